This design comes from an exercise in tuning for small area, a short achievable clock period and few clock cycles on the open sky130 flow, not from production work. Where RTL was checked, it was by simulation tests only, not by an equivalence proof against the original. Order is by start time. A run may have started before the one above it ended, and the first run may already hold edits. The series may have gaps, and a smaller design here may also do less where the tests do not look. Only the layout flow was run in runs 2 to 5, 7, 8, 15 and 17; the RTL was not checked for function there. No activity file was given, so power comes from the tool's default toggle rates.

## flow/constraint.sdc

```tcl
create_clock -name core_clock -period 6.0 [get_ports {clk}]
set_input_delay 1.2000 -clock core_clock [delete_from_list [all_inputs] [get_ports {clk}]]
set_output_delay 1.2000 -clock core_clock [all_outputs]
set_load 0.01 [all_outputs]
```

## flow/config.mk

```make
export PLATFORM = sky130hd
export DESIGN_NAME = reindeer_core
export DESIGN_NICKNAME = reindeer_core
export VERILOG_FILES = /design/flow/design.v
export SDC_FILE = /design/flow/constraint.sdc
export NUM_CORES = 4
export LEC_CHECK = 0
export CAP_MARGIN = 20
export CELL_PAD_IN_SITES_DETAIL_PLACEMENT = 2
export CELL_PAD_IN_SITES_GLOBAL_PLACEMENT = 2
export CORE_MARGIN = 2
export CORE_UTILIZATION = 30
export SLEW_MARGIN = 20
```

## flow/design.v

```verilog
package reindeer_pkg;
    localparam int XLEN          = 32;
    localparam int REG_ADDR_BITS = 5;
    localparam int MEM_ADDR_BITS = 10;
    localparam int PC_BITWIDTH   = MEM_ADDR_BITS + 2;
endpackage
`timescale 1ns/1ps
`default_nettype none
module reindeer_core (
    input  logic        clk,
    input  logic        arst_n_i,
    input  logic        start_i,
    input  logic [11:0] start_address_i,
    input  logic [31:0] mem_read_data_i,
    input  logic        mem_read_ack_i,
    input  logic [42:0] ocd_reg_i,
    output logic [9:0]  mem_addr_o,
    output logic        mem_read_en_o,
    output logic [31:0] ocd_reg_read_data_o,
    output logic        paused_o,
    output logic [11:0] peek_pc_o,
    output logic [31:0] peek_ir_o
);
    localparam logic [6:0] OPCODE_OP_IMM = 7'b0010011;
    localparam logic [6:0] OPCODE_OP     = 7'b0110011;
    localparam logic [6:0] OPCODE_LUI    = 7'b0110111;
    logic [4:0]  ocd_raddr;
    logic        ocd_we;
    logic [4:0]  ocd_waddr;
    logic [31:0] ocd_wdata;
    assign ocd_raddr = ocd_reg_i[42:38];
    assign ocd_we    = ocd_reg_i[37];
    assign ocd_waddr = ocd_reg_i[36:32];
    assign ocd_wdata = ocd_reg_i[31:0];
    logic        paused_q;    
    logic        out_q;       
    logic        live_q;      
    logic [9:0]  faddr_q;     
    logic [31:0] ir_q;        
    logic        irv_q;       
    logic        ir_legal_q;  
    logic        halt;        
    logic        req;
    logic        capture;
    assign halt    = irv_q & ~ir_legal_q;
    assign req     = ~paused_q & ~halt & (mem_read_ack_i | ~out_q);
    assign capture = mem_read_ack_i & live_q & ~halt;
    logic        in_legal;    
    assign in_legal = (mem_read_data_i[6:0] == OPCODE_OP_IMM) ||
                      (mem_read_data_i[6:0] == OPCODE_OP) ||
                      (mem_read_data_i[6:0] == OPCODE_LUI);
    always_ff @(posedge clk or negedge arst_n_i) begin
        if (!arst_n_i) begin
            paused_q   <= 1'b1;
            out_q      <= 1'b0;
            live_q     <= 1'b0;
            faddr_q    <= 10'd2;    
            ir_q       <= '0;
            irv_q      <= 1'b0;
            ir_legal_q <= 1'b0;
        end else begin
            paused_q <= paused_q ? ~start_i : halt;
            out_q    <= req | (out_q & ~mem_read_ack_i);
            live_q   <= req | (live_q & ~mem_read_ack_i & ~halt);
            if (paused_q && start_i) begin
                faddr_q <= start_address_i[11:2];
            end else if (req) begin
                faddr_q <= faddr_q + 10'd1;
            end
            irv_q <= capture;
            if (capture) begin
                ir_q       <= mem_read_data_i;
                ir_legal_q <= in_legal;
            end
        end
    end
    assign mem_addr_o    = faddr_q;
    assign mem_read_en_o = req;
    assign paused_o      = paused_q;
    assign peek_pc_o     = {faddr_q - 10'd2, 2'b00};
    assign peek_ir_o     = ir_q;
    logic [31:0] rf [1:31];
    logic        we;
    logic [4:0]  waddr;
    logic [31:0] wdata;
    logic [31:0] result;
    logic        ev_q;
    logic [4:0]  rd_q;
    assign we    = paused_q ? ocd_we : ev_q;
    assign waddr = paused_q ? ocd_waddr : rd_q;
    assign wdata = paused_q ? ocd_wdata : result;
    for (genvar i = 1; i < 32; i++) begin : g_rf
        always_ff @(posedge clk) begin
            if (we && (waddr == 5'(i))) begin
                rf[i] <= wdata;
            end
        end
    end
    logic [6:0]  opcode;
    logic [2:0]  f3;
    logic [4:0]  rs1, rs2, rd, rb;
    logic        is_op, is_lui;
    logic [31:0] imm;
    logic [31:0] rdata_a, rdata_b;
    logic        fwd_a, fwd_b;
    logic [31:0] a_q, b_q;
    logic [2:0]  f3_q;
    logic        alt_q;
    assign opcode = ir_q[6:0];
    assign f3     = ir_q[14:12];
    assign rd     = ir_q[11:7];
    assign rs1    = ir_q[19:15];
    assign rs2    = ir_q[24:20];
    assign is_op  = (opcode == OPCODE_OP);
    assign is_lui = (opcode == OPCODE_LUI);
    assign imm    = is_lui ? {ir_q[31:12], 12'b0} : {{20{ir_q[31]}}, ir_q[31:20]};
    assign rb      = paused_q ? ocd_raddr : rs2;
    logic [31:0] rf_r [0:31];
    always_comb begin
        rf_r[0] = '0;
        for (int i = 1; i < 32; i++) begin
            rf_r[i] = rf[i];
        end
    end
    assign rdata_a = rf_r[rs1];
    assign rdata_b = rf_r[rb];
    assign fwd_a   = ev_q && (rd_q == rs1);
    assign fwd_b   = ev_q && (rd_q == rs2);
    always_ff @(posedge clk) begin
        a_q  <= is_lui ? '0 : (fwd_a ? result : rdata_a);
        b_q  <= (is_op || paused_q) ? ((fwd_b && !paused_q) ? result : rdata_b) : imm;
        f3_q <= is_lui ? 3'b000 : f3;
        alt_q <= (ir_q[31:25] == 7'b0100000) && (is_op || (f3 == 3'b101)) && !is_lui;
        rd_q <= rd;
    end
    always_ff @(posedge clk or negedge arst_n_i) begin
        if (!arst_n_i) begin
            ev_q <= 1'b0;
        end else begin
            ev_q <= irv_q && ir_legal_q && (rd != 5'd0);
        end
    end
    logic        sub;
    logic [32:0] sum;
    logic        lt, ltu;
    logic        left;
    logic [31:0] sh_in, sh_out, sh_res;
    logic        fill;
    assign sub = alt_q || (f3_q == 3'b010) || (f3_q == 3'b011);
    assign sum = {1'b0, a_q} + {1'b0, b_q ^ {32{sub}}} + {32'd0, sub};
    assign ltu = ~sum[32];
    assign lt  = (a_q[31] ^ b_q[31]) ? a_q[31] : sum[31];
    assign left = (f3_q == 3'b001);
    always_comb begin
        for (int i = 0; i < 32; i++) begin
            sh_in[i] = left ? a_q[31-i] : a_q[i];
        end
    end
    assign fill   = alt_q & a_q[31] & ~left;
    assign sh_out = 32'($signed({fill, sh_in}) >>> b_q[4:0]);
    always_comb begin
        for (int i = 0; i < 32; i++) begin
            sh_res[i] = left ? sh_out[31-i] : sh_out[i];
        end
    end
    always_comb begin
        case (f3_q)
            3'b000:  result = sum[31:0];
            3'b010:  result = {31'd0, lt};
            3'b011:  result = {31'd0, ltu};
            3'b100:  result = a_q ^ b_q;
            3'b110:  result = a_q | b_q;
            3'b111:  result = a_q & b_q;
            default: result = sh_res;
        endcase
    end
    assign ocd_reg_read_data_o = b_q;
endmodule
`default_nettype wire
```

## flow/run.sh

```bash
#!/bin/bash
# synth_recipe.tcl (not shown) runs the flow's synth.tcl, then flattens the netlist and writes it again
# the make line also repeats each setting of config.mk as NAME=value (left out here)
make -C /OpenROAD-flow-scripts/flow DESIGN_CONFIG=/design/flow/config.mk WORK_HOME=/design/flow/orfs CLKGATE_MAP_FILE= SYNTH_SCRIPT=/design/flow/synth_recipe.tcl finish
```

==> flow_summary.json, run 1 <==
{
  "antenna_found_initial": 22,
  "firstDrtPassIters": 8,
  "clk_root_buffer_cell": "sky130_fd_sc_hd__clkbuf_16",
  "critical_path.n_buffers_inverters": 5,
  "ys.flop_type": "sky130_fd_sc_hd__edfxtp_1",
  "ff2ff_path_depth": 18,
  "grt_start_max_net_pins": 49,
  "vias_per_cell": 6.97,
  "power_switching_share": 0.478,
  "seq_power_share": 0.298,
  "power.combinational.fraction": 0.520,
  "clk_pin_slew_worst_paths_ns": 0.06,
  "die_y_um": 428,
  "cts.path.max_buffers": 3,
  "worst_setup_path_end_kind": "register",
  "max_clock_freq_mhz": 181,
  "report.final.hold_viol_count": 0,
  "design.die.area_um2": 183000,
  "whs_endpoint": "rd_q[3]",
  "final.min_clock_period_ns": 5.52,
  "core.rowCount": 155,
  "synth-edff-count": 992,
  "postSynth.asyncResetShare": 0.0431,
  "timing.hold.worst.start": "ir_q[10]",
  "place_hpwl_um": 220000,
  "timing.rr.start": "f3_q[1]",
  "cts_tree": "built",
  "drtAntennaViolNets": 0,
  "final.fill_count": 18245,
  "setup_repair_after_global_routing_missed_its_margin": "false",
  "ir_drop_uv": 278,
  "max_cap_viol_count": 0,
  "track_usage": 0.359,
  "run_status": "complete, no violations",
  "setup_slack_ns": 0.484,
  "timing.setup.tns_ns": 0,
  "worstHoldPathType": "reg -> reg",
  "total_leakage_power_uw": 0.0221,
  "htree_levels": 4,
  "synthMostInstantiatedCell": "sky130_fd_sc_hd__edfxtp_1",
  "synth.top_cells.by_area": "sky130_fd_sc_hd__edfxtp_1 (55%), sky130_fd_sc_hd__a22oi_1 (8.2%), sky130_fd_sc_hd__dfxtp_1 (2.7%)",
  "layout-area-overhead-vs-synth_pct": 21.5,
  "route.detailed.drc": 0,
  "post-route-period-util": 0.919,
  "grt_pass1_vias": 48433,
  "pwr-share-clk": 0.182,
  "synth_top_cells_by_count": "sky130_fd_sc_hd__edfxtp_1 (992), sky130_fd_sc_hd__a22oi_1 (586), sky130_fd_sc_hd__nand2_1 (337)",
  "finish.net_count": 4748,
  "synth.lib_cells_used.distinct": 92,
  "placed_cell_area_um2": 61100,
  "slew-limit-headroom": 0.103,
  "floorplan.die.width_um": 428,
  "worst_skew_pair.late_latency_ns": 0.82,
  "synth_largest_area_cell": "sky130_fd_sc_hd__edfxtp_1",
  "crit_type": "reg -> reg",
  "core_um2": 178000,
  "worst_path_most_repeated_cell": "sky130_fd_sc_hd__buf_4",
  "synthesis.area_um2": 53900,
  "cts_setup_buffers": 0,
  "timing.critical_path.required_ns": 6.49,
  "internal_power_uw": 23700,
  "worstSetupStartpoint": "f3_q[1]",
  "synth_area_per_cell_um2": 12.6,
  "cts_buffers": 131,
  "worstPathMaxFanout": 31,
  "i_o_pin_count": 179,
  "via_count": 48944,
  "post_synth_inst_count": 4261,
  "ys_seq_area_frac": 0.602,
  "critical_path.slowest_cell": "sky130_fd_sc_hd__o21ai_0",
  "tightest_slew_ns": 1.33,
  "layout-drive-gt1-share": 0.158,
  "place.gp.congestion": 0.957,
  "ctsHoldBuffers": 0,
  "global_route_wire_length_before_repair_um": 449000,
  "clock-sinks": 1113,
  "ff2ff_setup_slack_ns": 0.48,
  "initial_utilization": 0.302,
  "power_switching_uw": 21700,
  "worstHoldPathCells": 0,
  "worstPathCellList": "nor2b_1, nor2_4, buf_4, xnor2_1, ha_1, a211oi_1, o211ai_1, a21oi_1, o21ai_0, buf_4, a21oi_1, o31ai_1, buf_4, a21oi_1, a311oi_1, buf_4, a21oi_2, buf_4",
  "drt_first_iter_violations": 9013,
  "routed_wl_um": 340000,
  "detail_route.wl_per_cell_um": 48.3,
  "setup_violations": 0,
  "timing.hold.ws_ns": 0.420,
  "power_per_cell_area_nw_per_um2": 692,
  "worst_ep_arrival_time_ns": 6.01,
  "synthesis.yosys.warnings": 3,
  "final.setup_skew_ns": 0.0330,
  "final_area_um2": 65500,
  "regToRegEndpoint": "rf[8][30]",
  "synth_largest_type_area_fraction": 0.553,
  "final_core_util": 0.367,
  "final-max-slew-violation-count": 0,
  "worst_setup_path_start_kind": "register",
  "cpLargestDelayFamily": "compound AO/OA/AOI/OAI gates",
  "ys_ff_latch": 1113,
  "gr-total-overflow": 0,
  "post-place-ws_ns": 0.287,
  "numPortBuffers": 174,
  "critical_path.max_stage_delay_ns": 0.80
}
==> registers in the layout, indices dropped and copies added (netlist names) <==
signal and flops:
ir_legal_q 1, out_q 1, f3_q 3, rf 992
faddr_q 10, a_q 32, b_q 32, ir_q 32
rd_q 5, paused_q 1, ev_q 1, irv_q 1
alt_q 1, live_q 1
==> worst max path at each step <==
stage                     slack, ns  depth (start not counted)         end
final                          0.48                         18   rf[8][30]
after global routing           0.13                         18  rf[10][30]
after CTS                      0.26                         16  rf[12][26]
after detailed placement       0.29                         16  rf[13][26]
after global placement         0.35                         16  rf[12][26]
after floorplan                0.57                         15  rf[10][28]
==> area by class of cell <==
class                           count  area (um2)  share of cell area
Sequential cell                  1113       32500               0.496
Multi-Input combinational cell   2749       20800               0.318
Timing Repair Buffer              478        4670              0.0713
Clock buffer                      167        3470              0.0530
Tap cell                         2355        2950              0.0450
Clock inverter                     68         808              0.0123
Inverter                           84         315             0.00481
Antenna cell                        9        22.5            0.000344
==> routing by layer <==
metal / part of all wire / GRT usage
met1: 0.36 / 0.447
met2: 0.44 / 0.547
met3: 0.12 / 0.0920
met4: 0.081 / 0.245
met5: 0.00052 / 0
==> cell families (layout without fill, tap and decap cells) <==
family	count (synthesis)	in the layout	synth area share
fa+ha+maj	100	100	0.0234
mux	142	142	0.0377
simple gates	938	938	0.0843
buf+inv	400	797	0.0291
compound gates	1488	1488	0.211
xor+xnor	79	79	0.0128
flops	1113	1113	0.602
other cells	1	11	0.0000696
==> layout by cell type (no fill, tap or decap), types with 23 or more instances in the layout <==
master / n
sky130_fd_sc_hd__a21o_1: 32
sky130_fd_sc_hd__a21oi_1: 102
sky130_fd_sc_hd__a221o_1: 82
sky130_fd_sc_hd__a221oi_1: 83
sky130_fd_sc_hd__a222oi_1: 77
sky130_fd_sc_hd__a22o_1: 158
sky130_fd_sc_hd__a22oi_1: 577
sky130_fd_sc_hd__and3_1: 25
sky130_fd_sc_hd__buf_12: 49
sky130_fd_sc_hd__buf_4: 253
sky130_fd_sc_hd__clkbuf_1: 31
sky130_fd_sc_hd__clkbuf_16: 133
sky130_fd_sc_hd__clkdlybuf4s50_1: 173
sky130_fd_sc_hd__clkinv_1: 23
sky130_fd_sc_hd__dfrtp_1: 46
sky130_fd_sc_hd__dfxtp_1: 68
sky130_fd_sc_hd__edfxtp_1: 992
sky130_fd_sc_hd__ha_1: 99
sky130_fd_sc_hd__inv_1: 79
sky130_fd_sc_hd__mux2_2: 46
sky130_fd_sc_hd__mux2i_1: 50
sky130_fd_sc_hd__mux4_2: 44
sky130_fd_sc_hd__nand2_1: 337
sky130_fd_sc_hd__nand3_1: 90
sky130_fd_sc_hd__nand4_1: 80
sky130_fd_sc_hd__nor2_1: 110
sky130_fd_sc_hd__nor2_4: 73
sky130_fd_sc_hd__nor3_1: 45
sky130_fd_sc_hd__nor4_1: 46
sky130_fd_sc_hd__o211ai_1: 38
sky130_fd_sc_hd__o21ai_0: 117
sky130_fd_sc_hd__xnor2_1: 50
sky130_fd_sc_hd__xor2_1: 29
==> through the flow <==
stage	total power (uW)	std cells
after floorplan	23700	4262
after global placement	35700	6774
after detailed placement	36100	6777
after CTS	44300	7012
after global routing	46200	7019
final	45300	7023
==> repair_timing <==
| action | in CTS | in global routing |
|---|---|---|
| endpoints found under the setup margin | 0 | 23 |
| hold endpoints to repair | 0 | 0 |
| resized for setup | 0 | 1 |
==> power by group through the flow <==
stage	clock [uW]	sequential [uW]	combinational, uW
2_1_floorplan	0	12900	10800
3_3_place_gp	0	13600	22100
3_5_place_dp	0	13600	22500
4_1_cts	8250	13500	22600
5_1_grt	8500	13500	24200
6_report	8240	13500	23600
Testbench counts, summed over its fixed seeds: cycles 23,504.
==> run 2, diff against run 1 <==
==> flow/design.v (replaced) <==
package reindeer_pkg;
    localparam int XLEN          = 32;
    localparam int REG_ADDR_BITS = 5;
    localparam int MEM_ADDR_BITS = 10;
    localparam int PC_BITWIDTH   = MEM_ADDR_BITS + 2;
endpackage
`timescale 1ns/1ps
`default_nettype none
module reindeer_core (
    input  logic        clk,
    input  logic        arst_n_i,
    input  logic        start_i,
    input  logic [11:0] start_address_i,
    input  logic [31:0] mem_read_data_i,
    input  logic        mem_read_ack_i,
    input  logic [42:0] ocd_reg_i,
    output logic [9:0]  mem_addr_o,
    output logic        mem_read_en_o,
    output logic [31:0] ocd_reg_read_data_o,
    output logic        paused_o,
    output logic [11:0] peek_pc_o,
    output logic [31:0] peek_ir_o
);
    localparam logic [6:0] OPCODE_OP_IMM = 7'b0010011;
    localparam logic [6:0] OPCODE_OP     = 7'b0110011;
    localparam logic [6:0] OPCODE_LUI    = 7'b0110111;
    logic [4:0]  ocd_raddr;
    logic        ocd_we;
    logic [4:0]  ocd_waddr;
    logic [31:0] ocd_wdata;
    assign ocd_raddr = ocd_reg_i[42:38];
    assign ocd_we    = ocd_reg_i[37];
    assign ocd_waddr = ocd_reg_i[36:32];
    assign ocd_wdata = ocd_reg_i[31:0];
    logic        paused_q;    
    logic        out_q;       
    logic        live_q;      
    logic [9:0]  faddr_q;     
    logic [31:0] h_q, s_q;    
    logic        hv_q, sv_q;  
    logic        h_legal_q, h_op_q, s_legal_q, s_op_q;
    logic        dph_q;       
    logic        in_legal, in_op;
    logic        halt;        
    logic        issue;       
    logic        keep;        
    logic        req;
    logic        arrive;
    logic        refill;      
    assign in_op    = (mem_read_data_i[6:0] == OPCODE_OP);
    assign in_legal = (mem_read_data_i[6:0] == OPCODE_OP_IMM) || in_op ||
                      (mem_read_data_i[6:0] == OPCODE_LUI);
    assign halt   = hv_q & ~h_legal_q;
    assign issue  = hv_q & h_legal_q & (~h_op_q | dph_q);
    assign keep   = hv_q & h_legal_q & h_op_q & ~dph_q;
    assign refill = ~hv_q | issue;
    assign req    = ~paused_q & ~halt &
                    (~out_q | (mem_read_ack_i & ~(sv_q & issue & s_op_q)));
    assign arrive = mem_read_ack_i & live_q & ~halt;
    always_ff @(posedge clk or negedge arst_n_i) begin
        if (!arst_n_i) begin
            paused_q  <= 1'b1;
            out_q     <= 1'b0;
            live_q    <= 1'b0;
            faddr_q   <= '0;
            h_q       <= '0;
            hv_q      <= 1'b0;
            sv_q      <= 1'b0;
            dph_q     <= 1'b0;
        end else begin
            paused_q <= paused_q ? ~start_i : halt;
            out_q    <= req | (out_q & ~mem_read_ack_i);
            live_q   <= req | (live_q & ~mem_read_ack_i & ~halt);
            if (paused_q && start_i) begin
                faddr_q <= start_address_i[11:2];
            end else if (halt) begin
                faddr_q <= faddr_q - 10'd1 - {9'd0, sv_q} - {9'd0, live_q};
            end else if (req) begin
                faddr_q <= faddr_q + 10'd1;
            end
            dph_q <= keep;
            if (halt) begin
                hv_q <= 1'b0;
                sv_q <= 1'b0;
            end else if (refill) begin
                hv_q <= sv_q | arrive;
                sv_q <= sv_q & arrive;
                if (sv_q) begin
                    h_q <= s_q;
                end else if (arrive) begin
                    h_q <= mem_read_data_i;
                end
            end else if (arrive) begin
                sv_q <= 1'b1;
            end
        end
    end
    always_ff @(posedge clk) begin
        if (refill) begin
            h_legal_q <= sv_q ? s_legal_q : in_legal;
            h_op_q    <= sv_q ? s_op_q : in_op;
        end
        if (arrive && !(refill && !sv_q)) begin
            s_q       <= mem_read_data_i;
            s_legal_q <= in_legal;
            s_op_q    <= in_op;
        end
    end
    assign mem_addr_o    = faddr_q;
    assign mem_read_en_o = req;
    assign paused_o      = paused_q;
    assign peek_pc_o     = {faddr_q, 2'b00};
    assign peek_ir_o     = h_q;
    logic [31:0] rf [1:31];
    logic        we;
    logic [4:0]  waddr;
    logic [31:0] wdata;
    logic [31:0] result;
    logic        ev_q;
    logic [4:0]  rd_q;
    assign we    = paused_q ? ocd_we : ev_q;
    assign waddr = paused_q ? ocd_waddr : rd_q;
    assign wdata = result;
    for (genvar i = 1; i < 32; i++) begin : g_rf
        always_ff @(posedge clk) begin
            if (we && (waddr == 5'(i))) begin
                rf[i] <= wdata;
            end
        end
    end
    logic [4:0]  raddr_q;     
    logic        fwd_q;       
    logic [4:0]  raddr_d;
    logic [31:0] nxt;         
    logic        is_op, is_lui;
    logic [2:0]  f3;
    logic [4:0]  rd;
    logic [31:0] imm;
    logic [4:0]  ra;
    logic [31:0] rdata;
    logic [31:0] a_q, b_q;
    logic        sub_q, left_q, sra_q;
    logic        sel_add_q, sel_lt_q, sel_ltu_q, sel_xor_q, sel_or_q, sel_and_q, sel_sh_q;
    logic        ev_d;
    assign is_op  = h_op_q;
    assign is_lui = (h_q[6:0] == OPCODE_LUI);
    assign f3     = h_q[14:12];
    assign rd     = h_q[11:7];
    assign imm    = is_lui ? {h_q[31:12], 12'b0} : {{20{h_q[31]}}, h_q[31:20]};
    assign ev_d   = issue && (rd != 5'd0);
    assign nxt     = sv_q ? s_q : mem_read_data_i;
    assign raddr_d = keep ? h_q[24:20] : nxt[19:15];
    always_ff @(posedge clk) begin
        raddr_q <= raddr_d;
        fwd_q   <= ev_d && (rd == raddr_d);
    end
    logic [31:0] rf_r [0:31];
    always_comb begin
        rf_r[0] = '0;
        for (int i = 1; i < 32; i++) begin
            rf_r[i] = rf[i];
        end
    end
    assign ra    = paused_q ? ocd_raddr : raddr_q;
    assign rdata = rf_r[ra];
    logic        alt, sub, bsel;
    assign alt  = (h_q[31:25] == 7'b0100000) && (is_op || (f3 == 3'b101)) && !is_lui;
    assign sub  = !is_lui && (((f3 == 3'b000) && alt) || (f3 == 3'b010) || (f3 == 3'b011));
    assign bsel = is_op || paused_q;
    always_ff @(posedge clk) begin
        if (!dph_q) begin
            a_q <= is_lui ? '0 : (fwd_q ? result : rdata);
        end
        b_q      <= (bsel ? rdata : imm) ^ {32{sub && !paused_q}};
        sub_q    <= sub;
        sel_add_q <= issue && (is_lui || (f3 == 3'b000));
        sel_lt_q  <= issue && !is_lui && (f3 == 3'b010);
        sel_ltu_q <= issue && !is_lui && (f3 == 3'b011);
        sel_xor_q <= issue && !is_lui && (f3 == 3'b100);
        sel_or_q  <= issue && !is_lui && (f3 == 3'b110);
        sel_and_q <= issue && !is_lui && (f3 == 3'b111);
        sel_sh_q  <= issue && !is_lui && (f3[1:0] == 2'b01);
        left_q    <= (f3 == 3'b001);
        sra_q     <= alt && (f3 == 3'b101);
        rd_q     <= rd;
    end
    always_ff @(posedge clk or negedge arst_n_i) begin
        if (!arst_n_i) begin
            ev_q <= 1'b0;
        end else begin
            ev_q <= ev_d;
        end
    end
    logic [33:0] sum;
    logic        lt, ltu;
    logic [31:0] sh_in, sh_out, sh_res;
    assign sum = {1'b0, a_q, 1'b1} + {1'b0, b_q, sub_q};
    assign ltu = ~sum[33];
    assign lt  = (a_q[31] ^ ~b_q[31]) ? a_q[31] : sum[32];
    always_comb begin
        for (int i = 0; i < 32; i++) begin
            sh_in[i] = left_q ? a_q[31-i] : a_q[i];
        end
    end
    assign sh_out = 32'($signed({sra_q & a_q[31], sh_in}) >>> b_q[4:0]);
    always_comb begin
        for (int i = 0; i < 32; i++) begin
            sh_res[i] = left_q ? sh_out[31-i] : sh_out[i];
        end
    end
    assign result = ({32{sel_add_q}} & sum[32:1]) |
                    ({32{sel_xor_q}} & (a_q ^ b_q)) |
                    ({32{sel_or_q}}  & (a_q | b_q)) |
                    ({32{sel_and_q}} & (a_q & b_q)) |
                    ({32{sel_sh_q}}  & sh_res) |
                    {31'd0, (sel_lt_q & lt) | (sel_ltu_q & ltu)} |
                    ({32{paused_q}} & ocd_wdata);
    assign ocd_reg_read_data_o = b_q;
endmodule
`default_nettype wire
--- a/flow/config.mk
+++ b/flow/config.mk
@@ -11,3 +11,6 @@
 export CORE_MARGIN = 2
-export CORE_UTILIZATION = 30
+export CORE_UTILIZATION = 50
+export CTS_BUF_LIST = sky130_fd_sc_hd__clkbuf_8
+export CTS_CLUSTER_SIZE = 20
+export SETUP_SLACK_MARGIN = 2.5
 export SLEW_MARGIN = 20
==> run 2 against run 1 <==
  * The run now fails in clock tree synthesis (4_1_cts)
  * Synthesized area shrank 7.5%
  * Synthesized cell count fell by 18%
==> flow_summary.json, run 2 <==
{
  "run_status": "stopped before the end",
  "failing_step": "clock tree synthesis (4_1_cts)",
  "firstError": "[ERROR DPL-0033] detailed placement checks failed during check placement.",
  "placed_cell_area_um2": 54600,
  "synth_largest_area_cell": "sky130_fd_sc_hd__edfxtp_1",
  "clk_root_buffer_cell": "sky130_fd_sc_hd__clkbuf_8",
  "initial_utilization": 0.506,
  "ys_seq_area_frac": 0.684,
  "place.gp.congestion": 0.939,
  "post-place-ws_ns": 0.239,
  "core.rowCount": 115,
  "numPortBuffers": 174,
  "synth_largest_type_area_fraction": 0.638,
  "cts_buffers": 188,
  "ys_ff_latch": 1162,
  "synthMostInstantiatedCell": "sky130_fd_sc_hd__edfxtp_1",
  "ctsHoldBuffers": 0,
  "synth_top_cells_by_count": "sky130_fd_sc_hd__edfxtp_1 (1060), sky130_fd_sc_hd__nand2_1 (259), sky130_fd_sc_hd__a22oi_1 (230)",
  "place_hpwl_um": 170000,
  "synth.top_cells.by_area": "sky130_fd_sc_hd__edfxtp_1 (64%), sky130_fd_sc_hd__a22oi_1 (3.5%), sky130_fd_sc_hd__dfrtp_1 (2.4%)",
  "synthesis.yosys.warnings": 3,
  "synth_area_per_cell_um2": 14.2,
  "die_y_um": 320,
  "ys.flop_type": "sky130_fd_sc_hd__edfxtp_1",
  "clock-sinks": 1162,
  "floorplan.die.width_um": 320,
  "synth-edff-count": 1060,
  "cts.path.max_buffers": 3,
  "post_cts_resized": 664,
  "post_synth_inst_count": 3501,
  "postSynth.asyncResetShare": 0.0422,
  "htree_levels": 4,
  "cts_setup_buffers": 347,
  "synthesis.area_um2": 49900,
  "i_o_pin_count": 179,
  "synth.lib_cells_used.distinct": 84
}
## run 2: changes by cell type after synthesis, moves of 67 or more
| cell | previous run | this run |
|---|---|---|
| sky130_fd_sc_hd__a21oi_1 | 115 | 183 |
| sky130_fd_sc_hd__edfxtp_1 | 992 | 1060 |
| sky130_fd_sc_hd__a22oi_1 | 586 | 230 |
| sky130_fd_sc_hd__nand2_1 | 337 | 259 |
| sky130_fd_sc_hd__clkbuf_1 | 222 | 122 |
| sky130_fd_sc_hd__a22o_1 | 158 | 91 |
## run 2: power groups by stage
stage	Clock, uW	Combinational [uW]	Sequential [uW]
after detailed placement	0	12500	11800
after global placement	0	11300	11700
after floorplan	0	6730	11200
## run 2: logic make-up after synthesis
group / count (synthesis) / share of synthesized area
buf+inv: 339 / 0.0295
xor+xnor: 55 / 0.00966
compound gates: 1018 / 0.150
other cells: 1 / 0.0000752
fa+ha+maj: 71 / 0.0183
mux: 135 / 0.0396
simple gates: 720 / 0.0688
flops: 1162 / 0.684
## run 2: how the worst max path moves through the flow
stage,start,endpoint,slack (ns)
after floorplan,paused_q,rf[10][0],2.17
after global placement,ocd_reg_i[40],b_q[13],0.59
after detailed placement,ocd_reg_i[40],a_q[8],0.24
## run 2: through the flow
step,std cells,hold slack (ns)
2_1_floorplan,3502,0.454
3_5_place_dp,4917,0.497
3_3_place_gp,4914,0.464
==> run 3, diff against run 2 <==
--- a/flow/config.mk
+++ b/flow/config.mk
@@ -11,5 +11,3 @@
 export CORE_MARGIN = 2
-export CORE_UTILIZATION = 50
-export CTS_BUF_LIST = sky130_fd_sc_hd__clkbuf_8
-export CTS_CLUSTER_SIZE = 20
+export CORE_UTILIZATION = 30
 export SETUP_SLACK_MARGIN = 2.5
==> run 3 against run 2 <==
  * Now clean on timing, DRC and antenna
  * Synthesized cell count unchanged
  * Synthesized area unchanged
==> flow_summary.json, run 3 <==
{
  "worst_skew_pair.late_latency_ns": 0.83,
  "max_cap_viol_count": 0,
  "final.setup_skew_ns": 0.0555,
  "drtAntennaViolNets": 0,
  "ir_drop_uv": 265,
  "layout_commonest_cell": "sky130_fd_sc_hd__edfxtp_1",
  "initial_utilization": 0.302,
  "route.detailed.drc": 0,
  "cts_tree": "built",
  "ctsHoldBuffers": 0,
  "design.die.area_um2": 169000,
  "worstHoldPathType": "reg -> reg",
  "crit_type": "reg -> reg",
  "worst_setup_path_start_kind": "register",
  "tightest_slew_ns": 1.20,
  "ys_ff_latch": 1162,
  "finish.cell_count_without_fillers": 6562,
  "final_area_um2": 68300,
  "timing.rr.start": "a_q[1]",
  "ff2ff_setup_slack_ns": 1.83,
  "synthesis.yosys.warnings": 3,
  "die_y_um": 412,
  "postSynth.asyncResetShare": 0.0422,
  "whs_endpoint": "out_q",
  "clk_root_buffer_cell": "sky130_fd_sc_hd__clkbuf_16",
  "final.min_clock_period_ns": 4.17,
  "antenna_found_initial": 12,
  "ys.flop_type": "sky130_fd_sc_hd__edfxtp_1",
  "worstHoldPathCells": 1,
  "synth_top_cells_by_count": "sky130_fd_sc_hd__edfxtp_1 (1060), sky130_fd_sc_hd__nand2_1 (259), sky130_fd_sc_hd__a22oi_1 (230)",
  "clk_pin_slew_worst_paths_ns": 0.06,
  "largest-register": "rf",
  "synth-edff-count": 1060,
  "final-max-slew-violation-count": 0,
  "worstPathMaxFanout": 8,
  "synth.lib_cells_used.distinct": 84,
  "run_status": "complete, no violations",
  "floorplan.die.width_um": 412,
  "worst_ep_arrival_time_ns": 4.81,
  "finish.net_count": 4430,
  "gr-total-overflow": 0,
  "worst_setup_path_end_kind": "register",
  "track_usage": 0.290,
  "via_count": 40858,
  "firstDrtPassIters": 8,
  "numPortBuffers": 174,
  "routed_wl_um": 274000,
  "timing.setup.tns_ns": 0,
  "place_hpwl_um": 152000,
  "placed_cell_area_um2": 56200,
  "htree_levels": 4,
  "ff2ff_path_depth": 16,
  "global_route_wire_length_before_repair_um": 339000,
  "cts_buffers": 133,
  "synth_largest_type_area_fraction": 0.638,
  "cts.path.max_buffers": 3,
  "synthMostInstantiatedCell": "sky130_fd_sc_hd__edfxtp_1",
  "max_ffs_per_register": 992,
  "core_um2": 165000,
  "highest_count_cells_in_the_layout_ignoring_fill_and_taps": "sky130_fd_sc_hd__edfxtp_1 (1060), sky130_fd_sc_hd__buf_4 (390), sky130_fd_sc_hd__nand2_1 (243)",
  "detail_route.wl_per_cell_um": 41.7,
  "total_leakage_power_uw": 0.0242,
  "grt_start_max_net_pins": 51,
  "ys_seq_area_frac": 0.684,
  "setup_violations": 0,
  "power_per_cell_area_nw_per_um2": 539,
  "regToRegEndpoint": "rf[12][31]",
  "drt_first_iter_violations": 5830,
  "timing.hold.worst.start": "out_q",
  "place.gp.congestion": 0.876,
  "core.rowCount": 149,
  "layout-area-overhead-vs-synth_pct": 36.9,
  "clock-sinks": 1162,
  "vias_per_cell": 6.23,
  "placed_cells": 5861,
  "setup_repair_after_global_routing_missed_its_margin": "true",
  "synthesis.area_um2": 49900,
  "report.final.hold_viol_count": 0,
  "post_synth_inst_count": 3501,
  "slew-limit-headroom": 0.201,
  "synth_largest_area_cell": "sky130_fd_sc_hd__edfxtp_1",
  "i_o_pin_count": 179,
  "synth.top_cells.by_area": "sky130_fd_sc_hd__edfxtp_1 (64%), sky130_fd_sc_hd__a22oi_1 (3.5%), sky130_fd_sc_hd__dfrtp_1 (2.4%)",
  "max_clock_freq_mhz": 240,
  "timing.critical_path.required_ns": 6.64,
  "synth_area_per_cell_um2": 14.2,
  "layout-drive-gt1-share": 0.309,
  "post-route-period-util": 0.695,
  "grt_pass1_vias": 39336
}
## run 3: worst max-delay path by stage
stage	from	end	slack, ns	depth (start not counted)
floorplan	paused_q	rf[10][0]	2.17	9
global placement	ocd_reg_i[42]	a_q[26]	0.57	10
detailed placement	ocd_reg_i[40]	a_q[26]	0.58	10
CTS	b_q[20]	rf[12][0]	1.88	17
global route	b_q[16]	rf[15][31]	1.79	17
finish	a_q[1]	rf[12][31]	1.83	16
## run 3: power by group
group | switching, uW | internal (uW) | total, uW
logic | 10400 | 6610 | 17100
registers | 926 | 10500 | 11400
clock network | 3740 | 4580 | 8320
total | 15100 | 21700 | 36800
## run 3: area by class of cell
| type | count | area, um2 |
|---|---|---|
| clock buffers | 170 | 3520 |
| repair inverters | 6 | 46.3 |
| diodes | 3 | 7.51 |
| flip-flops and latches | 1162 | 34200 |
| fillers | 16110 | 96700 |
| multi-input cells | 2011 | 17300 |
| inverters | 109 | 439 |
| clock inverters | 67 | 686 |
| repair buffers | 845 | 9420 |
| well taps | 2189 | 2740 |
## run 3: cell families (layout without fill, tap and decap cells)
kind of cell,after synthesis,after routing,share of synthesized area
multiplexers,135,136,0.0396
AND/OR/NAND/NOR,720,726,0.0688
flip-flops,1162,1162,0.684
AO/OA/AOI/OAI,1018,1021,0.150
XOR/XNOR,55,55,0.00966
buffers and inverters,339,1197,0.0295
adder cells (fa/ha/maj),71,71,0.0183
other,1,5,0.0000752
## run 3: metrics by stage
step                      hold slack (ns)  setup slack, ns  utilization  power [uW]
after floorplan                     0.454             2.17            -       17900
after CTS                           0.507             1.88        0.387       34100
after detailed placement            0.493            0.582        0.341       23900
after global placement              0.470            0.570        0.340       23600
final                               0.520             1.83        0.414       36800
after global routing                0.564             1.79        0.414       37700
## run 3: repair_timing
| item | in CTS | in global routing |
|---|---|---|
| endpoints found under the hold margin | 0 | 0 |
| cloned | 23 | 21 |
| pin swaps | 75 | 190 |
| setup buffers | 176 | 241 |
| gates resized for setup | 310 | 414 |
| setup endpoints to repair | 1366 | 787 |
## run 3: worst max-delay path: stages, from the launching register on
cell,delay (ns)
sky130_fd_sc_hd__edfxtp_1,0.51
sky130_fd_sc_hd__buf_4,0.23
sky130_fd_sc_hd__ha_1,0.25
sky130_fd_sc_hd__o211a_4,0.28
sky130_fd_sc_hd__o21ai_2,0.25
sky130_fd_sc_hd__a211oi_2,0.14
sky130_fd_sc_hd__or3_4,0.40
sky130_fd_sc_hd__a221oi_4,0.35
sky130_fd_sc_hd__o21bai_2,0.14
sky130_fd_sc_hd__a31oi_4,0.22
sky130_fd_sc_hd__fa_2,0.47
sky130_fd_sc_hd__o21ai_2,0.13
sky130_fd_sc_hd__a21oi_2,0.04
sky130_fd_sc_hd__o211ai_1,0.10
sky130_fd_sc_hd__buf_4,0.18
sky130_fd_sc_hd__buf_12,0.13
sky130_fd_sc_hd__a21o_4,0.17
## run 3: metal layers
metal,vias up,global-route usage,wire length [um]
met5,-,0,60
met4,10,0.141,19100
met3,855,0.0542,26600
met2,2774,0.466,125000
met1,21630,0.376,103000
li1,15589,-,-
==> run 4, diff against run 3 <==
--- a/flow/config.mk
+++ b/flow/config.mk
@@ -11,3 +11,5 @@
 export CORE_MARGIN = 2
-export CORE_UTILIZATION = 30
+export CORE_UTILIZATION = 40
+export CTS_BUF_LIST = sky130_fd_sc_hd__clkbuf_8
+export CTS_CLUSTER_SIZE = 20
 export SETUP_SLACK_MARGIN = 2.5
==> run 4 against run 3 <==
  * Synthesized area is the same
  * Hold slack lost 0.11 ns
  * Core utilization grew 13 points
  * Synthesized cell count is the same
  * Register-to-register slack lost 0.09 ns
  * Fmax shrank 2.1%
  * Cell area shrank 0.63%
  * Non-clock buffer count grew 17
  * Clock skew grew 0.042 ns
  * Setup slack lost 0.091 ns
  * Combinational power grew 9.9%
  * Power grew 2.6%
  * Critical path type unchanged
  * Largest cell class unchanged
  * Largest power group unchanged
==> flow_summary.json, run 4 <==
{
  "synth.lib_cells_used.distinct": 84,
  "worstPathMaxFanout": 8,
  "htree_levels": 4,
  "postSynth.asyncResetShare": 0.0422,
  "die_y_um": 357,
  "routed_wl_um": 311000,
  "core_um2": 124000,
  "critical_path.n_buffers_inverters": 2,
  "highest_count_cells_in_the_layout_ignoring_fill_and_taps": "sky130_fd_sc_hd__edfxtp_1 (1060), sky130_fd_sc_hd__buf_4 (379), sky130_fd_sc_hd__nand2_1 (234)",
  "synth-edff-count": 1060,
  "crit_type": "reg -> reg",
  "clock-sinks": 1162,
  "layout-drive-gt1-share": 0.329,
  "post-route-period-util": 0.710,
  "cts_buffers": 195,
  "slew-limit-headroom": 0.237,
  "largest-register": "rf",
  "synthMostInstantiatedCell": "sky130_fd_sc_hd__edfxtp_1",
  "ir_drop_uv": 283,
  "max_cap_viol_count": 0,
  "final.min_clock_period_ns": 4.26,
  "firstDrtPassIters": 8,
  "run_status": "complete, no violations",
  "timing.setup.tns_ns": 0,
  "numPortBuffers": 174,
  "final_core_util": 0.549,
  "place.gp.congestion": 0.883,
  "worst_setup_path_end_kind": "register",
  "drtAntennaViolNets": 0,
  "worstSetupStartpoint": "a_q[16]",
  "worst_skew_pair.late_latency_ns": 1.01,
  "critical_path.slowest_cell": "sky130_fd_sc_hd__edfxtp_1",
  "cts.path.max_buffers": 3,
  "via_count": 44594,
  "initial_utilization": 0.403,
  "grt_start_max_net_pins": 50,
  "place_hpwl_um": 151000,
  "layout_commonest_cell": "sky130_fd_sc_hd__edfxtp_1",
  "worst_ep_arrival_time_ns": 4.99,
  "critical_path.max_stage_delay_ns": 0.49,
  "timing.rr.start": "a_q[16]",
  "synth_largest_type_area_fraction": 0.638,
  "post_synth_inst_count": 3501,
  "worstPathCellList": "inv_2, ha_4, a2111oi_4, o21ai_1, a41o_1, and2_4, or3_4, a221oi_4, o21bai_1, a31oi_1, fa_2, o21ai_4, a21oi_2, o211ai_1, buf_4, a21o_4",
  "report.final.hold_viol_count": 0,
  "track_usage": 0.425,
  "drt_first_iter_violations": 7265,
  "worst_setup_path_start_kind": "register",
  "floorplan.die.width_um": 357,
  "final.setup_skew_ns": 0.0970,
  "synth_area_per_cell_um2": 14.2,
  "synth_largest_area_cell": "sky130_fd_sc_hd__edfxtp_1",
  "setup_violations": 0,
  "global_route_wire_length_before_repair_um": 367000,
  "synth_top_cells_by_count": "sky130_fd_sc_hd__edfxtp_1 (1060), sky130_fd_sc_hd__nand2_1 (259), sky130_fd_sc_hd__a22oi_1 (230)",
  "synthesis.area_um2": 49900,
  "i_o_pin_count": 179,
  "power_per_cell_area_nw_per_um2": 556,
  "layout-area-overhead-vs-synth_pct": 36.1,
  "synth.top_cells.by_area": "sky130_fd_sc_hd__edfxtp_1 (64%), sky130_fd_sc_hd__a22oi_1 (3.5%), sky130_fd_sc_hd__dfrtp_1 (2.4%)",
  "design.die.area_um2": 127000,
  "antenna_found_initial": 26,
  "clk_root_buffer_cell": "sky130_fd_sc_hd__clkbuf_8",
  "synthesis.yosys.warnings": 3,
  "ys.flop_type": "sky130_fd_sc_hd__edfxtp_1",
  "max_ffs_per_register": 992,
  "route.detailed.drc": 0,
  "setup_repair_after_global_routing_missed_its_margin": "true",
  "total_leakage_power_uw": 0.0245,
  "worstHoldPathType": "in -> async",
  "cpLargestDelayFamily": "compound AO/OA/AOI/OAI gates",
  "tightest_slew_ns": 1.15,
  "detail_route.wl_per_cell_um": 50.6,
  "ys_ff_latch": 1162,
  "final.fill_count": 11052,
  "clk_pin_slew_worst_paths_ns": 0.07,
  "final-max-slew-violation-count": 0,
  "ys_seq_area_frac": 0.684,
  "finish.net_count": 4509,
  "cts_tree": "built",
  "vias_per_cell": 7.25,
  "timing.critical_path.required_ns": 6.73,
  "core.rowCount": 129,
  "grt_pass1_vias": 42477,
  "max_clock_freq_mhz": 235,
  "gr-total-overflow": 0
}
## run 4: cell types whose count changed in the layout (fill, tap and decap cells not counted), moves of 9 or more
cell	change
sky130_fd_sc_hd__nand2_1	-9
sky130_fd_sc_hd__clkbuf_16	-139
sky130_fd_sc_hd__diode_2	+13
sky130_fd_sc_hd__clkbuf_1	-34
sky130_fd_sc_hd__inv_1	+60
sky130_fd_sc_hd__buf_12	+14
sky130_fd_sc_hd__clkbuf_8	+204
sky130_fd_sc_hd__buf_8	+16
sky130_fd_sc_hd__clkinv_1	+25
sky130_fd_sc_hd__clkinv_2	+9
sky130_fd_sc_hd__buf_4	-11
## run 4: metrics by stage
stage	std cells	hold slack [ns]	total power, uW	instance area, um2	setup WS [ns]
6_report	6155	0.408	37700	67800	1.74
5_1_grt	6143	0.429	38200	67800	1.57
4_1_cts	5880	0.373	33400	63100	1.77
3_5_place_dp	5276	0.490	24000	55200	0.525
3_3_place_gp	5273	0.466	23500	55100	0.605
2_1_floorplan	3502	0.454	17900	50200	2.17
## run 4: cell type report
| cell class | count | area (um2) | share of cell area |
|---|---|---|---|
| Clock buffer | 205 | 2820 | 0.0416 |
| Timing Repair inverter | 3 | 23.8 | 0.000350 |
| Tap cell | 1637 | 2050 | 0.0302 |
| Inverter | 109 | 437 | 0.00644 |
| Multi-Input combinational cell | 2014 | 17700 | 0.261 |
| Antenna cell | 16 | 40.0 | 0.000590 |
| Timing Repair Buffer | 862 | 9840 | 0.145 |
| Clock inverter | 147 | 751 | 0.0111 |
| Sequential cell | 1162 | 34200 | 0.504 |
## run 4: what timing repair did
action | 4_1_cts | 5_1_grt
endpoints found under the hold margin | 0 | 0
hold buffers | 0 | 0
gates resized for setup | 398 | 433
cloned | 22 | 24
setup buffers | 230 | 233
endpoints found under the setup margin | 1105 | 868
pin swaps | 102 | 196
## run 4: cell families (layout without fill, tap and decap cells)
kind of cell             count (synthesis)  in the layout  synth area share
flip-flops                            1162           1162             0.684
AO/OA/AOI/OAI                         1018           1024             0.150
AND/OR/NAND/NOR                        720            727            0.0688
buffers and inverters                  339           1326            0.0295
multiplexers                           135            135            0.0396
adder cells (fa/ha/maj)                 71             71            0.0183
XOR/XNOR                                55             55           0.00966
other                                    1             18         0.0000752
## run 4: report_power, final
part           switching (uW)  internal, uW
combinational           11800          7060
sequential                963         10500
clock                    4180          3310
total                   16900         20800
## run 4: worst paths after layout
| check | to | slack (ns) | cells past startpoint |
|---|---|---|---|
| min in group core_clock | rd_q[4] | 0.53 | 0 |
| min reg2reg | rd_q[4] | 0.53 | 0 |
| max reg2reg | rf[13][31] | 1.74 | 16 |
| max | rf[13][31] | 1.74 | 16 |
| min | faddr_q[9] | 0.41 | 2 |
| max in group asynchronous | h_q[14] | 5.07 | 2 |
## run 4: metal layers
| layer | vias up | global-route usage | wire length [um] |
|---|---|---|---|
| met5 | - | 0.00889 | 75 |
| met4 | 8 | 0.294 | 31300 |
| met3 | 1570 | 0.116 | 41000 |
| met2 | 4520 | 0.667 | 136000 |
| met1 | 22726 | 0.510 | 103000 |
| li1 | 15770 | - | - |
==> run 5, diff against run 4 <==
--- a/flow/design.v
+++ b/flow/design.v
@@ -44,2 +44,3 @@
     logic        halt;        
+    logic        halt_q;      
     logic        issue;       
@@ -62,2 +63,3 @@
             paused_q  <= 1'b1;
+            halt_q    <= 1'b0;
             out_q     <= 1'b0;
@@ -70,3 +72,4 @@
         end else begin
-            paused_q <= paused_q ? ~start_i : halt;
+            paused_q <= paused_q ? ~start_i : halt_q;
+            halt_q   <= halt & ~halt_q;
             out_q    <= req | (out_q & ~mem_read_ack_i);
@@ -75,3 +78,3 @@
                 faddr_q <= start_address_i[11:2];
-            end else if (halt) begin
+            end else if (halt && !halt_q) begin
                 faddr_q <= faddr_q - 10'd1 - {9'd0, sv_q} - {9'd0, live_q};
@@ -82,3 +85,3 @@
             if (halt) begin
-                hv_q <= 1'b0;
+                hv_q <= ~halt_q;
                 sv_q <= 1'b0;
@@ -120,5 +123,8 @@
     logic [4:0]  rd_q;
-    assign we    = paused_q ? ocd_we : ev_q;
-    assign waddr = paused_q ? ocd_waddr : rd_q;
-    assign wdata = result;
+    logic [31:0] w_q;
+    logic        wv_q;
+    logic [4:0]  wrd_q;
+    assign we    = paused_q ? ocd_we : wv_q;
+    assign waddr = paused_q ? ocd_waddr : wrd_q;
+    assign wdata = paused_q ? ocd_wdata : w_q;
     for (genvar i = 1; i < 32; i++) begin : g_rf
@@ -132,2 +138,4 @@
     logic        fwd_q;       
+    logic        fwdw_q;      
+    logic [31:0] rdw;         
     logic [4:0]  raddr_d;
@@ -155,2 +163,3 @@
         fwd_q   <= ev_d && (rd == raddr_d);
+        fwdw_q  <= ev_q && (rd_q == raddr_d);
     end
@@ -165,2 +174,3 @@
     assign rdata = rf_r[ra];
+    assign rdw   = fwdw_q ? w_q : rdata;
     logic        alt, sub, bsel;
@@ -171,13 +181,13 @@
         if (!dph_q) begin
-            a_q <= is_lui ? '0 : (fwd_q ? result : rdata);
-        end
-        b_q      <= (bsel ? rdata : imm) ^ {32{sub && !paused_q}};
+            a_q <= is_lui ? '0 : (fwd_q ? result : rdw);
+        end
+        b_q      <= (bsel ? rdw : imm) ^ {32{sub && !paused_q}};
         sub_q    <= sub;
-        sel_add_q <= issue && (is_lui || (f3 == 3'b000));
-        sel_lt_q  <= issue && !is_lui && (f3 == 3'b010);
-        sel_ltu_q <= issue && !is_lui && (f3 == 3'b011);
-        sel_xor_q <= issue && !is_lui && (f3 == 3'b100);
-        sel_or_q  <= issue && !is_lui && (f3 == 3'b110);
-        sel_and_q <= issue && !is_lui && (f3 == 3'b111);
-        sel_sh_q  <= issue && !is_lui && (f3[1:0] == 2'b01);
+        sel_add_q <= is_lui || (f3 == 3'b000);
+        sel_lt_q  <= !is_lui && (f3 == 3'b010);
+        sel_ltu_q <= !is_lui && (f3 == 3'b011);
+        sel_xor_q <= !is_lui && (f3 == 3'b100);
+        sel_or_q  <= !is_lui && (f3 == 3'b110);
+        sel_and_q <= !is_lui && (f3 == 3'b111);
+        sel_sh_q  <= !is_lui && (f3[1:0] == 2'b01);
         left_q    <= (f3 == 3'b001);
@@ -189,5 +199,11 @@
             ev_q <= 1'b0;
+            wv_q <= 1'b0;
         end else begin
             ev_q <= ev_d;
-        end
+            wv_q <= ev_q;
+        end
+    end
+    always_ff @(posedge clk) begin
+        w_q   <= result;
+        wrd_q <= rd_q;
     end
@@ -215,4 +231,3 @@
                     ({32{sel_sh_q}}  & sh_res) |
-                    {31'd0, (sel_lt_q & lt) | (sel_ltu_q & ltu)} |
-                    ({32{paused_q}} & ocd_wdata);
+                    {31'd0, (sel_lt_q & lt) | (sel_ltu_q & ltu)};
     assign ocd_reg_read_data_o = b_q;
--- a/flow/config.mk
+++ b/flow/config.mk
@@ -11,5 +11,3 @@
 export CORE_MARGIN = 2
-export CORE_UTILIZATION = 40
-export CTS_BUF_LIST = sky130_fd_sc_hd__clkbuf_8
-export CTS_CLUSTER_SIZE = 20
+export CORE_UTILIZATION = 30
 export SETUP_SLACK_MARGIN = 2.5
==> run 5 against run 4 <==
  * Critical endpoint is now a_q[0]
  * Setup slack got worse by 0.053 ns
  * Still clean
  * Power is 8.1% higher
  * Highest routed layer unchanged
  * Non-clock buffer count decreased by 52
==> flow_summary.json, run 5 <==
{
  "drtAntennaViolNets": 0,
  "synthMostInstantiatedCell": "sky130_fd_sc_hd__edfxtp_1",
  "numPortBuffers": 174,
  "worst_setup_path_start_kind": "register",
  "floorplan.die.width_um": 428,
  "antenna_found_initial": 19,
  "post-place-ws_ns": 0.373,
  "setup_violations": 0,
  "final_area_um2": 72400,
  "design.die.area_um2": 183000,
  "setup_repair_after_global_routing_missed_its_margin": "true",
  "core.rowCount": 155,
  "synth-edff-count": 1060,
  "largest-register": "rf",
  "total_power_of_the_final_layout_uw": 40800,
  "synth.top_cells.by_area": "sky130_fd_sc_hd__edfxtp_1 (59%), sky130_fd_sc_hd__o221ai_1 (4.1%), sky130_fd_sc_hd__dfxtp_1 (3.4%)",
  "synth_largest_type_area_fraction": 0.591,
  "route.detailed.drc": 0,
  "timing.critical_path.required_ns": 6.53,
  "clk_pin_slew_worst_paths_ns": 0.06,
  "max_ffs_per_register": 992,
  "placed_cell_area_um2": 59900,
  "post-route-period-util": 0.719,
  "max_clock_freq_mhz": 232,
  "synth_area_per_cell_um2": 13.8,
  "htree_levels": 4,
  "run_status": "complete, no violations",
  "ys.flop_type": "sky130_fd_sc_hd__edfxtp_1",
  "clock-sinks": 1202,
  "synthesis.area_um2": 53900,
  "highest_count_cells_in_the_layout_ignoring_fill_and_taps": "sky130_fd_sc_hd__edfxtp_1 (1060), sky130_fd_sc_hd__buf_4 (369), sky130_fd_sc_hd__o221ai_1 (221)",
  "max_cap_viol_count": 0,
  "grt.met1_usage": 0.405,
  "ys_seq_area_frac": 0.648,
  "final.min_clock_period_ns": 4.31,
  "core_um2": 178000,
  "power_per_cell_area_nw_per_um2": 564,
  "synthesis.yosys.warnings": 3,
  "slew-limit-headroom": 0.230,
  "synth_top_cells_by_count": "sky130_fd_sc_hd__edfxtp_1 (1060), sky130_fd_sc_hd__o221ai_1 (253), sky130_fd_sc_hd__a21oi_1 (182)",
  "cts_tree": "built",
  "clk_root_buffer_cell": "sky130_fd_sc_hd__clkbuf_16",
  "groute.layer.met3.usage": 0.0534,
  "ir_drop_uv": 307,
  "global_route_wire_length_before_repair_um": 388000,
  "place_hpwl_um": 171000,
  "track_usage": 0.305,
  "gr-total-overflow": 0,
  "total_leakage_power_uw": 0.0247,
  "worst_ep_arrival_time_ns": 4.84,
  "drt_first_iter_violations": 6975,
  "via_count": 44814,
  "worstPathMaxFanout": 3,
  "layout_commonest_cell": "sky130_fd_sc_hd__edfxtp_1",
  "die_y_um": 428,
  "i_o_pin_count": 179,
  "worst_skew_pair.late_latency_ns": 0.82,
  "report.final.hold_viol_count": 0,
  "synth.lib_cells_used.distinct": 105,
  "postSynth.asyncResetShare": 0.0424,
  "routed_wl_um": 297000,
  "cts_buffers": 133,
  "firstDrtPassIters": 7,
  "post_synth_inst_count": 3917,
  "detail_route.wl_per_cell_um": 42.3,
  "ys_ff_latch": 1202,
  "synth_largest_area_cell": "sky130_fd_sc_hd__edfxtp_1",
  "vias_per_cell": 6.39,
  "cts.path.max_buffers": 3,
  "timing.setup.tns_ns": 0,
  "worst_setup_path_end_kind": "register",
  "tightest_slew_ns": 1.16,
  "worstHoldPathType": "reg -> reg",
  "final.setup_skew_ns": 0.0443,
  "final-max-slew-violation-count": 0,
  "place.gp.congestion": 0.862,
  "initial_utilization": 0.302,
  "layout-drive-gt1-share": 0.311,
  "setup_slack_ns": 1.69,
  "ctsHoldBuffers": 0,
  "use_met2": 0.480,
  "crit_type": "reg -> reg",
  "busiest_layer": "met2",
  "layout-area-overhead-vs-synth_pct": 34.3,
  "grt_start_max_net_pins": 56,
  "grt_pass1_vias": 44279,
  "finish.net_count": 4708
}
## run 5: changes by cell type after synthesis, sizes merged, moves of 36 or more
cell / before / now
nand3: 86 / 39
nor3: 30 / 70
buf: 108 / 144
nand2: 259 / 154
o221ai: 9 / 253
mux2: 19 / 57
inv: 107 / 179
clkbuf: 122 / 176
o2111ai: 4 / 80
dfxtp: 53 / 91
a221oi: 130 / 6
a22oi: 230 / 184
## run 5: timing repair
action                     in CTS  in global routing
resized for setup             528                248
setup endpoints to repair    1082                208
setup buffers                 221                141
gates cloned                   24                 12
pin swaps                     141                145
## run 5: kinds of logic (layout without fill, tap and decap cells)
family / after synthesis / count (layout) / synth area share
other: 1 / 10 / 0.0000696
xor gates and xnor gates: 65 / 65 / 0.0106
and+or+nand+nor: 660 / 663 / 0.0655
adders and majority gates: 71 / 71 / 0.0169
buffers and inverters: 500 / 1232 / 0.0393
AOI/OAI and AO/OA: 1256 / 1256 / 0.177
muxes: 162 / 162 / 0.0422
DFF: 1202 / 1202 / 0.648
## run 5: path summary, 6_finish.rpt
path                            cells after the start  slack [ns]  startpoint        to
worst max register to register                     16        1.69      a_q[0]    a_q[0]
max in group asynchronous                           2        4.78    arst_n_i      sv_q
worst min-delay path                                0        0.44     rd_q[0]  wrd_q[0]
worst min register to register                      0        0.44     rd_q[0]  wrd_q[0]
min in group asynchronous                           2        0.57    arst_n_i   h_q[30]
worst max-delay path                               16        1.69      a_q[0]    a_q[0]
## run 5: per-stage QoR
stage / instances / util / hold WS, ns
after floorplan: 3918 / - / 0.346
after global placement: 6367 / 0.336 / 0.425
after detailed placement: 6368 / 0.336 / 0.419
after CTS: 6855 / 0.390 / 0.430
after global routing: 7012 / 0.406 / 0.457
final: 7016 / 0.406 / 0.443
## run 5: where the power goes
part | total, uW | internal (uW) | switching, uW
combinational | 19800 | 7230 | 12600
sequential | 12500 | 11300 | 1260
clock | 8430 | 4690 | 3750
## run 5: critical path, stage by stage (launching register included)
cell	delay, ns
sky130_fd_sc_hd__edfxtp_1	0.47
sky130_fd_sc_hd__inv_2	0.08
sky130_fd_sc_hd__fa_2	0.44
sky130_fd_sc_hd__nor2b_4	0.17
sky130_fd_sc_hd__o2111ai_4	0.19
sky130_fd_sc_hd__a2111oi_4	0.46
sky130_fd_sc_hd__o21ai_2	0.13
sky130_fd_sc_hd__a31oi_4	0.22
sky130_fd_sc_hd__o211ai_1	0.15
sky130_fd_sc_hd__a21oi_2	0.20
sky130_fd_sc_hd__a211oi_2	0.07
sky130_fd_sc_hd__fa_2	0.35
sky130_fd_sc_hd__nand2_2	0.07
sky130_fd_sc_hd__o221ai_2	0.08
sky130_fd_sc_hd__a221o_1	0.29
sky130_fd_sc_hd__or4_4	0.47
sky130_fd_sc_hd__o21a_1	0.20
## run 5: layer usage
layer | part of all wire | up-vias
li1 | - | 17179
met1 | 0.39 | 23840
met2 | 0.45 | 3058
met3 | 0.097 | 733
met4 | 0.061 | 4
met5 | 0.000094 | -
## run 5: area by class of cell
cell class                 instances  area (um2)
fill                           17435      106000
multi-input combinational       2219       20300
tap                             2355        2950
sequential                      1202       35000
clock inverter                    72         787
inverter                         180         678
antenna                            8        20.0
timing repair buffer             810        9130
clock buffer                     170        3560
==> run 6, diff against run 5 <==
--- a/flow/design.v
+++ b/flow/design.v
@@ -44,3 +44,2 @@
     logic        halt;        
-    logic        halt_q;      
     logic        issue;       
@@ -63,3 +62,2 @@
             paused_q  <= 1'b1;
-            halt_q    <= 1'b0;
             out_q     <= 1'b0;
@@ -72,4 +70,3 @@
         end else begin
-            paused_q <= paused_q ? ~start_i : halt_q;
-            halt_q   <= halt & ~halt_q;
+            paused_q <= paused_q ? ~start_i : halt;
             out_q    <= req | (out_q & ~mem_read_ack_i);
@@ -78,3 +75,3 @@
                 faddr_q <= start_address_i[11:2];
-            end else if (halt && !halt_q) begin
+            end else if (halt) begin
                 faddr_q <= faddr_q - 10'd1 - {9'd0, sv_q} - {9'd0, live_q};
@@ -85,3 +82,3 @@
             if (halt) begin
-                hv_q <= ~halt_q;
+                hv_q <= 1'b0;
                 sv_q <= 1'b0;
@@ -123,8 +120,5 @@
     logic [4:0]  rd_q;
-    logic [31:0] w_q;
-    logic        wv_q;
-    logic [4:0]  wrd_q;
-    assign we    = paused_q ? ocd_we : wv_q;
-    assign waddr = paused_q ? ocd_waddr : wrd_q;
-    assign wdata = paused_q ? ocd_wdata : w_q;
+    assign we    = paused_q ? ocd_we : ev_q;
+    assign waddr = paused_q ? ocd_waddr : rd_q;
+    assign wdata = paused_q ? ocd_wdata : result;
     for (genvar i = 1; i < 32; i++) begin : g_rf
@@ -138,4 +132,2 @@
     logic        fwd_q;       
-    logic        fwdw_q;      
-    logic [31:0] rdw;         
     logic [4:0]  raddr_d;
@@ -149,4 +141,4 @@
     logic [31:0] a_q, b_q;
-    logic        sub_q, left_q, sra_q;
-    logic        sel_add_q, sel_lt_q, sel_ltu_q, sel_xor_q, sel_or_q, sel_and_q, sel_sh_q;
+    logic [2:0]  f3_q;
+    logic        alt_q;
     logic        ev_d;
@@ -163,3 +155,2 @@
         fwd_q   <= ev_d && (rd == raddr_d);
-        fwdw_q  <= ev_q && (rd_q == raddr_d);
     end
@@ -174,23 +165,10 @@
     assign rdata = rf_r[ra];
-    assign rdw   = fwdw_q ? w_q : rdata;
-    logic        alt, sub, bsel;
-    assign alt  = (h_q[31:25] == 7'b0100000) && (is_op || (f3 == 3'b101)) && !is_lui;
-    assign sub  = !is_lui && (((f3 == 3'b000) && alt) || (f3 == 3'b010) || (f3 == 3'b011));
-    assign bsel = is_op || paused_q;
     always_ff @(posedge clk) begin
         if (!dph_q) begin
-            a_q <= is_lui ? '0 : (fwd_q ? result : rdw);
-        end
-        b_q      <= (bsel ? rdw : imm) ^ {32{sub && !paused_q}};
-        sub_q    <= sub;
-        sel_add_q <= is_lui || (f3 == 3'b000);
-        sel_lt_q  <= !is_lui && (f3 == 3'b010);
-        sel_ltu_q <= !is_lui && (f3 == 3'b011);
-        sel_xor_q <= !is_lui && (f3 == 3'b100);
-        sel_or_q  <= !is_lui && (f3 == 3'b110);
-        sel_and_q <= !is_lui && (f3 == 3'b111);
-        sel_sh_q  <= !is_lui && (f3[1:0] == 2'b01);
-        left_q    <= (f3 == 3'b001);
-        sra_q     <= alt && (f3 == 3'b101);
-        rd_q     <= rd;
+            a_q <= is_lui ? '0 : (fwd_q ? result : rdata);
+        end
+        b_q   <= (is_op || paused_q) ? rdata : imm;
+        f3_q  <= is_lui ? 3'b000 : f3;
+        alt_q <= (h_q[31:25] == 7'b0100000) && (is_op || (f3 == 3'b101)) && !is_lui;
+        rd_q  <= rd;
     end
@@ -199,35 +177,40 @@
             ev_q <= 1'b0;
-            wv_q <= 1'b0;
         end else begin
             ev_q <= ev_d;
-            wv_q <= ev_q;
-        end
-    end
-    always_ff @(posedge clk) begin
-        w_q   <= result;
-        wrd_q <= rd_q;
-    end
-    logic [33:0] sum;
+        end
+    end
+    logic        sub;
+    logic [32:0] sum;
     logic        lt, ltu;
+    logic        left;
     logic [31:0] sh_in, sh_out, sh_res;
-    assign sum = {1'b0, a_q, 1'b1} + {1'b0, b_q, sub_q};
-    assign ltu = ~sum[33];
-    assign lt  = (a_q[31] ^ ~b_q[31]) ? a_q[31] : sum[32];
+    logic        fill;
+    assign sub = alt_q || (f3_q == 3'b010) || (f3_q == 3'b011);
+    assign sum = {1'b0, a_q} + {1'b0, b_q ^ {32{sub}}} + {32'd0, sub};
+    assign ltu = ~sum[32];
+    assign lt  = (a_q[31] ^ b_q[31]) ? a_q[31] : sum[31];
+    assign left = (f3_q == 3'b001);
     always_comb begin
         for (int i = 0; i < 32; i++) begin
-            sh_in[i] = left_q ? a_q[31-i] : a_q[i];
-        end
-    end
-    assign sh_out = 32'($signed({sra_q & a_q[31], sh_in}) >>> b_q[4:0]);
+            sh_in[i] = left ? a_q[31-i] : a_q[i];
+        end
+    end
+    assign fill   = alt_q & a_q[31] & ~left;
+    assign sh_out = 32'($signed({fill, sh_in}) >>> b_q[4:0]);
     always_comb begin
         for (int i = 0; i < 32; i++) begin
-            sh_res[i] = left_q ? sh_out[31-i] : sh_out[i];
-        end
-    end
-    assign result = ({32{sel_add_q}} & sum[32:1]) |
-                    ({32{sel_xor_q}} & (a_q ^ b_q)) |
-                    ({32{sel_or_q}}  & (a_q | b_q)) |
-                    ({32{sel_and_q}} & (a_q & b_q)) |
-                    ({32{sel_sh_q}}  & sh_res) |
-                    {31'd0, (sel_lt_q & lt) | (sel_ltu_q & ltu)};
+            sh_res[i] = left ? sh_out[31-i] : sh_out[i];
+        end
+    end
+    always_comb begin
+        case (f3_q)
+            3'b000:  result = sum[31:0];
+            3'b010:  result = {31'd0, lt};
+            3'b011:  result = {31'd0, ltu};
+            3'b100:  result = a_q ^ b_q;
+            3'b110:  result = a_q | b_q;
+            3'b111:  result = a_q & b_q;
+            default: result = sh_res;
+        endcase
+    end
     assign ocd_reg_read_data_o = b_q;
==> run 6 against run 5 <==
  * Fmax rose by 8.1%
  * Non-clock buffer count rose by 2
  * Cell area fell by 4.2%
  * Sequential share of layout area rose by 0.76 points
  * Clock power fell by 6.9%
  * Via count fell by 9.3%
  * Power rose by 15%
  * Critical path type unchanged
  * Critical endpoint is now rf[1][29]
  * Largest power group unchanged
==> flow_summary.json, run 6 <==
{
  "drt_first_iter_violations": 5659,
  "tightest_slew_ns": 1.36,
  "run_status": "complete, no violations",
  "highest_count_cells_in_the_layout_ignoring_fill_and_taps": "sky130_fd_sc_hd__edfxtp_1 (1060), sky130_fd_sc_hd__buf_4 (338), sky130_fd_sc_hd__a22oi_1 (214)",
  "grt_pass1_vias": 40625,
  "ctsHoldBuffers": 0,
  "ff2ff_setup_slack_ns": 2.01,
  "timing.critical_path.required_ns": 6.50,
  "ys.flop_type": "sky130_fd_sc_hd__edfxtp_1",
  "gr-total-overflow": 0,
  "clock-sinks": 1156,
  "synth_largest_area_cell": "sky130_fd_sc_hd__edfxtp_1",
  "numPortBuffers": 174,
  "max_cap_viol_count": 0,
  "post_synth_inst_count": 3548,
  "whs_endpoint": "rd_q[2]",
  "max_clock_freq_mhz": 250,
  "htree_levels": 4,
  "routed_wl_um": 273000,
  "finish.net_count": 4477,
  "route.detailed.drc": 0,
  "setup_slack_ns": 2.01,
  "detail_route.wl_per_cell_um": 41.5,
  "worstHoldPathType": "reg -> reg",
  "via_count": 40643,
  "synthesis.yosys.warnings": 3,
  "i_o_pin_count": 179,
  "cts_tree": "built",
  "post-route-period-util": 0.665,
  "floorplan.die.width_um": 412,
  "layout-drive-gt1-share": 0.329,
  "initial_utilization": 0.302,
  "worstHoldPathCells": 0,
  "firstDrtPassIters": 6,
  "vias_per_cell": 6.18,
  "timing.rr.start": "f3_q[2]",
  "global_route_wire_length_before_repair_um": 349000,
  "synth_top_cells_by_count": "sky130_fd_sc_hd__edfxtp_1 (1060), sky130_fd_sc_hd__nor2_1 (248), sky130_fd_sc_hd__a21oi_1 (228)",
  "clk_pin_slew_worst_paths_ns": 0.06,
  "die_y_um": 412,
  "final-max-slew-violation-count": 0,
  "layout-area-overhead-vs-synth_pct": 38.9,
  "final.setup_skew_ns": 0.0563,
  "ys_ff_latch": 1156,
  "final.min_clock_period_ns": 3.99,
  "synth.lib_cells_used.distinct": 84,
  "antenna_found_initial": 2,
  "ys_seq_area_frac": 0.681,
  "core.rowCount": 149,
  "synthMostInstantiatedCell": "sky130_fd_sc_hd__edfxtp_1",
  "setup_repair_after_global_routing_missed_its_margin": "true",
  "timing.setup.tns_ns": 0,
  "regToRegEndpoint": "rf[1][29]",
  "postSynth.asyncResetShare": 0.0424,
  "design.die.area_um2": 170000,
  "report.final.hold_viol_count": 0,
  "max_ffs_per_register": 992,
  "final.fill_count": 16061,
  "crit_type": "reg -> reg",
  "synth.top_cells.by_area": "sky130_fd_sc_hd__edfxtp_1 (64%), sky130_fd_sc_hd__a22oi_1 (3.4%), sky130_fd_sc_hd__ha_1 (2.5%)",
  "place.gp.congestion": 0.936,
  "synth_area_per_cell_um2": 14.1,
  "track_usage": 0.300,
  "largest-register": "rf",
  "place_hpwl_um": 147000,
  "worstPathMaxFanout": 8,
  "worst_ep_arrival_time_ns": 4.49,
  "synth-edff-count": 1060,
  "worst_setup_path_start_kind": "register",
  "grt_start_max_net_pins": 65,
  "core_um2": 165000,
  "total_leakage_power_uw": 0.0239,
  "cts.path.max_buffers": 3,
  "power_per_cell_area_nw_per_um2": 676,
  "slew-limit-headroom": 0.0899,
  "worst_skew_pair.late_latency_ns": 0.80,
  "clk_root_buffer_cell": "sky130_fd_sc_hd__clkbuf_16",
  "cts_buffers": 131,
  "worst_setup_path_end_kind": "register",
  "timing.hold.worst.start": "h_q[9]",
  "synth_largest_type_area_fraction": 0.638,
  "synthesis.area_um2": 49900,
  "drtAntennaViolNets": 0,
  "post-place-ws_ns": 0.742,
  "setup_violations": 0,
  "ir_drop_uv": 267,
  "layout_commonest_cell": "sky130_fd_sc_hd__edfxtp_1",
  "ff2ff_path_depth": 12
}
-- run 6: changes by cell type after synthesis, sizes merged, moves of 37 or more --
cell     delta
a21oi      +47
inv        -82
o2111ai    -76
o221ai    -239
a221oi    +117
dfxtp      -44
a22oi      +40
nor2       +87
nand3      +49
and3       -37
nor3       -37
mux2       -40
buf        -71
-- run 6: kinds of logic (layout without fill, tap and decap cells) --
family          Yosys count  count (layout)  synth area share
compound gates         1045            1062             0.150
xor+xnor                 72              72            0.0126
fa+ha+maj               102             102            0.0259
buf+inv                 327            1140            0.0267
flops                  1156            1156             0.681
mux                     131             134            0.0375
other cells               1               6         0.0000751
simple gates            714             714            0.0658
-- run 6: critical path, stage by stage (launching register included) --
cell,delay [ns]
sky130_fd_sc_hd__dfxtp_4,0.36
sky130_fd_sc_hd__buf_12,0.13
sky130_fd_sc_hd__or3b_4,0.51
sky130_fd_sc_hd__buf_6,0.18
sky130_fd_sc_hd__mux2i_2,0.35
sky130_fd_sc_hd__a22oi_1,0.18
sky130_fd_sc_hd__and2_1,0.30
sky130_fd_sc_hd__a21oi_1,0.58
sky130_fd_sc_hd__o211ai_1,0.15
sky130_fd_sc_hd__a32oi_1,0.42
sky130_fd_sc_hd__a31oi_4,0.15
sky130_fd_sc_hd__buf_12,0.23
sky130_fd_sc_hd__buf_12,0.15
-- run 6: cell type report --
| class | instances | area, um2 | area share |
|---|---|---|---|
| diodes | 4 | 10.0 | 0.000144 |
| clock buffers | 170 | 3480 | 0.0501 |
| repair buffers | 812 | 9480 | 0.137 |
| flip-flops and latches | 1156 | 34000 | 0.491 |
| inverters | 97 | 368 | 0.00531 |
| multi-input cells | 2086 | 18700 | 0.270 |
| well taps | 2189 | 2740 | 0.0395 |
| clock inverters | 61 | 504 | 0.00727 |
-- run 6: per-layer routing --
| metal | vias up | wire [um] | GRT usage |
|---|---|---|---|
| li1 | 15732 | - | - |
| met1 | 21746 | 104000 | 0.381 |
| met2 | 2457 | 129000 | 0.490 |
| met3 | 706 | 22100 | 0.0470 |
| met4 | 2 | 18700 | 0.162 |
| met5 | - | 17 | 0 |
-- run 6: worst max-delay path by stage --
stage,startpoint,end,slack (ns),cells after the start
CTS,f3_q[1],rf[1][29],2.12,18
detailed placement,ocd_reg_i[39],a_q[30],0.74,11
global placement,ocd_reg_i[42],a_q[30],0.81,11
global route,f3_q[1],rf[1][29],2.03,18
finish,f3_q[2],rf[1][29],2.01,12
floorplan,paused_q,rf[10][0],2.31,8
-- run 6: power by group --
part           switching, uW  internal (uW)  total, uW
Combinational          15100          10900      26000
Clock                   3670           4190       7850
Sequential              1360          11600      12900
-- run 6: timing repair --
action / CTS / global route
pin swaps: 155 / 190
cloned: 45 / 27
gates resized for setup: 560 / 363
setup endpoints to repair: 1896 / 1106
setup buffers: 245 / 156
-- run 6: through the flow --
step,area [um2],hold WS [ns],power [uW],util,cells
final,69300,0.498,46800,0.420,6575
after global placement,55800,0.465,28000,0.338,5864
after global routing,69300,0.527,48000,0.420,6571
after floorplan,50300,0.455,21000,-,3549
after CTS,65700,0.507,42800,0.398,6388
after detailed placement,55800,0.481,28400,0.338,5867
Testbench counts for the RTL of run 6, summed over its fixed seeds: cycles 23,822.
==> run 7, diff against run 6 <==
--- a/flow/design.v
+++ b/flow/design.v
@@ -44,2 +44,3 @@
     logic        halt;        
+    logic        halt_q;      
     logic        issue;       
@@ -62,2 +63,3 @@
             paused_q  <= 1'b1;
+            halt_q    <= 1'b0;
             out_q     <= 1'b0;
@@ -70,3 +72,4 @@
         end else begin
-            paused_q <= paused_q ? ~start_i : halt;
+            paused_q <= paused_q ? ~start_i : halt_q;
+            halt_q   <= halt & ~halt_q;
             out_q    <= req | (out_q & ~mem_read_ack_i);
@@ -75,3 +78,3 @@
                 faddr_q <= start_address_i[11:2];
-            end else if (halt) begin
+            end else if (halt && !halt_q) begin
                 faddr_q <= faddr_q - 10'd1 - {9'd0, sv_q} - {9'd0, live_q};
@@ -82,3 +85,3 @@
             if (halt) begin
-                hv_q <= 1'b0;
+                hv_q <= ~halt_q;
                 sv_q <= 1'b0;
@@ -120,5 +123,8 @@
     logic [4:0]  rd_q;
-    assign we    = paused_q ? ocd_we : ev_q;
-    assign waddr = paused_q ? ocd_waddr : rd_q;
-    assign wdata = paused_q ? ocd_wdata : result;
+    logic [31:0] w_q;
+    logic        wv_q;
+    logic [4:0]  wrd_q;
+    assign we    = paused_q ? ocd_we : wv_q;
+    assign waddr = paused_q ? ocd_waddr : wrd_q;
+    assign wdata = paused_q ? ocd_wdata : w_q;
     for (genvar i = 1; i < 32; i++) begin : g_rf
@@ -132,2 +138,4 @@
     logic        fwd_q;       
+    logic        fwdw_q;      
+    logic [31:0] rdw;         
     logic [4:0]  raddr_d;
@@ -141,4 +149,5 @@
     logic [31:0] a_q, b_q;
-    logic [2:0]  f3_q;
-    logic        alt_q;
+    logic        sub_q, left_q, sra_q;
+    logic [4:0]  shamt_q;     
+    logic        sel_add_q, sel_lt_q, sel_ltu_q, sel_xor_q, sel_or_q, sel_and_q, sel_sh_q;
     logic        ev_d;
@@ -155,2 +164,3 @@
         fwd_q   <= ev_d && (rd == raddr_d);
+        fwdw_q  <= ev_q && (rd_q == raddr_d);
     end
@@ -165,10 +175,24 @@
     assign rdata = rf_r[ra];
+    assign rdw   = fwdw_q ? w_q : rdata;
+    logic        alt, sub, bsel;
+    assign alt  = (h_q[31:25] == 7'b0100000) && (is_op || (f3 == 3'b101)) && !is_lui;
+    assign sub  = !is_lui && (((f3 == 3'b000) && alt) || (f3 == 3'b010) || (f3 == 3'b011));
+    assign bsel = is_op || paused_q;
     always_ff @(posedge clk) begin
         if (!dph_q) begin
-            a_q <= is_lui ? '0 : (fwd_q ? result : rdata);
-        end
-        b_q   <= (is_op || paused_q) ? rdata : imm;
-        f3_q  <= is_lui ? 3'b000 : f3;
-        alt_q <= (h_q[31:25] == 7'b0100000) && (is_op || (f3 == 3'b101)) && !is_lui;
-        rd_q  <= rd;
+            a_q <= is_lui ? '0 : (fwd_q ? result : rdw);
+        end
+        b_q      <= (bsel ? rdw : imm) ^ {32{sub && !paused_q}};
+        sub_q    <= sub;
+        sel_add_q <= is_lui || (f3 == 3'b000);
+        sel_lt_q  <= !is_lui && (f3 == 3'b010);
+        sel_ltu_q <= !is_lui && (f3 == 3'b011);
+        sel_xor_q <= !is_lui && (f3 == 3'b100);
+        sel_or_q  <= !is_lui && (f3 == 3'b110);
+        sel_and_q <= !is_lui && (f3 == 3'b111);
+        sel_sh_q  <= !is_lui && (f3[1:0] == 2'b01);
+        left_q    <= (f3 == 3'b001);
+        shamt_q   <= bsel ? rdw[4:0] : imm[4:0];
+        sra_q     <= alt && (f3 == 3'b101);
+        rd_q     <= rd;
     end
@@ -177,39 +201,58 @@
             ev_q <= 1'b0;
+            wv_q <= 1'b0;
         end else begin
             ev_q <= ev_d;
-        end
-    end
-    logic        sub;
-    logic [32:0] sum;
-    logic        lt, ltu;
-    logic        left;
+            wv_q <= ev_q;
+        end
+    end
+    always_ff @(posedge clk) begin
+        w_q   <= result;
+        wrd_q <= rd_q;
+    end
     logic [31:0] sh_in, sh_out, sh_res;
-    logic        fill;
-    assign sub = alt_q || (f3_q == 3'b010) || (f3_q == 3'b011);
-    assign sum = {1'b0, a_q} + {1'b0, b_q ^ {32{sub}}} + {32'd0, sub};
-    assign ltu = ~sum[32];
-    assign lt  = (a_q[31] ^ b_q[31]) ? a_q[31] : sum[31];
-    assign left = (f3_q == 3'b001);
+    logic [32:0] kg [0:6];
+    logic [32:0] kp [0:6];
+    logic [31:0] hp;
+    assign hp = a_q ^ b_q;
+    assign kg[0] = {a_q & b_q, sub_q};
+    assign kp[0] = {hp, 1'b0};
+    for (genvar l = 0; l < 6; l++) begin : g_ks
+        for (genvar e = 0; e < 33; e++) begin : g_e
+            if (e >= (1 << l)) begin : g_m
+                assign kg[l+1][e] = kg[l][e] | (kp[l][e] & kg[l][e - (1 << l)]);
+                assign kp[l+1][e] = kp[l][e] & kp[l][e - (1 << l)];
+            end else begin : g_p
+                assign kg[l+1][e] = kg[l][e];
+                assign kp[l+1][e] = kp[l][e];
+            end
+        end
+    end
+    logic [31:0] c;
+    assign c = kg[6][31:0];
+    logic cmp0, cmp1;
+    assign cmp1 = (sel_lt_q & (a_q[31] & b_q[31])) | (sel_ltu_q & ~(a_q[31] | b_q[31]));
+    assign cmp0 = (sel_lt_q & (a_q[31] | b_q[31])) | (sel_ltu_q & ~(a_q[31] & b_q[31]));
     always_comb begin
         for (int i = 0; i < 32; i++) begin
-            sh_in[i] = left ? a_q[31-i] : a_q[i];
-        end
-    end
-    assign fill   = alt_q & a_q[31] & ~left;
-    assign sh_out = 32'($signed({fill, sh_in}) >>> b_q[4:0]);
+            sh_in[i] = left_q ? a_q[31-i] : a_q[i];
+        end
+    end
+    assign sh_out = 32'($signed({sra_q & a_q[31], sh_in}) >>> shamt_q);
     always_comb begin
         for (int i = 0; i < 32; i++) begin
-            sh_res[i] = left ? sh_out[31-i] : sh_out[i];
-        end
-    end
-    always_comb begin
-        case (f3_q)
-            3'b000:  result = sum[31:0];
-            3'b010:  result = {31'd0, lt};
-            3'b011:  result = {31'd0, ltu};
-            3'b100:  result = a_q ^ b_q;
-            3'b110:  result = a_q | b_q;
-            3'b111:  result = a_q & b_q;
-            default: result = sh_res;
-        endcase
+            sh_res[i] = left_q ? sh_out[31-i] : sh_out[i];
+        end
+    end
+    logic [31:0] early, r_c0, r_c1;
+    assign early = ({32{sel_xor_q}} & (a_q ^ b_q)) |
+                   ({32{sel_or_q}}  & (a_q | b_q)) |
+                   ({32{sel_and_q}} & (a_q & b_q)) |
+                   ({32{sel_sh_q}}  & sh_res);
+    assign r_c0 = early | ({32{sel_add_q}} & hp);
+    assign r_c1 = early | ({32{sel_add_q}} & ~hp);
+    always_comb begin
+        for (int i = 0; i < 32; i++) begin
+            result[i] = c[i] ? r_c1[i] : r_c0[i];
+        end
+        result[0] = result[0] | (c[31] ? cmp1 : cmp0);
     end
==> flow/flow/run.sh (new file) <==
#!/bin/bash
# The standard layout, except that the ports get plain buffers instead of
# the delay cells buffer_ports picks by default. Each port still has its own
# buffer; the resizer may size them later.
set -euo pipefail
export BUFFER_PORTS_ARGS="-buffer_cell sky130_fd_sc_hd__buf_2"
bash standard.sh > standard.log 2>&1
==> flow/standard.sh (new file) <==
#!/bin/bash
# synth_recipe.tcl (not shown) runs the flow's synth.tcl, then flattens the netlist and writes it again
# the make line also repeats each setting of config.mk as NAME=value (left out here)
make -C /OpenROAD-flow-scripts/flow DESIGN_CONFIG=/design/flow/config.mk WORK_HOME=/design/flow/orfs CLKGATE_MAP_FILE= SYNTH_SCRIPT=/design/flow/synth_recipe.tcl "${@:-finish}"
removed: flow/run.sh
==> run 7 against run 6 <==
  * Still clean on timing, DRC and antenna
  * Synthesized cell count increased by 0.99%
  * Register-to-register slack improved by 0.08 ns
  * Die area increased by 3.9%
  * Sequential cell count increased by 51
  * First-iteration DRC count decreased by 1.5%
  * Synthesized area increased by 3.9%
  * Non-clock buffer count decreased by 83
  * Highest routed layer unchanged
==> flow_summary.json, run 7 <==
{
  "run_status": "complete, no violations",
  "power_per_cell_area_nw_per_um2": 556,
  "timing.setup.tns_ns": 0,
  "global_route_wire_length_before_repair_um": 352000,
  "synth_largest_type_area_fraction": 0.613,
  "crit_type": "reg -> reg",
  "post_synth_inst_count": 3583,
  "clk_pin_slew_worst_paths_ns": 0.06,
  "drt_first_iter_violations": 5576,
  "i_o_pin_count": 179,
  "synthMostInstantiatedCell": "sky130_fd_sc_hd__edfxtp_1",
  "final.fill_count": 16966,
  "clock-sinks": 1207,
  "synth.top_cells.by_area": "sky130_fd_sc_hd__edfxtp_1 (61%), sky130_fd_sc_hd__dfxtp_1 (3.7%), sky130_fd_sc_hd__a22oi_1 (2.5%)",
  "numPortBuffers": 174,
  "antenna_found_initial": 18,
  "grt_pass1_vias": 40441,
  "routed_wl_um": 270000,
  "register_area_um2": 35100,
  "floorplan.die.width_um": 420,
  "via_count": 40145,
  "ctsHoldBuffers": 0,
  "largest-register": "rf",
  "synth.lib_cells_used.distinct": 102,
  "synth_largest_area_cell": "sky130_fd_sc_hd__edfxtp_1",
  "track_usage": 0.292,
  "cts.path.max_buffers": 3,
  "synth_top_cells_by_count": "sky130_fd_sc_hd__edfxtp_1 (1060), sky130_fd_sc_hd__nand2_1 (240), sky130_fd_sc_hd__a22oi_1 (171)",
  "final_core_util": 0.391,
  "design.die.area_um2": 176000,
  "place_hpwl_um": 151000,
  "ys.flop_type": "sky130_fd_sc_hd__edfxtp_1",
  "synthesis.yosys.warnings": 5,
  "htree_levels": 4,
  "max_cap_viol_count": 0,
  "timing.critical_path.required_ns": 6.55,
  "gr-total-overflow": 0,
  "clk_root_buffer_cell": "sky130_fd_sc_hd__clkbuf_16",
  "ys_ff_latch": 1207,
  "final.setup_skew_ns": 0.0472,
  "highest_count_cells_in_the_layout_ignoring_fill_and_taps": "sky130_fd_sc_hd__edfxtp_1 (1060), sky130_fd_sc_hd__buf_4 (336), sky130_fd_sc_hd__nand2_1 (229)",
  "setup_repair_after_global_routing_missed_its_margin": "true",
  "layout-drive-gt1-share": 0.314,
  "final.min_clock_period_ns": 3.91,
  "multi_input_comb_area_um2": 17300,
  "cts_buffers": 137,
  "worst_setup_path_start_kind": "register",
  "drtAntennaViolNets": 0,
  "place.gp.congestion": 0.851,
  "detail_route.wl_per_cell_um": 40.7,
  "tightest_slew_ns": 1.28,
  "worst_ep_arrival_time_ns": 4.46,
  "die_y_um": 420,
  "max_ffs_per_register": 992,
  "final-max-slew-violation-count": 0,
  "total_leakage_power_uw": 0.0239,
  "ir_drop_uv": 312,
  "route.detailed.drc": 0,
  "worst_skew_pair.late_latency_ns": 0.82,
  "post-route-period-util": 0.652,
  "layout-area-overhead-vs-synth_pct": 29.5,
  "max_clock_freq_mhz": 256,
  "grt_start_max_net_pins": 65,
  "slew-limit-headroom": 0.134,
  "core.rowCount": 152,
  "worst_setup_path_end_kind": "register",
  "core_um2": 172000,
  "synth-edff-count": 1060,
  "cts_tree": "built",
  "report.final.hold_viol_count": 0,
  "vias_per_cell": 6.05,
  "layout_commonest_cell": "sky130_fd_sc_hd__edfxtp_1",
  "ys_seq_area_frac": 0.675,
  "firstDrtPassIters": 5,
  "synthesis.area_um2": 51900,
  "synth_area_per_cell_um2": 14.5,
  "postSynth.asyncResetShare": 0.0423,
  "setup_violations": 0,
  "worstPathMaxFanout": 5,
  "finish.net_count": 4382,
  "worstHoldPathType": "reg -> reg",
  "initial_utilization": 0.302
}
## run 7: power by group
| part | leakage, uW | switching [uW] | total, uW | internal, uW |
|---|---|---|---|---|
| combinational | 0.0107 | 10800 | 16600 | 5850 |
| clock | 0.00213 | 3740 | 8490 | 4740 |
| sequential | 0.0111 | 1030 | 12200 | 11200 |
## run 7: logic make-up after synthesis
logic type,count (synthesis),share of synthesized area
compound gates,1050,0.155
xor+xnor,70,0.0118
fa+ha+maj,69,0.0168
buf+inv,351,0.0311
flops,1207,0.675
mux,186,0.0511
other cells,1,0.0000723
simple gates,649,0.0588
## run 7: final timing paths
| kind | slack, ns | startpoint | endpoint | cells after the start |
|---|---|---|---|---|
| max in group asynchronous | 4.87 | arst_n_i | sv_q | 2 |
| worst max-delay path | 2.09 | paused_q | a_q[10] | 18 |
| worst min register to register | 0.37 | ev_q | wv_q | 0 |
| min in group asynchronous | 0.55 | arst_n_i | h_q[30] | 2 |
| worst max register to register | 2.09 | paused_q | a_q[10] | 18 |
| worst min-delay path | 0.37 | ev_q | wv_q | 0 |
## run 7: cell type report
| class | count | area share |
|---|---|---|
| multi-input combinational | 2028 | 0.258 |
| sequential | 1207 | 0.522 |
| clock buffer | 180 | 0.0553 |
| clock inverter | 65 | 0.00978 |
| inverter | 119 | 0.00671 |
| antenna | 3 | 0.000112 |
| tap | 2310 | 0.0430 |
| timing repair buffer | 729 | 0.105 |
## run 7: timing repair
item / 4_1_cts / 5_1_grt
pin swaps: 127 / 120
setup buffers: 253 / 94
endpoints found under the setup margin: 1024 / 224
gates resized for setup: 341 / 150
hold endpoints to repair: 0 / 0
gates cloned: 12 / 6
## run 7: critical path: stages, from the launching register on
cell                        delay, ns
sky130_fd_sc_hd__dfstp_4         0.63
sky130_fd_sc_hd__buf_4           0.11
sky130_fd_sc_hd__buf_6           0.11
sky130_fd_sc_hd__mux2i_4         0.24
sky130_fd_sc_hd__buf_12          0.13
sky130_fd_sc_hd__buf_12          0.12
sky130_fd_sc_hd__buf_12          0.11
sky130_fd_sc_hd__buf_12          0.12
sky130_fd_sc_hd__a221oi_4        0.05
sky130_fd_sc_hd__buf_12          0.17
sky130_fd_sc_hd__buf_12          0.15
sky130_fd_sc_hd__buf_4           0.14
sky130_fd_sc_hd__a222oi_1        0.34
sky130_fd_sc_hd__nand4_1         0.32
sky130_fd_sc_hd__nor3_2          0.29
sky130_fd_sc_hd__buf_6           0.21
sky130_fd_sc_hd__a2bb2oi_4       0.18
sky130_fd_sc_hd__a21oi_2         0.08
sky130_fd_sc_hd__o21a_1          0.15
## run 7: stage by stage
| stage | instances | cell area (um2) | power [uW] | hold slack (ns) | setup WS [ns] |
|---|---|---|---|---|---|
| 6_report | 6641 | 67200 | 37400 | 0.368 | 2.09 |
| 5_1_grt | 6641 | 67200 | 38300 | 0.375 | 2.04 |
| 4_1_cts | 6537 | 65400 | 35900 | 0.363 | 2.25 |
| 3_5_place_dp | 6027 | 56700 | 25600 | 0.360 | 0.866 |
| 3_3_place_gp | 6025 | 56600 | 25300 | 0.359 | 0.904 |
| 2_1_floorplan | 3584 | 51900 | 19400 | 0.346 | 2.33 |
## run 7: per-layer routing
layer / routed length, um / GRT usage / vias to the layer above
li1: - / - / 15651
met1: 108000 / 0.388 / 21469
met2: 122000 / 0.453 / 2381
met3: 22000 / 0.0503 / 634
met4: 17500 / 0.155 / 10
met5: 104 / 0 / -
==> run 8, diff against run 7 <==
--- a/flow/design.v
+++ b/flow/design.v
@@ -35,2 +35,3 @@
     logic        paused_q;    
+    logic        run_q;       
     logic        out_q;       
@@ -57,5 +58,21 @@
     assign refill = ~hv_q | issue;
-    assign req    = ~paused_q & ~halt &
-                    (~out_q | (mem_read_ack_i & ~(sv_q & issue & s_op_q)));
+    logic        en0_q, en1_q;
+    assign req    = mem_read_ack_i ? en1_q : en0_q;
     assign arrive = mem_read_ack_i & live_q & ~halt;
+    logic        paused_n, halt_q_n, out_n, live_n, dph_n, hv_n, sv_n;
+    logic        h_legal_n, h_op_n, s_op_n, s_take;
+    logic        halt_n1, issue_n1;
+    assign paused_n  = paused_q ? ~start_i : halt_q;
+    assign halt_q_n  = halt & ~halt_q;
+    assign out_n     = req | (out_q & ~mem_read_ack_i);
+    assign live_n    = req | (live_q & ~mem_read_ack_i & ~halt);
+    assign dph_n     = keep;
+    assign hv_n      = halt ? ~halt_q : (refill ? (sv_q | arrive) : hv_q);
+    assign sv_n      = halt ? 1'b0 : (refill ? (sv_q & arrive) : (sv_q | arrive));
+    assign s_take    = arrive & ~(refill & ~sv_q);
+    assign h_legal_n = refill ? (sv_q ? s_legal_q : in_legal) : h_legal_q;
+    assign h_op_n    = refill ? (sv_q ? s_op_q : in_op) : h_op_q;
+    assign s_op_n    = s_take ? in_op : s_op_q;
+    assign halt_n1   = hv_n & ~h_legal_n;
+    assign issue_n1  = hv_n & h_legal_n & (~h_op_n | dph_n);
     always_ff @(posedge clk or negedge arst_n_i) begin
@@ -63,2 +80,3 @@
             paused_q  <= 1'b1;
+            run_q     <= 1'b0;
             halt_q    <= 1'b0;
@@ -71,7 +89,15 @@
             dph_q     <= 1'b0;
+            en0_q     <= 1'b0;
+            en1_q     <= 1'b0;
         end else begin
-            paused_q <= paused_q ? ~start_i : halt_q;
-            halt_q   <= halt & ~halt_q;
-            out_q    <= req | (out_q & ~mem_read_ack_i);
-            live_q   <= req | (live_q & ~mem_read_ack_i & ~halt);
+            paused_q <= paused_n;
+            run_q    <= ~paused_n;
+            halt_q   <= halt_q_n;
+            out_q    <= out_n;
+            live_q   <= live_n;
+            dph_q    <= dph_n;
+            hv_q     <= hv_n;
+            sv_q     <= sv_n;
+            en0_q    <= ~paused_n & ~halt_n1 & ~out_n;
+            en1_q    <= ~paused_n & ~halt_n1 & (~out_n | ~(sv_n & issue_n1 & s_op_n));
             if (paused_q && start_i) begin
@@ -83,9 +109,3 @@
             end
-            dph_q <= keep;
-            if (halt) begin
-                hv_q <= ~halt_q;
-                sv_q <= 1'b0;
-            end else if (refill) begin
-                hv_q <= sv_q | arrive;
-                sv_q <= sv_q & arrive;
+            if (!halt && refill) begin
                 if (sv_q) begin
@@ -95,16 +115,12 @@
                 end
-            end else if (arrive) begin
-                sv_q <= 1'b1;
-            end
-        end
-    end
-    always_ff @(posedge clk) begin
-        if (refill) begin
-            h_legal_q <= sv_q ? s_legal_q : in_legal;
-            h_op_q    <= sv_q ? s_op_q : in_op;
-        end
-        if (arrive && !(refill && !sv_q)) begin
+            end
+        end
+    end
+    always_ff @(posedge clk) begin
+        h_legal_q <= h_legal_n;
+        h_op_q    <= h_op_n;
+        s_op_q    <= s_op_n;
+        if (s_take) begin
             s_q       <= mem_read_data_i;
             s_legal_q <= in_legal;
-            s_op_q    <= in_op;
         end
@@ -173,3 +189,3 @@
     end
-    assign ra    = paused_q ? ocd_raddr : raddr_q;
+    assign ra    = run_q ? raddr_q : ocd_raddr;
     assign rdata = rf_r[ra];
@@ -179,3 +195,3 @@
     assign sub  = !is_lui && (((f3 == 3'b000) && alt) || (f3 == 3'b010) || (f3 == 3'b011));
-    assign bsel = is_op || paused_q;
+    assign bsel = is_op || !run_q;
     always_ff @(posedge clk) begin
@@ -184,3 +200,3 @@
         end
-        b_q      <= (bsel ? rdw : imm) ^ {32{sub && !paused_q}};
+        b_q      <= (bsel ? rdw : imm) ^ {32{sub && run_q}};
         sub_q    <= sub;
==> run 8 against run 7 <==
  * Highest routed layer unchanged
  * Largest cell class unchanged
  * Clock power shrank 2%
  * Fmax grew 5.8%
  * Synthesized cell count is 7.7% higher
  * Setup slack improved by 0.21 ns
  * Global-route usage is 1.4 points lower
  * Wire length fell by 3.9%
  * Clock skew fell by 0.015 ns
==> flow_summary.json, run 8 <==
{
  "max_clock_freq_mhz": 270,
  "total_leakage_power_uw": 0.0229,
  "tightest_slew_ns": 1.20,
  "worstHoldPathType": "reg -> reg",
  "final_area_um2": 66800,
  "core_um2": 176000,
  "critical_path.max_stage_delay_ns": 0.57,
  "ff2ff_path_depth": 13,
  "place_hpwl_um": 167000,
  "clk_pin_slew_worst_paths_ns": 0.06,
  "timing.setup.tns_ns": 0,
  "vias_per_cell": 6.10,
  "track_usage": 0.278,
  "via_count": 41234,
  "worst_path_most_repeated_cell": "sky130_fd_sc_hd__buf_12",
  "ys_seq_area_frac": 0.656,
  "ys_ff_latch": 1210,
  "design.die.area_um2": 182000,
  "timing.critical_path.required_ns": 6.61,
  "clk_root_buffer_cell": "sky130_fd_sc_hd__clkbuf_16",
  "htree_levels": 4,
  "largest-register": "rf",
  "cts.path.max_buffers": 3,
  "cts_tree": "built",
  "critical_path.slowest_cell": "sky130_fd_sc_hd__or4b_4",
  "synthMostInstantiatedCell": "sky130_fd_sc_hd__edfxtp_1",
  "synth-edff-count": 1057,
  "ir_drop_uv": 263,
  "layout_commonest_cell": "sky130_fd_sc_hd__edfxtp_1",
  "routed_wl_um": 260000,
  "ctsHoldBuffers": 0,
  "finish.net_count": 4470,
  "antenna_found_initial": 13,
  "final.setup_skew_ns": 0.0321,
  "firstDrtPassIters": 6,
  "setup_repair_after_global_routing_missed_its_margin": "true",
  "die_y_um": 426,
  "post_synth_inst_count": 3859,
  "synth.top_cells.by_area": "sky130_fd_sc_hd__edfxtp_1 (59%), sky130_fd_sc_hd__dfxtp_1 (3.7%), sky130_fd_sc_hd__a22oi_1 (3.0%)",
  "gr-total-overflow": 0,
  "cp-endpoint": "a_q[2]",
  "synth_largest_type_area_fraction": 0.594,
  "synth.lib_cells_used.distinct": 99,
  "worst_setup_path_end_kind": "register",
  "worst_skew_pair.late_latency_ns": 0.79,
  "synth_top_cells_by_count": "sky130_fd_sc_hd__edfxtp_1 (1057), sky130_fd_sc_hd__nand2_1 (235), sky130_fd_sc_hd__a22oi_1 (214)",
  "global_route_wire_length_before_repair_um": 351000,
  "route.detailed.drc": 0,
  "timing.hold.ws_ns": 0.371,
  "layout-drive-gt1-share": 0.281,
  "detail_route.wl_per_cell_um": 38.4,
  "highest_count_cells_in_the_layout_ignoring_fill_and_taps": "sky130_fd_sc_hd__edfxtp_1 (1057), sky130_fd_sc_hd__buf_4 (318), sky130_fd_sc_hd__nand2_1 (233)",
  "cts_buffers": 134,
  "grt_start_max_net_pins": 55,
  "drt_first_iter_violations": 5179,
  "slew-limit-headroom": 0.196,
  "run_status": "complete, no violations",
  "numPortBuffers": 174,
  "final-max-slew-violation-count": 0,
  "clock-sinks": 1210,
  "post-route-period-util": 0.616,
  "ff2ff_setup_slack_ns": 2.30,
  "synth_largest_area_cell": "sky130_fd_sc_hd__edfxtp_1",
  "initial_utilization": 0.303,
  "synth_area_per_cell_um2": 13.9,
  "timing.rr.start": "run_q",
  "i_o_pin_count": 179,
  "worstPathCellList": "buf_6, buf_12, bufbuf_16, or4b_4, a2bb2oi_4, buf_12, buf_4, a22oi_1, o211a_1, nand4_1, a22oi_2, or2_1, a21oi_1",
  "final.fill_count": 17676,
  "max_ffs_per_register": 992,
  "worstSetupStartpoint": "run_q",
  "ys.flop_type": "sky130_fd_sc_hd__edfxtp_1",
  "worstPathMaxFanout": 11,
  "place.gp.congestion": 0.929,
  "worst_ep_arrival_time_ns": 4.31,
  "regToRegEndpoint": "a_q[2]",
  "layout-area-overhead-vs-synth_pct": 25.0,
  "floorplan.die.width_um": 426,
  "postSynth.asyncResetShare": 0.0446,
  "max_cap_viol_count": 0,
  "crit_type": "reg -> reg",
  "drtAntennaViolNets": 0,
  "synthesis.yosys.warnings": 5,
  "setup_violations": 0,
  "final_core_util": 0.379,
  "power_per_cell_area_nw_per_um2": 523,
  "placed_cell_area_um2": 58200,
  "synthesis.area_um2": 53500,
  "report.final.hold_viol_count": 0,
  "final.min_clock_period_ns": 3.70,
  "grt_pass1_vias": 41727,
  "worst_setup_path_start_kind": "register",
  "core.rowCount": 154
}
## run 8: cell count changes in the layout (fill, tap and decap cells not counted), moves of 34 or more
cell	delta
sky130_fd_sc_hd__a221oi_2	-52
sky130_fd_sc_hd__a21oi_1	+35
sky130_fd_sc_hd__a22o_1	-64
sky130_fd_sc_hd__buf_6	-48
sky130_fd_sc_hd__a222oi_1	+34
sky130_fd_sc_hd__o221ai_1	+104
## run 8: layout make-up
| cell class | count | area [um2] | area share |
|---|---|---|---|
| Sequential cell | 1210 | 35100 | 0.525 |
| Multi-Input combinational cell | 2210 | 18600 | 0.279 |
| Timing Repair Buffer | 605 | 5290 | 0.0791 |
| Clock buffer | 183 | 3690 | 0.0553 |
| Tap cell | 2340 | 2930 | 0.0438 |
| Clock inverter | 54 | 597 | 0.00893 |
| Inverter | 149 | 562 | 0.00841 |
| Antenna cell | 5 | 12.5 | 0.000187 |
## run 8: where the power goes
group / total (uW) / internal [uW] / switching (uW) / leakage (uW)
Sequential: 12300 / 11100 / 1240 / 0.0111
Clock: 8320 / 4760 / 3560 / 0.00208
Combinational: 14300 / 4940 / 9400 / 0.00973
## run 8: worst min-delay path by stage
stage                        from       end  slack, ns  cells past startpoint
after floorplan              ev_q      wv_q       0.35                      0
after global placement    rd_q[3]  wrd_q[3]       0.36                      0
after detailed placement  rd_q[3]  wrd_q[3]       0.36                      0
after CTS                 rd_q[3]  wrd_q[3]       0.37                      0
after global routing      rd_q[3]  wrd_q[3]       0.38                      0
final                     rd_q[3]  wrd_q[3]       0.37                      0
## run 8: cells by family (layout without fill, tap and decap cells)
| family | Yosys count | in the layout | share of synthesized area |
|---|---|---|---|
| multiplexers | 200 | 200 | 0.0508 |
| XOR/XNOR | 71 | 71 | 0.0116 |
| buffers and inverters | 443 | 991 | 0.0349 |
| other | 1 | 7 | 0.0000702 |
| adder cells (fa/ha/maj) | 69 | 69 | 0.0163 |
| AO/OA/AOI/OAI | 1159 | 1159 | 0.162 |
| flip-flops | 1210 | 1210 | 0.656 |
| AND/OR/NAND/NOR | 706 | 709 | 0.0678 |
## run 8: critical path: cells and delay by family, from the launching register on
kind / cells / cell delay, ns
compound gates: 5 / 0.80
buf+inv: 5 / 1.00
flops: 1 / 0.50
simple gates: 3 / 1.18
## run 8: what timing repair did
action / 4_1_cts / 5_1_grt
setup buffers: 141 / 79
resized for setup: 273 / 143
gates cloned: 6 / 4
endpoints found under the setup margin: 124 / 238
pin swaps: 82 / 92
## run 8: routing by layer
| layer | wire, um | vias up | global-route usage |
|---|---|---|---|
| met5 | 31 | - | 0 |
| met4 | 14900 | 4 | 0.138 |
| met3 | 19500 | 541 | 0.0429 |
| met2 | 123000 | 2102 | 0.456 |
| met1 | 102000 | 22125 | 0.356 |
| li1 | - | 16462 | - |
## run 8: metrics by stage
step | std cells | total power, uW | setup WS (ns)
2_1_floorplan | 3860 | 18800 | 2.39
3_5_place_dp | 6282 | 24700 | 0.861
3_3_place_gp | 6279 | 24400 | 0.853
5_1_grt | 6753 | 36000 | 2.28
4_1_cts | 6666 | 34300 | 2.38
6_report | 6756 | 35000 | 2.30
==> run 9, diff against run 8 <==
--- a/flow/design.v
+++ b/flow/design.v
@@ -152,3 +152,3 @@
     end
-    logic [4:0]  raddr_q;     
+    logic [31:1] oh_q;        
     logic        fwd_q;       
@@ -162,4 +162,2 @@
     logic [31:0] imm;
-    logic [4:0]  ra;
-    logic [31:0] rdata;
     logic [31:0] a_q, b_q;
@@ -177,17 +175,21 @@
     assign raddr_d = keep ? h_q[24:20] : nxt[19:15];
-    always_ff @(posedge clk) begin
-        raddr_q <= raddr_d;
-        fwd_q   <= ev_d && (rd == raddr_d);
-        fwdw_q  <= ev_q && (rd_q == raddr_d);
-    end
-    logic [31:0] rf_r [0:31];
-    always_comb begin
-        rf_r[0] = '0;
+    logic        fwdw_d;
+    assign fwdw_d = ev_q && (rd_q == raddr_d);
+    always_ff @(posedge clk) begin
+        fwd_q  <= ev_d && (rd == raddr_d);
+        fwdw_q <= fwdw_d;
         for (int i = 1; i < 32; i++) begin
-            rf_r[i] = rf[i];
-        end
-    end
-    assign ra    = run_q ? raddr_q : ocd_raddr;
-    assign rdata = rf_r[ra];
-    assign rdw   = fwdw_q ? w_q : rdata;
+            oh_q[i] <= (raddr_d == 5'(i)) && !fwdw_d;
+        end
+    end
+    logic [31:1] rsel;
+    always_comb begin
+        for (int i = 1; i < 32; i++) begin
+            rsel[i] = run_q ? oh_q[i] : (ocd_raddr == 5'(i));
+        end
+        rdw = {32{fwdw_q}} & w_q;
+        for (int i = 1; i < 32; i++) begin
+            rdw = rdw | ({32{rsel[i]}} & rf[i]);
+        end
+    end
     logic        alt, sub, bsel;
--- a/flow/config.mk
+++ b/flow/config.mk
@@ -12,3 +12,5 @@
 export CORE_UTILIZATION = 30
-export SETUP_SLACK_MARGIN = 2.5
+export CTS_CLUSTER_DIAMETER = 80
+export CTS_CLUSTER_SIZE = 20
+export SETUP_SLACK_MARGIN = 3.0
 export SLEW_MARGIN = 20
==> run 9 against run 8 <==
  * Highest routed layer unchanged
  * Register-to-register slack better by 0.27 ns
  * Non-clock buffer count up 173
  * Sequential power about the same
  * Setup slack better by 0.26 ns
  * Largest power group unchanged
  * Sequential cell count up 26
  * Clock skew up 0.020 ns
  * Synthesized cell count down 7.4%
  * Combinational power up 22%
  * Power up 2.9%
  * Global-route usage up 0.93 points
  * Hold slack better by 0.0040 ns
  * Core utilization up 1.3 points
==> flow_summary.json, run 9 <==
{
  "highest_count_cells_in_the_layout_ignoring_fill_and_taps": "sky130_fd_sc_hd__edfxtp_1 (1057), sky130_fd_sc_hd__buf_4 (375), sky130_fd_sc_hd__nand2_1 (194)",
  "global_route_wire_length_before_repair_um": 348000,
  "cts_buffers": 81,
  "place_hpwl_um": 143000,
  "timing.setup.tns_ns": 0,
  "pwr-share-clk": 0.168,
  "via_count": 39019,
  "post-route-period-util": 0.573,
  "max_ffs_per_register": 992,
  "largest-register": "rf",
  "ff2ff_path_depth": 12,
  "worst_ep_arrival_time_ns": 3.85,
  "power_per_cell_area_nw_per_um2": 534,
  "worstHoldPathType": "reg -> reg",
  "max_cap_viol_count": 0,
  "final.fill_count": 16834,
  "worstSetupStartpoint": "ocd_reg_i[42]",
  "synthesis.yosys.warnings": 4,
  "i_o_pin_count": 179,
  "timing.critical_path.required_ns": 6.41,
  "report.final.hold_viol_count": 0,
  "gr-total-overflow": 0,
  "cp-endpoint": "a_q[25]",
  "tightest_slew_ns": 0.932,
  "layout_commonest_cell": "sky130_fd_sc_hd__edfxtp_1",
  "numPortBuffers": 174,
  "final.setup_skew_ns": 0.0526,
  "synth_top_cells_by_count": "sky130_fd_sc_hd__edfxtp_1 (1057), sky130_fd_sc_hd__nand2_1 (207), sky130_fd_sc_hd__nor2_1 (181)",
  "firstDrtPassIters": 8,
  "max_clock_freq_mhz": 291,
  "grt_start_max_net_pins": 55,
  "seq_power_share": 0.345,
  "synthesis.area_um2": 51900,
  "postSynth.asyncResetShare": 0.0437,
  "run_status": "complete, no violations",
  "ys_ff_latch": 1236,
  "synth_largest_type_area_fraction": 0.612,
  "worst_setup_path_start_kind": "input pin",
  "ff2ff_setup_slack_ns": 2.57,
  "total_leakage_power_uw": 0.0236,
  "power_switching_uw": 14900,
  "layout-drive-gt1-share": 0.355,
  "synthMostInstantiatedCell": "sky130_fd_sc_hd__edfxtp_1",
  "post_synth_inst_count": 3574,
  "setup_violations": 0,
  "cts_tree": "built",
  "final-max-slew-violation-count": 0,
  "finish.net_count": 4368,
  "post-place-ws_ns": 1.39,
  "power.combinational.fraction": 0.488,
  "htree_levels": 3,
  "vias_per_cell": 5.94,
  "timing.rr.start": "run_q",
  "design.die.area_um2": 176000,
  "track_usage": 0.287,
  "clk_pin_slew_worst_paths_ns": 0.08,
  "synth.lib_cells_used.distinct": 86,
  "worst_setup_path_end_kind": "register",
  "synth_area_per_cell_um2": 14.5,
  "crit_type": "in -> reg",
  "setup_slack_ns": 2.56,
  "grt_pass1_vias": 39988,
  "core.rowCount": 152,
  "die_y_um": 420,
  "cts.path.max_buffers": 3,
  "ys.flop_type": "sky130_fd_sc_hd__edfxtp_1",
  "drt_first_iter_violations": 5005,
  "layout-area-overhead-vs-synth_pct": 29.8,
  "timing.hold.ws_ns": 0.375,
  "setup_repair_after_global_routing_missed_its_margin": "true",
  "regToRegEndpoint": "a_q[25]",
  "routed_wl_um": 261000,
  "ir_drop_uv": 245,
  "slew-limit-headroom": 0.375,
  "floorplan.die.width_um": 420,
  "initial_utilization": 0.302,
  "place.gp.congestion": 0.827,
  "internal_power_uw": 21100,
  "ys_seq_area_frac": 0.686,
  "synth.top_cells.by_area": "sky130_fd_sc_hd__edfxtp_1 (61%), sky130_fd_sc_hd__dfxtp_1 (4.8%), sky130_fd_sc_hd__dfrtp_1 (2.6%)",
  "worst_skew_pair.late_latency_ns": 0.74,
  "worstPathMaxFanout": 7,
  "core_um2": 172000,
  "route.detailed.drc": 0,
  "power_switching_share": 0.415,
  "synth_largest_area_cell": "sky130_fd_sc_hd__edfxtp_1",
  "synth-edff-count": 1057,
  "clk_root_buffer_cell": "sky130_fd_sc_hd__clkbuf_16",
  "drtAntennaViolNets": 0,
  "final.min_clock_period_ns": 3.44,
  "detail_route.wl_per_cell_um": 39.7,
  "antenna_found_initial": 6,
  "clock-sinks": 1236
}
[run 9: cell type report]
type	instances	area, um2	area share
diodes	3	7.51	0.000112
clock buffers	98	2110	0.0314
clock inverters	30	398	0.00591
inverters	102	390	0.00580
multi-input cells	2008	18100	0.269
flip-flops and latches	1236	35600	0.529
well taps	2310	2890	0.0429
repair buffers	778	7800	0.116
repair inverters	1	5.00	0.0000743
[run 9: per-stage QoR]
stage / utilization / cells / power, uW / instance area (um2)
6_report: 0.392 / 6566 / 36000 / 67300
5_1_grt: 0.392 / 6563 / 37100 / 67300
4_1_cts: 0.381 / 6452 / 34500 / 65400
3_5_place_dp: 0.330 / 5938 / 25000 / 56600
3_3_place_gp: 0.330 / 5937 / 24700 / 56600
2_1_floorplan: - / 3575 / 19600 / 53100
[run 9: how the worst min path moves through the flow]
stage / depth (start not counted) / slack (ns) / from / end
after global routing: 0 / 0.38 / rd_q[4] / wrd_q[4]
after CTS: 0 / 0.37 / rd_q[2] / wrd_q[2]
after global placement: 0 / 0.36 / rd_q[2] / wrd_q[2]
after floorplan: 0 / 0.35 / ev_q / wv_q
final: 0 / 0.38 / rd_q[4] / wrd_q[4]
after detailed placement: 0 / 0.36 / rd_q[2] / wrd_q[2]
[run 9: worst max-delay path: stages]
cell,delay (ns)
sky130_fd_sc_hd__buf_16,0.12
sky130_fd_sc_hd__buf_4,0.16
sky130_fd_sc_hd__nor2b_2,0.18
sky130_fd_sc_hd__a21oi_4,0.15
sky130_fd_sc_hd__nor2_4,0.10
sky130_fd_sc_hd__buf_6,0.15
sky130_fd_sc_hd__buf_16,0.15
sky130_fd_sc_hd__buf_4,0.15
sky130_fd_sc_hd__a222oi_1,0.54
sky130_fd_sc_hd__nand3_1,0.21
sky130_fd_sc_hd__or3_4,0.52
sky130_fd_sc_hd__o21ai_2,0.14
sky130_fd_sc_hd__a31oi_1,0.06
[run 9: timing repair]
action / in CTS / in global routing
setup buffers: 357 / 107
resized for setup: 483 / 153
endpoints found under the setup margin: 1114 / 200
gates cloned: 29 / 4
hold buffers: 0 / 0
pin swaps: 188 / 163
endpoints found under the hold margin: 0 / 0
[run 9: power by group through the flow]
stage | registers [uW] | clock network (uW) | logic, uW
after floorplan | 12100 | 0 | 7530
after global placement | 12900 | 0 | 11800
after detailed placement | 12900 | 0 | 12100
after CTS | 12400 | 5990 | 16100
after global routing | 12500 | 6290 | 18300
final | 12400 | 6030 | 17500
[run 9: per-layer routing]
layer / part of all wire / vias up / routed length (um) / track usage
li1: - / 15533 / - / -
met1: 0.38 / 20887 / 98100 / 0.347
met2: 0.49 / 2018 / 128000 / 0.494
met3: 0.069 / 579 / 18100 / 0.0400
met4: 0.064 / 2 / 16700 / 0.157
met5: 0.000050 / - / 13 / 0
[run 9: logic make-up (layout without fill, tap and decap cells)]
| logic type | after synthesis | after routing | share of synthesized area |
|---|---|---|---|
| AOI/OAI and AO/OA | 982 | 991 | 0.141 |
| other | 1 | 5 | 0.0000723 |
| and+or+nand+nor | 678 | 678 | 0.0616 |
| buffers and inverters | 340 | 1009 | 0.0274 |
| muxes | 197 | 197 | 0.0551 |
| DFF | 1236 | 1236 | 0.686 |
| adders and majority gates | 69 | 69 | 0.0168 |
| xor gates and xnor gates | 71 | 71 | 0.0120 |
Testbench counts for the RTL of run 9, summed over its fixed seeds: cycles 23,918.
==> run 10, diff against run 9 <==
--- a/flow/config.mk
+++ b/flow/config.mk
@@ -14,3 +14,3 @@
 export CTS_CLUSTER_SIZE = 20
-export SETUP_SLACK_MARGIN = 3.0
+export SETUP_SLACK_MARGIN = 2.5
 export SLEW_MARGIN = 20
==> run 10 against run 9 <==
  * Hold slack got worse by 0.0057 ns
  * Register-to-register slack got worse by 0.12 ns
  * Highest routed layer unchanged
  * Clock skew fell by 0.0052 ns
  * Clock power rose by 1%
  * Synthesized area did not move
  * Cell count fell by 5.2%
  * Critical path type is now reg -> reg
  * Still clean on timing, DRC and antenna
  * First-iteration DRC count fell by 12%
  * Sequential cell count did not move
  * Power fell by 11%
  * Fmax fell by 3.2%
==> flow_summary.json, run 10 <==
{
  "synth-edff-count": 1057,
  "timing.setup.tns_ns": 0,
  "ys_seq_area_frac": 0.686,
  "finish.cell_count_without_fillers": 6227,
  "largest-register": "rf",
  "setup_violations": 0,
  "clk_pin_slew_worst_paths_ns": 0.09,
  "highest_count_cells_in_the_layout_ignoring_fill_and_taps": "sky130_fd_sc_hd__edfxtp_1 (1057), sky130_fd_sc_hd__buf_4 (218), sky130_fd_sc_hd__nand2_1 (205)",
  "worst_skew_pair.late_latency_ns": 0.74,
  "worst_ep_arrival_time_ns": 4.00,
  "global_route_wire_length_before_repair_um": 318000,
  "wl_met2_um": 117000,
  "highest_layer": "met5",
  "synth.lib_cells_used.distinct": 86,
  "firstDrtPassIters": 8,
  "worst_setup_path_start_kind": "register",
  "synth_largest_area_cell": "sky130_fd_sc_hd__edfxtp_1",
  "grt_start_max_net_pins": 55,
  "synth_area_per_cell_um2": 14.5,
  "timing.rr.start": "run_q",
  "die_y_um": 420,
  "timing.hold.worst.start": "rd_q[2]",
  "detail_route.wl_per_cell_um": 37.8,
  "cts.path.max_buffers": 3,
  "report.final.hold_viol_count": 0,
  "via_count": 36394,
  "post_synth_xor_area_fraction": 0.0120,
  "floorplan.die.width_um": 420,
  "synthMostInstantiatedCell": "sky130_fd_sc_hd__edfxtp_1",
  "final.min_clock_period_ns": 3.55,
  "grt_pass1_vias": 37329,
  "ir_drop_uv": 257,
  "layout-drive-gt1-share": 0.222,
  "place_hpwl_um": 142000,
  "timing.critical_path.required_ns": 6.45,
  "crit_type": "reg -> reg",
  "ff2ff_path_depth": 11,
  "htree_levels": 3,
  "placed_cells": 5929,
  "max_cap_viol_count": 0,
  "layout_commonest_cell": "sky130_fd_sc_hd__edfxtp_1",
  "worstHoldPathCells": 0,
  "setup_repair_after_global_routing_missed_its_margin": "true",
  "worstHoldPathType": "reg -> reg",
  "max_clock_freq_mhz": 282,
  "routed_wl_um": 235000,
  "layout-area-overhead-vs-synth_pct": 17.4,
  "track_usage": 0.260,
  "drt_first_iter_violations": 4428,
  "power_per_cell_area_nw_per_um2": 528,
  "synthesis.area_um2": 51900,
  "run_status": "complete, no violations",
  "tightest_slew_ns": 1.02,
  "total_leakage_power_uw": 0.0208,
  "synthSimpleGateAreaFrac": 0.0616,
  "clock-sinks": 1236,
  "final-max-slew-violation-count": 0,
  "regToRegEndpoint": "a_q[25]",
  "met1_wire_length_um": 91500,
  "post-route-period-util": 0.592,
  "max_ffs_per_register": 992,
  "antenna_found_initial": 14,
  "i_o_pin_count": 179,
  "clk_root_buffer_cell": "sky130_fd_sc_hd__clkbuf_16",
  "post_synth_mux_area_share": 0.0551,
  "drtAntennaViolNets": 0,
  "place.gp.congestion": 0.845,
  "synthesis.yosys.warnings": 4,
  "postSynth.asyncResetShare": 0.0437,
  "vias_per_cell": 5.84,
  "numPortBuffers": 174,
  "ys.flop_type": "sky130_fd_sc_hd__edfxtp_1",
  "post_synth_inst_count": 3574,
  "design.die.area_um2": 176000,
  "worstPathMaxFanout": 10,
  "detailroute.wirelength.met3_um": 14500,
  "initial_utilization": 0.302,
  "worst_setup_path_end_kind": "register",
  "synth_fa_ha_area_frac": 0.0168,
  "cts_buffers": 82,
  "gr-total-overflow": 0,
  "whs_endpoint": "wrd_q[2]",
  "synth_top_cells_by_count": "sky130_fd_sc_hd__edfxtp_1 (1057), sky130_fd_sc_hd__nand2_1 (207), sky130_fd_sc_hd__nor2_1 (181)",
  "core_um2": 172000,
  "synth.top_cells.by_area": "sky130_fd_sc_hd__edfxtp_1 (61%), sky130_fd_sc_hd__dfxtp_1 (4.8%), sky130_fd_sc_hd__dfrtp_1 (2.6%)",
  "final.setup_skew_ns": 0.0474,
  "synth_largest_type_area_fraction": 0.612,
  "synth_comb_area_leader": "compound AO/OA/AOI/OAI gates",
  "ff2ff_setup_slack_ns": 2.45,
  "route.detailed.drc": 0,
  "finish.net_count": 4023,
  "cts_tree": "built",
  "ctsHoldBuffers": 0,
  "ys_ff_latch": 1236,
  "core.rowCount": 152,
  "fraction_of_the_mapped_netlist_area_in_compound_gates": 0.141,
  "slew-limit-headroom": 0.322
}
## run 10: changes by cell type in the layout (fill, tap and decap cells not counted), sizes merged
cell	before	now
bufbuf	6	0
a22o	160	161
clkinvlp	5	4
inv	113	115
bufinv	3	5
buf	769	431
diode	3	5
clkbuf	101	100
## run 10: metal layers
| metal | global-route usage | up-vias |
|---|---|---|
| met2 | 0.458 | 1527 |
| met1 | 0.322 | 19657 |
| met5 | 0 | - |
| met3 | 0.0325 | 389 |
| met4 | 0.106 | 10 |
| li1 | - | 14811 |
## run 10: cells by family (layout without fill, tap and decap cells)
group,after synthesis,after routing
flip-flops,1236,1236
AO/OA/AOI/OAI,982,992
AND/OR/NAND/NOR,678,678
buffers and inverters,340,667
multiplexers,197,197
XOR/XNOR,71,71
adder cells (fa/ha/maj),69,69
other,1,7
## run 10: how the worst max path moves through the flow
stage | startpoint | end | slack, ns | cells past startpoint
floorplan | ocd_reg_i[41] | a_q[6] | 2.55 | 11
global placement | ocd_reg_i[42] | b_q[23] | 1.34 | 10
detailed placement | ocd_reg_i[42] | b_q[23] | 1.21 | 10
CTS | run_q | b_q[15] | 2.49 | 11
global route | a_q[25] | a_q[0] | 2.37 | 10
finish | run_q | a_q[25] | 2.45 | 11
## run 10: repair_timing
item / 4_1_cts / 5_1_grt
gates resized for setup: 113 / 68
setup buffers: 89 / 59
cloned: 9 / 2
setup endpoints to repair: 119 / 243
pin swaps: 25 / 38
## run 10: where the power goes
part	internal [uW]	switching [uW]	total (uW)	leakage (uW)
sequential	11300	1140	12400	0.0113
combinational	4700	8900	13600	0.00821
clock	2880	3240	6120	0.00128
total	18900	13300	32200	0.0208
## run 10: per-stage QoR
step                setup slack [ns]  total power (uW)  hold WS (ns)   util  instance area (um2)
global placement                1.34             24400         0.359  0.325                55800
CTS                             2.49             31800         0.369  0.349                59900
floorplan                       2.55             19400         0.346      -                51900
detailed placement              1.21             24800         0.357  0.325                55800
finish                          2.45             32200         0.370  0.354                60900
global route                    2.37             33400         0.383  0.354                60900
## run 10: cell type report
type	instances	area (um2)
Multi-Input combinational cell	2009	16100
Clock buffer	100	2170
Clock inverter	33	468
Inverter	102	387
Tap cell	2310	2890
Fill cell	17377	111000
Timing Repair inverter	1	5.00
Antenna cell	5	12.5
Sequential cell	1236	35600
Timing Repair Buffer	431	3240
## run 10: worst max-delay path: stages, from the launching register on
cell and delay, ns:
sky130_fd_sc_hd__dfrtp_4 0.57, sky130_fd_sc_hd__buf_12 0.17, sky130_fd_sc_hd__buf_12 0.14, sky130_fd_sc_hd__buf_4 0.13
sky130_fd_sc_hd__a22o_4 0.31, sky130_fd_sc_hd__buf_4 0.17, sky130_fd_sc_hd__a22o_1 0.23, sky130_fd_sc_hd__a221oi_1 0.30
sky130_fd_sc_hd__nand4_1 0.44, sky130_fd_sc_hd__or3_4 0.53, sky130_fd_sc_hd__o21ai_1 0.23, sky130_fd_sc_hd__a31oi_1 0.07
==> run 11, diff against run 10 <==
--- a/flow/design.v
+++ b/flow/design.v
@@ -181,3 +181,3 @@
         for (int i = 1; i < 32; i++) begin
-            oh_q[i] <= (raddr_d == 5'(i)) && !fwdw_d;
+            oh_q[i] <= (raddr_d == 5'(i)) && !fwdw_d && !paused_n;
         end
@@ -187,3 +187,3 @@
         for (int i = 1; i < 32; i++) begin
-            rsel[i] = run_q ? oh_q[i] : (ocd_raddr == 5'(i));
+            rsel[i] = oh_q[i] | (!run_q && (ocd_raddr == 5'(i)));
         end
--- a/flow/config.mk
+++ b/flow/config.mk
@@ -8,6 +8,6 @@
 export CAP_MARGIN = 20
-export CELL_PAD_IN_SITES_DETAIL_PLACEMENT = 2
-export CELL_PAD_IN_SITES_GLOBAL_PLACEMENT = 2
+export CELL_PAD_IN_SITES_DETAIL_PLACEMENT = 1
+export CELL_PAD_IN_SITES_GLOBAL_PLACEMENT = 1
 export CORE_MARGIN = 2
-export CORE_UTILIZATION = 30
+export CORE_UTILIZATION = 45
 export CTS_CLUSTER_DIAMETER = 80
==> run 11 against run 10 <==
  * Register-to-register slack improved by 0.09 ns
  * Via count increased by 0.44%
  * Cell area decreased by 2.5%
  * Setup slack better by 0.061 ns
  * Global-route usage is 9.7 points higher
  * Critical endpoint is now a_q[7]
  * Highest routed layer unchanged
==> flow_summary.json, run 11 <==
{
  "run_status": "complete, no violations",
  "power.combinational.fraction": 0.398,
  "timing.setup.tns_ns": 0,
  "setup_repair_after_global_routing_missed_its_margin": "true",
  "grt_start_max_net_pins": 60,
  "max_clock_freq_mhz": 287,
  "finish.cell_count_without_fillers": 5443,
  "post-place-ws_ns": 1.30,
  "worstHoldPathType": "reg -> reg",
  "vias_per_cell": 6.72,
  "cts.path.max_buffers": 3,
  "place.gp.congestion": 0.928,
  "route.detailed.drc": 0,
  "report.final.hold_viol_count": 0,
  "setup_slack_ns": 2.51,
  "core.rowCount": 124,
  "layout-area-overhead-vs-synth_pct": 14.6,
  "max_cap_viol_count": 0,
  "clk_pin_slew_worst_paths_ns": 0.09,
  "gr-total-overflow": 0,
  "layout-drive-gt1-share": 0.209,
  "global_route_wire_length_before_repair_um": 292000,
  "final.setup_skew_ns": 0.0402,
  "post_synth_mux_area_share": 0.0568,
  "synth_top_cells_by_count": "sky130_fd_sc_hd__edfxtp_1 (1057), sky130_fd_sc_hd__a22oi_1 (294), sky130_fd_sc_hd__nand2_1 (206)",
  "ys.flop_type": "sky130_fd_sc_hd__edfxtp_1",
  "design.die.area_um2": 118000,
  "clk_root_buffer_cell": "sky130_fd_sc_hd__clkbuf_16",
  "detail_route.wl_per_cell_um": 39.5,
  "pwr-share-clk": 0.183,
  "numPortBuffers": 174,
  "i_o_pin_count": 179,
  "cts_tree": "built",
  "final.min_clock_period_ns": 3.49,
  "synth-edff-count": 1057,
  "grt_pass1_vias": 35866,
  "highest_count_cells_in_the_layout_ignoring_fill_and_taps": "sky130_fd_sc_hd__edfxtp_1 (1057), sky130_fd_sc_hd__a22oi_1 (294), sky130_fd_sc_hd__buf_4 (221)",
  "power_switching_share": 0.402,
  "routed_wl_um": 215000,
  "antenna_found_initial": 6,
  "slew-limit-headroom": 0.295,
  "track_usage": 0.357,
  "initial_utilization": 0.454,
  "fraction_of_the_mapped_netlist_area_in_compound_gates": 0.139,
  "post_synth_xor_area_fraction": 0.0127,
  "final.fill_count": 11047,
  "floorplan.die.width_um": 343,
  "worst_setup_path_start_kind": "input pin",
  "synth.lib_cells_used.distinct": 88,
  "die_y_um": 343,
  "largest-register": "rf",
  "total_leakage_power_uw": 0.0206,
  "synthMostInstantiatedCell": "sky130_fd_sc_hd__edfxtp_1",
  "synthesis.yosys.warnings": 4,
  "setup_violations": 0,
  "internal_power_uw": 17900,
  "worstPathMaxFanout": 24,
  "power_switching_uw": 12000,
  "synth_largest_area_cell": "sky130_fd_sc_hd__edfxtp_1",
  "ys_ff_latch": 1236,
  "synthSimpleGateAreaFrac": 0.0601,
  "ctsHoldBuffers": 0,
  "worst_setup_path_end_kind": "register",
  "drtAntennaViolNets": 0,
  "ir_drop_uv": 315,
  "post-route-period-util": 0.582,
  "worst_skew_pair.late_latency_ns": 0.70,
  "place_hpwl_um": 128000,
  "worst_ep_arrival_time_ns": 3.93,
  "post_synth_inst_count": 3569,
  "synth_fa_ha_area_frac": 0.0168,
  "power_per_cell_area_nw_per_um2": 505,
  "core_um2": 114000,
  "final-max-slew-violation-count": 0,
  "finish.net_count": 4034,
  "clock-sinks": 1236,
  "postSynth.asyncResetShare": 0.0437,
  "tightest_slew_ns": 1.06,
  "htree_levels": 3,
  "max_ffs_per_register": 992,
  "via_count": 36553,
  "layout_commonest_cell": "sky130_fd_sc_hd__edfxtp_1",
  "crit_type": "in -> reg",
  "cts_buffers": 76,
  "synth_largest_type_area_fraction": 0.613,
  "timing.critical_path.required_ns": 6.44,
  "synthesis.area_um2": 51800,
  "synth_area_per_cell_um2": 14.5,
  "synth.top_cells.by_area": "sky130_fd_sc_hd__edfxtp_1 (61%), sky130_fd_sc_hd__dfxtp_1 (4.8%), sky130_fd_sc_hd__a22oi_1 (4.3%)",
  "firstDrtPassIters": 6,
  "ys_seq_area_frac": 0.687,
  "placed_cells": 5154,
  "seq_power_share": 0.419,
  "drt_first_iter_violations": 4904,
  "synth_comb_area_leader": "compound AO/OA/AOI/OAI gates"
}
[run 11: through the flow]
stage                     power, uW  area, um2  hold slack, ns   util
final                         30000      59400           0.380  0.520
after CTS                     29400      58500           0.384  0.513
after global routing          31000      59400           0.391  0.520
after floorplan               18800      51800           0.346      -
after global placement        23200      54900           0.359  0.481
after detailed placement      23500      54900           0.369  0.481
[run 11: area by class of cell]
type / count / area [um2] / share of cell area
clock inverters: 15 / 178 / 0.00299
flip-flops and latches: 1236 / 35600 / 0.600
well taps: 1512 / 1890 / 0.0319
inverters: 106 / 407 / 0.00685
clock buffers: 117 / 2100 / 0.0354
repair buffers: 447 / 3450 / 0.0581
multi-input cells: 2007 / 15700 / 0.264
diodes: 3 / 7.51 / 0.000126
[run 11: repair_timing]
item,in CTS,in global routing
setup buffers,86,63
cloned,2,3
pin swaps,21,20
endpoints found under the setup margin,695,150
gates resized for setup,94,49
[run 11: cell families (layout without fill, tap and decap cells)]
group | count (synthesis) | count (layout)
XOR/XNOR | 75 | 75
multiplexers | 199 | 199
other | 1 | 5
buffers and inverters | 331 | 685
AO/OA/AOI/OAI | 989 | 993
AND/OR/NAND/NOR | 669 | 669
adder cells (fa/ha/maj) | 69 | 69
flip-flops | 1236 | 1236
[run 11: final timing paths]
kind	from	end	slack, ns	cells after the start
max	ocd_reg_i[40]	a_q[7]	2.51	11
min	rd_q[4]	wrd_q[4]	0.38	0
max reg2reg	paused_q	rf[10][12]	2.54	5
min reg2reg	rd_q[4]	wrd_q[4]	0.38	0
max in group asynchronous	arst_n_i	sv_q	4.80	2
min in group asynchronous	arst_n_i	h_q[9]	0.65	2
[run 11: critical path: stages]
cell,delay [ns]
sky130_fd_sc_hd__buf_6,0.21
sky130_fd_sc_hd__nand2b_4,0.18
sky130_fd_sc_hd__nor2_2,0.13
sky130_fd_sc_hd__a21o_4,0.32
sky130_fd_sc_hd__buf_8,0.22
sky130_fd_sc_hd__a22o_1,0.23
sky130_fd_sc_hd__a221oi_1,0.26
sky130_fd_sc_hd__nand3_1,0.16
sky130_fd_sc_hd__or4_4,0.63
sky130_fd_sc_hd__o21ai_1,0.15
sky130_fd_sc_hd__o21ba_1,0.16
[run 11: power groups by stage]
stage	logic, uW	clock network [uW]	registers, uW
finish	11900	5490	12600
CTS	11400	5510	12600
global placement	10300	0	12900
floorplan	6740	0	12000
global route	12600	5780	12600
detailed placement	10500	0	12900
[run 11: metal layers]
layer | global-route usage | vias to the layer above | routed length [um]
li1 | - | 14713 | -
met3 | 0.0501 | 446 | 19200
met1 | 0.472 | 19223 | 82200
met2 | 0.595 | 2169 | 103000
met4 | 0.148 | 2 | 10800
met5 | 0 | - | 13
Testbench counts for the RTL of run 11, summed over its fixed seeds: cycles 23,918.
==> run 12, diff against run 11 <==
--- a/flow/config.mk
+++ b/flow/config.mk
@@ -8,6 +8,6 @@
 export CAP_MARGIN = 20
-export CELL_PAD_IN_SITES_DETAIL_PLACEMENT = 1
-export CELL_PAD_IN_SITES_GLOBAL_PLACEMENT = 1
+export CELL_PAD_IN_SITES_DETAIL_PLACEMENT = 2
+export CELL_PAD_IN_SITES_GLOBAL_PLACEMENT = 2
 export CORE_MARGIN = 2
-export CORE_UTILIZATION = 45
+export CORE_UTILIZATION = 30
 export CTS_CLUSTER_DIAMETER = 80
==> run 12 against run 11 <==
  * Non-clock buffer count fell by 45
  * Sequential power barely moved
  * Fmax fell by 4.3%
  * Core utilization fell by 17 points
  * Via count fell by 1.6%
  * Cell count rose by 14%
  * Critical path type unchanged
==> flow_summary.json, run 12 <==
{
  "worst_setup_path_start_kind": "input pin",
  "ff2ff_setup_slack_ns": 2.50,
  "layout-drive-gt1-share": 0.205,
  "max_clock_freq_mhz": 274,
  "setup_repair_after_global_routing_missed_its_margin": "true",
  "post-place-ws_ns": 1.30,
  "ir_drop_uv": 315,
  "report.final.hold_viol_count": 0,
  "synth_area_per_cell_um2": 14.5,
  "routed_wl_um": 231000,
  "cts.path.max_buffers": 3,
  "crit_type": "in -> reg",
  "setup_violations": 0,
  "timing.setup.tns_ns": 0,
  "regToRegEndpoint": "a_q[31]",
  "clk_pin_slew_worst_paths_ns": 0.08,
  "tightest_slew_ns": 1.15,
  "via_count": 35958,
  "clk_root_buffer_cell": "sky130_fd_sc_hd__clkbuf_16",
  "i_o_pin_count": 179,
  "cts_buffers": 81,
  "design.die.area_um2": 176000,
  "final.fill_count": 17567,
  "max_ffs_per_register": 992,
  "synth_largest_area_cell": "sky130_fd_sc_hd__edfxtp_1",
  "synth.lib_cells_used.distinct": 88,
  "layout-area-overhead-vs-synth_pct": 16.3,
  "numPortBuffers": 174,
  "postSynth.asyncResetShare": 0.0437,
  "worstHoldPathCells": 0,
  "finish.net_count": 3997,
  "place_hpwl_um": 142000,
  "drtAntennaViolNets": 0,
  "gr-total-overflow": 0,
  "run_status": "complete, no violations",
  "antenna_found_initial": 8,
  "global_route_wire_length_before_repair_um": 312000,
  "worst_ep_arrival_time_ns": 4.10,
  "grt_pass1_vias": 37047,
  "worstHoldPathType": "reg -> reg",
  "die_y_um": 420,
  "final.min_clock_period_ns": 3.65,
  "post_synth_inst_count": 3569,
  "grt_start_max_net_pins": 65,
  "drt_first_iter_violations": 4141,
  "final.setup_skew_ns": 0.0365,
  "highest_count_cells_in_the_layout_ignoring_fill_and_taps": "sky130_fd_sc_hd__edfxtp_1 (1057), sky130_fd_sc_hd__a22oi_1 (294), sky130_fd_sc_hd__nand2_1 (205)",
  "total_leakage_power_uw": 0.0205,
  "vias_per_cell": 5.80,
  "place.gp.congestion": 0.817,
  "ff2ff_path_depth": 11,
  "detail_route.wl_per_cell_um": 37.2,
  "ctsHoldBuffers": 0,
  "power_per_cell_area_nw_per_um2": 505,
  "clock-sinks": 1236,
  "firstDrtPassIters": 5,
  "setup_slack_ns": 2.35,
  "final-max-slew-violation-count": 0,
  "floorplan.die.width_um": 420,
  "synth_largest_type_area_fraction": 0.613,
  "worst_skew_pair.late_latency_ns": 0.73,
  "ys_ff_latch": 1236,
  "synth.top_cells.by_area": "sky130_fd_sc_hd__edfxtp_1 (61%), sky130_fd_sc_hd__dfxtp_1 (4.8%), sky130_fd_sc_hd__a22oi_1 (4.3%)",
  "synthesis.yosys.warnings": 4,
  "synthesis.area_um2": 51800,
  "timing.hold.worst.start": "rd_q[3]",
  "slew-limit-headroom": 0.230,
  "cts_tree": "built",
  "multi_input_comb_area_um2": 15700,
  "worstPathMaxFanout": 21,
  "synthMostInstantiatedCell": "sky130_fd_sc_hd__edfxtp_1",
  "synth-edff-count": 1057,
  "post-route-period-util": 0.608,
  "ys_seq_area_frac": 0.687,
  "timing.critical_path.required_ns": 6.45,
  "core_um2": 172000,
  "synth_top_cells_by_count": "sky130_fd_sc_hd__edfxtp_1 (1057), sky130_fd_sc_hd__a22oi_1 (294), sky130_fd_sc_hd__nand2_1 (206)",
  "timing.rr.start": "b_q[23]",
  "whs_endpoint": "wrd_q[3]",
  "initial_utilization": 0.302,
  "htree_levels": 3,
  "route.detailed.drc": 0,
  "track_usage": 0.255,
  "core.rowCount": 152,
  "largest-register": "rf",
  "register_area_um2": 35600,
  "ys.flop_type": "sky130_fd_sc_hd__edfxtp_1",
  "max_cap_viol_count": 0,
  "layout_commonest_cell": "sky130_fd_sc_hd__edfxtp_1",
  "worst_setup_path_end_kind": "register"
}
[run 12: logic make-up (layout without fill, tap and decap cells)]
| family | Yosys count | in the layout | share of synthesized area |
|---|---|---|---|
| compound gates | 989 | 996 | 0.139 |
| xor+xnor | 75 | 75 | 0.0127 |
| fa+ha+maj | 69 | 69 | 0.0168 |
| buf+inv | 331 | 646 | 0.0274 |
| flops | 1236 | 1236 | 0.687 |
| mux | 199 | 199 | 0.0568 |
| other cells | 1 | 5 | 0.0000724 |
| simple gates | 669 | 669 | 0.0601 |
[run 12: area by class of cell]
class,count,area share
diodes,3,0.000125
clock buffers,101,0.0368
clock inverters,37,0.00750
inverters,106,0.00675
multi-input cells,2010,0.260
flip-flops and latches,1236,0.591
well taps,2310,0.0480
repair buffers,402,0.0491
[run 12: critical path: stages]
cell,delay (ns)
sky130_fd_sc_hd__buf_4,0.22
sky130_fd_sc_hd__nand2b_2,0.21
sky130_fd_sc_hd__nor2_2,0.15
sky130_fd_sc_hd__a21o_4,0.44
sky130_fd_sc_hd__a22o_1,0.27
sky130_fd_sc_hd__a221oi_1,0.27
sky130_fd_sc_hd__nand3_1,0.17
sky130_fd_sc_hd__or4_1,0.79
sky130_fd_sc_hd__o21ai_0,0.25
sky130_fd_sc_hd__a21oi_1,0.06
[run 12: repair_timing]
item | in CTS | in global routing
endpoints found under the setup margin | 642 | 97
setup buffers | 58 | 37
resized for setup | 97 | 29
pin swaps | 14 | 10
cloned | 3 | 4
[run 12: how the worst max path moves through the flow]
| stage | slack (ns) | start | to |
|---|---|---|---|
| 2_1_floorplan | 2.51 | ocd_reg_i[41] | a_q[31] |
| 3_3_place_gp | 1.31 | ocd_reg_i[42] | a_q[14] |
| 3_5_place_dp | 1.30 | ocd_reg_i[42] | a_q[14] |
| 6_report | 2.35 | ocd_reg_i[40] | a_q[23] |
| 4_1_cts | 2.33 | ocd_reg_i[40] | a_q[31] |
| 5_1_grt | 2.33 | ocd_reg_i[41] | a_q[3] |
[run 12: stage by stage]
| stage | hold slack [ns] | total power, uW | util | std cells | cell area [um2] |
|---|---|---|---|---|---|
| finish | 0.371 | 30400 | 0.351 | 6205 | 60200 |
| global route | 0.380 | 31600 | 0.351 | 6204 | 60200 |
| CTS | 0.372 | 30200 | 0.348 | 6160 | 59700 |
| detailed placement | 0.358 | 23700 | 0.327 | 5961 | 56000 |
| global placement | 0.355 | 23400 | 0.327 | 5961 | 56000 |
| floorplan | 0.346 | 18800 | - | 3570 | 51800 |
[run 12: per-layer routing]
| layer | part of all wire | global-route usage |
|---|---|---|
| met3 | 0.065 | 0.0354 |
| met2 | 0.50 | 0.445 |
| met5 | 0.000056 | 0 |
| met1 | 0.40 | 0.321 |
| met4 | 0.041 | 0.0917 |
[run 12: power by group]
| part | leakage, uW | internal, uW | switching [uW] |
|---|---|---|---|
| clock network | 0.00130 | 2920 | 3200 |
| logic | 0.00792 | 4070 | 7700 |
| registers | 0.0113 | 11300 | 1240 |
| total | 0.0205 | 18300 | 12100 |
==> run 13, diff against run 12 <==
--- a/flow/config.mk
+++ b/flow/config.mk
@@ -8,6 +8,6 @@
 export CAP_MARGIN = 20
-export CELL_PAD_IN_SITES_DETAIL_PLACEMENT = 2
-export CELL_PAD_IN_SITES_GLOBAL_PLACEMENT = 2
+export CELL_PAD_IN_SITES_DETAIL_PLACEMENT = 1
+export CELL_PAD_IN_SITES_GLOBAL_PLACEMENT = 1
 export CORE_MARGIN = 2
-export CORE_UTILIZATION = 30
+export CORE_UTILIZATION = 45
 export CTS_CLUSTER_DIAMETER = 80
@@ -16 +16,2 @@
 export SLEW_MARGIN = 20
+export TNS_END_PERCENT = 10
==> run 13 against run 12 <==
  * Via count is essentially flat
  * First-iteration DRC count up 14%
  * Highest routed layer is now met4
  * Largest power group unchanged
  * Register-to-register slack lost 0.26 ns
  * Largest cell class unchanged
  * Critical path depth grew 1
  * Sequential power barely moved
  * Setup slack got worse by 0.19 ns
  * Clock power decreased by about 10%
  * Fmax shrank 4.9%
==> flow_summary.json, run 13 <==
{
  "run_status": "complete, no violations",
  "i_o_pin_count": 179,
  "initial_utilization": 0.454,
  "routed_wl_um": 211000,
  "cts_buffers": 76,
  "power_switching_share": 0.402,
  "slew-limit-headroom": 0.243,
  "total_leakage_power_uw": 0.0201,
  "synthSimpleGateAreaFrac": 0.0601,
  "ir_drop_uv": 312,
  "synthesis.yosys.warnings": 4,
  "design.die.area_um2": 118000,
  "grt_pass1_vias": 35653,
  "final.fill_count": 11083,
  "critical_path.max_stage_delay_ns": 0.75,
  "clk_pin_slew_worst_paths_ns": 0.09,
  "placed_cells": 5154,
  "gr-total-overflow": 0,
  "synth.lib_cells_used.distinct": 88,
  "place.gp.congestion": 0.928,
  "synth.top_cells.by_area": "sky130_fd_sc_hd__edfxtp_1 (61%), sky130_fd_sc_hd__dfxtp_1 (4.8%), sky130_fd_sc_hd__a22oi_1 (4.3%)",
  "max_ffs_per_register": 992,
  "floorplan.die.width_um": 343,
  "numPortBuffers": 174,
  "ys_seq_area_frac": 0.687,
  "ff2ff_setup_slack_ns": 2.24,
  "highest_count_cells_in_the_layout_ignoring_fill_and_taps": "sky130_fd_sc_hd__edfxtp_1 (1057), sky130_fd_sc_hd__a22oi_1 (294), sky130_fd_sc_hd__nand2_1 (205)",
  "timing.hold.worst.start": "rd_q[4]",
  "timing.critical_path.required_ns": 6.42,
  "postSynth.asyncResetShare": 0.0437,
  "power_switching_uw": 11900,
  "cpLargestDelayFamily": "compound AO/OA/AOI/OAI gates",
  "ctsHoldBuffers": 0,
  "cts.path.max_buffers": 3,
  "timing.setup.tns_ns": 0,
  "die_y_um": 343,
  "core.rowCount": 124,
  "final-max-slew-violation-count": 0,
  "ys_ff_latch": 1236,
  "synth_largest_area_cell": "sky130_fd_sc_hd__edfxtp_1",
  "drt_first_iter_violations": 4721,
  "worst_setup_path_start_kind": "input pin",
  "internal_power_uw": 17700,
  "worstPathMaxFanout": 18,
  "setup_violations": 0,
  "layout_commonest_cell": "sky130_fd_sc_hd__edfxtp_1",
  "htree_levels": 3,
  "core_um2": 114000,
  "pwr-share-clk": 0.185,
  "clock-sinks": 1236,
  "critical_path.slowest_cell": "sky130_fd_sc_hd__or4_1",
  "tightest_slew_ns": 1.13,
  "firstDrtPassIters": 6,
  "synth_top_cells_by_count": "sky130_fd_sc_hd__edfxtp_1 (1057), sky130_fd_sc_hd__a22oi_1 (294), sky130_fd_sc_hd__nand2_1 (206)",
  "synthMostInstantiatedCell": "sky130_fd_sc_hd__edfxtp_1",
  "worst_setup_path_end_kind": "register",
  "max_cap_viol_count": 0,
  "synth-edff-count": 1057,
  "detail_route.wl_per_cell_um": 39.4,
  "final.setup_skew_ns": 0.0397,
  "post_synth_xor_area_fraction": 0.0127,
  "fraction_of_the_mapped_netlist_area_in_compound_gates": 0.139,
  "seq_power_share": 0.425,
  "worstHoldPathType": "reg -> reg",
  "synth_largest_type_area_fraction": 0.613,
  "power_per_cell_area_nw_per_um2": 507,
  "ys.flop_type": "sky130_fd_sc_hd__edfxtp_1",
  "setup_repair_after_global_routing_missed_its_margin": "true",
  "max_clock_freq_mhz": 261,
  "worst_ep_arrival_time_ns": 4.25,
  "track_usage": 0.353,
  "antenna_found_initial": 4,
  "worstPathCellList": "buf_4, nand2b_1, nor2_1, a21o_4, buf_4, a22o_1, a221oi_1, nand3_1, or4_1, o21ai_0, o21ba_1",
  "final.min_clock_period_ns": 3.84,
  "crit_type": "in -> reg",
  "post_synth_inst_count": 3569,
  "report.final.hold_viol_count": 0,
  "synthesis.area_um2": 51800,
  "route.detailed.drc": 0,
  "global_route_wire_length_before_repair_um": 289000,
  "finish.net_count": 3956,
  "synth_area_per_cell_um2": 14.5,
  "worst_skew_pair.late_latency_ns": 0.70,
  "vias_per_cell": 6.71,
  "critical_path.n_buffers_inverters": 2,
  "synth_fa_ha_area_frac": 0.0168,
  "worst_path_most_repeated_cell": "sky130_fd_sc_hd__buf_4",
  "timing.rr.start": "paused_q",
  "synth_comb_area_leader": "compound AO/OA/AOI/OAI gates",
  "layout-drive-gt1-share": 0.185,
  "via_count": 35985,
  "clk_root_buffer_cell": "sky130_fd_sc_hd__clkbuf_16",
  "drtAntennaViolNets": 0,
  "grt_start_max_net_pins": 60,
  "cts_tree": "built",
  "largest-register": "rf",
  "power.combinational.fraction": 0.389,
  "post-route-period-util": 0.639,
  "setup_slack_ns": 2.16,
  "finish.cell_count_without_fillers": 5365,
  "post_synth_mux_area_share": 0.0568,
  "post-place-ws_ns": 1.30,
  "place_hpwl_um": 128000,
  "worstSetupStartpoint": "ocd_reg_i[40]",
  "layout-area-overhead-vs-synth_pct": 12.6
}
==> run 13: worst register-to-register path, delay by kind of cell (launching register included) <==
kind                   cells  cell delay [ns]
buffers and inverters      1             0.47
AO/OA/AOI/OAI              1             0.62
flip-flops                 1             0.66
AND/OR/NAND/NOR            3             1.67
==> run 13: power by group through the flow <==
stage,clock [uW],sequential [uW],combinational [uW]
3_3_place_gp,0,12900,10300
6_report,5480,12600,11500
5_1_grt,5780,12600,12200
2_1_floorplan,0,12000,6740
4_1_cts,5510,12600,11200
3_5_place_dp,0,12900,10500
==> run 13: metal layers <==
layer  track usage  vias to the layer above  part of all wire
met1         0.469                    19102              0.39
li1              -                    14550                 -
met5             0                        -                 0
met2         0.591                     1969              0.48
met4         0.140                        0             0.043
met3        0.0482                      364             0.084
==> run 13: cell type report <==
type	instances	area [um2]	share of cell area
flip-flops and latches	1236	35600	0.611
well taps	1512	1890	0.0324
clock buffers	117	2100	0.0360
repair buffers	371	2610	0.0448
inverters	106	403	0.00691
multi-input cells	2005	15500	0.266
clock inverters	15	178	0.00305
diodes	3	7.51	0.000129
==> run 13: timing repair <==
item                                   4_1_cts  5_1_grt
endpoints found under the hold margin        0        0
cloned                                       2        0
pin swaps                                   11        5
setup buffers                               53       21
setup endpoints to repair                  695      685
gates resized for setup                     79        0
==> run 13: metrics by stage <==
stage	hold WS (ns)	utilization	instance area, um2	total power [uW]
after detailed placement	0.369	0.481	54900	23500
after global placement	0.359	0.481	54900	23200
final	0.381	0.511	58300	29600
after CTS	0.384	0.509	58100	29300
after global routing	0.391	0.511	58300	30600
after floorplan	0.346	-	51800	18800
==> run 13: logic make-up after synthesis <==
group                    after synthesis
flip-flops                          1236
AO/OA/AOI/OAI                        989
AND/OR/NAND/NOR                      669
buffers and inverters                331
multiplexers                         199
XOR/XNOR                              75
adder cells (fa/ha/maj)               69
other                                  1
==> run 13: path summary, 6_finish.rpt <==
check | endpoint | cells after the start
min | wrd_q[4] | 0
max reg2reg | rf[22][16] | 5
min in group asynchronous | h_q[21] | 2
max | a_q[31] | 11
max in group asynchronous | sv_q | 2
min reg2reg | wrd_q[4] | 0
==> run 14, diff against run 13 <==
--- a/flow/config.mk
+++ b/flow/config.mk
@@ -14,3 +14,3 @@
 export CTS_CLUSTER_SIZE = 20
-export SETUP_SLACK_MARGIN = 2.5
+export SETUP_SLACK_MARGIN = 3.0
 export SLEW_MARGIN = 20
==> run 14 against run 13 <==
  * Still clean on timing, DRC and antenna
  * Via count rose by 4.3%
  * Clock power fell by 3%
  * Combinational power rose by 23%
  * Sequential share of layout area fell by 4.4 points
  * Cell count rose by 4.5%
  * Wire length rose by 6.7%
  * Largest cell class unchanged
==> flow_summary.json, run 14 <==
{
  "run_status": "complete, no violations",
  "htree_levels": 3,
  "report.final.hold_viol_count": 0,
  "finish.cell_count_without_fillers": 5606,
  "ys_ff_latch": 1236,
  "synthMostInstantiatedCell": "sky130_fd_sc_hd__edfxtp_1",
  "antenna_found_initial": 6,
  "whs_endpoint": "wrd_q[4]",
  "worstHoldPathType": "reg -> reg",
  "largest-register": "rf",
  "via_count": 37542,
  "worst_setup_path_start_kind": "register",
  "cts_tree": "built",
  "setup_slack_ns": 2.56,
  "clk_pin_slew_worst_paths_ns": 0.08,
  "ys_seq_area_frac": 0.687,
  "synth_top_cells_by_count": "sky130_fd_sc_hd__edfxtp_1 (1057), sky130_fd_sc_hd__a22oi_1 (294), sky130_fd_sc_hd__nand2_1 (206)",
  "synth.lib_cells_used.distinct": 88,
  "ff2ff_path_depth": 5,
  "finish.net_count": 4219,
  "i_o_pin_count": 179,
  "grt_start_max_net_pins": 65,
  "worstPathMaxFanout": 21,
  "post-route-period-util": 0.573,
  "synth_area_per_cell_um2": 14.5,
  "setup_violations": 0,
  "final_core_util": 0.550,
  "max_clock_freq_mhz": 291,
  "synth_largest_type_area_fraction": 0.613,
  "setup_repair_after_global_routing_missed_its_margin": "true",
  "ctsHoldBuffers": 0,
  "synth.top_cells.by_area": "sky130_fd_sc_hd__edfxtp_1 (61%), sky130_fd_sc_hd__dfxtp_1 (4.8%), sky130_fd_sc_hd__a22oi_1 (4.3%)",
  "design.die.area_um2": 118000,
  "tightest_slew_ns": 1.18,
  "vias_per_cell": 6.70,
  "final.min_clock_period_ns": 3.44,
  "worst_skew_pair.late_latency_ns": 0.69,
  "final.fill_count": 10924,
  "post-place-ws_ns": 1.44,
  "synthesis.area_um2": 51800,
  "place.gp.congestion": 0.918,
  "floorplan.die.width_um": 343,
  "slew-limit-headroom": 0.209,
  "drtAntennaViolNets": 0,
  "highest_count_cells_in_the_layout_ignoring_fill_and_taps": "sky130_fd_sc_hd__edfxtp_1 (1057), sky130_fd_sc_hd__buf_4 (316), sky130_fd_sc_hd__a22oi_1 (287)",
  "core.rowCount": 124,
  "synth_largest_area_cell": "sky130_fd_sc_hd__edfxtp_1",
  "regToRegEndpoint": "rf[7][6]",
  "routed_wl_um": 225000,
  "drt_first_iter_violations": 4902,
  "max_cap_viol_count": 0,
  "timing.hold.worst.start": "rd_q[4]",
  "global_route_wire_length_before_repair_um": 309000,
  "cts.path.max_buffers": 3,
  "timing.rr.start": "paused_q",
  "post_synth_inst_count": 3569,
  "gr-total-overflow": 0,
  "synthesis.yosys.warnings": 4,
  "total_power_of_the_final_layout_uw": 31900,
  "cts_buffers": 75,
  "worst_setup_path_end_kind": "register",
  "worst_ep_arrival_time_ns": 3.76,
  "crit_type": "reg -> reg",
  "place_hpwl_um": 128000,
  "ys.flop_type": "sky130_fd_sc_hd__edfxtp_1",
  "clock-sinks": 1236,
  "synth-edff-count": 1057,
  "detail_route.wl_per_cell_um": 40.2,
  "final-max-slew-violation-count": 0,
  "track_usage": 0.381,
  "layout-area-overhead-vs-synth_pct": 21.4,
  "postSynth.asyncResetShare": 0.0437,
  "total_leakage_power_uw": 0.0221,
  "core_um2": 114000,
  "ff2ff_setup_slack_ns": 2.56,
  "route.detailed.drc": 0,
  "firstDrtPassIters": 5,
  "ant_diodes": 0,
  "worstHoldPathCells": 0,
  "timing.setup.tns_ns": 0,
  "final.setup_skew_ns": 0.0394,
  "grt_pass1_vias": 37573,
  "clk_root_buffer_cell": "sky130_fd_sc_hd__clkbuf_16",
  "initial_utilization": 0.454,
  "ir_drop_uv": 250,
  "max_ffs_per_register": 992,
  "layout_commonest_cell": "sky130_fd_sc_hd__edfxtp_1",
  "placed_cells": 5155,
  "timing.critical_path.required_ns": 6.33,
  "power_per_cell_area_nw_per_um2": 507,
  "die_y_um": 343,
  "numPortBuffers": 174,
  "layout-drive-gt1-share": 0.288
}
-- run 14: cell count changes in the layout (fill, tap and decap cells not counted), moves of 24 or more --
cell	before	now
sky130_fd_sc_hd__buf_4	176	316
sky130_fd_sc_hd__buf_12	17	67
sky130_fd_sc_hd__a221oi_1	113	64
sky130_fd_sc_hd__a221oi_2	1	47
sky130_fd_sc_hd__buf_6	4	47
sky130_fd_sc_hd__o21ai_2	3	27
-- run 14: power by group --
part	total [uW]	switching (uW)	internal, uW
registers	12400	1110	11300
clock network	5330	2900	2430
logic	14200	8650	5530
total	31900	12700	19200
-- run 14: through the flow --
step | hold slack (ns) | instance area, um2
global route | 0.386 | 62900
CTS | 0.375 | 62500
global placement | 0.363 | 55000
floorplan | 0.346 | 52200
detailed placement | 0.357 | 55100
finish | 0.376 | 62900
-- run 14: metal layers --
metal / track usage / up-vias / share of wire
met4: 0.214 / 8 / 0.067
met5: 0 / - / 0.00027
met3: 0.0660 / 509 / 0.089
li1: - / 15095 / -
met1: 0.487 / 19749 / 0.37
met2: 0.619 / 2181 / 0.47
-- run 14: layout make-up --
cell class              instances  area, um2  area share
multi-input cells            2013      17000       0.271
clock buffers                  98       2050      0.0326
inverters                     106        405     0.00645
flip-flops and latches       1236      35600       0.567
repair buffers                627       5750      0.0915
well taps                    1512       1890      0.0301
clock inverters                14        126     0.00201
-- run 14: cell families after synthesis --
logic type               after synthesis  synth area share
other                                  1         0.0000724
multiplexers                         199            0.0568
AO/OA/AOI/OAI                        989             0.139
XOR/XNOR                              75            0.0127
AND/OR/NAND/NOR                      669            0.0601
adder cells (fa/ha/maj)               69            0.0168
flip-flops                          1236             0.687
buffers and inverters                331            0.0274
-- run 14: critical path: stages (launching register included) --
cell,delay [ns]
sky130_fd_sc_hd__dfstp_2,0.81
sky130_fd_sc_hd__nand2_1,0.09
sky130_fd_sc_hd__o22ai_1,0.45
sky130_fd_sc_hd__nand2_1,0.40
sky130_fd_sc_hd__nor2_4,0.85
sky130_fd_sc_hd__buf_4,0.46
-- run 14: how the worst max path moves through the flow --
stage,endpoint,startpoint,depth (start not counted),slack (ns)
2_1_floorplan,rf[16][0],ocd_reg_i[34],4,2.57
3_3_place_gp,b_q[14],ocd_reg_i[42],9,1.41
3_5_place_dp,a_q[31],ocd_reg_i[42],10,1.44
4_1_cts,rf[23][12],paused_q,5,2.45
5_1_grt,rf[7][5],paused_q,5,2.49
6_report,rf[7][6],paused_q,5,2.56
-- run 14: timing repair --
action / 4_1_cts / 5_1_grt
setup endpoints to repair: 832 / 961
setup buffers: 285 / 33
cloned: 21 / 0
gates resized for setup: 475 / 10
pin swaps: 186 / 7
==> run 15, diff against run 14 <==
--- a/flow/design.v
+++ b/flow/design.v
@@ -45,3 +45,2 @@
     logic        halt;        
-    logic        halt_q;      
     logic        issue;       
@@ -61,7 +60,6 @@
     assign arrive = mem_read_ack_i & live_q & ~halt;
-    logic        paused_n, halt_q_n, out_n, live_n, dph_n, hv_n, sv_n;
+    logic        paused_n, out_n, live_n, dph_n, hv_n, sv_n;
     logic        h_legal_n, h_op_n, s_op_n, s_take;
     logic        halt_n1, issue_n1;
-    assign paused_n  = paused_q ? ~start_i : halt_q;
-    assign halt_q_n  = halt & ~halt_q;
+    assign paused_n  = paused_q ? ~start_i : halt;
     assign out_n     = req | (out_q & ~mem_read_ack_i);
@@ -69,3 +67,3 @@
     assign dph_n     = keep;
-    assign hv_n      = halt ? ~halt_q : (refill ? (sv_q | arrive) : hv_q);
+    assign hv_n      = halt ? 1'b0 : (refill ? (sv_q | arrive) : hv_q);
     assign sv_n      = halt ? 1'b0 : (refill ? (sv_q & arrive) : (sv_q | arrive));
@@ -81,3 +79,2 @@
             run_q     <= 1'b0;
-            halt_q    <= 1'b0;
             out_q     <= 1'b0;
@@ -94,3 +91,2 @@
             run_q    <= ~paused_n;
-            halt_q   <= halt_q_n;
             out_q    <= out_n;
@@ -104,3 +100,3 @@
                 faddr_q <= start_address_i[11:2];
-            end else if (halt && !halt_q) begin
+            end else if (halt) begin
                 faddr_q <= faddr_q - 10'd1 - {9'd0, sv_q} - {9'd0, live_q};
@@ -139,8 +135,5 @@
     logic [4:0]  rd_q;
-    logic [31:0] w_q;
-    logic        wv_q;
-    logic [4:0]  wrd_q;
-    assign we    = paused_q ? ocd_we : wv_q;
-    assign waddr = paused_q ? ocd_waddr : wrd_q;
-    assign wdata = paused_q ? ocd_wdata : w_q;
+    assign we    = paused_q ? ocd_we : ev_q;
+    assign waddr = paused_q ? ocd_waddr : rd_q;
+    assign wdata = paused_q ? ocd_wdata : result;
     for (genvar i = 1; i < 32; i++) begin : g_rf
@@ -154,3 +147,2 @@
     logic        fwd_q;       
-    logic        fwdw_q;      
     logic [31:0] rdw;         
@@ -175,9 +167,6 @@
     assign raddr_d = keep ? h_q[24:20] : nxt[19:15];
-    logic        fwdw_d;
-    assign fwdw_d = ev_q && (rd_q == raddr_d);
     always_ff @(posedge clk) begin
         fwd_q  <= ev_d && (rd == raddr_d);
-        fwdw_q <= fwdw_d;
         for (int i = 1; i < 32; i++) begin
-            oh_q[i] <= (raddr_d == 5'(i)) && !fwdw_d && !paused_n;
+            oh_q[i] <= (raddr_d == 5'(i)) && !paused_n;
         end
@@ -189,3 +178,3 @@
         end
-        rdw = {32{fwdw_q}} & w_q;
+        rdw = '0;
         for (int i = 1; i < 32; i++) begin
@@ -219,11 +208,5 @@
             ev_q <= 1'b0;
-            wv_q <= 1'b0;
         end else begin
             ev_q <= ev_d;
-            wv_q <= ev_q;
-        end
-    end
-    always_ff @(posedge clk) begin
-        w_q   <= result;
-        wrd_q <= rd_q;
+        end
     end
--- a/flow/config.mk
+++ b/flow/config.mk
@@ -14,4 +14,3 @@
 export CTS_CLUSTER_SIZE = 20
-export SETUP_SLACK_MARGIN = 3.0
+export SETUP_SLACK_MARGIN = 2.5
 export SLEW_MARGIN = 20
-export TNS_END_PERCENT = 10
==> run 15 against run 14 <==
  * Still clean on timing, DRC and antenna
  * Core utilization down 2.0 points
  * Count of clock-buffer cells in the layout down 3
  * Sequential share of layout area up 2.8 points
  * Register-to-register slack worse by 0.13 ns
  * First-iteration DRC count up 2.2%
  * Clock power down 2%
  * Critical path depth up 11
  * Cell count down 5.8%
  * Synthesized cell count down 4.3%
  * Power up 1.8%
  * Hold slack better by 0.13 ns
  * Critical endpoint is now rf[17][0]
  * Largest cell class unchanged
  * Highest routed layer unchanged
==> flow_summary.json, run 15 <==
{
  "synthMostInstantiatedCell": "sky130_fd_sc_hd__edfxtp_1",
  "crit_type": "reg -> reg",
  "post-route-period-util": 0.595,
  "cts_buffers": 73,
  "route.detailed.drc": 0,
  "grt_pass1_vias": 34661,
  "worstHoldPathCells": 0,
  "clk_root_buffer_cell": "sky130_fd_sc_hd__clkbuf_16",
  "finish.net_count": 3917,
  "timing.critical_path.required_ns": 6.44,
  "final_area_um2": 58600,
  "synth-edff-count": 1057,
  "cts.path.max_buffers": 3,
  "grt_start_max_net_pins": 61,
  "clk_pin_slew_worst_paths_ns": 0.09,
  "final.min_clock_period_ns": 3.57,
  "worst_setup_path_start_kind": "register",
  "worst_ep_arrival_time_ns": 4.02,
  "slew-limit-headroom": 0.230,
  "largest-register": "rf",
  "regToRegEndpoint": "rf[17][0]",
  "synth_area_per_cell_um2": 14.6,
  "placed_cell_area_um2": 53300,
  "numPortBuffers": 174,
  "ff2ff_path_depth": 16,
  "cts_tree": "built",
  "worst_path_most_repeated_cell": "sky130_fd_sc_hd__buf_4",
  "worst_skew_pair.late_latency_ns": 0.70,
  "max_cap_viol_count": 0,
  "htree_levels": 3,
  "core_um2": 110000,
  "floorplan.die.width_um": 337,
  "setup_violations": 0,
  "total_leakage_power_uw": 0.0200,
  "layout-drive-gt1-share": 0.247,
  "worst_setup_path_end_kind": "register",
  "max_ffs_per_register": 992,
  "synth.top_cells.by_area": "sky130_fd_sc_hd__edfxtp_1 (64%), sky130_fd_sc_hd__a22oi_1 (4.2%), sky130_fd_sc_hd__dfxtp_1 (3.5%)",
  "synth_top_cells_by_count": "sky130_fd_sc_hd__edfxtp_1 (1057), sky130_fd_sc_hd__a22oi_1 (279), sky130_fd_sc_hd__nor2_1 (202)",
  "core.rowCount": 122,
  "synthesis.area_um2": 49900,
  "setup_slack_ns": 2.43,
  "place_hpwl_um": 122000,
  "layout_commonest_cell": "sky130_fd_sc_hd__edfxtp_1",
  "post_synth_inst_count": 3415,
  "postSynth.asyncResetShare": 0.0435,
  "global_route_wire_length_before_repair_um": 280000,
  "ys_seq_area_frac": 0.697,
  "report.final.hold_viol_count": 0,
  "worstHoldPathType": "reg -> reg",
  "run_status": "complete, no violations",
  "routed_wl_um": 209000,
  "antenna_found_initial": 9,
  "timing.rr.start": "a_q[8]",
  "multi_input_comb_area_um2": 15600,
  "layout-area-overhead-vs-synth_pct": 17.4,
  "total_power_of_the_final_layout_uw": 32500,
  "synth.lib_cells_used.distinct": 86,
  "critical_path.max_stage_delay_ns": 0.46,
  "gr-total-overflow": 0,
  "synth_largest_area_cell": "sky130_fd_sc_hd__edfxtp_1",
  "i_o_pin_count": 179,
  "register_area_um2": 34800,
  "final.setup_skew_ns": 0.0473,
  "synth_largest_type_area_fraction": 0.636,
  "drtAntennaViolNets": 0,
  "design.die.area_um2": 114000,
  "synthesis.yosys.warnings": 4,
  "vias_per_cell": 6.73,
  "via_count": 35517,
  "final.fill_count": 10560,
  "worstPathCellList": "buf_6, ha_2, a21oi_4, o211ai_1, buf_4, a211oi_2, buf_4, a2111o_1, a21oi_2, buf_4, o21ai_4, mux2i_1, a21oi_2, a31oi_4, buf_12, clkbuf_16",
  "setup_repair_after_global_routing_missed_its_margin": "true",
  "power_per_cell_area_nw_per_um2": 554,
  "track_usage": 0.357,
  "timing.hold.worst.start": "h_q[8]",
  "die_y_um": 337,
  "detail_route.wl_per_cell_um": 39.6,
  "ir_drop_uv": 276,
  "drt_first_iter_violations": 5009,
  "ys.flop_type": "sky130_fd_sc_hd__edfxtp_1",
  "whs_endpoint": "rd_q[1]",
  "initial_utilization": 0.452,
  "firstDrtPassIters": 6,
  "clock-sinks": 1196,
  "critical_path.slowest_cell": "sky130_fd_sc_hd__edfxtp_1",
  "tightest_slew_ns": 1.15,
  "max_clock_freq_mhz": 280,
  "timing.setup.tns_ns": 0,
  "highest_count_cells_in_the_layout_ignoring_fill_and_taps": "sky130_fd_sc_hd__edfxtp_1 (1057), sky130_fd_sc_hd__a22oi_1 (278), sky130_fd_sc_hd__buf_4 (222)",
  "post-place-ws_ns": 1.29,
  "place.gp.congestion": 0.928,
  "final-max-slew-violation-count": 0,
  "ys_ff_latch": 1196,
  "ff2ff_setup_slack_ns": 2.43,
  "worstPathMaxFanout": 8
}
[run 15: kinds of logic after synthesis]
logic type	after synthesis	synth area share
buf+inv	324	0.0272
other cells	1	0.0000751
mux	152	0.0475
xor+xnor	65	0.0118
fa+ha+maj	69	0.0174
compound gates	968	0.139
simple gates	640	0.0598
flops	1196	0.697
[run 15: critical path, delay by kind of cell (launching register included)]
family	cells	cell delay (ns)
buffers and inverters	6	1.05
AOI/OAI and AO/OA	8	1.43
adders and majority gates	1	0.24
DFF	1	0.46
muxes	1	0.15
[run 15: layout make-up]
| type | count | area share |
|---|---|---|
| multi-input combinational | 1911 | 0.266 |
| sequential | 1196 | 0.594 |
| clock buffer | 95 | 0.0333 |
| timing repair inverter | 1 | 0.0000854 |
| tap | 1488 | 0.0318 |
| inverter | 107 | 0.00700 |
| clock inverter | 14 | 0.00301 |
| antenna | 1 | 0.0000427 |
| timing repair buffer | 467 | 0.0647 |
[run 15: how the worst max path moves through the flow]
stage | start | end | slack (ns) | cells past startpoint
floorplan | ocd_reg_i[39] | a_q[7] | 2.50 | 11
global placement | ocd_reg_i[39] | b_q[9] | 1.38 | 11
detailed placement | ocd_reg_i[39] | b_q[9] | 1.29 | 11
CTS | ocd_reg_i[41] | a_q[5] | 2.35 | 11
global route | ocd_reg_i[39] | a_q[0] | 2.31 | 11
finish | a_q[8] | rf[17][0] | 2.43 | 16
[run 15: per-layer routing]
| metal | vias to the layer above | track usage | wire, um |
|---|---|---|---|
| met5 | - | 0 | 46 |
| met3 | 445 | 0.0600 | 20200 |
| met4 | 8 | 0.146 | 10400 |
| met1 | 18691 | 0.472 | 79700 |
| li1 | 14286 | - | - |
| met2 | 2087 | 0.586 | 98900 |
[run 15: timing repair]
item | in CTS | in global routing
setup buffers | 105 | 50
setup endpoints to repair | 1361 | 1094
pin swaps | 44 | 56
gates resized for setup | 177 | 173
cloned | 8 | 14
hold buffers | 0 | 0
[run 15: report_power, final]
group	internal, uW	switching [uW]	total, uW	leakage, uW
logic	5060	9430	14500	0.00805
registers	11900	881	12800	0.0109
clock network	2340	2860	5200	0.00103
total	19300	13200	32500	0.0200
[run 15: per-stage QoR]
stage / cells / util / hold WS, ns
2_1_floorplan: 3416 / - / 0.468
3_3_place_gp: 4992 / 0.483 / 0.480
3_5_place_dp: 4993 / 0.483 / 0.483
4_1_cts: 5215 / 0.519 / 0.508
5_1_grt: 5279 / 0.531 / 0.527
6_report: 5280 / 0.531 / 0.509
==> run 16, diff against run 15 <==
==> flow/design.v: back to that of run 11 <==
--- a/flow/config.mk
+++ b/flow/config.mk
@@ -11,5 +11,5 @@
 export CORE_MARGIN = 2
-export CORE_UTILIZATION = 45
-export CTS_CLUSTER_DIAMETER = 80
-export CTS_CLUSTER_SIZE = 20
+export CORE_UTILIZATION = 55
+export CTS_CLUSTER_DIAMETER = 90
+export CTS_CLUSTER_SIZE = 24
 export SETUP_SLACK_MARGIN = 2.5
==> run 16 against run 15 <==
  * Largest cell class unchanged
  * Critical endpoint is now a_q[26]
  * Clock power fell by 11%
  * Critical path depth down 5
  * Clock skew decreased by 0.0040 ns
==> flow_summary.json, run 16 <==
{
  "run_status": "complete, no violations",
  "post-place-ws_ns": 1.35,
  "routed_wl_um": 206000,
  "highest_count_cells_in_the_layout_ignoring_fill_and_taps": "sky130_fd_sc_hd__edfxtp_1 (1057), sky130_fd_sc_hd__a22oi_1 (294), sky130_fd_sc_hd__buf_4 (222)",
  "worstHoldPathType": "reg -> reg",
  "post-route-period-util": 0.594,
  "floorplan.die.width_um": 311,
  "layout_commonest_cell": "sky130_fd_sc_hd__edfxtp_1",
  "finish.net_count": 3997,
  "gr-total-overflow": 0,
  "htree_levels": 2,
  "initial_utilization": 0.555,
  "setup_violations": 0,
  "slew-limit-headroom": 0.247,
  "firstDrtPassIters": 8,
  "crit_type": "in -> reg",
  "synth-edff-count": 1057,
  "setup_slack_ns": 2.43,
  "worst_setup_path_start_kind": "input pin",
  "worst_ep_arrival_time_ns": 4.02,
  "worstPathMaxFanout": 11,
  "ff2ff_setup_slack_ns": 2.56,
  "largest-register": "rf",
  "clk_root_buffer_cell": "sky130_fd_sc_hd__clkbuf_16",
  "timing.setup.tns_ns": 0,
  "synth_largest_area_cell": "sky130_fd_sc_hd__edfxtp_1",
  "place.gp.congestion": 0.928,
  "placed_cell_area_um2": 54500,
  "grt_start_max_net_pins": 61,
  "placed_cells": 4886,
  "layout-drive-gt1-share": 0.202,
  "worstHoldPathCells": 0,
  "finish.cell_count_without_fillers": 5143,
  "synthMostInstantiatedCell": "sky130_fd_sc_hd__edfxtp_1",
  "core.rowCount": 112,
  "core_um2": 93300,
  "detail_route.wl_per_cell_um": 40.1,
  "whs_endpoint": "wrd_q[4]",
  "global_route_wire_length_before_repair_um": 279000,
  "via_count": 37354,
  "timing.critical_path.required_ns": 6.46,
  "place_hpwl_um": 124000,
  "final.min_clock_period_ns": 3.57,
  "synth_largest_type_area_fraction": 0.613,
  "synthesis.yosys.warnings": 4,
  "synth.lib_cells_used.distinct": 88,
  "ys_seq_area_frac": 0.687,
  "setup_repair_after_global_routing_missed_its_margin": "true",
  "report.final.hold_viol_count": 0,
  "ys.flop_type": "sky130_fd_sc_hd__edfxtp_1",
  "final-max-slew-violation-count": 0,
  "max_cap_viol_count": 0,
  "track_usage": 0.410,
  "total_leakage_power_uw": 0.0202,
  "post_synth_inst_count": 3569,
  "postSynth.asyncResetShare": 0.0437,
  "final.setup_skew_ns": 0.0433,
  "timing.hold.worst.start": "rd_q[4]",
  "ff2ff_path_depth": 10,
  "worst_skew_pair.late_latency_ns": 0.71,
  "numPortBuffers": 174,
  "grt_pass1_vias": 36627,
  "ctsHoldBuffers": 0,
  "design.die.area_um2": 96600,
  "max_ffs_per_register": 992,
  "timing.rr.start": "a_q[4]",
  "max_clock_freq_mhz": 280,
  "clock-sinks": 1236,
  "die_y_um": 311,
  "ys_ff_latch": 1236,
  "i_o_pin_count": 179,
  "drtAntennaViolNets": 0,
  "route.detailed.drc": 0,
  "layout-area-overhead-vs-synth_pct": 12.4,
  "drt_first_iter_violations": 6212,
  "synthesis.area_um2": 51800,
  "regToRegEndpoint": "a_q[16]",
  "cts.path.max_buffers": 3,
  "power_per_cell_area_nw_per_um2": 498,
  "synth.top_cells.by_area": "sky130_fd_sc_hd__edfxtp_1 (61%), sky130_fd_sc_hd__dfxtp_1 (4.8%), sky130_fd_sc_hd__a22oi_1 (4.3%)",
  "final_area_um2": 58200,
  "tightest_slew_ns": 1.13,
  "antenna_found_initial": 6,
  "vias_per_cell": 7.26,
  "synth_area_per_cell_um2": 14.5,
  "clk_pin_slew_worst_paths_ns": 0.10,
  "final_core_util": 0.624,
  "cts_tree": "built",
  "ir_drop_uv": 326,
  "cts_buffers": 59,
  "worst_setup_path_end_kind": "register",
  "synth_top_cells_by_count": "sky130_fd_sc_hd__edfxtp_1 (1057), sky130_fd_sc_hd__a22oi_1 (294), sky130_fd_sc_hd__nand2_1 (206)"
}
-- run 16: changes by cell type after synthesis, moves of 14 or more --
cell	delta
sky130_fd_sc_hd__nor2_1	-29
sky130_fd_sc_hd__a22o_1	+25
sky130_fd_sc_hd__a222oi_1	-32
sky130_fd_sc_hd__mux4_2	+23
sky130_fd_sc_hd__a21oi_1	-58
sky130_fd_sc_hd__a22oi_1	+15
sky130_fd_sc_hd__dfxtp_1	+38
sky130_fd_sc_hd__a221oi_1	+20
sky130_fd_sc_hd__mux2_2	+37
sky130_fd_sc_hd__nand2_1	+51
sky130_fd_sc_hd__o21ai_1	+30
sky130_fd_sc_hd__mux4_1	-14
-- run 16: report_power, final --
group	total [uW]	switching, uW	internal [uW]
Clock	4630	2710	1920
Combinational	11800	7660	4140
Sequential	12600	1290	11300
Total	29000	11700	17300
-- run 16: cells by family (layout without fill, tap and decap cells) --
kind of cell | Yosys count | after routing | share of synthesized area
flip-flops | 1236 | 1236 | 0.687
XOR/XNOR | 75 | 75 | 0.0127
buffers and inverters | 331 | 641 | 0.0274
AND/OR/NAND/NOR | 669 | 669 | 0.0601
AO/OA/AOI/OAI | 989 | 995 | 0.139
adder cells (fa/ha/maj) | 69 | 69 | 0.0168
multiplexers | 199 | 199 | 0.0568
other | 1 | 5 | 0.0000724
-- run 16: worst max-delay path by stage --
stage                              from      end  slack (ns)  cells past startpoint
after floorplan           ocd_reg_i[41]  a_q[31]        2.51                     11
after global placement    ocd_reg_i[42]  b_q[18]        1.45                     11
after detailed placement  ocd_reg_i[42]  b_q[18]        1.35                     11
after CTS                 ocd_reg_i[41]  a_q[27]        2.39                     11
after global routing      ocd_reg_i[40]  a_q[26]        2.39                     11
final                     ocd_reg_i[40]  a_q[26]        2.43                     11
-- run 16: worst max-delay path: stages --
cell	delay [ns]
sky130_fd_sc_hd__buf_4	0.23
sky130_fd_sc_hd__nand2b_1	0.21
sky130_fd_sc_hd__nor3_2	0.15
sky130_fd_sc_hd__a21o_4	0.37
sky130_fd_sc_hd__buf_4	0.26
sky130_fd_sc_hd__a22o_1	0.25
sky130_fd_sc_hd__a221oi_1	0.31
sky130_fd_sc_hd__nand3_1	0.14
sky130_fd_sc_hd__or4_4	0.53
sky130_fd_sc_hd__o21ai_0	0.17
sky130_fd_sc_hd__o21ba_2	0.18
-- run 16: metrics by stage --
stage	hold slack (ns)	power, uW
after floorplan	0.346	18800
final	0.376	29000
after CTS	0.381	28200
after detailed placement	0.358	23300
after global routing	0.391	29800
after global placement	0.368	22900
-- run 16: routing by layer --
metal / global-route usage / up-vias / part of all wire
li1: - / 14615 / -
met5: 0 / - / 0.00017
met1: 0.522 / 19017 / 0.35
met2: 0.651 / 3002 / 0.46
met3: 0.0872 / 714 / 0.12
met4: 0.242 / 6 / 0.068
-- run 16: what timing repair did --
item / in CTS / in global routing
setup buffers: 42 / 96
cloned: 0 / 6
pin swaps: 11 / 32
hold endpoints to repair: 0 / 0
resized for setup: 74 / 60
endpoints found under the setup margin: 252 / 154
-- run 16: cell type report --
| class | count | area, um2 |
|---|---|---|
| repair buffers | 425 | 3100 |
| flip-flops and latches | 1236 | 35600 |
| well taps | 1254 | 1570 |
| multi-input cells | 2009 | 15700 |
| fillers | 8728 | 35100 |
| clock buffers | 101 | 1650 |
| diodes | 3 | 7.51 |
| clock inverters | 9 | 120 |
| inverters | 106 | 410 |
Testbench counts for the RTL of run 16, summed over its fixed seeds: cycles 23,918.
==> run 17, diff against run 16 <==
==> flow/design.v: back to that of run 15 <==
==> run 17 against run 16 <==
  * Clock power up 1%
  * Critical path type is now reg -> reg
  * Sequential cell count down 40
  * Non-clock buffer count up 138
  * Synthesized area down 3.6%
  * Cell area up 1.9%
  * Setup slack worse by 0.18 ns
  * Critical path depth down 5
  * Still clean
  * Sequential power about the same
==> flow_summary.json, run 17 <==
{
  "worstHoldPathType": "reg -> reg",
  "synth.lib_cells_used.distinct": 86,
  "final-max-slew-violation-count": 0,
  "finish.net_count": 4013,
  "regToRegEndpoint": "rf[9][8]",
  "synthesis.area_um2": 49900,
  "grt_start_max_net_pins": 60,
  "timing.setup.tns_ns": 0,
  "post_synth_inst_count": 3415,
  "synth_largest_type_area_fraction": 0.636,
  "cts_buffers": 58,
  "ys_ff_latch": 1196,
  "seq_power_share": 0.383,
  "route.detailed.drc": 0,
  "place.gp.congestion": 0.988,
  "routed_wl_um": 220000,
  "postSynth.asyncResetShare": 0.0435,
  "floorplan.die.width_um": 305,
  "max_ffs_per_register": 992,
  "core_um2": 90000,
  "power_switching_uw": 13800,
  "max_clock_freq_mhz": 267,
  "ir_drop_uv": 349,
  "critical_path.n_buffers_inverters": 2,
  "clk_root_buffer_cell": "sky130_fd_sc_hd__clkbuf_16",
  "grt_pass1_vias": 36618,
  "initial_utilization": 0.555,
  "report.final.hold_viol_count": 0,
  "synth_top_cells_by_count": "sky130_fd_sc_hd__edfxtp_1 (1057), sky130_fd_sc_hd__a22oi_1 (279), sky130_fd_sc_hd__nor2_1 (202)",
  "synth-edff-count": 1057,
  "synth_largest_area_cell": "sky130_fd_sc_hd__edfxtp_1",
  "vias_per_cell": 7.53,
  "finish.cell_count_without_fillers": 5065,
  "critical_path.slowest_cell": "sky130_fd_sc_hd__nor2_4",
  "total_leakage_power_uw": 0.0205,
  "i_o_pin_count": 179,
  "layout-drive-gt1-share": 0.270,
  "highest_count_cells_in_the_layout_ignoring_fill_and_taps": "sky130_fd_sc_hd__edfxtp_1 (1057), sky130_fd_sc_hd__buf_4 (296), sky130_fd_sc_hd__a22oi_1 (278)",
  "layout-area-overhead-vs-synth_pct": 18.9,
  "clk_pin_slew_worst_paths_ns": 0.10,
  "ff2ff_path_depth": 6,
  "place_hpwl_um": 119000,
  "synth.top_cells.by_area": "sky130_fd_sc_hd__edfxtp_1 (64%), sky130_fd_sc_hd__a22oi_1 (4.2%), sky130_fd_sc_hd__dfxtp_1 (3.5%)",
  "slew-limit-headroom": 0.147,
  "timing.hold.worst.start": "h_q[11]",
  "internal_power_uw": 19900,
  "synthMostInstantiatedCell": "sky130_fd_sc_hd__edfxtp_1",
  "tightest_slew_ns": 1.27,
  "final.setup_skew_ns": 0.0743,
  "worstPathCellList": "inv_4, nand2_1, o22ai_1, nand2_1, nor2_4, buf_6",
  "numPortBuffers": 174,
  "drt_first_iter_violations": 7011,
  "register_area_um2": 34800,
  "worst_ep_arrival_time_ns": 4.07,
  "cts_tree": "built",
  "detail_route.wl_per_cell_um": 43.4,
  "setup_violations": 0,
  "ff2ff_setup_slack_ns": 2.26,
  "final_core_util": 0.659,
  "worst_setup_path_start_kind": "register",
  "via_count": 38146,
  "ys_seq_area_frac": 0.697,
  "worstHoldPathCells": 0,
  "layout_commonest_cell": "sky130_fd_sc_hd__edfxtp_1",
  "power_switching_share": 0.410,
  "antenna_found_initial": 18,
  "total_power_of_the_final_layout_uw": 33700,
  "die_y_um": 305,
  "critical_path.max_stage_delay_ns": 0.59,
  "ys.flop_type": "sky130_fd_sc_hd__edfxtp_1",
  "drtAntennaViolNets": 0,
  "firstDrtPassIters": 9,
  "final.fill_count": 8184,
  "synthesis.yosys.warnings": 4,
  "core.rowCount": 110,
  "setup_repair_after_global_routing_missed_its_margin": "true",
  "run_status": "complete, no violations",
  "clock-sinks": 1196,
  "max_cap_viol_count": 0,
  "gr-total-overflow": 0,
  "pwr-share-clk": 0.139,
  "synth_area_per_cell_um2": 14.6,
  "worst_skew_pair.late_latency_ns": 0.74,
  "largest-register": "rf",
  "design.die.area_um2": 93200,
  "cpLargestDelayFamily": "simple AND/OR/NAND/NOR gates",
  "timing.hold.ws_ns": 0.519,
  "placed_cells": 4674,
  "final.min_clock_period_ns": 3.74,
  "crit_type": "reg -> reg",
  "worstPathMaxFanout": 32,
  "whs_endpoint": "rd_q[4]",
  "timing.critical_path.required_ns": 6.32,
  "track_usage": 0.445,
  "power.combinational.fraction": 0.478,
  "post-route-period-util": 0.624,
  "worst_path_most_repeated_cell": "sky130_fd_sc_hd__nand2_1",
  "timing.rr.start": "paused_q",
  "cts.path.max_buffers": 3,
  "power_per_cell_area_nw_per_um2": 567,
  "worst_setup_path_end_kind": "register",
  "global_route_wire_length_before_repair_um": 288000,
  "multi_input_comb_area_um2": 16000,
  "htree_levels": 2
}
==> run 17: cell count changes after synthesis, moves of 15 or more <==
cell and change:
sky130_fd_sc_hd__mux4_2 -23, sky130_fd_sc_hd__nand2_1 -51, sky130_fd_sc_hd__a21oi_1 +58, sky130_fd_sc_hd__mux2_2 -37, sky130_fd_sc_hd__nor2_1 +29, sky130_fd_sc_hd__a222oi_1 +32
sky130_fd_sc_hd__o21ai_1 -30, sky130_fd_sc_hd__dfxtp_1 -38, sky130_fd_sc_hd__a22oi_1 -15, sky130_fd_sc_hd__a221oi_1 -20, sky130_fd_sc_hd__a22o_1 -25
==> run 17: kinds of logic (layout without fill, tap and decap cells) <==
family / Yosys count / count (layout) / share of synthesized area
mux: 152 / 157 / 0.0475
compound gates: 968 / 990 / 0.139
flops: 1196 / 1196 / 0.697
fa+ha+maj: 69 / 69 / 0.0174
simple gates: 640 / 642 / 0.0598
buf+inv: 324 / 756 / 0.0272
xor+xnor: 65 / 65 / 0.0118
other cells: 1 / 14 / 0.0000751
==> run 17: how the worst max path moves through the flow <==
stage / from / cells after the start / endpoint
floorplan: ocd_reg_i[39] / 11 / a_q[7]
global placement: a_q[12] / 12 / rf[31][0]
detailed placement: a_q[12] / 10 / rf[3][27]
CTS: shamt_q[1] / 9 / rf[29][0]
global route: paused_q / 4 / rf[27][26]
finish: paused_q / 6 / rf[9][8]
==> run 17: final cells by class <==
| type | instances | area share |
|---|---|---|
| multi-input combinational | 1925 | 0.270 |
| clock inverter | 8 | 0.00228 |
| timing repair buffer | 563 | 0.0808 |
| timing repair inverter | 2 | 0.000169 |
| antenna | 12 | 0.000506 |
| clock buffer | 76 | 0.0273 |
| sequential | 1196 | 0.587 |
| tap | 1176 | 0.0248 |
| inverter | 107 | 0.00696 |
==> run 17: power groups by stage <==
stage | registers (uW) | clock network (uW) | logic [uW]
after detailed placement | 13200 | 0 | 11200
after global routing | 12900 | 4860 | 16600
after floorplan | 12600 | 0 | 6820
after CTS | 12800 | 4590 | 13400
final | 12900 | 4680 | 16100
after global placement | 13100 | 0 | 10700
==> run 17: what timing repair did <==
item	in CTS	in global routing
hold buffers	0	0
pin swaps	55	62
cloned	25	21
hold endpoints to repair	0	0
setup buffers	127	121
resized for setup	222	193
setup endpoints to repair	1445	1067
==> run 17: stage by stage <==
stage,cell area (um2),setup slack [ns]
after floorplan,50000,2.50
after global placement,52800,1.40
after detailed placement,52900,1.24
after CTS,57100,2.26
after global routing,59300,2.31
final,59300,2.26
==> run 17: per-layer routing <==
| metal | routed length [um] | vias to the layer above | GRT usage |
|---|---|---|---|
| met4 | 17800 | 20 | 0.288 |
| met5 | 259 | - | 0 |
| met2 | 96100 | 3665 | 0.676 |
| li1 | - | 14475 | - |
| met3 | 32300 | 970 | 0.122 |
| met1 | 73100 | 19016 | 0.568 |
==> run 18, diff against run 17 <==
==> flow/design.v: back to that of run 11 <==
--- a/flow/config.mk
+++ b/flow/config.mk
@@ -11,3 +11,3 @@
 export CORE_MARGIN = 2
-export CORE_UTILIZATION = 55
+export CORE_UTILIZATION = 45
 export CTS_CLUSTER_DIAMETER = 90
==> run 18 against run 17 <==
  * Critical endpoint is now a_q[31]
  * Synthesized cell count grew 4.5%
  * Core utilization shrank 15 points
  * Combinational power shrank 26%
  * Sequential power is essentially flat
  * Clock power grew 3%
  * Still clean on timing, DRC and antenna
  * Count of clock-buffer cells in the layout grew 28
==> flow_summary.json, run 18 <==
{
  "cts_buffers": 60,
  "ys_ff_latch": 1236,
  "worst_setup_path_start_kind": "register",
  "die_y_um": 343,
  "cts.path.max_buffers": 3,
  "synthMostInstantiatedCell": "sky130_fd_sc_hd__edfxtp_1",
  "worst_setup_path_end_kind": "register",
  "synth_top_cells_by_count": "sky130_fd_sc_hd__edfxtp_1 (1057), sky130_fd_sc_hd__a22oi_1 (294), sky130_fd_sc_hd__nand2_1 (206)",
  "timing.hold.worst.start": "rd_q[4]",
  "gr-total-overflow": 0,
  "power.combinational.fraction": 0.406,
  "drtAntennaViolNets": 0,
  "max_cap_viol_count": 0,
  "regToRegEndpoint": "a_q[31]",
  "synth_fa_ha_area_frac": 0.0168,
  "post-route-period-util": 0.584,
  "synth.lib_cells_used.distinct": 88,
  "place_hpwl_um": 128000,
  "post_synth_mux_area_share": 0.0568,
  "total_leakage_power_uw": 0.0202,
  "synthesis.yosys.warnings": 4,
  "initial_utilization": 0.454,
  "tightest_slew_ns": 1.07,
  "ff2ff_path_depth": 11,
  "ff2ff_setup_slack_ns": 2.50,
  "cts_tree": "built",
  "timing.setup.tns_ns": 0,
  "numPortBuffers": 174,
  "antenna_found_initial": 4,
  "ctsHoldBuffers": 0,
  "multi_input_comb_area_um2": 15600,
  "grt_start_max_net_pins": 55,
  "clock-sinks": 1236,
  "run_status": "complete, no violations",
  "final.min_clock_period_ns": 3.50,
  "final.setup_skew_ns": 0.0396,
  "largest-register": "rf",
  "global_route_wire_length_before_repair_um": 291000,
  "design.die.area_um2": 118000,
  "worst_ep_arrival_time_ns": 3.95,
  "floorplan.die.width_um": 343,
  "firstDrtPassIters": 6,
  "pwr-share-clk": 0.164,
  "timing.rr.start": "a_q[23]",
  "worst_skew_pair.late_latency_ns": 0.73,
  "ir_drop_uv": 330,
  "seq_power_share": 0.430,
  "drt_first_iter_violations": 5056,
  "power_per_cell_area_nw_per_um2": 498,
  "worstHoldPathType": "reg -> reg",
  "synth_comb_area_leader": "compound AO/OA/AOI/OAI gates",
  "ys_seq_area_frac": 0.687,
  "register_area_um2": 35600,
  "synthesis.area_um2": 51800,
  "whs_endpoint": "wrd_q[4]",
  "vias_per_cell": 6.70,
  "final-max-slew-violation-count": 0,
  "worstHoldPathCells": 0,
  "ys.flop_type": "sky130_fd_sc_hd__edfxtp_1",
  "internal_power_uw": 17400,
  "synth-edff-count": 1057,
  "postSynth.asyncResetShare": 0.0437,
  "layout_commonest_cell": "sky130_fd_sc_hd__edfxtp_1",
  "post_synth_xor_area_fraction": 0.0127,
  "setup_repair_after_global_routing_missed_its_margin": "true",
  "max_clock_freq_mhz": 285,
  "timing.critical_path.required_ns": 6.45,
  "max_ffs_per_register": 992,
  "power_switching_uw": 11900,
  "clk_pin_slew_worst_paths_ns": 0.10,
  "track_usage": 0.357,
  "power_switching_share": 0.406,
  "htree_levels": 2,
  "highest_count_cells_in_the_layout_ignoring_fill_and_taps": "sky130_fd_sc_hd__edfxtp_1 (1057), sky130_fd_sc_hd__a22oi_1 (294), sky130_fd_sc_hd__nand2_1 (205), sky130_fd_sc_hd__buf_4 (205), sky130_fd_sc_hd__buf_2 (172)",
  "core.rowCount": 124,
  "grt_pass1_vias": 35751,
  "detail_route.wl_per_cell_um": 39.5,
  "place.gp.congestion": 0.928,
  "crit_type": "reg -> reg",
  "routed_wl_um": 214000,
  "core_um2": 114000,
  "route.detailed.drc": 0,
  "clk_root_buffer_cell": "sky130_fd_sc_hd__clkbuf_16",
  "synth_area_per_cell_um2": 14.5,
  "layout-area-overhead-vs-synth_pct": 13.3,
  "fraction_of_the_mapped_netlist_area_in_compound_gates": 0.139,
  "synth.top_cells.by_area": "sky130_fd_sc_hd__edfxtp_1 (61%), sky130_fd_sc_hd__dfxtp_1 (4.8%), sky130_fd_sc_hd__a22oi_1 (4.3%)",
  "setup_violations": 0,
  "post_synth_inst_count": 3569,
  "synth_largest_type_area_fraction": 0.613,
  "synth_largest_area_cell": "sky130_fd_sc_hd__edfxtp_1",
  "slew-limit-headroom": 0.279,
  "worstPathMaxFanout": 9,
  "synthSimpleGateAreaFrac": 0.0601,
  "report.final.hold_viol_count": 0,
  "via_count": 36216,
  "layout-drive-gt1-share": 0.198,
  "final.fill_count": 11103,
  "i_o_pin_count": 179,
  "finish.net_count": 3999,
  "timing.hold.ws_ns": 0.383
}
## run 18: cell types whose count changed after synthesis, moves of 23 or more
cell                       before  now
sky130_fd_sc_hd__a21oi_1      158  100
sky130_fd_sc_hd__a222oi_1      33    1
sky130_fd_sc_hd__a22o_1        86  111
sky130_fd_sc_hd__dfxtp_1       87  125
sky130_fd_sc_hd__mux2_2        21   58
sky130_fd_sc_hd__mux4_2        39   62
sky130_fd_sc_hd__nand2_1      155  206
sky130_fd_sc_hd__nor2_1       202  173
sky130_fd_sc_hd__o21ai_1        9   39
## run 18: cell type report
cell class / count / area share
flip-flops and latches: 1236 / 0.607
multi-input cells: 2006 / 0.266
repair buffers: 428 / 0.0561
well taps: 1512 / 0.0322
clock buffers: 104 / 0.0286
inverters: 106 / 0.00693
clock inverters: 9 / 0.00260
diodes: 3 / 0.000128
repair inverters: 1 / 0.0000853
## run 18: critical path, cell delays in order (launching register included)
cell and delay [ns]:
sky130_fd_sc_hd__edfxtp_1 0.72, sky130_fd_sc_hd__inv_1 0.09, sky130_fd_sc_hd__ha_1 0.39, sky130_fd_sc_hd__a21o_1 0.21, sky130_fd_sc_hd__a21o_1 0.19, sky130_fd_sc_hd__a2111oi_0 0.47
sky130_fd_sc_hd__o31ai_1 0.16, sky130_fd_sc_hd__a21oi_1 0.26, sky130_fd_sc_hd__o21ai_4 0.13, sky130_fd_sc_hd__xor2_1 0.16, sky130_fd_sc_hd__a21o_1 0.25, sky130_fd_sc_hd__o21ba_1 0.21
## run 18: power groups by stage
stage | Clock [uW] | Sequential (uW) | Combinational [uW]
global route | 5090 | 12600 | 12500
finish | 4810 | 12600 | 11900
floorplan | 0 | 12000 | 6740
global placement | 0 | 12900 | 10300
detailed placement | 0 | 12900 | 10500
CTS | 4830 | 12600 | 11400
## run 18: cell families (layout without fill, tap and decap cells)
group	count (synthesis)	after routing
flip-flops	1236	1236
AO/OA/AOI/OAI	989	992
AND/OR/NAND/NOR	669	669
buffers and inverters	331	648
multiplexers	199	199
XOR/XNOR	75	75
adder cells (fa/ha/maj)	69	69
other	1	5
## run 18: per-stage QoR
| stage | setup slack (ns) | total power (uW) | cell area [um2] | utilization | instances |
|---|---|---|---|---|---|
| 2_1_floorplan | 2.51 | 18800 | 51800 | - | 3570 |
| 3_5_place_dp | 1.30 | 23500 | 54900 | 0.481 | 5154 |
| 3_3_place_gp | 1.31 | 23200 | 54900 | 0.481 | 5152 |
| 6_report | 2.50 | 29200 | 58700 | 0.514 | 5405 |
| 4_1_cts | 2.38 | 28700 | 58100 | 0.509 | 5355 |
| 5_1_grt | 2.38 | 30200 | 58700 | 0.514 | 5403 |
## run 18: worst max path at each step
stage	start	endpoint	slack, ns
after CTS	ocd_reg_i[40]	a_q[31]	2.38
final	a_q[23]	a_q[31]	2.50
after global placement	ocd_reg_i[42]	a_q[11]	1.31
after detailed placement	ocd_reg_i[42]	a_q[11]	1.30
after floorplan	ocd_reg_i[41]	a_q[31]	2.51
after global routing	ocd_reg_i[40]	a_q[2]	2.38
## run 18: repair_timing
item / CTS / global route
setup buffers: 85 / 45
pin swaps: 23 / 14
endpoints found under the setup margin: 676 / 158
hold endpoints to repair: 0 / 0
gates cloned: 3 / 2
resized for setup: 83 / 44
## run 18: routing by layer
| layer | part of all wire | vias to the layer above | global-route usage | routed length (um) |
|---|---|---|---|---|
| met1 | 0.39 | 19178 | 0.466 | 82500 |
| met5 | 0.000066 | - | 0 | 14 |
| met4 | 0.052 | 2 | 0.156 | 11100 |
| li1 | - | 14622 | - | - |
| met2 | 0.48 | 1989 | 0.591 | 102000 |
| met3 | 0.084 | 425 | 0.0571 | 17900 |
Testbench counts for the RTL of run 18, summed over its fixed seeds: cycles 23,918.
==> run 19, diff against run 18 <==
--- a/flow/config.mk
+++ b/flow/config.mk
@@ -14,3 +14,3 @@
 export CTS_CLUSTER_SIZE = 24
-export SETUP_SLACK_MARGIN = 2.5
+export SETUP_SLACK_MARGIN = 2.2
 export SLEW_MARGIN = 20
==> run 19 against run 18 <==
  * Synthesized area is the same
  * Clock power grew 1%
  * Non-clock buffer count shrank 123
  * Cell area shrank 2.8%
  * Combinational power shrank 7%
  * Die area is the same
  * Sequential power is essentially flat
  * Clock skew grew 0.013 ns
  * Cell count shrank 2.3%
==> flow_summary.json, run 19 <==
{
  "htree_levels": 2,
  "cts_buffers": 61,
  "power_per_cell_area_nw_per_um2": 501,
  "vias_per_cell": 6.65,
  "cpLargestDelayFamily": "compound AO/OA/AOI/OAI gates",
  "post_synth_xor_area_fraction": 0.0127,
  "synthesis.yosys.warnings": 4,
  "track_usage": 0.340,
  "post_synth_mux_area_share": 0.0568,
  "global_route_wire_length_before_repair_um": 280000,
  "crit_type": "in -> reg",
  "synth-edff-count": 1057,
  "ys_seq_area_frac": 0.687,
  "critical_path.slowest_cell": "sky130_fd_sc_hd__or4_1",
  "clk_pin_slew_worst_paths_ns": 0.10,
  "synth_largest_type_area_fraction": 0.613,
  "initial_utilization": 0.454,
  "worst_skew_pair.late_latency_ns": 0.74,
  "max_ffs_per_register": 992,
  "synth_largest_area_cell": "sky130_fd_sc_hd__edfxtp_1",
  "i_o_pin_count": 179,
  "worst_setup_path_end_kind": "register",
  "ctsHoldBuffers": 0,
  "via_count": 35119,
  "worstPathMaxFanout": 17,
  "ys.flop_type": "sky130_fd_sc_hd__edfxtp_1",
  "synth_top_cells_by_count": "sky130_fd_sc_hd__edfxtp_1 (1057), sky130_fd_sc_hd__a22oi_1 (294), sky130_fd_sc_hd__nand2_1 (206)",
  "slew-limit-headroom": 0.197,
  "worst_ep_arrival_time_ns": 4.38,
  "cts.path.max_buffers": 3,
  "layout_commonest_cell": "sky130_fd_sc_hd__edfxtp_1",
  "timing.hold.worst.start": "rd_q[3]",
  "critical_path.max_stage_delay_ns": 0.75,
  "synth.lib_cells_used.distinct": 88,
  "final.min_clock_period_ns": 3.91,
  "floorplan.die.width_um": 343,
  "setup_violations": 0,
  "whs_endpoint": "wrd_q[3]",
  "final.setup_skew_ns": 0.0527,
  "drt_first_iter_violations": 4527,
  "design.die.area_um2": 118000,
  "post_synth_inst_count": 3569,
  "gr-total-overflow": 0,
  "highest_count_cells_in_the_layout_ignoring_fill_and_taps": "sky130_fd_sc_hd__edfxtp_1 (1057), sky130_fd_sc_hd__a22oi_1 (294), sky130_fd_sc_hd__nand2_1 (205)",
  "place_hpwl_um": 128000,
  "regToRegEndpoint": "a_q[11]",
  "synthSimpleGateAreaFrac": 0.0601,
  "numPortBuffers": 174,
  "post-route-period-util": 0.652,
  "tightest_slew_ns": 1.21,
  "synth_comb_area_leader": "compound AO/OA/AOI/OAI gates",
  "antenna_found_initial": 8,
  "timing.setup.tns_ns": 0,
  "synth_area_per_cell_um2": 14.5,
  "final-max-slew-violation-count": 0,
  "finish.net_count": 3873,
  "total_power_of_the_final_layout_uw": 28600,
  "postSynth.asyncResetShare": 0.0437,
  "layout-area-overhead-vs-synth_pct": 10.1,
  "final.fill_count": 11203,
  "multi_input_comb_area_um2": 15300,
  "routed_wl_um": 203000,
  "register_area_um2": 35600,
  "timing.critical_path.required_ns": 6.47,
  "run_status": "complete, no violations",
  "total_leakage_power_uw": 0.0195,
  "report.final.hold_viol_count": 0,
  "route.detailed.drc": 0,
  "worstPathCellList": "buf_2, nor2b_1, a41o_2, buf_4, a22o_1, a221oi_1, nand3_1, or4_1, o21ai_0, a21oi_1",
  "fraction_of_the_mapped_netlist_area_in_compound_gates": 0.139,
  "clk_root_buffer_cell": "sky130_fd_sc_hd__clkbuf_16",
  "synth_fa_ha_area_frac": 0.0168,
  "worstHoldPathType": "reg -> reg",
  "synthMostInstantiatedCell": "sky130_fd_sc_hd__edfxtp_1",
  "layout-drive-gt1-share": 0.160,
  "timing.rr.start": "shamt_q[2]",
  "worstHoldPathCells": 0,
  "grt_start_max_net_pins": 60,
  "synthesis.area_um2": 51800,
  "place.gp.congestion": 0.954,
  "ir_drop_uv": 385,
  "max_cap_viol_count": 0,
  "ys_ff_latch": 1236,
  "critical_path.n_buffers_inverters": 2,
  "cts_tree": "built",
  "ff2ff_setup_slack_ns": 2.15,
  "ff2ff_path_depth": 9,
  "grt_pass1_vias": 35007,
  "firstDrtPassIters": 5,
  "core.rowCount": 124,
  "worst_setup_path_start_kind": "input pin",
  "largest-register": "rf",
  "drtAntennaViolNets": 0,
  "max_clock_freq_mhz": 256,
  "synth.top_cells.by_area": "sky130_fd_sc_hd__edfxtp_1 (61%), sky130_fd_sc_hd__dfxtp_1 (4.8%), sky130_fd_sc_hd__a22oi_1 (4.3%)",
  "die_y_um": 343,
  "core_um2": 114000,
  "detail_route.wl_per_cell_um": 38.5,
  "timing.hold.ws_ns": 0.371,
  "clock-sinks": 1236,
  "setup_repair_after_global_routing_missed_its_margin": "true"
}
run 19: area by class of cell:
class | count | area share
well taps | 1512 | 0.0332
repair buffers | 305 | 0.0349
diodes | 4 | 0.000175
clock buffers | 102 | 0.0295
multi-input cells | 2003 | 0.268
clock inverters | 12 | 0.00285
inverters | 106 | 0.00700
flip-flops and latches | 1236 | 0.624
run 19: logic make-up after synthesis:
group,Yosys count
DFF,1236
and+or+nand+nor,669
buffers and inverters,331
AOI/OAI and AO/OA,989
muxes,199
adders and majority gates,69
other,1
xor gates and xnor gates,75
run 19: power by group:
group | internal [uW] | switching, uW
Sequential | 11300 | 1380
Clock | 1980 | 2880
Combinational | 3730 | 7330
run 19: repair_timing:
action,in CTS,in global routing
gates resized for setup,21,14
setup buffers,11,4
pin swaps,3,2
setup endpoints to repair,217,32
gates cloned,0,0
run 19: worst max-delay path by stage:
stage | startpoint | to | slack [ns] | cells after the start
2_1_floorplan | ocd_reg_i[41] | a_q[31] | 2.48 | 11
3_3_place_gp | ocd_reg_i[42] | a_q[31] | 1.33 | 10
3_5_place_dp | ocd_reg_i[42] | a_q[31] | 1.26 | 10
4_1_cts | a_q[2] | a_q[0] | 2.17 | 12
5_1_grt | ocd_reg_i[42] | b_q[19] | 2.09 | 9
6_report | ocd_reg_i[42] | a_q[24] | 2.09 | 10
run 19: per-layer routing:
metal | vias to the layer above | wire length [um] | track usage
met3 | 323 | 16300 | 0.0540
met4 | 10 | 8090 | 0.120
met1 | 18655 | 79200 | 0.449
met2 | 1744 | 99400 | 0.573
met5 | - | 70 | 0
li1 | 14387 | - | -
run 19: per-stage QoR:
| step | utilization | area [um2] | setup slack [ns] | instances |
|---|---|---|---|---|
| after global placement | 0.480 | 54800 | 1.33 | 5144 |
| after global routing | 0.500 | 57000 | 2.09 | 5277 |
| after CTS | 0.498 | 56900 | 2.17 | 5271 |
| after detailed placement | 0.480 | 54800 | 1.26 | 5146 |
| after floorplan | - | 51800 | 2.48 | 3570 |
| final | 0.500 | 57000 | 2.09 | 5280 |
==> run 20, diff against run 19 <==
--- a/flow/design.v
+++ b/flow/design.v
@@ -146,6 +146,6 @@
     for (genvar i = 1; i < 32; i++) begin : g_rf
+        logic wsel;
+        assign wsel = we && (waddr == 5'(i));
         always_ff @(posedge clk) begin
-            if (we && (waddr == 5'(i))) begin
-                rf[i] <= wdata;
-            end
+            rf[i] <= ({32{wsel}} & wdata) | ({32{!wsel}} & rf[i]);
         end
@@ -199,5 +199,3 @@
     always_ff @(posedge clk) begin
-        if (!dph_q) begin
-            a_q <= is_lui ? '0 : (fwd_q ? result : rdw);
-        end
+        a_q <= ({32{dph_q}} & a_q) | ({32{!dph_q && !is_lui}} & (fwd_q ? result : rdw));
         b_q      <= (bsel ? rdw : imm) ^ {32{sub && run_q}};
--- a/flow/config.mk
+++ b/flow/config.mk
@@ -14,3 +14,3 @@
 export CTS_CLUSTER_SIZE = 24
-export SETUP_SLACK_MARGIN = 2.2
+export SETUP_SLACK_MARGIN = 2.5
 export SLEW_MARGIN = 20
==> run 20 against run 19 <==
  * Critical path depth stayed put
  * Via count is 2.8% higher
  * Core utilization is 1.2 points higher
  * Power is 2.4% higher
  * Count of clock-buffer cells in the layout is 10 lower
  * Clock power hardly changed
  * Global-route usage is 1.2 points higher
  * Sequential share of layout area is 2.1 points lower
  * First-iteration DRC count is 2.2% higher
  * Largest power group unchanged
==> flow_summary.json, run 20 <==
{
  "met1_wire_length_um": 82900,
  "postSynth.asyncResetShare": 0.0437,
  "routed_wl_um": 214000,
  "report.final.hold_viol_count": 0,
  "design.die.area_um2": 118000,
  "final.setup_skew_ns": 0.0385,
  "final.min_clock_period_ns": 3.63,
  "ctsHoldBuffers": 0,
  "timing.setup.tns_ns": 0,
  "floorplan.die.width_um": 344,
  "cts.path.max_buffers": 3,
  "die_y_um": 344,
  "tightest_slew_ns": 1.19,
  "i_o_pin_count": 179,
  "synth_top_cells_by_count": "sky130_fd_sc_hd__edfxtp_1 (1025), sky130_fd_sc_hd__a22oi_1 (296), sky130_fd_sc_hd__nand2_1 (206)",
  "setup_violations": 0,
  "antenna_found_initial": 8,
  "ir_drop_uv": 241,
  "drt_first_iter_violations": 4626,
  "cts_tree": "built",
  "place.gp.congestion": 0.929,
  "vias_per_cell": 6.69,
  "synthesis.area_um2": 51900,
  "critical_path.n_buffers_inverters": 1,
  "total_leakage_power_uw": 0.0201,
  "place_hpwl_um": 131000,
  "placed_cells": 5220,
  "ys_seq_area_frac": 0.680,
  "layout-drive-gt1-share": 0.192,
  "core.rowCount": 124,
  "track_usage": 0.353,
  "crit_type": "in -> reg",
  "via_count": 36117,
  "worst_setup_path_end_kind": "register",
  "core_um2": 114000,
  "drtAntennaViolNets": 0,
  "worstHoldPathType": "reg -> reg",
  "cpLargestDelayFamily": "simple AND/OR/NAND/NOR gates",
  "final-max-slew-violation-count": 0,
  "worst_path_most_repeated_cell": "sky130_fd_sc_hd__nor2_1",
  "grt_pass1_vias": 35458,
  "synth.top_cells.by_area": "sky130_fd_sc_hd__edfxtp_1 (59%), sky130_fd_sc_hd__dfxtp_1 (6.1%), sky130_fd_sc_hd__a22oi_1 (4.3%)",
  "worst_setup_path_start_kind": "input pin",
  "clk_root_buffer_cell": "sky130_fd_sc_hd__clkbuf_16",
  "post_synth_inst_count": 3644,
  "power_per_cell_area_nw_per_um2": 500,
  "max_clock_freq_mhz": 275,
  "global_route_wire_length_before_repair_um": 288000,
  "wl_met2_um": 104000,
  "post-route-period-util": 0.605,
  "synth.lib_cells_used.distinct": 90,
  "worst_ep_arrival_time_ns": 4.23,
  "synth-edff-count": 1025,
  "worstPathCellList": "clkbuf_4, nor4_4, a21o_4, a22o_1, a221oi_1, nand3_1, or4_1, nor2_1, nor2_1, xnor2_1",
  "gr-total-overflow": 0,
  "firstDrtPassIters": 5,
  "detail_route.wl_per_cell_um": 39.6,
  "finish.cell_count_without_fillers": 5396,
  "numPortBuffers": 174,
  "synth_largest_type_area_fraction": 0.593,
  "slew-limit-headroom": 0.209,
  "timing.critical_path.required_ns": 6.60,
  "clk_pin_slew_worst_paths_ns": 0.10,
  "cts_buffers": 61,
  "initial_utilization": 0.454,
  "ys.flop_type": "sky130_fd_sc_hd__edfxtp_1",
  "synth_area_per_cell_um2": 14.2,
  "synth_largest_area_cell": "sky130_fd_sc_hd__edfxtp_1",
  "highest_count_cells_in_the_layout_ignoring_fill_and_taps": "sky130_fd_sc_hd__edfxtp_1 (1025), sky130_fd_sc_hd__a22oi_1 (296), sky130_fd_sc_hd__nand2_1 (204)",
  "setup_repair_after_global_routing_missed_its_margin": "true",
  "worstPathMaxFanout": 32,
  "layout-area-overhead-vs-synth_pct": 12.8,
  "clock-sinks": 1236,
  "highest_layer": "met5",
  "detailroute.wirelength.met3_um": 16700,
  "grt_start_max_net_pins": 55,
  "critical_path.slowest_cell": "sky130_fd_sc_hd__a21o_4",
  "ys_ff_latch": 1236,
  "synthMostInstantiatedCell": "sky130_fd_sc_hd__edfxtp_1",
  "finish.net_count": 4001,
  "synthesis.yosys.warnings": 4,
  "route.detailed.drc": 0,
  "worst_skew_pair.late_latency_ns": 0.74,
  "htree_levels": 2,
  "critical_path.max_stage_delay_ns": 0.77,
  "layout_commonest_cell": "sky130_fd_sc_hd__edfxtp_1",
  "max_cap_viol_count": 0,
  "run_status": "complete, no violations"
}
[run 20: changes by cell type after synthesis, moves of 9 or more]
cell,previous run,this run
sky130_fd_sc_hd__o211ai_1,31,13
sky130_fd_sc_hd__o21ba_1,9,0
sky130_fd_sc_hd__a21oi_1,100,147
sky130_fd_sc_hd__buf_1,33,48
sky130_fd_sc_hd__o21ai_1,39,3
sky130_fd_sc_hd__mux4_2,62,53
sky130_fd_sc_hd__edfxtp_1,1057,1025
sky130_fd_sc_hd__nor2_1,173,199
sky130_fd_sc_hd__o21ai_0,113,131
sky130_fd_sc_hd__dfxtp_1,125,157
sky130_fd_sc_hd__a21o_1,38,55
sky130_fd_sc_hd__a22o_1,111,127
[run 20: power by group]
part / leakage, uW / internal [uW] / switching [uW] / total [uW]
clock: 0.000878 / 1980 / 2870 / 4850
combinational: 0.00804 / 4080 / 7800 / 11900
sequential: 0.0112 / 11200 / 1350 / 12500
total: 0.0201 / 17200 / 12000 / 29300
[run 20: repair_timing]
action                     4_1_cts  5_1_grt
gates resized for setup         97       61
gates cloned                     1        3
setup endpoints to repair      135      135
setup buffers                   27       38
pin swaps                        9       17
[run 20: cell families (layout without fill, tap and decap cells)]
family                     count (synthesis)  after routing  synth area share
xor gates and xnor gates                  73             73            0.0123
AOI/OAI and AO/OA                       1009           1012             0.141
and+or+nand+nor                          717            717            0.0652
other                                      1              7         0.0000723
DFF                                     1236           1236             0.680
muxes                                    197            197            0.0567
buffers and inverters                    342            573            0.0286
adders and majority gates                 69             69            0.0168
[run 20: cell type report]
class / instances / area, um2
multi-input combinational: 2070 / 16100
clock buffer: 92 / 1670
antenna: 5 / 12.5
fill: 11018 / 55800
clock inverter: 9 / 175
tap: 1512 / 1890
inverter: 105 / 397
sequential: 1236 / 35300
timing repair buffer: 367 / 2900
[run 20: worst paths after layout]
| kind | start | to | slack (ns) | cells after the start |
|---|---|---|---|---|
| min in group asynchronous | arst_n_i | h_q[10] | 0.61 | 2 |
| hold reg to reg | rd_q[4] | wrd_q[4] | 0.39 | 0 |
| setup reg to reg | run_q | b_q[3] | 2.42 | 9 |
| max in group asynchronous | arst_n_i | sv_q | 4.78 | 2 |
| setup / recovery | ocd_reg_i[39] | b_q[3] | 2.37 | 10 |
| hold / removal | rd_q[4] | wrd_q[4] | 0.39 | 0 |
[run 20: worst reg2reg max path, cell delays in order (launching register included)]
cell and delay (ns):
sky130_fd_sc_hd__dfrtp_4 0.62, sky130_fd_sc_hd__nor4_4 0.80, sky130_fd_sc_hd__a21o_4 0.77, sky130_fd_sc_hd__a22o_1 0.26, sky130_fd_sc_hd__a221oi_1 0.05, sky130_fd_sc_hd__nand3_1 0.12
sky130_fd_sc_hd__or4_1 0.40, sky130_fd_sc_hd__nor2_1 0.11, sky130_fd_sc_hd__nor2_1 0.21, sky130_fd_sc_hd__xnor2_1 0.11
[run 20: per-layer routing]
layer	GRT usage	up-vias
li1	-	14722
met1	0.456	19172
met2	0.597	1868
met3	0.0546	351
met4	0.139	4
met5	0	-
[run 20: per-stage QoR]
stage                     hold slack [ns]  power [uW]  instance area (um2)  setup slack, ns  utilization
after floorplan                     0.346       18800                51900             2.54            -
after global placement              0.371       23400                55100             1.43        0.482
after detailed placement            0.362       23700                55300             1.31        0.483
after CTS                           0.384       28800                57800             2.39        0.505
after global routing                0.390       30300                58500             2.36        0.512
final                               0.386       29300                58500             2.37        0.512
Testbench counts for the RTL of run 20, summed over its fixed seeds: cycles 23,918.
==> run 21, diff against run 20 <==
--- a/flow/design.v
+++ b/flow/design.v
@@ -146,6 +146,6 @@
     for (genvar i = 1; i < 32; i++) begin : g_rf
-        logic wsel;
-        assign wsel = we && (waddr == 5'(i));
         always_ff @(posedge clk) begin
-            rf[i] <= ({32{wsel}} & wdata) | ({32{!wsel}} & rf[i]);
+            if (we && (waddr == 5'(i))) begin
+                rf[i] <= wdata;
+            end
         end
@@ -199,3 +199,5 @@
     always_ff @(posedge clk) begin
-        a_q <= ({32{dph_q}} & a_q) | ({32{!dph_q && !is_lui}} & (fwd_q ? result : rdw));
+        if (!dph_q) begin
+            a_q <= is_lui ? '0 : (fwd_q ? result : rdw);
+        end
         b_q      <= (bsel ? rdw : imm) ^ {32{sub && run_q}};
--- a/flow/config.mk
+++ b/flow/config.mk
@@ -14,3 +14,3 @@
 export CTS_CLUSTER_SIZE = 24
-export SETUP_SLACK_MARGIN = 2.5
+export SETUP_SLACK_MARGIN = 2.7
 export SLEW_MARGIN = 20
==> run 21 against run 20 <==
  * Clock skew grew 0.0015 ns
  * Synthesized cell count down 2.1%
  * Hold slack lost 0.0067 ns
  * Wire length is 4.1% higher
  * Die area down 0.17%
  * Core utilization is 1.5 points higher
  * Sequential share of layout area is 1.1 points lower
  * Sequential power barely moved
  * Critical path type is now reg -> reg
  * Largest power group is now combinational logic
  * Count of clock-buffer cells in the layout is 10 higher
  * Fmax is 5.5% higher
  * Still clean on timing, DRC and antenna
  * Setup slack better by 0.19 ns
==> flow_summary.json, run 21 <==
{
  "setup_slack_ns": 2.56,
  "initial_utilization": 0.454,
  "via_count": 37184,
  "synth-edff-count": 1057,
  "i_o_pin_count": 179,
  "postSynth.asyncResetShare": 0.0437,
  "worst_ep_arrival_time_ns": 3.92,
  "drtAntennaViolNets": 0,
  "final_core_util": 0.527,
  "post-place-ws_ns": 1.35,
  "largest-register": "rf",
  "final.min_clock_period_ns": 3.44,
  "final-max-slew-violation-count": 0,
  "ys_seq_area_frac": 0.687,
  "clock-sinks": 1236,
  "layout_commonest_cell": "sky130_fd_sc_hd__edfxtp_1",
  "worstHoldPathType": "reg -> reg",
  "grt_start_max_net_pins": 55,
  "core_um2": 114000,
  "htree_levels": 2,
  "slew-limit-headroom": 0.235,
  "antenna_found_initial": 7,
  "die_y_um": 343,
  "ys.flop_type": "sky130_fd_sc_hd__edfxtp_1",
  "post_synth_inst_count": 3569,
  "synth.top_cells.by_area": "sky130_fd_sc_hd__edfxtp_1 (61%), sky130_fd_sc_hd__dfxtp_1 (4.8%), sky130_fd_sc_hd__a22oi_1 (4.3%)",
  "design.die.area_um2": 118000,
  "report.final.hold_viol_count": 0,
  "synth_area_per_cell_um2": 14.5,
  "timing.critical_path.required_ns": 6.47,
  "detail_route.wl_per_cell_um": 40.6,
  "synth_largest_type_area_fraction": 0.613,
  "max_clock_freq_mhz": 291,
  "track_usage": 0.370,
  "gr-total-overflow": 0,
  "drt_first_iter_violations": 4940,
  "layout-drive-gt1-share": 0.236,
  "ctsHoldBuffers": 0,
  "worst_skew_pair.late_latency_ns": 0.74,
  "cts_buffers": 60,
  "ff2ff_setup_slack_ns": 2.56,
  "core.rowCount": 124,
  "routed_wl_um": 222000,
  "synthMostInstantiatedCell": "sky130_fd_sc_hd__edfxtp_1",
  "synth.lib_cells_used.distinct": 88,
  "firstDrtPassIters": 6,
  "final.setup_skew_ns": 0.0400,
  "ys_ff_latch": 1236,
  "cts_tree": "built",
  "synthesis.yosys.warnings": 4,
  "power_per_cell_area_nw_per_um2": 502,
  "place.gp.congestion": 0.935,
  "clk_pin_slew_worst_paths_ns": 0.10,
  "worstPathMaxFanout": 4,
  "timing.setup.tns_ns": 0,
  "route.detailed.drc": 0,
  "synth_top_cells_by_count": "sky130_fd_sc_hd__edfxtp_1 (1057), sky130_fd_sc_hd__a22oi_1 (294), sky130_fd_sc_hd__nand2_1 (206)",
  "vias_per_cell": 6.79,
  "finish.net_count": 4077,
  "post-route-period-util": 0.573,
  "floorplan.die.width_um": 343,
  "max_cap_viol_count": 0,
  "synthesis.area_um2": 51800,
  "setup_repair_after_global_routing_missed_its_margin": "true",
  "worst_setup_path_end_kind": "register",
  "grt_pass1_vias": 36046,
  "ir_drop_uv": 327,
  "highest_count_cells_in_the_layout_ignoring_fill_and_taps": "sky130_fd_sc_hd__edfxtp_1 (1057), sky130_fd_sc_hd__a22oi_1 (294), sky130_fd_sc_hd__buf_4 (249)",
  "worst_setup_path_start_kind": "register",
  "clk_root_buffer_cell": "sky130_fd_sc_hd__clkbuf_16",
  "setup_violations": 0,
  "numPortBuffers": 174,
  "crit_type": "reg -> reg",
  "tightest_slew_ns": 1.14,
  "total_leakage_power_uw": 0.0209,
  "run_status": "complete, no violations",
  "layout-area-overhead-vs-synth_pct": 16.1,
  "place_hpwl_um": 125000,
  "cts.path.max_buffers": 3,
  "synth_largest_area_cell": "sky130_fd_sc_hd__edfxtp_1",
  "max_ffs_per_register": 992,
  "global_route_wire_length_before_repair_um": 299000
}
run 21: cell types whose count changed in the layout (fill, tap and decap cells not counted), sizes merged, moves of 8 or more:
cell / before / now
clkbuf: 96 / 105
o21ai: 135 / 152
a21oi: 147 / 100
buf: 363 / 492
edfxtp: 1025 / 1057
a21o: 57 / 49
a22o: 127 / 111
o211ai: 13 / 32
a31oi: 12 / 20
dfxtp: 157 / 125
o21ba: 0 / 11
nor2: 199 / 174
run 21: per-layer routing:
layer / vias to the layer above / track usage / routed length [um]
met5: - / 0 / 11
met4: 2 / 0.210 / 15300
met3: 539 / 0.0519 / 19400
met2: 2312 / 0.606 / 106000
met1: 19516 / 0.475 / 81800
li1: 14815 / - / -
run 21: critical path: stages, from the launching register on:
cell and delay, ns:
sky130_fd_sc_hd__edfxtp_1 0.47, sky130_fd_sc_hd__inv_2 0.09, sky130_fd_sc_hd__ha_4 0.30, sky130_fd_sc_hd__a211oi_4 0.08
sky130_fd_sc_hd__o21ai_4 0.31, sky130_fd_sc_hd__nand3b_1 0.28, sky130_fd_sc_hd__a311oi_2 0.32, sky130_fd_sc_hd__buf_4 0.20
sky130_fd_sc_hd__a311oi_2 0.10, sky130_fd_sc_hd__buf_6 0.17, sky130_fd_sc_hd__o21ai_4 0.25, sky130_fd_sc_hd__xor2_2 0.15
sky130_fd_sc_hd__a21o_1 0.24, sky130_fd_sc_hd__o21ba_1 0.19
run 21: cells by family after synthesis:
| group | after synthesis | synth area share |
|---|---|---|
| flops | 1236 | 0.687 |
| compound gates | 989 | 0.139 |
| simple gates | 669 | 0.0601 |
| buf+inv | 331 | 0.0274 |
| mux | 199 | 0.0568 |
| xor+xnor | 75 | 0.0127 |
| fa+ha+maj | 69 | 0.0168 |
| other cells | 1 | 0.0000724 |
run 21: cell type report:
class	instances	area, um2
Tap cell	1512	1890
Timing Repair inverter	1	5.00
Sequential cell	1236	35600
Clock inverter	10	143
Inverter	106	405
Antenna cell	1	2.50
Multi-Input combinational cell	2017	16300
Fill cell	11083	54100
Timing Repair Buffer	495	4050
Clock buffer	102	1680
run 21: what timing repair did:
item                                   4_1_cts  5_1_grt
setup buffers                              145       58
cloned                                      14        2
endpoints found under the hold margin        0        0
pin swaps                                   40       53
setup endpoints to repair                  383      158
resized for setup                          136      106
run 21: power by group:
| group | leakage [uW] | internal [uW] | switching, uW | total (uW) |
|---|---|---|---|---|
| clock network | 0.000871 | 2000 | 2840 | 4840 |
| registers | 0.0113 | 11300 | 1130 | 12400 |
| logic | 0.00866 | 4740 | 8170 | 12900 |
| total | 0.0209 | 18000 | 12100 | 30200 |
run 21: worst paths after layout:
kind,startpoint,endpoint,cells past startpoint
max,a_q[0],a_q[31],13
min,ev_q,wv_q,0
max reg2reg,a_q[0],a_q[31],13
min reg2reg,ev_q,wv_q,0
max in group asynchronous,arst_n_i,sv_q,2
min in group asynchronous,arst_n_i,h_q[7],2
run 21: per-stage QoR:
step | total power [uW] | hold WS, ns | cells | instance area, um2
CTS | 29200 | 0.381 | 5419 | 59100
global route | 31100 | 0.388 | 5479 | 60100
finish | 30200 | 0.379 | 5480 | 60100
detailed placement | 23400 | 0.368 | 5148 | 55000
global placement | 23100 | 0.358 | 5145 | 54900
floorplan | 18800 | 0.346 | 3570 | 52200
Testbench counts for the RTL of run 21, summed over its fixed seeds: cycles 23,918.
==> run 22, diff against run 21 <==
--- a/flow/design.v
+++ b/flow/design.v
@@ -146,6 +146,6 @@
     for (genvar i = 1; i < 32; i++) begin : g_rf
+        logic wsel;
+        assign wsel = we && (waddr == 5'(i));
         always_ff @(posedge clk) begin
-            if (we && (waddr == 5'(i))) begin
-                rf[i] <= wdata;
-            end
+            rf[i] <= ({32{wsel}} & wdata) | ({32{!wsel}} & rf[i]);
         end
@@ -199,5 +199,3 @@
     always_ff @(posedge clk) begin
-        if (!dph_q) begin
-            a_q <= is_lui ? '0 : (fwd_q ? result : rdw);
-        end
+        a_q <= ({32{dph_q}} & a_q) | ({32{!dph_q && !is_lui}} & (fwd_q ? result : rdw));
         b_q      <= (bsel ? rdw : imm) ^ {32{sub && run_q}};
--- a/flow/config.mk
+++ b/flow/config.mk
@@ -14,3 +14,3 @@
 export CTS_CLUSTER_SIZE = 24
-export SETUP_SLACK_MARGIN = 2.7
+export SETUP_SLACK_MARGIN = 2.9
 export SLEW_MARGIN = 20
==> run 22 against run 21 <==
  * Still clean
  * Synthesized cell count up 2.1%
  * Hold slack barely moved
  * Setup slack better by 0.17 ns
  * Fmax rose by 5.2%
  * Synthesized area rose by 0.17%
  * Non-clock buffer count up 127
  * Cell count is 3.3% higher
  * Largest cell class unchanged
  * Largest power group unchanged
==> flow_summary.json, run 22 <==
{
  "synth_fa_ha_area_frac": 0.0168,
  "floorplan.die.width_um": 344,
  "max_cap_viol_count": 0,
  "grt_start_max_net_pins": 55,
  "cts_buffers": 59,
  "pwr-share-clk": 0.151,
  "total_leakage_power_uw": 0.0223,
  "critical_path.slowest_cell": "sky130_fd_sc_hd__or4_4",
  "final_core_util": 0.554,
  "design.die.area_um2": 118000,
  "max_clock_freq_mhz": 306,
  "critical_path.max_stage_delay_ns": 0.59,
  "crit_type": "in -> reg",
  "fraction_of_the_mapped_netlist_area_in_compound_gates": 0.141,
  "route.detailed.drc": 0,
  "power_per_cell_area_nw_per_um2": 495,
  "post_synth_xor_area_fraction": 0.0123,
  "ys_seq_area_frac": 0.680,
  "final_area_um2": 63400,
  "report.final.hold_viol_count": 0,
  "power_switching_share": 0.411,
  "synth_largest_type_area_fraction": 0.593,
  "worstHoldPathCells": 0,
  "final.min_clock_period_ns": 3.27,
  "clock-sinks": 1236,
  "clk_pin_slew_worst_paths_ns": 0.10,
  "core.rowCount": 124,
  "worstHoldPathType": "reg -> reg",
  "cts.path.max_buffers": 3,
  "setup_repair_after_global_routing_missed_its_margin": "true",
  "power_switching_uw": 12900,
  "worstPathMaxFanout": 7,
  "place.gp.congestion": 0.941,
  "vias_per_cell": 6.85,
  "run_status": "complete, no violations",
  "worst_skew_pair.late_latency_ns": 0.74,
  "setup_slack_ns": 2.73,
  "synthMostInstantiatedCell": "sky130_fd_sc_hd__edfxtp_1",
  "clk_root_buffer_cell": "sky130_fd_sc_hd__clkbuf_16",
  "worst_ep_arrival_time_ns": 3.91,
  "place_hpwl_um": 129000,
  "worst_path_most_repeated_cell": "sky130_fd_sc_hd__buf_12",
  "ys.flop_type": "sky130_fd_sc_hd__edfxtp_1",
  "tightest_slew_ns": 1.19,
  "synth_area_per_cell_um2": 14.2,
  "ys_ff_latch": 1236,
  "grt_pass1_vias": 37492,
  "drtAntennaViolNets": 0,
  "synth_top_cells_by_count": "sky130_fd_sc_hd__edfxtp_1 (1025), sky130_fd_sc_hd__a22oi_1 (296), sky130_fd_sc_hd__nand2_1 (206)",
  "setup_violations": 0,
  "track_usage": 0.392,
  "synthesis.yosys.warnings": 4,
  "htree_levels": 2,
  "post-route-period-util": 0.545,
  "worstSetupStartpoint": "ocd_reg_i[39]",
  "internal_power_uw": 18500,
  "synthesis.area_um2": 51900,
  "via_count": 38784,
  "finish.net_count": 4269,
  "worst_setup_path_start_kind": "input pin",
  "global_route_wire_length_before_repair_um": 316000,
  "layout-area-overhead-vs-synth_pct": 22.1,
  "synth-edff-count": 1025,
  "die_y_um": 344,
  "drt_first_iter_violations": 5315,
  "i_o_pin_count": 179,
  "timing.setup.tns_ns": 0,
  "highest_count_cells_in_the_layout_ignoring_fill_and_taps": "sky130_fd_sc_hd__edfxtp_1 (1025), sky130_fd_sc_hd__buf_4 (295), sky130_fd_sc_hd__a22oi_1 (255)",
  "post-place-ws_ns": 1.14,
  "postSynth.asyncResetShare": 0.0437,
  "timing.hold.worst.start": "rd_q[3]",
  "detail_route.wl_per_cell_um": 42.0,
  "ir_drop_uv": 304,
  "synth.top_cells.by_area": "sky130_fd_sc_hd__edfxtp_1 (59%), sky130_fd_sc_hd__dfxtp_1 (6.1%), sky130_fd_sc_hd__a22oi_1 (4.3%)",
  "core_um2": 114000,
  "synthSimpleGateAreaFrac": 0.0652,
  "cts_tree": "built",
  "post_synth_mux_area_share": 0.0567,
  "final.setup_skew_ns": 0.0451,
  "final-max-slew-violation-count": 0,
  "seq_power_share": 0.404,
  "layout_commonest_cell": "sky130_fd_sc_hd__edfxtp_1",
  "layout-drive-gt1-share": 0.313,
  "slew-limit-headroom": 0.204,
  "synth.lib_cells_used.distinct": 90,
  "gr-total-overflow": 0,
  "routed_wl_um": 238000,
  "worstPathCellList": "buf_12, nor4bb_4, buf_12, buf_6, a31o_4, buf_12, buf_16, buf_12, a22o_1, a221oi_2, nand3_1, or4_4, o21ai_2, a31oi_1, a21o_1",
  "placed_cell_area_um2": 55600,
  "firstDrtPassIters": 7,
  "ff2ff_path_depth": 13,
  "initial_utilization": 0.454,
  "timing.rr.start": "run_q",
  "synth_comb_area_leader": "compound AO/OA/AOI/OAI gates",
  "synth_largest_area_cell": "sky130_fd_sc_hd__edfxtp_1",
  "numPortBuffers": 174,
  "antenna_found_initial": 11,
  "worst_setup_path_end_kind": "register",
  "timing.critical_path.required_ns": 6.64,
  "post_synth_inst_count": 3644,
  "power.combinational.fraction": 0.446,
  "final.fill_count": 10769,
  "ff2ff_setup_slack_ns": 2.73
}
==> run 22: cell count changes after synthesis, moves of 9 or more <==
cell / before / now
sky130_fd_sc_hd__o21ai_0: 113 / 131
sky130_fd_sc_hd__a21o_1: 38 / 55
sky130_fd_sc_hd__a22o_1: 111 / 127
sky130_fd_sc_hd__buf_1: 33 / 48
sky130_fd_sc_hd__nor2_1: 173 / 199
sky130_fd_sc_hd__a21oi_1: 100 / 147
sky130_fd_sc_hd__dfxtp_1: 125 / 157
sky130_fd_sc_hd__o211ai_1: 31 / 13
sky130_fd_sc_hd__mux4_2: 62 / 53
sky130_fd_sc_hd__o21ai_1: 39 / 3
sky130_fd_sc_hd__edfxtp_1: 1057 / 1025
sky130_fd_sc_hd__o21ba_1: 9 / 0
==> run 22: cells by family after synthesis <==
logic type / after synthesis
buffers and inverters: 342
DFF: 1236
muxes: 197
and+or+nand+nor: 717
other: 1
xor gates and xnor gates: 73
AOI/OAI and AO/OA: 1009
adders and majority gates: 69
==> run 22: critical path, delay by kind of cell <==
| kind | cells | cell delay, ns |
|---|---|---|
| compound gates | 6 | 1.07 |
| simple gates | 3 | 0.87 |
| buf+inv | 6 | 0.77 |
==> run 22: metal layers <==
| metal | part of all wire | vias up | GRT usage |
|---|---|---|---|
| li1 | - | 15296 | - |
| met1 | 0.36 | 20316 | 0.498 |
| met2 | 0.46 | 2521 | 0.635 |
| met3 | 0.097 | 643 | 0.0682 |
| met4 | 0.079 | 8 | 0.230 |
| met5 | 0.00039 | - | 0 |
==> run 22: final cells by class <==
class / instances / area, um2 / area share
flip-flops and latches: 1236 / 35400 / 0.559
multi-input cells: 2085 / 18000 / 0.284
repair buffers: 622 / 5950 / 0.0938
well taps: 1512 / 1890 / 0.0299
clock buffers: 89 / 1630 / 0.0257
inverters: 105 / 398 / 0.00628
clock inverters: 9 / 105 / 0.00166
diodes: 1 / 2.50 / 0.0000395
==> run 22: per-stage QoR <==
stage / hold WS, ns / power (uW) / cells
after global placement: 0.366 / 23300 / 5203
after floorplan: 0.346 / 19000 / 3645
after CTS: 0.378 / 30200 / 5545
after global routing: 0.387 / 32300 / 5659
after detailed placement: 0.363 / 23700 / 5205
final: 0.379 / 31400 / 5659
==> run 22: final timing paths <==
path | to
worst max-delay path | a_q[29]
worst min-delay path | wrd_q[3]
worst max register to register | a_q[2]
worst min register to register | wrd_q[3]
max in group asynchronous | sv_q
min in group asynchronous | h_q[10]
==> run 22: what timing repair did <==
item	4_1_cts	5_1_grt
hold buffers	0	0
gates cloned	20	6
pin swaps	107	132
gates resized for setup	333	202
setup endpoints to repair	1103	131
setup buffers	222	106
==> run 22: power by group through the flow <==
stage | clock (uW) | combinational [uW] | sequential, uW
final | 4730 | 14000 | 12700
after global routing | 4980 | 14700 | 12700
after CTS | 4720 | 12800 | 12600
after detailed placement | 0 | 10700 | 13000
after global placement | 0 | 10400 | 13000
after floorplan | 0 | 7070 | 11900
Testbench counts for the RTL of run 22, summed over its fixed seeds: cycles 23,918.
==> run 23, diff against run 22 <==
--- a/flow/config.mk
+++ b/flow/config.mk
@@ -14,3 +14,3 @@
 export CTS_CLUSTER_SIZE = 24
-export SETUP_SLACK_MARGIN = 2.9
+export SETUP_SLACK_MARGIN = 2.7
 export SLEW_MARGIN = 20
==> run 23 against run 22 <==
  * Sequential cell count unchanged
  * Setup slack got worse by 0.047 ns
  * Critical path depth decreased by 5
  * Synthesized area unchanged
  * Combinational power decreased by about 10%
  * Critical endpoint is now b_q[17]
  * Fmax decreased by 1.4%
  * Wire length decreased by 6.6%
  * Core utilization decreased by 3.1 points
  * Largest cell class unchanged
  * Still clean on timing, DRC and antenna
  * Clock skew decreased by 0.0051 ns
  * Die area unchanged
  * Non-clock buffer count decreased by 152
==> flow_summary.json, run 23 <==
{
  "synthesis.area_um2": 51900,
  "gr-total-overflow": 0,
  "worst_setup_path_end_kind": "register",
  "register_area_um2": 35400,
  "whs_endpoint": "wrd_q[1]",
  "die_y_um": 344,
  "post_synth_mux_area_share": 0.0567,
  "synth.top_cells.by_area": "sky130_fd_sc_hd__edfxtp_1 (59%), sky130_fd_sc_hd__dfxtp_1 (6.1%), sky130_fd_sc_hd__a22oi_1 (4.3%)",
  "cts.path.max_buffers": 3,
  "cts_buffers": 59,
  "setup_violations": 0,
  "synth_top_cells_by_count": "sky130_fd_sc_hd__edfxtp_1 (1025), sky130_fd_sc_hd__a22oi_1 (296), sky130_fd_sc_hd__nand2_1 (206)",
  "routed_wl_um": 222000,
  "cts_tree": "built",
  "post-route-period-util": 0.553,
  "setup_repair_after_global_routing_missed_its_margin": "true",
  "highest_count_cells_in_the_layout_ignoring_fill_and_taps": "sky130_fd_sc_hd__edfxtp_1 (1025), sky130_fd_sc_hd__a22oi_1 (294), sky130_fd_sc_hd__buf_4 (229)",
  "vias_per_cell": 6.76,
  "multi_input_comb_area_um2": 16500,
  "run_status": "complete, no violations",
  "core.rowCount": 124,
  "clk_root_buffer_cell": "sky130_fd_sc_hd__clkbuf_16",
  "worst_skew_pair.late_latency_ns": 0.73,
  "worstHoldPathType": "reg -> reg",
  "worst_ep_arrival_time_ns": 3.90,
  "drt_first_iter_violations": 4857,
  "clock-sinks": 1236,
  "final.fill_count": 10991,
  "finish.cell_count_without_fillers": 5504,
  "synth_largest_area_cell": "sky130_fd_sc_hd__edfxtp_1",
  "max_cap_viol_count": 0,
  "ff2ff_path_depth": 10,
  "placed_cells": 5232,
  "timing.rr.start": "shamt_q[0]",
  "grt_start_max_net_pins": 57,
  "grt_pass1_vias": 36169,
  "timing.hold.worst.start": "rd_q[1]",
  "layout-area-overhead-vs-synth_pct": 15.2,
  "synth_largest_type_area_fraction": 0.593,
  "postSynth.asyncResetShare": 0.0437,
  "max_clock_freq_mhz": 301,
  "design.die.area_um2": 118000,
  "timing.hold.ws_ns": 0.386,
  "ys_seq_area_frac": 0.680,
  "regToRegEndpoint": "a_q[21]",
  "synthSimpleGateAreaFrac": 0.0652,
  "total_leakage_power_uw": 0.0207,
  "initial_utilization": 0.454,
  "numPortBuffers": 174,
  "layout_commonest_cell": "sky130_fd_sc_hd__edfxtp_1",
  "synth.lib_cells_used.distinct": 90,
  "synth_fa_ha_area_frac": 0.0168,
  "ir_drop_uv": 267,
  "final.setup_skew_ns": 0.0400,
  "ctsHoldBuffers": 0,
  "worst_setup_path_start_kind": "input pin",
  "synth_area_per_cell_um2": 14.2,
  "power_per_cell_area_nw_per_um2": 499,
  "fraction_of_the_mapped_netlist_area_in_compound_gates": 0.141,
  "detail_route.wl_per_cell_um": 40.4,
  "worstHoldPathCells": 0,
  "synth_comb_area_leader": "compound AO/OA/AOI/OAI gates",
  "firstDrtPassIters": 5,
  "synth-edff-count": 1025,
  "route.detailed.drc": 0,
  "place_hpwl_um": 132000,
  "htree_levels": 2,
  "post_synth_xor_area_fraction": 0.0123,
  "ys.flop_type": "sky130_fd_sc_hd__edfxtp_1",
  "final-max-slew-violation-count": 0,
  "i_o_pin_count": 179,
  "final.min_clock_period_ns": 3.32,
  "worstPathCellList": "clkbuf_4, nor4bb_4, buf_4, a31o_4, a22o_1, a221oi_1, nand3_1, or4_4, o21ai_1, xor2_1",
  "floorplan.die.width_um": 344,
  "clk_pin_slew_worst_paths_ns": 0.10,
  "track_usage": 0.370,
  "critical_path.max_stage_delay_ns": 0.67,
  "critical_path.slowest_cell": "sky130_fd_sc_hd__or4_4",
  "tightest_slew_ns": 1.09,
  "synthesis.yosys.warnings": 4,
  "via_count": 37216,
  "report.final.hold_viol_count": 0,
  "global_route_wire_length_before_repair_um": 299000,
  "synthMostInstantiatedCell": "sky130_fd_sc_hd__edfxtp_1",
  "place.gp.congestion": 0.939,
  "timing.critical_path.required_ns": 6.59,
  "crit_type": "in -> reg",
  "antenna_found_initial": 12,
  "worstPathMaxFanout": 8,
  "timing.setup.tns_ns": 0,
  "drtAntennaViolNets": 0,
  "slew-limit-headroom": 0.274,
  "finish.net_count": 4106,
  "ys_ff_latch": 1236,
  "ff2ff_setup_slack_ns": 2.70,
  "post_synth_inst_count": 3644,
  "core_um2": 114000,
  "layout-drive-gt1-share": 0.231
}
## run 23: cell count changes in the layout (fill, tap and decap cells not counted), sizes merged
cell,delta
diode,+9
inv,-1
buf,-152
a21o,-13
clkbuf,-2
a31o,+1
clkinvlp,+3
## run 23: what timing repair did
item | in CTS | in global routing
pin swaps | 43 | 25
gates resized for setup | 188 | 82
endpoints found under the setup margin | 989 | 222
gates cloned | 7 | 2
setup buffers | 120 | 36
## run 23: worst max-delay path: cells and delay by family
| family | cells | cell delay (ns) |
|---|---|---|
| compound gates | 4 | 0.95 |
| xor+xnor | 1 | 0.35 |
| buf+inv | 2 | 0.36 |
| simple gates | 3 | 1.03 |
## run 23: power by group
part	switching, uW	internal, uW
clock	2790	1860
sequential	1370	11200
combinational	8070	4530
## run 23: metrics by stage
step           setup WS [ns]  area [um2]  power (uW)  utilization
2_1_floorplan           2.56       52200       18800            -
3_3_place_gp            1.37       55200       23400        0.483
3_5_place_dp            1.29       55300       23700        0.483
4_1_cts                 2.62       59100       29200        0.517
5_1_grt                 2.62       59700       30800        0.523
6_report                2.68       59800       29800        0.523
## run 23: layout make-up
class	instances	share of cell area
clock inverter	10	0.00182
clock buffer	87	0.0265
multi-input combinational	2073	0.276
sequential	1236	0.592
timing repair buffer	470	0.0645
inverter	105	0.00668
timing repair inverter	1	0.0000837
antenna	10	0.000419
tap	1512	0.0317
## run 23: cell families after synthesis
| family | Yosys count |
|---|---|
| compound gates | 1009 |
| other cells | 1 |
| simple gates | 717 |
| xor+xnor | 73 |
| mux | 197 |
| fa+ha+maj | 69 |
| buf+inv | 342 |
| flops | 1236 |
## run 23: metal layers
layer | up-vias | global-route usage | part of all wire
li1 | 14947 | - | -
met1 | 19687 | 0.482 | 0.38
met2 | 2102 | 0.604 | 0.48
met3 | 476 | 0.0560 | 0.087
met4 | 4 | 0.186 | 0.056
met5 | - | 0 | 0.00010
## run 23: worst max path at each step
| stage | start | end | slack [ns] | cells past startpoint |
|---|---|---|---|---|
| CTS | shamt_q[0] | a_q[23] | 2.62 | 11 |
| floorplan | ocd_reg_i[35] | register | 2.56 | 4 |
| detailed placement | ocd_reg_i[41] | b_q[12] | 1.29 | 9 |
| finish | ocd_reg_i[42] | b_q[17] | 2.68 | 10 |
| global route | shamt_q[0] | a_q[29] | 2.62 | 11 |
| global placement | ocd_reg_i[39] | b_q[30] | 1.37 | 9 |

what the ideal ports hide:
Ports are ideal in the flow. The routed layouts listed here were re-timed in OpenROAD.
Step 1, drivers: a clkbuf_16 drives clk and a buf_2 each remaining input, both assumed.
Step 2 also shifts input and output timing later by t, the mid clock arrival at the registers, as if the neighbouring blocks saw the same clock.
a / b / c = ideal / step 1 / step 2; a / b = the first two.
| run | t (ns) | setup WS [ns] | worst setup path after step 2 |
|---|---|---|---|
| run 1 | 0.887 | 0.484 / 0.484 / 0.484 | register to register |
| run 3 | 0.876 | 1.830 / 1.830 / 1.411 | input to register |
| run 4 | 1.031 | 1.739 / 1.739 / 0.843 | input to register |
| run 5 | 0.876 | 1.686 / 1.686 / 1.430 | input to register |
| run 6 | 0.849 | 2.008 / 2.008 / 1.456 | input to register |
| run 7 | 0.889 | 2.088 / 2.088 / 1.468 | input to register |
| run 8 | 0.851 | 2.303 / 2.303 / 1.549 | input to register |
| run 9 | 0.797 | 2.564 / 2.573 / 1.788 | input to register |
| run 10 | 0.791 | 2.450 / 2.450 / 1.746 | input to register |
| run 11 | 0.752 | 2.511 / 2.535 / 1.784 | input to register |
| run 12 | 0.792 | 2.352 / 2.399 / 1.607 | input to register |
| run 13 | 0.751 | 2.165 / 2.204 / 1.453 | input to register |
| run 14 | 0.743 | 2.561 / 2.561 / 1.946 | input to register |
| run 15 | 0.752 | 2.428 / 2.428 / 1.743 | input to register |
| run 16 | 0.762 | 2.434 / 2.480 / 1.718 | input to register |
| run 17 | 0.772 | 2.257 / 2.257 / 1.518 | input to register |
| run 18 | 0.782 | 2.496 / 2.496 / 1.746 | input to register |
| run 19 | 0.786 | 2.086 / 2.136 / 1.350 | input to register |
| run 20 | 0.796 | 2.369 / 2.419 / 1.629 | input to register |
| run 21 | 0.800 | 2.559 / 2.559 / 1.820 | input to register |
| run 22 | 0.792 | 2.729 / 2.727 / 1.935 | input to register |
| run 23 | 0.780 | 2.682 / 2.704 / 1.942 | input to register |
After both steps every run listed still meets setup and hold. The setup slack of run 4, which loses most, moves by 0.000 ns with the drivers and by -0.896 ns with both steps.
